Context: an optimization exercise on an open-source flow, tuned for small area, a short achievable clock period and few clock cycles per item. The choices shown serve that exercise and are no tape-out recipe. Where RTL was checked, it was by simulation tests only, not by an equivalence proof against the original. Runs are listed by start time; runs that overlapped did not see each other's results, and the first one shown may already differ from the original design. The series may have gaps, and a smaller design here may also do less where the tests do not look. Only the layout flow was run in runs 2 and 3; the RTL was not checked for function there. Power is estimated from default activity; no workload was simulated.

**design.v**
```verilog
package addr_pkg;
  typedef union packed {
    logic [24-1:0] word;
    struct packed {
      logic [18-1:0]    tag;
      logic [4-1:0]  index;
      logic [2-1:0] offset;
    } f;
  } cache_addr_u;
endpackage
package line_pkg;
  typedef union packed {
    logic [32-1:0]         word;
    logic [(32/8)-1:0][7:0] bytes;   
  } cache_line_u;
endpackage
module tag_store (
  input  logic                      clk,
  input  logic                      reset,
  input  logic [4-1:0] index,
  input  logic [18-1:0]   tag,
  input  logic                      wr_en,       
  input  logic [2-1:0]   wr_way,
  input  logic                      set_dirty,
  output logic                      hit,
  output logic [2-1:0]   hit_way,
  output logic [18-1:0]   way_tag,     
  output logic                      way_dirty
);
  localparam int SETS = 1 << 4;
  logic [18-1:0]          tags_q [SETS][4];
  logic [SETS-1:0][4-1:0] valid_q;
  logic [SETS-1:0][4-1:0] dirty_q;
  always_comb begin
    hit = 1'b0;
    hit_way = '0;
    for (int w = 4 - 1; w >= 0; w--) begin   
      if (valid_q[index][w] && tags_q[index][w] == tag) begin
        hit = 1'b1;
        hit_way = 2'(w);
      end
    end
  end
  assign way_tag = tags_q[index][wr_way];
  assign way_dirty = valid_q[index][wr_way] & dirty_q[index][wr_way];
  always_ff @(posedge clk or posedge reset) begin
    if (reset) begin
      valid_q <= '0;
      dirty_q <= '0;
    end else if (wr_en) begin
      valid_q[index][wr_way] <= 1'b1;
      dirty_q[index][wr_way] <= 1'b0;   
    end else if (set_dirty) begin
      dirty_q[index][wr_way] <= 1'b1;
    end
  end
  always_ff @(posedge clk) begin
    if (wr_en) begin
      tags_q[index][wr_way] <= tag;
    end
  end
endmodule
module use_counters (
  input  logic                      clk,
  input  logic                      reset,
  input  logic [4-1:0] index,
  input  logic                      touch,
  input  logic                      fill,
  input  logic [2-1:0]   way,
  output logic [2-1:0]   victim_way
);
  localparam int SETS = 1 << 4;
  logic [SETS-1:0][4-1:0][3-1:0] cnt_q;
  always_comb begin
    logic [3-1:0] c0, c1, c2, c3;
    logic [3-1:0] min_lo, min_hi;
    logic                    pick_1, pick_3;
    c0 = cnt_q[index][0];
    c1 = cnt_q[index][1];
    c2 = cnt_q[index][2];
    c3 = cnt_q[index][3];
    pick_1 = c0 > c1;   
    min_lo = pick_1 ? c1 : c0;
    pick_3 = c2 > c3;
    min_hi = pick_3 ? c3 : c2;
    victim_way = {min_lo > min_hi, (min_lo <= min_hi) ? pick_1 : pick_3};
  end
  always_ff @(posedge clk or posedge reset) begin
    if (reset) begin
      cnt_q <= '0;   
    end else if (fill) begin
      cnt_q[index][way] <= 3'(1);
    end else if (touch && cnt_q[index][way] != '1) begin
      cnt_q[index][way] <= cnt_q[index][way] + 1'b1;
    end
  end
endmodule
module data_store (
  input  logic                       clk,
  input  logic [4-1:0]  index,
  input  logic [2-1:0]    way,
  input  logic [2-1:0] offset,
  input  logic                       byte_we,
  input  logic [7:0]                 wbyte,
  input  logic                       line_we,
  input  logic [32-1:0]   fill_line,
  output logic [32-1:0]   rline
);
  localparam int SETS = 1 << 4;
  logic [32-1:0] lines_q [SETS][4];
  assign rline = lines_q[index][way];
  always_ff @(posedge clk) begin
    if (line_we) begin
      lines_q[index][way] <= fill_line;
    end else if (byte_we) begin
      lines_q[index][way][8*offset +: 8] <= wbyte;   
    end
  end
endmodule
module cache_ctrl_fsm (
  input  logic                     clk,
  input  logic                     reset,
  input  logic                     cpu_req,
  input  logic                     cpu_we,
  input  logic [24-1:0] cpu_addr,
  input  logic [7:0]               cpu_wdata,
  output logic                     cpu_ack,
  output logic [7:0]               cpu_rdata,
  output logic                     mem_req,
  output logic                     mem_we,
  output logic [24-1:0] mem_addr,
  output logic [32-1:0] mem_wdata,
  input  logic                     mem_ack,
  input  logic [32-1:0] mem_rdata,
  output logic [4-1:0]  tag_index,
  output logic [18-1:0]    tag_tag,
  output logic                       tag_wr_en,
  output logic [2-1:0]    tag_wr_way,
  output logic                       tag_set_dirty,
  input  logic                       tag_hit,
  input  logic [2-1:0]    tag_hit_way,
  input  logic [18-1:0]    tag_way_tag,
  input  logic                       tag_way_dirty,
  output logic [4-1:0]  use_index,
  output logic                       use_touch,
  output logic                       use_fill,
  output logic [2-1:0]    use_way,
  input  logic [2-1:0]    use_victim_way,
  output logic [4-1:0]  data_index,
  output logic [2-1:0]    data_way,
  output logic [2-1:0] data_offset,
  output logic                       data_byte_we,
  output logic [7:0]                 data_wbyte,
  output logic                       data_line_we,
  output logic [32-1:0]   data_fill_line,
  input  logic [32-1:0]   data_rline
);
  localparam logic [2:0] S_IDLE     = 3'd0;
  localparam logic [2:0] S_LOOKUP   = 3'd1;
  localparam logic [2:0] S_WB_REQ   = 3'd2;
  localparam logic [2:0] S_WB_REL   = 3'd3;
  localparam logic [2:0] S_FILL_REQ = 3'd4;
  localparam logic [2:0] S_FILL_REL = 3'd5;
  localparam logic [2:0] S_RESPOND  = 3'd6;
  localparam logic [2:0] S_RELEASE  = 3'd7;
  logic [2:0]              state;
  addr_pkg::cache_addr_u   addr_q;      
  logic [2-1:0] way_q;       
  logic [2-1:0] cur_way;
  logic                    fill_done;
  addr_pkg::cache_addr_u   wb_addr;
  addr_pkg::cache_addr_u   fill_addr;
  line_pkg::cache_line_u   rline;
  assign cur_way = (state == S_LOOKUP) ? (tag_hit ? tag_hit_way : use_victim_way) : way_q;
  assign fill_done = (state == S_FILL_REQ) && mem_ack;
  assign rline = data_rline;
  always_comb begin
    wb_addr.f.tag = tag_way_tag;
    wb_addr.f.index = addr_q.f.index;
    wb_addr.f.offset = '0;
    fill_addr = addr_q;
    fill_addr.f.offset = '0;   
  end
  assign tag_index = addr_q.f.index;
  assign tag_tag = addr_q.f.tag;
  assign tag_wr_way = cur_way;
  assign tag_wr_en = fill_done;
  assign tag_set_dirty = (state == S_RESPOND) && cpu_we;
  assign use_index = addr_q.f.index;
  assign use_way = cur_way;
  assign use_touch = (state == S_LOOKUP) && tag_hit;
  assign use_fill = fill_done;
  assign data_index = addr_q.f.index;
  assign data_way = cur_way;
  assign data_offset = addr_q.f.offset;
  assign data_byte_we = (state == S_RESPOND) && cpu_we;
  assign data_wbyte = cpu_wdata;
  assign data_line_we = fill_done;
  assign data_fill_line = mem_rdata;
  always_ff @(posedge clk or posedge reset) begin
    if (reset) begin
      state <= S_IDLE;
      cpu_ack <= 1'b0;
      mem_req <= 1'b0;
      mem_we <= 1'b0;
    end else begin
      case (state)
        S_IDLE: if (cpu_req) state <= S_LOOKUP;
        S_LOOKUP: begin
          if (tag_hit) begin
            state <= S_RESPOND;
          end else begin
            mem_req <= 1'b1;
            mem_we <= tag_way_dirty;   
            state <= tag_way_dirty ? S_WB_REQ : S_FILL_REQ;
          end
        end
        S_WB_REQ: begin
          if (mem_ack) begin
            mem_req <= 1'b0;
            state <= S_WB_REL;
          end
        end
        S_WB_REL: begin
          if (!mem_ack) begin
            mem_req <= 1'b1;
            mem_we <= 1'b0;
            state <= S_FILL_REQ;
          end
        end
        S_FILL_REQ: begin
          if (mem_ack) begin
            mem_req <= 1'b0;
            state <= S_FILL_REL;
          end
        end
        S_FILL_REL: if (!mem_ack) state <= S_RESPOND;
        S_RESPOND: begin
          cpu_ack <= 1'b1;
          state <= S_RELEASE;
        end
        S_RELEASE: begin
          if (!cpu_req) begin
            cpu_ack <= 1'b0;
            state <= S_IDLE;
          end
        end
        default: state <= S_IDLE;
      endcase
    end
  end
  always_ff @(posedge clk) begin
    if (state == S_IDLE && cpu_req) addr_q <= cpu_addr;
    if (state == S_LOOKUP) begin
      way_q <= cur_way;
      mem_wdata <= rline.word;
      mem_addr <= tag_way_dirty ? wb_addr.word : fill_addr.word;
    end
    if (state == S_WB_REL) mem_addr <= fill_addr.word;
    if (state == S_RESPOND) begin
      cpu_rdata <= cpu_we ? cpu_wdata : rline.bytes[addr_q.f.offset];
    end
  end
endmodule
module cache_l1_top (
  input  logic                     clk,
  input  logic                     reset,
  input  logic                     cpu_req,
  input  logic                     cpu_we,
  input  logic [24-1:0] cpu_addr,
  input  logic [7:0]               cpu_wdata,
  output logic                     cpu_ack,
  output logic [7:0]               cpu_rdata,
  output logic                     mem_req,
  output logic                     mem_we,
  output logic [24-1:0] mem_addr,
  output logic [32-1:0] mem_wdata,
  input  logic                     mem_ack,
  input  logic [32-1:0] mem_rdata
);
  logic [4-1:0]  tag_index;
  logic [18-1:0]    tag_tag;
  logic                       tag_wr_en;
  logic [2-1:0]    tag_wr_way;
  logic                       tag_set_dirty;
  logic                       tag_hit;
  logic [2-1:0]    tag_hit_way;
  logic [18-1:0]    tag_way_tag;
  logic                       tag_way_dirty;
  logic [4-1:0]  use_index;
  logic                       use_touch;
  logic                       use_fill;
  logic [2-1:0]    use_way;
  logic [2-1:0]    use_victim_way;
  logic [4-1:0]  data_index;
  logic [2-1:0]    data_way;
  logic [2-1:0] data_offset;
  logic                       data_byte_we;
  logic [7:0]                 data_wbyte;
  logic                       data_line_we;
  logic [32-1:0]   data_fill_line;
  logic [32-1:0]   data_rline;
  cache_ctrl_fsm cache_ctrl_fsm_inst (
    .clk            (clk),
    .reset          (reset),
    .cpu_req        (cpu_req),
    .cpu_we         (cpu_we),
    .cpu_addr       (cpu_addr),
    .cpu_wdata      (cpu_wdata),
    .cpu_ack        (cpu_ack),
    .cpu_rdata      (cpu_rdata),
    .mem_req        (mem_req),
    .mem_we         (mem_we),
    .mem_addr       (mem_addr),
    .mem_wdata      (mem_wdata),
    .mem_ack        (mem_ack),
    .mem_rdata      (mem_rdata),
    .tag_index      (tag_index),
    .tag_tag        (tag_tag),
    .tag_wr_en      (tag_wr_en),
    .tag_wr_way     (tag_wr_way),
    .tag_set_dirty  (tag_set_dirty),
    .tag_hit        (tag_hit),
    .tag_hit_way    (tag_hit_way),
    .tag_way_tag    (tag_way_tag),
    .tag_way_dirty  (tag_way_dirty),
    .use_index      (use_index),
    .use_touch      (use_touch),
    .use_fill       (use_fill),
    .use_way        (use_way),
    .use_victim_way (use_victim_way),
    .data_index     (data_index),
    .data_way       (data_way),
    .data_offset    (data_offset),
    .data_byte_we   (data_byte_we),
    .data_wbyte     (data_wbyte),
    .data_line_we   (data_line_we),
    .data_fill_line (data_fill_line),
    .data_rline     (data_rline)
  );
  tag_store tag_store_inst (
    .clk       (clk),
    .reset     (reset),
    .index     (tag_index),
    .tag       (tag_tag),
    .wr_en     (tag_wr_en),
    .wr_way    (tag_wr_way),
    .set_dirty (tag_set_dirty),
    .hit       (tag_hit),
    .hit_way   (tag_hit_way),
    .way_tag   (tag_way_tag),
    .way_dirty (tag_way_dirty)
  );
  use_counters use_counters_inst (
    .clk        (clk),
    .reset      (reset),
    .index      (use_index),
    .touch      (use_touch),
    .fill       (use_fill),
    .way        (use_way),
    .victim_way (use_victim_way)
  );
  data_store data_store_inst (
    .clk       (clk),
    .index     (data_index),
    .way       (data_way),
    .offset    (data_offset),
    .byte_we   (data_byte_we),
    .wbyte     (data_wbyte),
    .line_we   (data_line_we),
    .fill_line (data_fill_line),
    .rline     (data_rline)
  );
endmodule
```
**run.sh**
```bash
#!/bin/bash
# synth_recipe.tcl (not shown) runs the flow's synth.tcl, then flattens the netlist and writes it again
# the make line also repeats each setting of config.mk as NAME=value (left out here)
make -C /OpenROAD-flow-scripts/flow DESIGN_CONFIG=/design/flow/config.mk WORK_HOME=/design/flow/orfs CLKGATE_MAP_FILE= SYNTH_SCRIPT=/design/flow/synth_recipe.tcl finish
```
**config.mk**
```make
export PLATFORM = sky130hd
export DESIGN_NAME = cache_l1_top
export DESIGN_NICKNAME = cache_l1_top
export VERILOG_FILES = /design/flow/design.v
export SDC_FILE = /design/flow/constraint.sdc
export NUM_CORES = 8
export LEC_CHECK = 0
export CAP_MARGIN = 20
export CORE_MARGIN = 2
export CORE_UTILIZATION = 40
export SLEW_MARGIN = 20
```
**constraint.sdc**
```tcl
create_clock -name core_clock -period 12.0 [get_ports {clk}]
set_input_delay 2.4000 -clock core_clock [delete_from_list [all_inputs] [get_ports {clk}]]
set_output_delay 2.4000 -clock core_clock [all_outputs]
set_load 0.01 [all_outputs]
```
==> impl_results.md, run 1 <==
* Outcome: complete, no violations
* Core outline area at a little over 400000 um2
* TNS Setup at 0 ns
* CP Max Fanout at between 80 and 90
* Placed cells at about 17000
* DIE WIDTH at roughly 640 um
* Final min period at 11.58 ns
* Top delay family on crit path: simple AND/OR/NAND/NOR gates
* DP Area at 171000 um2
* R2R depth at 34
* Final WL at about 700000 um
* Main combinational cell family by area after synthesis: compound AO/OA/AOI/OAI gates
* Die area at 412000 um2
* Crit path kind: flip-flop to flip-flop
* Worst stage delay on the critical path at 0.73 ns
* Final global-route overflow total at 0
* Final WS setup at 0.416 ns
* Leading cell type in the layout, fill and taps excluded: edfxtp_1
* Fillers at about 36000
* CTS sink cnt at ~3600
* # H-tree levels at 5
* Hold endpoint: tag_store_inst.valid_q[28]
* Critical Path AT at 12.40 ns
* Final Hold Fails at 0
* Number of vias after detailed routing at about 120k
* Sequential cell area at 107000 um2
* Starting density of the core at about two fifths
* Slew headroom at roughly an eighth
* GRT Total Usage at 32.5%
* Hpwl dp at roughly 420000 um
* Io pins at 136
* Final Cell Area at 184000 um2
* Final routed DRC violation total at 0
* Layout Cells excl Fill at approximately 18000
* Routability Congestion at a little over 1
* Routed WL per cell at ~40 um
* Setup-failing EPs final at 0
* Area growth from synthesis to layout at 13.1%
* Port Buffers at about 130
* Cells on Worst Hold Path at 1
* Vias in the first global route at ~110k
* Worst clock skew at 0.101 ns
* Reg-to-reg slack, setup at around 0.42 ns
* Worst vdd ir at 0.242 mV
* Worst hold start: tag_store_inst.valid_q[28]
* Adder-Cell Fraction of Synth Area at less than 1%
* Synthesized area at between 150000 and 200000 um2
* Num CTS Buffers at 388
* Simple-Gate Fraction of Synth Area at 7.48%
* First-pass GRT wire length at ~940000 um
* CTS tree: built
* Layout Nets at 11900
* Tightest Pin Transition at approximately 1.3 ns
* Worst r2r src: cache_ctrl_fsm_inst.addr_q[2]
* Worst path slowest cell: and2b_2
* Pre-CTS WS at ~0.20 ns
* PnR Total Power at 40.1 mW
* Tcrit/Tclk final at 96.5%
* Cell mode on critical path: buf_12
* Final ANT Viol Nets at 0
* Row count at approximately 230
* Mux share of post-synthesis cell area at a little over a tenth
* Final hold slack at roughly 0.48 ns
* TritonRoute pass-1 iters at 9
* Root buffer cell: clkbuf_16
* Post-CTS Setup Repair Bufs at 0
* Top FF cell, synth: edfxtp_1
* Total leakage power at roughly 62 nW
* R2r endpoint: use_counters_inst.cnt_q[22]
* Fraction of layout cells with a size suffix above 1 at roughly 15%
* EDFF count, synth at ~3300
* Clock tree buffer depth at 4
* Kind of end point of the critical path: flip-flop
* Cell count after synthesis at 11800
* WP buf/inv at 6
* Vias per cell at roughly 6.8
* Hold Crit Class: flip-flop to flip-flop
* Crit start category: flip-flop
* Worst-skew pair later-pin latency at around 1 ns
* Initial antenna violation count at 61
* Seq/Total Area, Yosys at about two thirds
* Max-cap violations at 0
* Compound-Gate Fraction of Synth Area at between 10% and 20%
* Count of different cell masters after synthesis at approximately 120
* Most frequent cells in the layout: edfxtp_1, nand2_1, a21oi_1
* Max Fclk at ~86 MHz
* Post-Route Utilization at a little under half
* Slew Limit Fails at 0
* RSZ-0062 raised after global routing: no
* Power Dens Cells at about 220 nW/um2
* Initial drt markers at 22100
* Largest net degree at the start of global routing at approximately 150
* Register clock-pin slew on the reported worst setup and hold paths at about 0.06 ns
* Syn Area/Cell at around 14 um2
* Number of synthesis warnings at 4
* Ys async rst share at 9.01%
* Multi-input logic area at about 52000 um2
* CP required at 12.82 ns
* Die H at about 640 um
* Yosys reg bits at ~3600
* Post-synthesis xor/xnor area fraction at 0.479%
## how the worst max path moves through the flow
stage	start	endpoint	slack, ns	cells past startpoint
after floorplan	cache_ctrl_fsm_inst.addr_q[2]	use_counters_inst.cnt_q[121]	-0.05	55
after global placement	cache_ctrl_fsm_inst.addr_q[2]	use_counters_inst.cnt_q[123]	0.02	34
after detailed placement	cache_ctrl_fsm_inst.addr_q[2]	use_counters_inst.cnt_q[28]	0.20	31
after CTS	cache_ctrl_fsm_inst.addr_q[2]	use_counters_inst.cnt_q[23]	0.16	31
after global routing	cache_ctrl_fsm_inst.addr_q[2]	use_counters_inst.cnt_q[92]	0.10	34
final	cache_ctrl_fsm_inst.addr_q[2]	use_counters_inst.cnt_q[22]	0.42	34
## final cells by class
class | instances | share of cell area [%]
flip-flops and latches | 3618 | 58.1
multi-input cells | 7150 | 28.1
clock buffers | 467 | 5.56
well taps | 5428 | 3.69
repair buffers | 628 | 3.11
clock inverters | 247 | 1.24
inverters | 47 | 0.122
diodes | 39 | 0.0530
## per-layer routing
metal | GRT usage [%] | share of wire (%) | up-vias
met4 | 18.8 | 6.9 | 26
met3 | 10.4 | 14 | 2155
met1 | 43.4 | 37 | 60500
met5 | 0.127 | 0.034 | -
met2 | 46.6 | 42 | 10400
li1 | - | - | 46400
## cells in the mapped netlist, types with 17 or more instances
library cell | n | area [um2]
o211ai_1 | 63 | 473
dfrtp_1 | 326 | 8160
buf_4 | 117 | 878
nor4_1 | 25 | 156
o21ai_0 | 682 | 3410
nand2b_1 | 22 | 138
nand3_1 | 384 | 1920
a31oi_1 | 169 | 1060
ha_1 | 29 | 363
clkbuf_1 | 385 | 1450
nand4_1 | 64 | 400
a32oi_1 | 27 | 236
o2bb2ai_1 | 22 | 193
a2111oi_0 | 39 | 342
nor2b_1 | 39 | 244
mux2_2 | 166 | 1870
nor3_1 | 80 | 400
and2_1 | 23 | 144
a21oi_1 | 717 | 3590
o21ai_1 | 44 | 220
a22o_1 | 78 | 683
inv_1 | 38 | 143
buf_1 | 85 | 319
o22ai_1 | 104 | 651
nor2_1 | 562 | 2110
edfxtp_1 | 3288 | 98700
or2_2 | 17 | 106
o31ai_1 | 26 | 195
a21o_1 | 80 | 601
buf_6 | 58 | 653
nand2_1 | 1428 | 5360
a311oi_1 | 36 | 315
xnor2_1 | 66 | 578
o2111ai_1 | 18 | 158
xor2_1 | 23 | 201
buf_2 | 282 | 1410
mux4_2 | 400 | 9010
and3_1 | 83 | 519
o221ai_1 | 43 | 377
a221o_1 | 83 | 831
a221oi_1 | 213 | 1870
mux2i_1 | 681 | 6820
a22oi_1 | 223 | 1670
a211oi_1 | 100 | 751
## sequential cells by signal, indices dropped and copies added, names as in the netlist, 3 cells and up, named ones only
name / cells
data_store_inst.lines_q: 2048
cache_ctrl_fsm_inst.cpu_rdata: 8
tag_store_inst.valid_q: 64
cache_ctrl_fsm_inst.addr_q: 24
cache_ctrl_fsm_inst.mem_addr: 22
use_counters_inst.cnt_q: 192
cache_ctrl_fsm_inst.mem_wdata: 32
cache_ctrl_fsm_inst.state: 3
tag_store_inst.tags_q: 1152
## cell families (layout without fill, tap and decap cells)
group	Yosys count	after routing
adder cells (fa/ha/maj)	31	31
other	1	41
buffers and inverters	984	1389
XOR/XNOR	89	89
multiplexers	1254	1254
AO/OA/AOI/OAI	2968	2968
AND/OR/NAND/NOR	2806	2806
flip-flops	3618	3618
## timing repair
item,in CTS,in global routing
resized for setup,0,2
hold buffers,0,0
setup endpoints to repair,0,77
## where the power goes
group	switching [mW]	internal, mW
Clock	5.27	6.85
Combinational	9.22	3.70
Sequential	0.665	14.4
Total	15.2	24.9
Testbench counts, summed over its fixed seeds: cycles 121,941, accesses 24,000.
==> run 2: changes to the inputs <==
==> design.v (replaced) <==
package addr_pkg;
  typedef union packed {
    logic [24-1:0] word;
    struct packed {
      logic [18-1:0]    tag;
      logic [4-1:0]  index;
      logic [2-1:0] offset;
    } f;
  } cache_addr_u;
endpackage
package line_pkg;
  typedef union packed {
    logic [32-1:0]         word;
    logic [(32/8)-1:0][7:0] bytes;   
  } cache_line_u;
endpackage
module cache_l1_top #(
  parameter bit REGIN = 1'b0
) (
  input  logic                     clk,
  input  logic                     reset,
  input  logic                     cpu_req,
  input  logic                     cpu_we,
  input  logic [24-1:0] cpu_addr,
  input  logic [7:0]               cpu_wdata,
  output logic                     cpu_ack,
  output logic [7:0]               cpu_rdata,
  output logic                     mem_req,
  output logic                     mem_we,
  output logic [24-1:0] mem_addr,
  output logic [32-1:0] mem_wdata,
  input  logic                     mem_ack,
  input  logic [32-1:0] mem_rdata
);
  localparam int SETS = 1 << 4;
  localparam int WAYS = 4;
  localparam int TW   = 18;
  localparam int IW   = 4;
  localparam int LW   = 32;
  localparam int UW   = 3;
  localparam logic [2:0] S_IDLE  = 3'd0;   
  localparam logic [2:0] S_LOOK  = 3'd1;   
  localparam logic [2:0] S_WB    = 3'd2;   
  localparam logic [2:0] S_WBREL = 3'd3;   
  localparam logic [2:0] S_FILL  = 3'd4;   
  localparam logic [2:0] S_DONE  = 3'd5;   
  localparam logic [2:0] S_MWAIT = 3'd6;   
  logic [2:0] state;
  logic [TW-1:0] tag_q   [SETS][WAYS];
  logic [LW-1:0] data_q  [SETS][WAYS];
  logic [UW-1:0] cnt_q   [SETS][WAYS];
  logic          dirty_q [SETS][WAYS];
  logic [TW-1:0] a_tag;
  logic [IW-1:0] a_idx;
  logic [1:0]    a_off;
  logic          a_we;
  logic [7:0]    a_wdata;
  logic          look;   
  if (REGIN) begin : g_regin
    logic [24-1:0] r_addr;
    logic                     r_we;
    logic [7:0]               r_wdata;
    always_ff @(posedge clk) begin
      if (state == S_IDLE) begin
        r_addr <= cpu_addr;
        r_we <= cpu_we;
        r_wdata <= cpu_wdata;
      end
    end
    assign a_tag = r_addr[23:6];
    assign a_idx = r_addr[5:2];
    assign a_off = r_addr[1:0];
    assign a_we = r_we;
    assign a_wdata = r_wdata;
    assign look = (state == S_LOOK);
  end else begin : g_direct
    assign a_tag = cpu_addr[23:6];
    assign a_idx = cpu_addr[5:2];
    assign a_off = cpu_addr[1:0];
    assign a_we = cpu_we;
    assign a_wdata = cpu_wdata;
    assign look = (state == S_IDLE) && cpu_req;
  end
  logic look_state;
  assign look_state = REGIN ? (state == S_LOOK) : (state == S_IDLE);
  logic [TW-1:0] r_tag  [WAYS];
  logic [LW-1:0] r_line [WAYS];
  logic [UW-1:0] r_cnt  [WAYS];
  logic [WAYS-1:0] r_dirty;
  logic [WAYS-1:0] hit_w;
  logic            hit;
  always_comb begin
    for (int w = 0; w < WAYS; w++) begin
      r_tag[w] = tag_q[a_idx][w];
      r_line[w] = data_q[a_idx][w];
      r_cnt[w] = cnt_q[a_idx][w];
      r_dirty[w] = dirty_q[a_idx][w];
      hit_w[w] = (r_cnt[w] != '0) && (r_tag[w] == a_tag);
    end
    hit = |hit_w;
  end
  logic [UW-1:0] min_lo, min_hi;
  logic          pick_1, pick_3;
  logic [1:0]    victim;
  logic          v_dirty;
  logic [TW-1:0] v_tag;
  logic [LW-1:0] v_line;
  always_comb begin
    pick_1 = r_cnt[0] > r_cnt[1];
    min_lo = pick_1 ? r_cnt[1] : r_cnt[0];
    pick_3 = r_cnt[2] > r_cnt[3];
    min_hi = pick_3 ? r_cnt[3] : r_cnt[2];
    victim = {min_lo > min_hi, (min_lo <= min_hi) ? pick_1 : pick_3};
    v_dirty = r_dirty[victim] && (r_cnt[victim] != '0);
    v_tag = r_tag[victim];
    v_line = r_line[victim];
  end
  logic [1:0]    hit_way;
  logic [7:0]    hit_byte;
  logic [UW-1:0] hit_cnt;
  always_comb begin
    hit_way = '0;
    hit_byte = '0;
    hit_cnt = '0;
    for (int w = 0; w < WAYS; w++) begin
      if (hit_w[w]) begin
        hit_way = hit_way | 2'(w);
        hit_byte = hit_byte | r_line[w][8*a_off +: 8];
        hit_cnt = hit_cnt | ((r_cnt[w] == '1) ? r_cnt[w] : r_cnt[w] + 1'b1);
      end
    end
  end
  logic [IW-1:0] idx_q;
  logic [1:0]    way_q;
  logic [1:0]    off_q;
  logic          we_q;
  logic [7:0]    wdata_q;
  logic [UW-1:0] cnt_new_q;
  logic          upd_q;   
  always_ff @(posedge clk) begin
    if (look_state) begin
      idx_q <= a_idx;
      way_q <= hit ? hit_way : victim;
      off_q <= a_off;
      we_q <= a_we;
      wdata_q <= a_wdata;
      cnt_new_q <= hit_cnt;
    end
  end
  always_ff @(posedge clk or posedge reset) begin
    if (reset) begin
      state <= S_IDLE;
      cpu_ack <= 1'b0;
      mem_req <= 1'b0;
      upd_q <= 1'b0;
    end else begin
      upd_q <= 1'b0;
      case (state)
        S_IDLE: begin
          if (cpu_req) begin
            if (REGIN) begin
              state <= S_LOOK;
            end else if (hit) begin
              cpu_ack <= 1'b1;
              upd_q <= 1'b1;
              state <= S_DONE;
            end else begin
              mem_req <= !mem_ack;
              state <= mem_ack ? S_MWAIT : v_dirty ? S_WB : S_FILL;
            end
          end
        end
        S_LOOK: begin
          if (hit) begin
            cpu_ack <= 1'b1;
            upd_q <= 1'b1;
            state <= S_DONE;
          end else begin
            mem_req <= !mem_ack;
            state <= mem_ack ? S_MWAIT : v_dirty ? S_WB : S_FILL;
          end
        end
        S_MWAIT: begin
          if (!mem_ack) begin
            mem_req <= 1'b1;
            state <= mem_we ? S_WB : S_FILL;
          end
        end
        S_WB: begin
          if (mem_ack) begin
            mem_req <= 1'b0;
            state <= S_WBREL;
          end
        end
        S_WBREL: begin
          if (!mem_ack) begin
            mem_req <= 1'b1;
            state <= S_FILL;
          end
        end
        S_FILL: begin
          if (mem_ack) begin
            mem_req <= 1'b0;
            cpu_ack <= 1'b1;
            state <= S_DONE;
          end
        end
        S_DONE: begin
          if (!cpu_req) begin
            cpu_ack <= 1'b0;
            state <= S_IDLE;
          end
        end
        default: state <= S_IDLE;
      endcase
    end
  end
  always_ff @(posedge clk) begin
    if (look_state) begin
      mem_we <= v_dirty;
      mem_addr <= {v_dirty ? v_tag : a_tag, a_idx, 2'b00};
      mem_wdata <= v_line;
    end else if (state == S_WBREL) begin
      mem_we <= 1'b0;
      mem_addr <= {a_tag, idx_q, 2'b00};
    end
  end
  always_ff @(posedge clk) begin
    if (look_state) begin
      cpu_rdata <= a_we ? a_wdata : hit_byte;
    end else if (state == S_FILL) begin
      cpu_rdata <= we_q ? wdata_q : mem_rdata[8*off_q +: 8];
    end
  end
  logic fill;
  assign fill = (state == S_FILL);
  logic [LW-1:0] wline;
  logic [3:0]    wbyte_en;
  logic [UW-1:0] wcnt;
  always_comb begin
    for (int b = 0; b < 4; b++) begin
      if (fill && !(we_q && off_q == 2'(b))) wline[8*b +: 8] = mem_rdata[8*b +: 8];
      else wline[8*b +: 8] = wdata_q;
      wbyte_en[b] = fill || (upd_q && we_q && off_q == 2'(b));
    end
    wcnt = fill ? UW'(1) : cnt_new_q;
  end
  for (genvar s = 0; s < SETS; s++) begin : g_set
    for (genvar w = 0; w < WAYS; w++) begin : g_way
      logic sel;
      assign sel = (idx_q == IW'(s)) && (way_q == 2'(w));
      always_ff @(posedge clk or posedge reset) begin
        if (reset) cnt_q[s][w] <= '0;   
        else if (sel && (fill || upd_q)) cnt_q[s][w] <= wcnt;
      end
      always_ff @(posedge clk) begin
        if (sel && fill) tag_q[s][w] <= a_tag;
        if (sel && (fill || (upd_q && we_q))) dirty_q[s][w] <= we_q;
        for (int b = 0; b < 4; b++) begin
          if (sel && wbyte_en[b]) data_q[s][w][8*b +: 8] <= wline[8*b +: 8];
        end
      end
    end
  end
endmodule
==> impl_results.md, run 2 <==
* Worst-skew pair later-pin latency at about 0.99 ns
* First-pass GRT wire length at slightly above 800000 um
* Area growth from synthesis to layout at 14.5%
* Pint at roughly 24 mW
* Final min period at 9.54 ns
* Die H at approximately 590 um
* Met1 GRT Util at a little over two fifths
* DP Area at roughly 150000 um2
* Worst path slowest cell: nand3b_1
* Routed WL per cell at between 40 and 50 um
* Slew headroom at about a tenth
* Slew Limit Fails at 0
* Psw at roughly 12 mW
* Largest Register: data_q
* Final global-route overflow total at 0
* TNS Setup at 0 ns
* Post-synth top cells: edfxtp_1, a22oi_1, nor2_1
* Ys async rst share at 5.59%
* Setup-failing EPs final at 0
* Number of synthesis warnings at 8
* Yosys reg bits at 3545
* Logic pwr share at between 20% and 30%
* Critical Path AT at approximately 10 ns
* Total leakage power at 50.9 nW
* Final Hold Fails at 0
* Final routed DRC violation total at 0
* Final ANT Viol Nets at 0
* Row count at approximately 220
* Crit path launch: cpu_addr[4]
* Port Buffers at 133
* Multi-input logic area at around 32000 um2
* Sw Ratio at roughly 33%
* Max Fclk at 105 MHz
* CTS sink cnt at between 3000 and 4000
* R2R depth at 20
* Worst vdd ir at approximately 0.35 mV
* Yosys top cell by area: edfxtp_1
* Fillers at just under 30000
* Power Dens Cells at 222 nW/um2
* Vias in the first global route at approximately 87000
* Leading cell type in the layout, fill and taps excluded: edfxtp_1
* DIE WIDTH at approximately 600 um
* Most common cell in the netlist: edfxtp_1
* Crit path kind: primary input to flip-flop
* Io pins at between 100 and 150
* Most frequent cells in the layout: edfxtp_1, a22oi_1, nor2_1
* Max reg flops at just over 2000
* Post-synth top area share at between 70% and 80%
* Initial antenna violation count at 65
* Crit start category: primary input
* Die area at 352000 um2
* Layer with the highest usage: met2
* Placed cells at between 10000 and 15000
* Kind of end point of the critical path: flip-flop
* Worst r2r src: cnt_q[7][0]
* Hpwl dp at approximately 390000 um
* Final WL at 615000 um
* Syn Area/Cell at roughly 16 um2
* Num CTS Buffers at around 360
* CP required at 12.69 ns
* Top FF cell, synth: edfxtp_1
* Clock tree buffer depth at 4
* Reg-to-reg slack, setup at roughly 4.7 ns
* Post-CTS Setup Repair Bufs at 0
* Tightest Pin Transition at about 1.3 ns
* CTS tree: built
* Count of different cell masters after synthesis at between 90 and 100
* Top cells by area, synth: edfxtp_1, a22oi_1, dfrtp_1
* Starting density of the core at 40.2%
* Setup crit end: mem_addr[6]
* Number of vias after detailed routing at around 96000
* Max-cap violations at 0
* Sequential cell area at ~110000 um2
* Root buffer cell: clkbuf_16
* Worst clock skew at about 0.085 ns
* CP cell instances: buf_8, nand3b_1, o2bb2ai_1, nor4_1, o211ai_1, inv_1, ha_1, nor2b_1, o21a_1, o21a_2, buf_4, nor2_1, a21oi_1, ha_1, nor2b_1, o21ai_0, a32o_2, nor4_1, a211oi_1, nand4_1, buf_4, a211oi_1, a21oi_1
* Layout Cells excl Fill at ~14000
* Hold Crit Class: flip-flop to flip-flop
* Seq/Total Area, Yosys at 75.8%
* Largest net degree at the start of global routing at ~120
* EDFF count, synth at 3347
* Layout Nets at 9158
* Final WS setup at ~2.5 ns
* Pre-CTS WS at around 1.7 ns
* # H-tree levels at 5
* Synthesized area at 139000 um2
* Worst stage delay on the critical path at around 0.79 ns
* Tcrit/Tclk final at ~80%
* CP Max Fanout at 86
* TritonRoute pass-1 iters at 9
* RSZ-0062 raised after global routing: no
* Routability Congestion at about 1
* Met3 Usage GRT at approximately an eighth
* Vias per cell at between 6 and 7
* Fraction of layout cells with a size suffix above 1 at between 10 and 15%
* Core outline area at about 350000 um2
* Top Registers: data_q (2048), tag_q (1152), cnt_q (192)
* Final Cell Area at 159000 um2
* GRT met2 Usage at a little under half
* Hold-fix buffers at CTS at 0
* Initial drt markers at slightly below 20000
* R2r endpoint: mem_addr[6]
* Cell count after synthesis at between 8000 and 9000
* GRT Total Usage at 33.9%
* Register clock-pin slew on the reported worst setup and hold paths at about 0.06 ns
* Outcome: complete, no violations
* PostCTS Resize Cnt at 0
* Clock network power share at between 30% and 40%
* Sequential power share at between 40% and 50%
==> run 2: cell count changes in the layout (fill, tap and decap cells not counted), moves of 76 or more <==
cell      before  now
nand3_1      379  295
a21oi_1      715  226
a22oi_1      223  747
mux4_2       400   48
nor2_2        17  106
nand2_1     1417  463
o21ai_0      681  320
a31oi_1      169   28
a22o_1        78  226
nand3b_1       6   82
dfrtp_1      326  198
mux2i_1      681  218
==> run 2: how the worst min path moves through the flow <==
stage	cells after the start	slack, ns	endpoint	startpoint
after floorplan	2	0.44	cnt_q[9][1]	cnt_q[9][1]
after global placement	2	0.47	cnt_q[31][2]	cnt_q[31][2]
final	2	0.49	cnt_q[33][2]	cnt_q[33][2]
after detailed placement	2	0.47	cnt_q[33][2]	cnt_q[33][2]
after global routing	2	0.52	cnt_q[1][0]	cnt_q[1][0]
after CTS	2	0.48	cnt_q[33][2]	cnt_q[33][2]
==> run 2: logic make-up (layout without fill, tap and decap cells) <==
logic type,Yosys count,count (layout),share of synthesized area [%]
AO/OA/AOI/OAI,2256,2256,11.9
XOR/XNOR,40,40,0.252
adder cells (fa/ha/maj),17,17,0.153
buffers and inverters,651,1237,2.15
flip-flops,3545,3545,75.8
multiplexers,385,385,3.31
other,1,67,0.00270
AND/OR/NAND/NOR,1878,1878,6.42
==> run 2: layout make-up <==
class                      instances  area share [%]
sequential                      3545            66.2
multi-input combinational       4578            19.8
clock buffer                     449            6.06
tap                             4578            3.60
timing repair buffer             547            2.81
clock inverter                   204            1.30
antenna                           65           0.102
inverter                          37          0.0919
==> run 2: worst max-delay path, delay by kind of cell <==
kind / cells / cell delay (ns)
compound gates: 10 / 3.29
fa+ha+maj: 2 / 0.50
buf+inv: 4 / 1.76
simple gates: 7 / 2.07
==> run 2: stage by stage <==
stage / util [%] / power (mW) / hold WS (ns)
after floorplan: - / 19.7 / 0.441
after global placement: 42.5 / 23.6 / 0.466
after detailed placement: 42.5 / 23.7 / 0.470
after CTS: 45.9 / 34.9 / 0.484
after global routing: 46.0 / 35.9 / 0.515
final: 46.0 / 35.4 / 0.487
==> run 2: power by group through the flow <==
stage               sequential (mW)  combinational [mW]  clock (mW)
global route                   16.1                7.97        11.9
detailed placement             16.3                7.42           0
finish                         16.2                7.84        11.4
global placement               16.3                7.29           0
floorplan                      15.9                3.83           0
CTS                            16.1                7.43        11.4
==> run 2: metal layers <==
layer,part of all wire [%],up-vias
met1,35,49000
met2,42,8984
li1,-,36000
met4,8.3,38
met5,0.056,-
met3,15,1877
==> run 3: changes to the inputs <==
--- a/design.v
+++ b/design.v
@@ -87,5 +87,4 @@
   logic [LW-1:0] r_line [WAYS];
   logic [UW-1:0] r_cnt  [WAYS];
-  logic [WAYS-1:0] r_dirty;
   logic [WAYS-1:0] hit_w;
   logic            hit;
@@ -95,24 +94,46 @@
       r_line[w] = data_q[a_idx][w];
       r_cnt[w] = cnt_q[a_idx][w];
-      r_dirty[w] = dirty_q[a_idx][w];
       hit_w[w] = (r_cnt[w] != '0) && (r_tag[w] == a_tag);
     end
     hit = |hit_w;
   end
-  logic [UW-1:0] min_lo, min_hi;
-  logic          pick_1, pick_3;
-  logic [1:0]    victim;
-  logic          v_dirty;
-  logic [TW-1:0] v_tag;
-  logic [LW-1:0] v_line;
-  always_comb begin
-    pick_1 = r_cnt[0] > r_cnt[1];
-    min_lo = pick_1 ? r_cnt[1] : r_cnt[0];
-    pick_3 = r_cnt[2] > r_cnt[3];
-    min_hi = pick_3 ? r_cnt[3] : r_cnt[2];
-    victim = {min_lo > min_hi, (min_lo <= min_hi) ? pick_1 : pick_3};
-    v_dirty = r_dirty[victim] && (r_cnt[victim] != '0);
-    v_tag = r_tag[victim];
-    v_line = r_line[victim];
+  logic [WAYS-1:0] vict_oh [SETS];   
+  logic            vict_d  [SETS];   
+  for (genvar s = 0; s < SETS; s++) begin : g_vict
+    always_comb begin
+      logic [UW-1:0] c0, c1, c2, c3, min_lo, min_hi;
+      logic          pick_1, pick_3, hi;
+      logic [1:0]    v;
+      c0 = cnt_q[s][0];
+      c1 = cnt_q[s][1];
+      c2 = cnt_q[s][2];
+      c3 = cnt_q[s][3];
+      pick_1 = c0 > c1;
+      min_lo = pick_1 ? c1 : c0;
+      pick_3 = c2 > c3;
+      min_hi = pick_3 ? c3 : c2;
+      hi = min_lo > min_hi;
+      v = {hi, hi ? pick_3 : pick_1};
+      vict_oh[s] = WAYS'(1) << v;
+      vict_d[s] = dirty_q[s][v] && (cnt_q[s][v] != '0);
+    end
+  end
+  logic [WAYS-1:0] v_oh;
+  logic [1:0]      victim;
+  logic            v_dirty;
+  logic [TW-1:0]   v_tag;
+  logic [LW-1:0]   v_line;
+  always_comb begin
+    v_oh = vict_oh[a_idx];
+    v_dirty = vict_d[a_idx];
+    victim = {v_oh[3] | v_oh[2], v_oh[3] | v_oh[1]};
+    v_tag = '0;
+    v_line = '0;
+    for (int w = 0; w < WAYS; w++) begin
+      if (v_oh[w]) begin
+        v_tag = v_tag | r_tag[w];
+        v_line = v_line | r_line[w];
+      end
+    end
   end
   logic [1:0]    hit_way;
==> flow/run.sh (new file) <==
#!/bin/bash
set -o pipefail
cp standard.sh standard_copy.txt
cp config.mk config_copy.txt
export SETUP_SLACK_MARGIN=7
bash standard.sh > standard.log 2>&1
==> standard.sh (new file) <==
#!/bin/bash
# synth_recipe.tcl (not shown) runs the flow's synth.tcl, then flattens the netlist and writes it again
# the make line also repeats each setting of config.mk as NAME=value (left out here)
make -C /OpenROAD-flow-scripts/flow DESIGN_CONFIG=/design/flow/config.mk WORK_HOME=/design/flow/orfs CLKGATE_MAP_FILE= SYNTH_SCRIPT=/design/flow/synth_recipe.tcl "${@:-finish}"
removed: run.sh
==> impl_results.md, run 3 <==
* CP Max Fanout at 89
* Pre-CTS WS at roughly 3.9 ns
* Leading cell type in the layout, fill and taps excluded: edfxtp_1
* Cell count after synthesis at a little over 9000
* Top FF cell, synth: edfxtp_1
* Worst hold start: cnt_q[55][1]
* Final WS setup at roughly 6.4 ns
* Hold Crit Class: flip-flop to flip-flop
* Num CTS Buffers at about 370
* Crit path kind: primary input to flip-flop
* Syn Area/Cell at roughly 16 um2
* Hold endpoint: cnt_q[55][1]
* Power Dens Cells at between 200 and 250 nW/um2
* Crit start category: primary input
* Final global-route overflow total at 0
* Met3 Usage GRT at a little under an eighth
* RSZ-0062 raised after global routing: yes
* Largest net degree at the start of global routing at 108
* Reg-to-reg slack, setup at between 6 and 7 ns
* Max reg flops at ~2000
* Number of synthesis warnings at 10
* Port Buffers at between 100 and 150
* Ys async rst share at between 5 and 6%
* Initial antenna violation count at 64
* Vias in the first global route at 92500
* Clock tree buffer depth at 4
* Register clock-pin slew on the reported worst setup and hold paths at around 0.060 ns
* Worst clock skew at 0.118 ns
* CP required at 12.75 ns
* Vias per cell at 6.70
* Max-cap violations at 0
* TNS Setup at 0 ns
* Tcrit/Tclk final at 46.4%
* Starting density of the core at 40.2%
* Top Registers: data_q (2048), tag_q (1152), cnt_q (192)
* Core outline area at 356000 um2
* Worst-skew pair later-pin latency at 1.00 ns
* Layer with the highest usage: met2
* Kind of end point of the critical path: flip-flop
* Final min period at 5.57 ns
* Worst vdd ir at 0.275 mV
* Yosys reg bits at about 3500
* Initial drt markers at roughly 18000
* Final Hold Fails at 0
* Number of vias after detailed routing at 100000
* EDFF count, synth at 3347
* Root buffer cell: clkbuf_16
* Max Fclk at around 180 MHz
* Die H at ~600 um
* Die area at between 300000 and 400000 um2
* Count of different cell masters after synthesis at 93
* Routed WL per cell at ~41 um
* GRT Total Usage at between 30% and 40%
* First-pass GRT wire length at ~820000 um
* Top cells by area, synth: edfxtp_1, a22oi_1, dfrtp_1
* Yosys top cell by area: edfxtp_1
* Post-synth top area share at 70.3%
* Fraction of layout cells with a size suffix above 1 at between 20% and 30%
* Worst r2r src: cnt_q[7][1]
* Layout Nets at 10100
* # H-tree levels at 5
* CTS sink cnt at about 3500
* Largest Register: data_q
* Total leakage power at ~56 nW
* Met1 GRT Util at between 40% and 50%
* Critical Path AT at 6.32 ns
* Setup-failing EPs final at 0
* GRT met2 Usage at 47.3%
* Most frequent cells in the layout: edfxtp_1, a22oi_1, buf_4
* R2R depth at 19
* Slew Limit Fails at 0
* DIE WIDTH at around 600 um
* R2r endpoint: mem_addr[14]
* Post-Route Utilization at a little under half
* Final ANT Viol Nets at 0
* Seq/Total Area, Yosys at roughly 74%
* Routability Congestion at between 1 and 1.5
* Post-synth top cells: edfxtp_1, a22oi_1, nor2_1
* CTS tree: built
* TritonRoute pass-1 iters at 19
* Slew headroom at 15.2%
* Io pins at between 100 and 150
* Hpwl dp at 365000 um
* Tightest Pin Transition at between 1 and 1.5 ns
* Area growth from synthesis to layout at 19.0%
* Outcome: complete, no violations
* Row count at 219
* Final routed DRC violation total at 0
* Most common cell in the netlist: edfxtp_1
* Synthesized area at around 140000 um2
* Cells on Worst Hold Path at 2
* Final WL at a little over 600000 um
run 3: power by group:
part | switching, mW | internal (mW)
logic | 9.17 | 4.63
clock network | 4.99 | 6.50
registers | 0.815 | 15.4
run 3: cells by family after synthesis:
kind of cell / after synthesis / synth area share (%)
AO/OA/AOI/OAI: 2450 / 12.6
XOR/XNOR: 57 / 0.349
adder cells (fa/ha/maj): 152 / 1.33
buffers and inverters: 759 / 2.25
flip-flops: 3545 / 73.8
multiplexers: 457 / 3.78
other: 1 / 0.00262
AND/OR/NAND/NOR: 1780 / 5.93
run 3: worst max-delay path: stages:
cell and delay [ns]:
buf_16 0.19, buf_16 0.20, and4b_4 0.29, buf_12 0.26, buf_12 0.28, a22o_1 0.43, a221oi_1 0.30, nand3_1 0.14
nor2_1 0.62, mux4_2 0.43, nor2_1 0.05, o31a_1 0.28
run 3: metal layers:
metal	vias to the layer above	share of wire [%]	wire, um
met5	-	0.036	221
met4	34	7.6	47300
met3	1793	15	91900
met2	8860	42	260000
met1	51000	35	220000
li1	38500	-	-
run 3: worst max path at each step:
stage	startpoint	end	depth (start not counted)	slack (ns)
after floorplan	cpu_addr[2]	state[1]	24	5.88
after global placement	cpu_addr[5]	way_q[1]	20	3.85
after detailed placement	cpu_addr[5]	way_q[1]	20	3.87
after CTS	cpu_addr[3]	cpu_rdata[5]	13	6.81
after global routing	cpu_addr[3]	cpu_rdata[1]	20	6.64
final	cpu_addr[4]	cpu_rdata[0]	12	6.43
run 3: area by class of cell:
| class | count | area [um2] |
|---|---|---|
| inverter | 179 | 684 |
| multi-input combinational | 4902 | 37000 |
| fill | 30100 | 186000 |
| timing repair buffer | 837 | 8990 |
| clock inverter | 225 | 2250 |
| tap | 4751 | 5940 |
| clock buffer | 442 | 9610 |
| antenna | 55 | 138 |
| sequential | 3545 | 106000 |
run 3: through the flow:
stage / hold WS [ns] / total power, mW / instances / instance area [um2]
CTS: 0.514 / 39.9 / 14800 / 169000
finish: 0.505 / 41.5 / 14900 / 170000
floorplan: 0.466 / 21.9 / 9202 / 144000
global placement: 0.487 / 26.7 / 13800 / 151000
global route: 0.545 / 42.3 / 14900 / 170000
detailed placement: 0.500 / 26.9 / 13800 / 151000
run 3: what timing repair did:
item,CTS,global route
setup buffers,242,72
gates resized for setup,493,150
pin swaps,99,51
endpoints found under the setup margin,70,69
hold buffers,0,0
cloned,52,4
==> run 4: changes to the inputs <==
--- a/design.v
+++ b/design.v
@@ -16,5 +16,6 @@
 endpackage
 module cache_l1_top #(
-  parameter bit REGIN = 1'b0
+  parameter bit REGIN = 1'b0,
+  parameter int CMP = 2    
 ) (
   input  logic                     clk,
@@ -39,4 +40,13 @@
   localparam int LW   = 32;
   localparam int UW   = 3;
+  function automatic logic gt3(input logic [2:0] a, input logic [2:0] b);
+    gt3 = (a[2] & ~b[2]) |
+          ((a[2] | ~b[2]) & ((a[1] & ~b[1]) | ((a[1] | ~b[1]) & a[0] & ~b[0])));
+  endfunction
+  function automatic logic [2:0] sat_inc(input logic [2:0] c);
+    sat_inc = {c[2] | (c[1] & c[0]),
+               (c[1] & ~c[0]) | (c[0] & (~c[1] | c[2])),
+               ~c[0] | (c[2] & c[1])};
+  endfunction
   localparam logic [2:0] S_IDLE  = 3'd0;   
   localparam logic [2:0] S_LOOK  = 3'd1;   
@@ -89,4 +99,6 @@
   logic [WAYS-1:0] hit_w;
   logic            hit;
+  logic [SETS-1:0] set_oh;
+  assign set_oh = SETS'(1) << a_idx;
   always_comb begin
     for (int w = 0; w < WAYS; w++) begin
@@ -94,27 +106,76 @@
       r_line[w] = data_q[a_idx][w];
       r_cnt[w] = cnt_q[a_idx][w];
-      hit_w[w] = (r_cnt[w] != '0) && (r_tag[w] == a_tag);
     end
-    hit = |hit_w;
   end
-  logic [WAYS-1:0] vict_oh [SETS];   
-  logic            vict_d  [SETS];   
+  if (CMP == 1) begin : g_par
+    logic [WAYS-1:0] match [SETS];
+    for (genvar s = 0; s < SETS; s++) begin : g_match
+      for (genvar w = 0; w < WAYS; w++) begin : g_way
+        assign match[s][w] = (cnt_q[s][w] != '0) && (tag_q[s][w] == a_tag);
+      end
+    end
+    always_comb begin
+      hit_w = '0;
+      for (int s = 0; s < SETS; s++) begin
+        hit_w = hit_w | (match[s] & {WAYS{set_oh[s]}});
+      end
+    end
+  end else if (CMP == 2) begin : g_grp
+    logic [3:0]      lo_oh;
+    logic [WAYS-1:0] match [4];
+    assign lo_oh = 4'(1) << a_idx[1:0];
+    for (genvar j = 0; j < 4; j++) begin : g_match
+      for (genvar w = 0; w < WAYS; w++) begin : g_way
+        logic [TW-1:0] t;
+        logic          v;
+        assign t = tag_q[{a_idx[3:2], 2'(j)}][w];
+        assign v = (cnt_q[{a_idx[3:2], 2'(j)}][w] != '0);
+        assign match[j][w] = v && (t == a_tag);
+      end
+    end
+    always_comb begin
+      hit_w = '0;
+      for (int j = 0; j < 4; j++) begin
+        hit_w = hit_w | (match[j] & {WAYS{lo_oh[j]}});
+      end
+    end
+  end else begin : g_mux
+    always_comb begin
+      for (int w = 0; w < WAYS; w++) begin
+        hit_w[w] = (r_cnt[w] != '0) && (r_tag[w] == a_tag);
+      end
+    end
+  end
+  assign hit = |hit_w;
+  logic [UW-1:0] cnt_nx   [SETS][WAYS];
+  logic          dirty_nx [SETS][WAYS];
+  logic [1:0]    vict_q   [SETS];   
+  logic          vict_d_q [SETS];   
   for (genvar s = 0; s < SETS; s++) begin : g_vict
+    logic [1:0] v;
+    logic       vd;
     always_comb begin
       logic [UW-1:0] c0, c1, c2, c3, min_lo, min_hi;
       logic          pick_1, pick_3, hi;
-      logic [1:0]    v;
-      c0 = cnt_q[s][0];
-      c1 = cnt_q[s][1];
-      c2 = cnt_q[s][2];
-      c3 = cnt_q[s][3];
-      pick_1 = c0 > c1;
+      c0 = cnt_nx[s][0];
+      c1 = cnt_nx[s][1];
+      c2 = cnt_nx[s][2];
+      c3 = cnt_nx[s][3];
+      pick_1 = gt3(c0, c1);
       min_lo = pick_1 ? c1 : c0;
-      pick_3 = c2 > c3;
+      pick_3 = gt3(c2, c3);
       min_hi = pick_3 ? c3 : c2;
-      hi = min_lo > min_hi;
+      hi = gt3(min_lo, min_hi);
       v = {hi, hi ? pick_3 : pick_1};
-      vict_oh[s] = WAYS'(1) << v;
-      vict_d[s] = dirty_q[s][v] && (cnt_q[s][v] != '0);
+      vd = dirty_nx[s][v] && (cnt_nx[s][v] != '0);
+    end
+    always_ff @(posedge clk or posedge reset) begin
+      if (reset) begin
+        vict_q[s] <= '0;   
+        vict_d_q[s] <= 1'b0;
+      end else begin
+        vict_q[s] <= v;
+        vict_d_q[s] <= vd;
+      end
     end
   end
@@ -125,7 +186,7 @@
   logic [LW-1:0]   v_line;
   always_comb begin
-    v_oh = vict_oh[a_idx];
-    v_dirty = vict_d[a_idx];
-    victim = {v_oh[3] | v_oh[2], v_oh[3] | v_oh[1]};
+    victim = vict_q[a_idx];
+    v_dirty = vict_d_q[a_idx];
+    v_oh = WAYS'(1) << victim;
     v_tag = '0;
     v_line = '0;
@@ -147,6 +208,6 @@
       if (hit_w[w]) begin
         hit_way = hit_way | 2'(w);
-        hit_byte = hit_byte | r_line[w][8*a_off +: 8];
-        hit_cnt = hit_cnt | ((r_cnt[w] == '1) ? r_cnt[w] : r_cnt[w] + 1'b1);
+        hit_byte = hit_byte | (a_we ? a_wdata : r_line[w][8*a_off +: 8]);
+        hit_cnt = hit_cnt | sat_inc(r_cnt[w]);
       end
     end
@@ -237,17 +298,17 @@
     end
   end
+  logic wb_sel;
+  assign wb_sel = v_dirty && (state == S_IDLE || state == S_LOOK ||
+                              state == S_MWAIT || state == S_WB);
   always_ff @(posedge clk) begin
-    if (look_state) begin
-      mem_we <= v_dirty;
-      mem_addr <= {v_dirty ? v_tag : a_tag, a_idx, 2'b00};
-      mem_wdata <= v_line;
-    end else if (state == S_WBREL) begin
-      mem_we <= 1'b0;
-      mem_addr <= {a_tag, idx_q, 2'b00};
-    end
+    mem_we <= wb_sel;
+    mem_addr <= {wb_sel ? v_tag : a_tag, a_idx, 2'b00};
+    mem_wdata <= v_line;
   end
-  always_ff @(posedge clk) begin
-    if (look_state) begin
-      cpu_rdata <= a_we ? a_wdata : hit_byte;
+  always_ff @(posedge clk or posedge reset) begin
+    if (reset) begin
+      cpu_rdata <= '0;
+    end else if (look_state) begin
+      cpu_rdata <= hit_byte;
     end else if (state == S_FILL) begin
       cpu_rdata <= we_q ? wdata_q : mem_rdata[8*off_q +: 8];
@@ -271,11 +332,13 @@
       logic sel;
       assign sel = (idx_q == IW'(s)) && (way_q == 2'(w));
+      assign cnt_nx[s][w] = (sel && (fill || upd_q)) ? wcnt : cnt_q[s][w];
+      assign dirty_nx[s][w] = (sel && (fill || (upd_q && we_q))) ? we_q : dirty_q[s][w];
       always_ff @(posedge clk or posedge reset) begin
         if (reset) cnt_q[s][w] <= '0;   
-        else if (sel && (fill || upd_q)) cnt_q[s][w] <= wcnt;
+        else cnt_q[s][w] <= cnt_nx[s][w];
       end
       always_ff @(posedge clk) begin
         if (sel && fill) tag_q[s][w] <= a_tag;
-        if (sel && (fill || (upd_q && we_q))) dirty_q[s][w] <= we_q;
+        dirty_q[s][w] <= dirty_nx[s][w];
         for (int b = 0; b < 4; b++) begin
           if (sel && wbyte_en[b]) data_q[s][w][8*b +: 8] <= wline[8*b +: 8];
==> flow/run.sh (replaced) <==
#!/bin/bash
set -o pipefail
bash standard.sh SETUP_SLACK_MARGIN=7.0 finish > standard.log 2>&1
--- a/config.mk
+++ b/config.mk
@@ -10,2 +10,3 @@
 export CORE_UTILIZATION = 40
 export SLEW_MARGIN = 20
+export TNS_END_PERCENT = 20
==> impl_results.md, run 4 <==
* Outcome: complete, no violations
* Total leakage power at about 61 nW
* Slew Limit Fails at 0
* Yosys top cell by area: edfxtp_1
* Hpwl dp at 437000 um
* GRT Total Usage at between 30 and 40%
* Layout Nets at ~11000
* Die area at roughly 390000 um2
* Vias per cell at about 7.0
* Largest net degree at the start of global routing at a little over 90
* Tightest Pin Transition at 1.33 ns
* Initial drt markers at roughly 22000
* Ys async rst share at a little over 7%
* CP Max Fanout at 7
* CTS sink cnt at ~3600
* Post-synth top area share at ~63%
* Row count at 227
* Register clock-pin slew on the reported worst setup and hold paths at about 0.060 ns
* Final Hold Fails at 0
* Kind of end point of the critical path: flip-flop
* EDFF count, synth at around 3200
* Max reg flops at 2048
* CP cell instances: buf_16, bufbuf_16, nor4bb_4, buf_6, clkbuf_16, buf_12, a222oi_1, nand3_1, o22ai_1, mux4_2, nor2_1, o31ai_2, a21oi_1
* Final ANT Viol Nets at 0
* WP buf/inv at 5
* Count of different cell masters after synthesis at around 110
* Tcrit/Tclk final at between 40% and 50%
* Port Buffers at between 100 and 150
* Top delay family on crit path: compound AO/OA/AOI/OAI gates
* Fillers at ~33000
* Num CTS Buffers at 373
* Crit path kind: primary input to flip-flop
* Hold-fix buffers at CTS at 0
* Final WL at between 700000 and 800000 um
* Final global-route overflow total at 0
* CP required at between 10 and 15 ns
* Initial antenna violation count at 96
* Final hold slack at ~0.49 ns
* DIE WIDTH at 624 um
* TNS Setup at 0 ns
* Die H at a little over 600 um
* Seq/Total Area, Yosys at between 60% and 70%
* Yosys reg bits at roughly 3600
* Slew headroom at about 11%
* Top Registers: data_q (2048), tag_q (1152), cnt_q (192)
* Most common cell in the netlist: edfxtp_1
* Starting density of the core at about two fifths
* Most frequent cells in the layout: edfxtp_1, a22oi_1, nor2_1
* Worst clock skew at 0.0840 ns
* Routed WL per cell at 44.7 um
* Power Dens Cells at just over 200 nW/um2
* Largest Register: data_q
* Number of vias after detailed routing at between 100k and 150k
* Worst vdd ir at 0.225 mV
* Clock tree buffer depth at 4
* Number of synthesis warnings at 13
* Critical Path AT at around 6 ns
* Top FF cell, synth: edfxtp_1
* Area growth from synthesis to layout at 17.9%
* Worst-skew pair later-pin latency at a little over 1 ns
* Worst path slowest cell: o22ai_1
* RSZ-0062 raised after global routing: yes
* Crit start category: primary input
* # H-tree levels at 5
* TritonRoute pass-1 iters at 10
* Routability Congestion at about 1.0
* Synthesized area at between 150000 and 200000 um2
* Final routed DRC violation total at 0
* Io pins at between 100 and 150
* Fraction of layout cells with a size suffix above 1 at 19.8%
* CTS tree: built
* Cell count after synthesis at between 10000 and 15000
* Max Fclk at 191 MHz
* Core outline area at roughly 380000 um2
* Setup-failing EPs final at 0
* Hold Crit Class: flip-flop to flip-flop
* Root buffer cell: clkbuf_16
* Syn Area/Cell at roughly 15 um2
* Vias in the first global route at 104000
* Top cells by area, synth: edfxtp_1, mux4_2, dfrtp_1
* Worst stage delay on the critical path at around 0.74 ns
* Leading cell type in the layout, fill and taps excluded: edfxtp_1
* Final min period at approximately 5.2 ns
* Max-cap violations at 0
* First-pass GRT wire length at ~950000 um
* Post-synth top cells: edfxtp_1, a22oi_1, nor2_1
## run 4: cell types whose count changed after synthesis, sizes merged, moves of 79 or more
cell / change
nor3: +79
nand3: -120
o211ai: +104
xnor2: +228
a22o: -137
edfxtp: -127
clkbuf: -116
mux2i: +165
ha: -152
dfxtp: +119
mux4: +247
buf: +214
a221oi: -186
## run 4: repair_timing
item / 4_1_cts / 5_1_grt
endpoints found under the setup margin: 80 / 65
gates resized for setup: 315 / 114
gates cloned: 76 / 14
pin swaps: 24 / 23
setup buffers: 96 / 106
## run 4: metal layers
| metal | GRT usage (%) | share of wire (%) | up-vias |
|---|---|---|---|
| li1 | - | - | 42300 |
| met1 | 44.0 | 34 | 57500 |
| met2 | 49.7 | 41 | 11200 |
| met3 | 13.6 | 15 | 2691 |
| met4 | 30.4 | 10 | 60 |
| met5 | 0 | 0.059 | - |
## run 4: kinds of logic after synthesis
kind of cell,count (synthesis),synth area share [%]
compound gates,2448,11.6
xor+xnor,304,1.73
fa+ha+maj,42,0.278
buf+inv,888,2.68
flops,3593,68.6
mux,907,8.52
other cells,1,0.00244
simple gates,2026,6.53
## run 4: cell type report
| class | instances | area, um2 | share of cell area (%) |
|---|---|---|---|
| diodes | 99 | 248 | 0.137 |
| clock buffers | 473 | 10000 | 5.52 |
| clock inverters | 213 | 2280 | 1.26 |
| inverters | 210 | 835 | 0.461 |
| multi-input cells | 5735 | 46100 | 25.5 |
| flip-flops and latches | 3593 | 105000 | 58.2 |
| well taps | 5038 | 6300 | 3.48 |
| repair buffers | 819 | 9920 | 5.48 |
## run 4: final timing paths
| path | startpoint | endpoint | slack (ns) | cells after the start |
|---|---|---|---|---|
| max | cpu_addr[4] | cpu_rdata[4] | 6.76 | 13 |
| min | dirty_q[20] | dirty_q[20] | 0.49 | 2 |
| max reg2reg | idx_q[2] | vict_d_q[7] | 7.01 | 9 |
| min reg2reg | dirty_q[20] | dirty_q[20] | 0.49 | 2 |
| max in group asynchronous | reset | cnt_q[11][2] | 7.64 | 4 |
| min in group asynchronous | reset | cnt_q[39][0] | 1.93 | 2 |
## run 4: where the power goes
part | switching, mW | total (mW) | internal (mW) | leakage (nW)
Combinational | 6.53 | 8.85 | 2.32 | 21.8
Clock | 5.18 | 11.9 | 6.74 | 5.99
Sequential | 1.07 | 16.7 | 15.7 | 33.4
Total | 12.8 | 37.5 | 24.7 | 61.1
## run 4: metrics by stage
| step | std cells | setup slack, ns | power, mW | instance area (um2) | util (%) |
|---|---|---|---|---|---|
| floorplan | 10200 | 6.26 | 20.7 | 154000 | - |
| global placement | 15100 | 3.91 | 24.7 | 162000 | 42.3 |
| detailed placement | 15100 | 4.24 | 24.9 | 162000 | 42.4 |
| CTS | 16000 | 6.94 | 36.8 | 179000 | 46.8 |
| global route | 16100 | 6.92 | 38.0 | 181000 | 47.3 |
| finish | 16200 | 6.76 | 37.5 | 181000 | 47.4 |
## run 4: worst min-delay path, stage by stage, from the launching register on
cell     delay (ns)
dfxtp_1        0.30
o21ai_0        0.06
o21ai_0        0.09
Testbench counts for the RTL of run 4, summed over its fixed seeds: cycles 68,342, accesses 24,000.
==> run 5: changes to the inputs <==
--- a/design.v
+++ b/design.v
@@ -16,6 +16,5 @@
 endpackage
 module cache_l1_top #(
-  parameter bit REGIN = 1'b0,
-  parameter int CMP = 2    
+  parameter bit REGIN = 1'b0
 ) (
   input  logic                     clk,
@@ -94,55 +93,36 @@
   logic look_state;
   assign look_state = REGIN ? (state == S_LOOK) : (state == S_IDLE);
-  logic [TW-1:0] r_tag  [WAYS];
-  logic [LW-1:0] r_line [WAYS];
-  logic [UW-1:0] r_cnt  [WAYS];
+  logic [TW-1:0]   r_tag  [WAYS];
+  logic [LW-1:0]   r_line [WAYS];
+  logic [UW-1:0]   r_cnt  [WAYS];
   logic [WAYS-1:0] hit_w;
   logic            hit;
-  logic [SETS-1:0] set_oh;
-  assign set_oh = SETS'(1) << a_idx;
-  always_comb begin
-    for (int w = 0; w < WAYS; w++) begin
-      r_tag[w] = tag_q[a_idx][w];
-      r_line[w] = data_q[a_idx][w];
-      r_cnt[w] = cnt_q[a_idx][w];
+  logic [3:0]      lo_oh;
+  logic [TW-1:0]   c_tag [4][WAYS];   
+  logic [UW-1:0]   c_cnt [4][WAYS];   
+  logic [WAYS-1:0] match [4];
+  assign lo_oh = 4'(1) << a_idx[1:0];
+  for (genvar j = 0; j < 4; j++) begin : g_cand
+    for (genvar w = 0; w < WAYS; w++) begin : g_way
+      assign c_tag[j][w] = tag_q[{a_idx[3:2], 2'(j)}][w];
+      assign c_cnt[j][w] = cnt_q[{a_idx[3:2], 2'(j)}][w];
+      assign match[j][w] = (c_cnt[j][w] != '0) && (c_tag[j][w] == a_tag);
     end
   end
-  if (CMP == 1) begin : g_par
-    logic [WAYS-1:0] match [SETS];
-    for (genvar s = 0; s < SETS; s++) begin : g_match
-      for (genvar w = 0; w < WAYS; w++) begin : g_way
-        assign match[s][w] = (cnt_q[s][w] != '0) && (tag_q[s][w] == a_tag);
-      end
-    end
-    always_comb begin
-      hit_w = '0;
-      for (int s = 0; s < SETS; s++) begin
-        hit_w = hit_w | (match[s] & {WAYS{set_oh[s]}});
-      end
-    end
-  end else if (CMP == 2) begin : g_grp
-    logic [3:0]      lo_oh;
-    logic [WAYS-1:0] match [4];
-    assign lo_oh = 4'(1) << a_idx[1:0];
-    for (genvar j = 0; j < 4; j++) begin : g_match
-      for (genvar w = 0; w < WAYS; w++) begin : g_way
-        logic [TW-1:0] t;
-        logic          v;
-        assign t = tag_q[{a_idx[3:2], 2'(j)}][w];
-        assign v = (cnt_q[{a_idx[3:2], 2'(j)}][w] != '0);
-        assign match[j][w] = v && (t == a_tag);
-      end
-    end
-    always_comb begin
-      hit_w = '0;
+  always_comb begin
+    hit_w = '0;
+    for (int w = 0; w < WAYS; w++) begin
+      r_tag[w] = '0;
+      r_cnt[w] = '0;
       for (int j = 0; j < 4; j++) begin
-        hit_w = hit_w | (match[j] & {WAYS{lo_oh[j]}});
+        if (lo_oh[j]) begin
+          r_tag[w] = r_tag[w] | c_tag[j][w];
+          r_cnt[w] = r_cnt[w] | c_cnt[j][w];
+        end
       end
+      r_line[w] = data_q[a_idx][w];
     end
-  end else begin : g_mux
-    always_comb begin
-      for (int w = 0; w < WAYS; w++) begin
-        hit_w[w] = (r_cnt[w] != '0) && (r_tag[w] == a_tag);
-      end
+    for (int j = 0; j < 4; j++) begin
+      hit_w = hit_w | (match[j] & {WAYS{lo_oh[j]}});
     end
   end
==> flow/run.sh (replaced) <==
#!/bin/bash
set -o pipefail
bash standard.sh SETUP_SLACK_MARGIN=7.25 finish > standard.log 2>&1
==> impl_results.md, run 5 <==
* Outcome: complete, no violations
* Root buffer cell: clkbuf_16
* Post-synth top cells: edfxtp_1, a22oi_1, nor2_1
* Fraction of layout cells with a size suffix above 1 at a little over a fifth
* Port Buffers at approximately 130
* Crit path kind: primary input to flip-flop
* Vias in the first global route at approximately 90000
* Max-cap violations at 0
* Register clock-pin slew on the reported worst setup and hold paths at roughly 0.070 ns
* Routed WL per cell at around 42 um
* Highest metal used: met5
* CP required at around 13 ns
* Count of different cell masters after synthesis at slightly below 100
* Worst path slowest cell: a222oi_1
* Worst stage delay on the critical path at between 0.5 and 0.6 ns
* Top FF cell, synth: edfxtp_1
* Hold-fix buffers at CTS at 0
* Met3 Wirelength at 79800 um
* CTS sink cnt at about 3600
* EDFF count, synth at between 3000 and 4000
* Core outline area at ~370000 um2
* Yosys top cell by area: edfxtp_1
* Final WL at around 600000 um
* Cells on Worst Hold Path at 2
* Area growth from synthesis to layout at 17.6%
* Reg-to-reg slack, setup at approximately 7.4 ns
* Most common cell in the netlist: edfxtp_1
* Setup-failing EPs final at 0
* Power Dens Cells at roughly 200 nW/um2
* R2r endpoint: vict_d_q[1]
* Io pins at 136
* Starting density of the core at 40.2%
* Worst clock skew at ~0.11 ns
* CP Max Fanout at 41
* Pre-CTS WS at roughly 4.5 ns
* First-pass GRT wire length at between 800000 and 900000 um
* Kind of end point of the critical path: flip-flop
* Number of vias after detailed routing at around 98000
* Final Hold Fails at 0
* Worst hold start: dirty_q[6]
* # H-tree levels at 5
* Top Registers: data_q (2048), tag_q (1152), cnt_q (192)
* Number of synthesis warnings at 15
* Critical Path AT at ~6 ns
* Post-synth top area share at ~66%
* Row count at around 220
* Cell count after synthesis at between 8000 and 9000
* Total leakage power at 57.8 nW
* Final min period at roughly 5.0 ns
* Crit start category: primary input
* Wire length on met1 at 212000 um
* Sequential cell area at about 110000 um2
* Slew Limit Fails at 0
* Final global-route overflow total at 0
* Multi-input logic area at 39600 um2
* Ys async rst share at 7.07%
* CP cell instances: clkbuf_16, buf_12, nor2_2, buf_4, a22o_1, a222oi_1, nand4_1, buf_4, mux4_2, a21boi_0, o21a_1, o21a_1, or3_1
* Die area at 372000 um2
* Layout Cells excl Fill at about 15000
* Final WS setup at 6.96 ns
* Largest net degree at the start of global routing at approximately 80
* Initial drt markers at 17400
* Top cells by area, synth: edfxtp_1, mux4_2, dfrtp_1
* Worst vdd ir at about 0.24 mV
* Most frequent cells in the layout: edfxtp_1, a22oi_1, nor2_1
* Initial antenna violation count at between 60 and 70
* Routability Congestion at 1.00
* DP Area at approximately 150000 um2
* Slew headroom at ~4.7%
* Met2 WL at roughly 260000 um
* Max Fclk at around 200 MHz
* CTS tree: built
* RSZ-0062 raised after global routing: yes
* Layout Nets at between 9000 and 10000
* Worst r2r src: idx_q[0]
* Tightest Pin Transition at 1.43 ns
* Hold endpoint: dirty_q[6]
* Num CTS Buffers at ~370
* Hpwl dp at approximately 360000 um
* Final Cell Area at between 150000 and 200000 um2
* Die H at 610 um
* GRT Total Usage at 31.6%
* Largest Register: data_q
* Tcrit/Tclk final at between 40% and 50%
* Synthesized area at ~150000 um2
* Worst-skew pair later-pin latency at 1.02 ns
* Placed cells at about 14000
* Clock tree buffer depth at 4
* TritonRoute pass-1 iters at 13
* DIE WIDTH at 610 um
* R2R depth at 10
* PnR Total Power at 34.8 mW
* Final ANT Viol Nets at 0
* Hold Crit Class: flip-flop to flip-flop
* Final routed DRC violation total at 0
* Leading cell type in the layout, fill and taps excluded: edfxtp_1
* TNS Setup at 0 ns
* Max reg flops at between 2000 and 2500
* Vias per cell at around 6.7
* Yosys reg bits at 3593
* Fillers at slightly above 30000
* Seq/Total Area, Yosys at 71.8%
* Syn Area/Cell at approximately 17 um2
==> run 5: metal layers <==
layer  vias up  global-route usage (%)
li1      37000                       -
met1     50400                    40.0
met2      8221                    46.1
met3      2035                    9.90
met4        36                    22.1
met5         -                   0.465
==> run 5: final cells by class <==
cell class | instances | area share, %
flip-flops and latches | 3593 | 61.1
multi-input cells | 4491 | 23.0
clock buffers | 473 | 5.75
repair buffers | 692 | 4.88
well taps | 4816 | 3.49
clock inverters | 205 | 1.22
inverters | 226 | 0.495
diodes | 70 | 0.102
==> run 5: cell families after synthesis <==
group,count (synthesis),share of synthesized area (%)
DFF,3593,71.8
adders and majority gates,34,0.234
buffers and inverters,757,2.35
and+or+nand+nor,1603,5.22
AOI/OAI and AO/OA,1744,8.90
xor gates and xnor gates,289,1.72
other,1,0.00255
muxes,814,9.74
==> run 5: per-stage QoR <==
| stage | utilization, % | hold WS, ns |
|---|---|---|
| 2_1_floorplan | - | 0.442 |
| 3_3_place_gp | 42.2 | 0.456 |
| 6_report | 47.2 | 0.470 |
| 3_5_place_dp | 42.3 | 0.462 |
| 5_1_grt | 47.2 | 0.498 |
| 4_1_cts | 46.8 | 0.470 |
==> run 5: worst max path at each step <==
stage / startpoint / to / slack [ns] / cells past startpoint
2_1_floorplan: reset / cnt_q[0][0] / 6.26 / 1
3_3_place_gp: cpu_addr[5] / cpu_rdata[7] / 4.47 / 10
3_5_place_dp: cpu_addr[5] / mem_req / 4.45 / 10
4_1_cts: cpu_rdata[2] / cpu_rdata[2] / 7.12 / 1
5_1_grt: cpu_addr[4] / cpu_rdata[1] / 7.12 / 14
6_report: cpu_addr[3] / cpu_rdata[1] / 6.96 / 13
==> run 5: critical path: cells and delay by family <==
| family | cells | cell delay [ns] |
|---|---|---|
| and+or+nand+nor | 3 | 0.64 |
| buffers and inverters | 4 | 0.97 |
| AOI/OAI and AO/OA | 5 | 1.32 |
| muxes | 1 | 0.47 |
==> run 5: power by group <==
| group | total (mW) | internal (mW) | switching (mW) |
|---|---|---|---|
| sequential | 15.9 | 15.3 | 0.573 |
| clock | 11.6 | 6.60 | 5.04 |
| combinational | 7.30 | 2.02 | 5.28 |
| total | 34.8 | 23.9 | 10.9 |
==> run 5: what timing repair did <==
action,4_1_cts,5_1_grt
setup endpoints to repair,81,59
gates resized for setup,276,119
setup buffers,143,36
pin swaps,32,38
gates cloned,72,8
Testbench counts for the RTL of run 5, summed over its fixed seeds: cycles 68,342, accesses 24,000.
==> run 6: changes to the inputs <==
--- a/design.v
+++ b/design.v
@@ -103,6 +103,11 @@
   logic [WAYS-1:0] match [4];
   assign lo_oh = 4'(1) << a_idx[1:0];
+  logic [LW-1:0]   c_line [4][WAYS];   
+  logic [3:0]      off_oh;
+  logic [7:0]      r_byte [WAYS];       
+  assign off_oh = 4'(1) << a_off;
   for (genvar j = 0; j < 4; j++) begin : g_cand
     for (genvar w = 0; w < WAYS; w++) begin : g_way
+      assign c_line[j][w] = data_q[{a_idx[3:2], 2'(j)}][w];
       assign c_tag[j][w] = tag_q[{a_idx[3:2], 2'(j)}][w];
       assign c_cnt[j][w] = cnt_q[{a_idx[3:2], 2'(j)}][w];
@@ -121,5 +126,12 @@
         end
       end
-      r_line[w] = data_q[a_idx][w];
+      r_line[w] = '0;
+      r_byte[w] = '0;
+      for (int j = 0; j < 4; j++) begin
+        if (lo_oh[j]) r_line[w] = r_line[w] | c_line[j][w];
+        for (int o = 0; o < 4; o++) begin
+          if (lo_oh[j] && off_oh[o]) r_byte[w] = r_byte[w] | c_line[j][w][8*o +: 8];
+        end
+      end
     end
     for (int j = 0; j < 4; j++) begin
@@ -188,5 +200,5 @@
       if (hit_w[w]) begin
         hit_way = hit_way | 2'(w);
-        hit_byte = hit_byte | (a_we ? a_wdata : r_line[w][8*a_off +: 8]);
+        hit_byte = hit_byte | (a_we ? a_wdata : r_byte[w]);
         hit_cnt = hit_cnt | sat_inc(r_cnt[w]);
       end
--- a/config.mk
+++ b/config.mk
@@ -9,4 +9,6 @@
 export CORE_MARGIN = 2
 export CORE_UTILIZATION = 40
+export CTS_CLUSTER_DIAMETER = 60
+export CTS_CLUSTER_SIZE = 22
 export SLEW_MARGIN = 20
 export TNS_END_PERCENT = 20
==> impl_results.md, run 6 <==
* Max reg flops at just over 2000
* Worst stage delay on the critical path at a little over 0.5 ns
* Routed WL per cell at around 35 um
* Most frequent cells in the layout: edfxtp_1, mux4_2, nor2_1
* Seq/Total Area, Yosys at 70.5%
* Worst-skew pair later-pin latency at 0.95 ns
* Final ANT Viol Nets at 0
* Clock tree buffer depth at 4
* Slew headroom at 18.9%
* EDFF count, synth at 3220
* Largest net degree at the start of global routing at approximately 160
* Syn Area/Cell at roughly 19 um2
* Power Dens Cells at 184 nW/um2
* Top FF cell, synth: edfxtp_1
* Top Registers: data_q (2048), tag_q (1152), cnt_q (192)
* Core outline area at between 300000 and 400000 um2
* Crit path kind: primary input to flip-flop
* GRT Total Usage at about a quarter
* Ys async rst share at between 7 and 8%
* CP required at approximately 13 ns
* Post-synth top area share at between 60% and 70%
* Top delay family on crit path: compound AO/OA/AOI/OAI gates
* Fraction of layout cells with a size suffix above 1 at approximately a quarter
* Most common cell in the netlist: edfxtp_1
* Yosys reg bits at 3593
* Max Fclk at 203 MHz
* Post-synth top cells: edfxtp_1, mux4_2, nor2_1
* Top cells by area, synth: edfxtp_1, mux4_2, dfrtp_1
* Synthesized area at roughly 150000 um2
* Initial antenna violation count at 47
* Slew Limit Fails at 0
* Io pins at ~140
* Yosys top cell by area: edfxtp_1
* Area growth from synthesis to layout at 12.6%
* # H-tree levels at 4
* WP buf/inv at 6
* Hpwl dp at 292000 um
* Count of different cell masters after synthesis at between 90 and 100
* Vias per cell at 6.15
* Setup-failing EPs final at 0
* Root buffer cell: clkbuf_16
* Tightest Pin Transition at between 1 and 1.5 ns
* Layout Nets at 8204
* Number of vias after detailed routing at around 82000
* CTS sink cnt at between 3000 and 4000
* Hold Crit Class: flip-flop to flip-flop
* Total leakage power at between 50 and 60 nW
* First-pass GRT wire length at roughly 650000 um
* Final global-route overflow total at 0
* Num CTS Buffers at around 230
* CTS tree: built
* TritonRoute pass-1 iters at 6
* Final Hold Fails at 0
* Worst clock skew at ~0.089 ns
* Largest Register: data_q
* Final hold slack at roughly 0.48 ns
* Crit start category: primary input
* Kind of end point of the critical path: flip-flop
* Leading cell type in the layout, fill and taps excluded: edfxtp_1
* Die area at between 300000 and 400000 um2
* Final min period at approximately 5 ns
* Worst path slowest cell: mux4_2
* Cell mode on critical path: buf_16
* Vias in the first global route at between 70000 and 80000
* Initial drt markers at about 12000
* CP Max Fanout at 10
* RSZ-0062 raised after global routing: yes
* Critical Path AT at 5.75 ns
* Outcome: complete, no violations
* Port Buffers at about 130
* Final WL at approximately 470000 um
* TNS Setup at 0 ns
* Tcrit/Tclk final at between 40% and 50%
* Register clock-pin slew on the reported worst setup and hold paths at approximately 0.090 ns
* Number of synthesis warnings at 17
* Starting density of the core at 40.2%
* CP cell instances: buf_16, buf_12, buf_16, buf_16, buf_12, buf_16, mux4_2, mux4_2, nor2b_1, a211oi_2, a21oi_1, a22oi_1, a21oi_1, a211o_1
* Worst vdd ir at 0.213 mV
* Max-cap violations at 0
* Row count at 224
* Final routed DRC violation total at 0
* Routability Congestion at about 0.94
* Die H at 615 um
* DIE WIDTH at 615 um
* Cell count after synthesis at around 7800
## run 6: cell count changes in the layout (fill, tap and decap cells not counted), moves of 123 or more
cell / change
a22oi_1: -610
mux4_2: +598
clkbuf_16: -150
nand2_1: -137
a22o_1: -136
buf_4: -129
nand4_1: -123
## run 6: final cells by class
class	count	area [um2]
inverters	217	818
repair buffers	509	6500
fillers	31400	204000
well taps	4972	6220
clock inverters	124	1360
multi-input cells	3587	42000
flip-flops and latches	3593	105000
clock buffers	276	5900
diodes	22	55.1
## run 6: through the flow
stage	setup slack [ns]	utilization (%)	power (mW)	instances	cell area (um2)
2_1_floorplan	6.26	-	19.6	7845	150000
3_3_place_gp	3.67	42.2	22.4	12700	157000
3_5_place_dp	3.70	42.2	22.6	12700	157000
4_1_cts	7.13	45.1	30.9	13200	168000
5_1_grt	7.08	45.2	31.9	13300	168000
6_report	7.07	45.2	31.0	13300	168000
## run 6: kinds of logic (layout without fill, tap and decap cells)
kind of cell | count (synthesis) | in the layout | synth area share, %
buf+inv | 665 | 1126 | 2.06
simple gates | 1022 | 1022 | 3.13
xor+xnor | 288 | 288 | 1.69
compound gates | 774 | 774 | 3.50
fa+ha+maj | 54 | 54 | 0.367
other cells | 1 | 24 | 0.00251
flops | 3593 | 3593 | 70.5
mux | 1447 | 1447 | 18.7
## run 6: per-layer routing
metal / track usage, % / up-vias / share of wire (%) / routed length (um)
li1: - / 32400 / - / -
met5: 0 / - / 0.025 / 118
met2: 38.4 / 4358 / 47 / 221000
met4: 10.0 / 18 / 4.7 / 22300
met3: 4.92 / 833 / 9.4 / 44300
met1: 33.2 / 44200 / 39 / 183000
## run 6: power by group
group	total (mW)	internal, mW	switching [mW]
logic	6.92	2.04	4.88
clock network	8.27	3.82	4.46
registers	15.9	15.4	0.438
## run 6: final timing paths
kind / depth (start not counted) / startpoint / slack [ns] / to
hold / removal: 2 / dirty_q[8] / 0.48 / dirty_q[8]
setup / recovery: 14 / cpu_addr[4] / 7.07 / cpu_rdata[4]
min in group asynchronous: 2 / reset / 2.05 / cnt_q[59][0]
max in group asynchronous: 4 / reset / 7.89 / upd_q
setup reg to reg: 9 / way_q[1] / 7.20 / vict_q[4][0]
hold reg to reg: 2 / dirty_q[8] / 0.48 / dirty_q[8]
## run 6: timing repair
action,in CTS,in global routing
setup endpoints to repair,73,77
setup buffers,57,24
gates resized for setup,232,36
hold buffers,0,0
pin swaps,16,9
gates cloned,55,8
## run 6: worst register-to-register path, delay by kind of cell (launching register included)
family,cells,cell delay (ns)
AO/OA/AOI/OAI,4,1.02
adder cells (fa/ha/maj),2,0.79
flip-flops,1,0.91
multiplexers,2,1.03
AND/OR/NAND/NOR,1,0.86
Testbench counts for the RTL of run 6, summed over its fixed seeds: cycles 68,342, accesses 24,000.
==> run 7: changes to the inputs <==
==> flow/run.sh (replaced) <==
#!/bin/bash
set -o pipefail
bash standard.sh SETUP_SLACK_MARGIN=7.4 "BUFFER_PORTS_ARGS=-buffer_cell sky130_fd_sc_hd__buf_4" finish > standard.log 2>&1
==> impl_results.md, run 7 <==
* Kind of end point of the critical path: flip-flop
* TritonRoute pass-1 iters at 6
* First-pass GRT wire length at between 600000 and 700000 um
* Most common cell in the netlist: edfxtp_1
* Register clock-pin slew on the reported worst setup and hold paths at approximately 0.090 ns
* Worst vdd ir at ~0.23 mV
* Final ANT Viol Nets at 0
* Initial antenna violation count at between 40 and 50
* Initial drt markers at between 10000 and 15000
* Routability Congestion at approximately 0.93
* Hold-fix buffers at CTS at 0
* Outcome: complete, no violations
* DIE WIDTH at between 600 and 700 um
* Slew Limit Fails at 0
* Slew headroom at a little over an eighth
* Max reg flops at between 2000 and 2500
* Routed WL per cell at 36.4 um
* Worst-skew pair later-pin latency at around 0.95 ns
* Seq/Total Area, Yosys at 70.5%
* Max Fclk at between 200 and 250 MHz
* CTS sink cnt at 3593
* Pre-CTS WS at roughly 3.5 ns
* Hold Crit Class: flip-flop to flip-flop
* TNS Setup at 0 ns
* Post-synth top area share at 64.7%
* GRT Total Usage at 24.9%
* Cells on Worst Hold Path at 2
* Post-synth top cells: edfxtp_1, mux4_2, nor2_1
* Area growth from synthesis to layout at 13.1%
* Yosys reg bits at between 3000 and 4000
* Fraction of layout cells with a size suffix above 1 at 28.1%
* CP required at 12.82 ns
* Final Hold Fails at 0
* Tightest Pin Transition at approximately 1.3 ns
* Cell count after synthesis at 7844
* CP Max Fanout at 10
* Most frequent cells in the layout: edfxtp_1, mux4_2, nor2_1
* Num CTS Buffers at about 220
* Leading cell type in the layout, fill and taps excluded: edfxtp_1
* Worst clock skew at approximately 0.079 ns
* Number of vias after detailed routing at between 80000 and 90000
* Top FF cell, synth: edfxtp_1
* Critical Path AT at about 5.7 ns
* Clock tree buffer depth at 4
* RSZ-0062 raised after global routing: yes
* Top cells by area, synth: edfxtp_1, mux4_2, dfrtp_1
* Hpwl dp at between 200000 and 300000 um
* Crit start category: primary input
* Syn Area/Cell at roughly 19 um2
* Die area at 379000 um2
* Ys async rst share at between 7 and 8%
* Layout Nets at 8215
* Final WS setup at 7.13 ns
* Final min period at a little under 5 ns
* Largest net degree at the start of global routing at around 140
* Yosys top cell by area: edfxtp_1
* Final global-route overflow total at 0
* Number of synthesis warnings at 17
* Setup-failing EPs final at 0
* Die H at a little over 600 um
* Power Dens Cells at 184 nW/um2
* Io pins at between 100 and 150
* Synthesized area at around 150000 um2
* # H-tree levels at 4
* Top Registers: data_q (2048), tag_q (1152), cnt_q (192)
* Tcrit/Tclk final at about two fifths
* Root buffer cell: clkbuf_16
* Total leakage power at between 50 and 60 nW
* Max-cap violations at 0
* Crit path kind: primary input to flip-flop
* Core outline area at between 300000 and 400000 um2
* Row count at roughly 220
* Final WL at 484000 um
* R2R depth at 12
* EDFF count, synth at around 3200
* Vias per cell at roughly 6.2
* Count of different cell masters after synthesis at between 90 and 100
* Starting density of the core at 40.2%
* Port Buffers at between 100 and 150
* Largest Register: data_q
* Final routed DRC violation total at 0
* Vias in the first global route at about 80000
* CTS tree: built
-- run 7: cell counts after synthesis --
Identical to the previous run, type by type.
-- run 7: timing repair --
action / CTS / global route
pin swaps: 30 / 38
setup buffers: 41 / 61
resized for setup: 289 / 93
cloned: 66 / 15
endpoints found under the setup margin: 108 / 95
-- run 7: cell type report --
cell class | count | area [um2]
Timing Repair Buffer | 522 | 6820
Tap cell | 4972 | 6220
Inverter | 217 | 818
Clock buffer | 276 | 5980
Multi-Input combinational cell | 3590 | 42600
Fill cell | 31400 | 203000
Sequential cell | 3593 | 105000
Clock inverter | 103 | 1160
Antenna cell | 30 | 75.1
-- run 7: cell families after synthesis --
logic type,Yosys count,share of synthesized area [%]
xor+xnor,288,1.69
fa+ha+maj,54,0.367
compound gates,774,3.50
other cells,1,0.00251
mux,1447,18.7
simple gates,1022,3.13
buf+inv,665,2.06
flops,3593,70.5
-- run 7: worst paths after layout --
path,slack (ns),endpoint,start
setup / recovery,7.13,cpu_rdata[4],cpu_addr[4]
hold / removal,0.47,dirty_q[48],dirty_q[48]
setup reg to reg,7.39,vict_q[1][0],state[2]
hold reg to reg,0.47,dirty_q[48],dirty_q[48]
max in group asynchronous,8.17,cnt_q[18][1],reset
min in group asynchronous,1.59,cnt_q[45][0],reset
-- run 7: critical path, stage by stage --
cell	delay (ns)
buf_16	0.18
buf_16	0.17
buf_12	0.12
buf_12	0.12
bufbuf_16	0.31
mux4_2	0.54
mux4_2	0.58
mux2i_1	0.46
a21oi_1	0.15
a22oi_1	0.26
a21oi_2	0.11
a211o_1	0.25
-- run 7: power breakdown --
part / switching, mW / leakage, nW / internal [mW]
Sequential: 0.420 / 33.4 / 15.4
Combinational: 5.02 / 18.9 / 2.06
Clock: 4.37 / 3.46 / 3.85
-- run 7: metal layers --
metal,vias to the layer above,routed length (um),track usage [%]
met4,20,28000,12.1
met5,-,138,0
li1,32400,-,-
met1,44300,182000,32.9
met2,4625,226000,39.1
met3,967,47300,5.38
-- run 7: metrics by stage --
stage | hold WS [ns] | util, % | cell area, um2 | std cells | power (mW)
floorplan | 0.442 | - | 150000 | 7845 | 19.6
global placement | 0.455 | 42.1 | 157000 | 12700 | 22.3
detailed placement | 0.461 | 42.1 | 157000 | 12700 | 22.6
CTS | 0.475 | 45.1 | 168000 | 13200 | 30.9
global route | 0.490 | 45.4 | 169000 | 13300 | 31.9
finish | 0.473 | 45.4 | 169000 | 13300 | 31.1
==> run 8: changes to the inputs <==
==> flow/run.sh (replaced) <==
#!/bin/bash
set -o pipefail
bash standard.sh SETUP_SLACK_MARGIN=7.25 finish > standard.log 2>&1
--- a/config.mk
+++ b/config.mk
@@ -8,5 +8,5 @@
 export CAP_MARGIN = 20
 export CORE_MARGIN = 2
-export CORE_UTILIZATION = 40
+export CORE_UTILIZATION = 50
 export CTS_CLUSTER_DIAMETER = 60
 export CTS_CLUSTER_SIZE = 22
==> impl_results.md, run 8 <==
* Outcome: complete, no violations
* Final min period at ~4.9 ns
* Max reg flops at 2048
* Synthesized area at 150000 um2
* First-pass GRT wire length at between 600000 and 700000 um
* CP Max Fanout at 48
* Clock tree buffer depth at 4
* Largest net degree at the start of global routing at between 100 and 150
* Post-synth top area share at between 60% and 70%
* Number of synthesis warnings at 17
* # H-tree levels at 5
* Leading cell type in the layout, fill and taps excluded: edfxtp_1
* Initial antenna violation count at about 40
* Largest Register: data_q
* CTS tree: built
* Most frequent cells in the layout: edfxtp_1, mux4_2, nor2_1
* Final ANT Viol Nets at 0
* Crit start category: primary input
* Fraction of layout cells with a size suffix above 1 at around a quarter
* Hold Crit Class: flip-flop to flip-flop
* Seq/Total Area, Yosys at between 70% and 80%
* GRT Total Usage at a little under a third
* Max Fclk at 205 MHz
* Final WL at about 480000 um
* Crit path kind: primary input to flip-flop
* Count of different cell masters after synthesis at around 90
* Number of vias after detailed routing at between 80000 and 90000
* Final Hold Fails at 0
* Kind of end point of the critical path: flip-flop
* Worst clock skew at slightly above 0.05 ns
* Final WS setup at about 7.1 ns
* Setup-failing EPs final at 0
* Max-cap violations at 0
* Pre-CTS WS at 4.31 ns
* Critical Path AT at around 5.7 ns
* Die H at between 500 and 600 um
* Area growth from synthesis to layout at 12.7%
* Tcrit/Tclk final at approximately two fifths
* Row count at 200
* DIE WIDTH at 551 um
* Num CTS Buffers at between 200 and 300
* Most common cell in the netlist: edfxtp_1
* Die area at approximately 300000 um2
* TNS Setup at 0 ns
* Routability Congestion at between 0.9 and 1
* RSZ-0062 raised after global routing: yes
* Ys async rst share at 7.07%
* Slew Limit Fails at 0
* Top Registers: data_q (2048), tag_q (1152), cnt_q (192)
* Vias in the first global route at 79600
* Cell count after synthesis at approximately 8000
* Slew headroom at 17.8%
* Core outline area at a little under 300000 um2
* Top cells by area, synth: edfxtp_1, mux4_2, dfrtp_1
* Fillers at 22200
* Total leakage power at between 50 and 60 nW
* Starting density of the core at approximately half
* EDFF count, synth at between 3000 and 4000
* Root buffer cell: clkbuf_16
* Vias per cell at approximately 6.7
* Power Dens Cells at approximately 190 nW/um2
* Final routed DRC violation total at 0
* Routed WL per cell at 38.7 um
* Worst-skew pair later-pin latency at 0.94 ns
* Yosys top cell by area: edfxtp_1
* CP required at between 10 and 15 ns
* Syn Area/Cell at roughly 19 um2
* Register clock-pin slew on the reported worst setup and hold paths at around 0.080 ns
* TritonRoute pass-1 iters at 6
* Worst vdd ir at 0.188 mV
* Top FF cell, synth: edfxtp_1
* Initial drt markers at about 12000
* Yosys reg bits at 3593
* CTS sink cnt at around 3600
* Final global-route overflow total at 0
* Tightest Pin Transition at between 1 and 1.5 ns
* Port Buffers at 133
* Post-synth top cells: edfxtp_1, mux4_2, nor2_1
* Io pins at between 100 and 150
* Layout Nets at 8208
* Hpwl dp at between 200000 and 300000 um
==> run 8: power by group <==
part           internal [mW]  switching (mW)
sequential              15.4           0.405
combinational           2.02            4.96
clock                   4.74            4.80
==> run 8: cell type report <==
class / instances / area [um2] / area share, %
inverters: 217 / 818 / 0.486
flip-flops and latches: 3593 / 105000 / 62.6
well taps: 3939 / 4930 / 2.92
repair buffers: 475 / 6140 / 3.64
clock buffers: 304 / 7040 / 4.18
multi-input cells: 3587 / 42100 / 25.0
diodes: 17 / 42.5 / 0.0252
clock inverters: 174 / 1990 / 1.18
==> run 8: what timing repair did <==
item,in CTS,in global routing
gates resized for setup,232,50
pin swaps,18,18
hold buffers,0,0
gates cloned,52,3
setup endpoints to repair,71,81
setup buffers,45,14
==> run 8: logic make-up (layout without fill, tap and decap cells) <==
| group | after synthesis | count (layout) | share of synthesized area, % |
|---|---|---|---|
| flops | 3593 | 3593 | 70.5 |
| mux | 1447 | 1447 | 18.7 |
| simple gates | 1022 | 1022 | 3.13 |
| compound gates | 774 | 774 | 3.50 |
| buf+inv | 665 | 1170 | 2.06 |
| xor+xnor | 288 | 288 | 1.69 |
| fa+ha+maj | 54 | 54 | 0.367 |
| other cells | 1 | 19 | 0.00251 |
==> run 8: worst paths after layout <==
path,to,depth (start not counted),slack (ns),start
min reg2reg,dirty_q[36],2,0.47,dirty_q[36]
max in group asynchronous,upd_q,4,8.47,reset
min,dirty_q[36],2,0.47,dirty_q[36]
max,cpu_rdata[0],11,7.11,cpu_addr[5]
max reg2reg,vict_d_q[7],10,7.25,way_q[1]
min in group asynchronous,cnt_q[11][2],3,2.06,reset
==> run 8: critical path, stage by stage <==
cell and delay (ns):
buf_16 0.20, buf_16 0.26, buf_16 0.28, bufbuf_16 0.42, mux4_2 0.34, mux4_2 0.54, mux2i_2 0.38, a21oi_1 0.13
a22oi_1 0.20, a21oi_1 0.10, a211o_1 0.29
==> run 8: stage by stage <==
stage | total power, mW | util (%) | hold slack, ns | instance area, um2 | std cells
after CTS | 32.2 | 56.5 | 0.479 | 168000 | 12300
after detailed placement | 22.6 | 52.4 | 0.467 | 156000 | 11700
final | 32.3 | 56.7 | 0.474 | 169000 | 12300
after floorplan | 19.6 | - | 0.442 | 150000 | 7845
after global placement | 22.4 | 52.4 | 0.457 | 156000 | 11700
after global routing | 33.2 | 56.7 | 0.503 | 168000 | 12300
==> run 8: layer usage <==
metal | GRT usage, % | part of all wire (%)
met5 | 0.469 | 0.050
met4 | 11.2 | 4.2
met3 | 6.97 | 10
met2 | 46.9 | 45
met1 | 45.6 | 40
==> run 9: changes to the inputs <==
--- a/design.v
+++ b/design.v
@@ -15,7 +15,5 @@
   } cache_line_u;
 endpackage
-module cache_l1_top #(
-  parameter bit REGIN = 1'b0
-) (
+module cache_l1_top (
   input  logic                     clk,
   input  logic                     reset,
@@ -49,5 +47,4 @@
   endfunction
   localparam logic [2:0] S_IDLE  = 3'd0;   
-  localparam logic [2:0] S_LOOK  = 3'd1;   
   localparam logic [2:0] S_WB    = 3'd2;   
   localparam logic [2:0] S_WBREL = 3'd3;   
@@ -56,78 +53,49 @@
   localparam logic [2:0] S_MWAIT = 3'd6;   
   logic [2:0] state;
+  logic       idle;
+  logic       fill;
+  logic       upd_q;   
+  assign idle = (state == S_IDLE);
+  assign fill = (state == S_FILL);
   logic [TW-1:0] tag_q   [SETS][WAYS];
   logic [LW-1:0] data_q  [SETS][WAYS];
-  logic [UW-1:0] cnt_q   [SETS][WAYS];
+  logic [UW-1:0] cnt_q   [SETS][WAYS];   
   logic          dirty_q [SETS][WAYS];
   logic [TW-1:0] a_tag;
   logic [IW-1:0] a_idx;
   logic [1:0]    a_off;
-  logic          a_we;
-  logic [7:0]    a_wdata;
-  logic          look;   
-  if (REGIN) begin : g_regin
-    logic [24-1:0] r_addr;
-    logic                     r_we;
-    logic [7:0]               r_wdata;
-    always_ff @(posedge clk) begin
-      if (state == S_IDLE) begin
-        r_addr <= cpu_addr;
-        r_we <= cpu_we;
-        r_wdata <= cpu_wdata;
-      end
-    end
-    assign a_tag = r_addr[23:6];
-    assign a_idx = r_addr[5:2];
-    assign a_off = r_addr[1:0];
-    assign a_we = r_we;
-    assign a_wdata = r_wdata;
-    assign look = (state == S_LOOK);
-  end else begin : g_direct
-    assign a_tag = cpu_addr[23:6];
-    assign a_idx = cpu_addr[5:2];
-    assign a_off = cpu_addr[1:0];
-    assign a_we = cpu_we;
-    assign a_wdata = cpu_wdata;
-    assign look = (state == S_IDLE) && cpu_req;
-  end
-  logic look_state;
-  assign look_state = REGIN ? (state == S_LOOK) : (state == S_IDLE);
-  logic [TW-1:0]   r_tag  [WAYS];
-  logic [LW-1:0]   r_line [WAYS];
-  logic [UW-1:0]   r_cnt  [WAYS];
-  logic [WAYS-1:0] hit_w;
-  logic            hit;
-  logic [3:0]      lo_oh;
-  logic [TW-1:0]   c_tag [4][WAYS];   
-  logic [UW-1:0]   c_cnt [4][WAYS];   
-  logic [WAYS-1:0] match [4];
+  assign a_tag = cpu_addr[23:6];
+  assign a_idx = cpu_addr[5:2];
+  assign a_off = cpu_addr[1:0];
+  logic [3:0]    lo_oh;
+  logic [3:0]    off_oh;
+  logic [TW-1:0] c_tag  [4][WAYS];
+  logic [UW-1:0] c_cnt  [4][WAYS];
+  logic [LW-1:0] c_line [4][WAYS];
   assign lo_oh = 4'(1) << a_idx[1:0];
-  logic [LW-1:0]   c_line [4][WAYS];   
-  logic [3:0]      off_oh;
-  logic [7:0]      r_byte [WAYS];       
   assign off_oh = 4'(1) << a_off;
   for (genvar j = 0; j < 4; j++) begin : g_cand
     for (genvar w = 0; w < WAYS; w++) begin : g_way
-      assign c_line[j][w] = data_q[{a_idx[3:2], 2'(j)}][w];
       assign c_tag[j][w] = tag_q[{a_idx[3:2], 2'(j)}][w];
       assign c_cnt[j][w] = cnt_q[{a_idx[3:2], 2'(j)}][w];
-      assign match[j][w] = (c_cnt[j][w] != '0) && (c_tag[j][w] == a_tag);
+      assign c_line[j][w] = data_q[{a_idx[3:2], 2'(j)}][w];
     end
   end
+  logic [TW-1:0] r_tag  [WAYS];   
+  logic [UW-1:0] r_cnt  [WAYS];   
+  logic [LW-1:0] r_line [WAYS];   
+  logic [7:0]    r_byte [WAYS];   
   always_comb begin
-    hit_w = '0;
     for (int w = 0; w < WAYS; w++) begin
       r_tag[w] = '0;
       r_cnt[w] = '0;
+      r_line[w] = '0;
+      r_byte[w] = '0;
       for (int j = 0; j < 4; j++) begin
         if (lo_oh[j]) begin
           r_tag[w] = r_tag[w] | c_tag[j][w];
           r_cnt[w] = r_cnt[w] | c_cnt[j][w];
+          r_line[w] = r_line[w] | c_line[j][w];
         end
-      end
-      r_line[w] = '0;
-      r_byte[w] = '0;
-      for (int j = 0; j < 4; j++) begin
-        if (lo_oh[j]) r_line[w] = r_line[w] | c_line[j][w];
         for (int o = 0; o < 4; o++) begin
           if (lo_oh[j] && off_oh[o]) r_byte[w] = r_byte[w] | c_line[j][w][8*o +: 8];
@@ -135,4 +103,15 @@
       end
     end
+  end
+  logic [WAYS-1:0] match [4];
+  logic [WAYS-1:0] hit_w;
+  logic            hit;
+  for (genvar j = 0; j < 4; j++) begin : g_match
+    for (genvar w = 0; w < WAYS; w++) begin : g_way
+      assign match[j][w] = (c_cnt[j][w] != '0) && (c_tag[j][w] == a_tag);
+    end
+  end
+  always_comb begin
+    hit_w = '0;
     for (int j = 0; j < 4; j++) begin
       hit_w = hit_w | (match[j] & {WAYS{lo_oh[j]}});
@@ -172,6 +151,6 @@
     end
   end
-  logic [WAYS-1:0] v_oh;
   logic [1:0]      victim;
+  logic [WAYS-1:0] v_oh;
   logic            v_dirty;
   logic [TW-1:0]   v_tag;
@@ -190,17 +169,9 @@
     end
   end
-  logic [1:0]    hit_way;
-  logic [7:0]    hit_byte;
-  logic [UW-1:0] hit_cnt;
+  logic [1:0] hit_way;
   always_comb begin
     hit_way = '0;
-    hit_byte = '0;
-    hit_cnt = '0;
     for (int w = 0; w < WAYS; w++) begin
-      if (hit_w[w]) begin
-        hit_way = hit_way | 2'(w);
-        hit_byte = hit_byte | (a_we ? a_wdata : r_byte[w]);
-        hit_cnt = hit_cnt | sat_inc(r_cnt[w]);
-      end
+      if (hit_w[w]) hit_way = hit_way | 2'(w);
     end
   end
@@ -210,14 +181,13 @@
   logic          we_q;
   logic [7:0]    wdata_q;
-  logic [UW-1:0] cnt_new_q;
-  logic          upd_q;   
+  logic [UW-1:0] rcnt_q [WAYS];
   always_ff @(posedge clk) begin
-    if (look_state) begin
+    if (idle) begin
       idx_q <= a_idx;
       way_q <= hit ? hit_way : victim;
       off_q <= a_off;
-      we_q <= a_we;
-      wdata_q <= a_wdata;
-      cnt_new_q <= hit_cnt;
+      we_q <= cpu_we;
+      wdata_q <= cpu_wdata;
+      for (int w = 0; w < WAYS; w++) rcnt_q[w] <= r_cnt[w];
     end
   end
@@ -233,7 +203,5 @@
         S_IDLE: begin
           if (cpu_req) begin
-            if (REGIN) begin
-              state <= S_LOOK;
-            end else if (hit) begin
+            if (hit) begin
               cpu_ack <= 1'b1;
               upd_q <= 1'b1;
@@ -245,18 +213,8 @@
           end
         end
-        S_LOOK: begin
-          if (hit) begin
-            cpu_ack <= 1'b1;
-            upd_q <= 1'b1;
-            state <= S_DONE;
-          end else begin
-            mem_req <= !mem_ack;
-            state <= mem_ack ? S_MWAIT : v_dirty ? S_WB : S_FILL;
-          end
-        end
         S_MWAIT: begin
           if (!mem_ack) begin
             mem_req <= 1'b1;
-            state <= mem_we ? S_WB : S_FILL;
+            state <= v_dirty ? S_WB : S_FILL;
           end
         end
@@ -291,6 +249,5 @@
   end
   logic wb_sel;
-  assign wb_sel = v_dirty && (state == S_IDLE || state == S_LOOK ||
-                              state == S_MWAIT || state == S_WB);
+  assign wb_sel = v_dirty && (state == S_IDLE || state == S_MWAIT || state == S_WB);
   always_ff @(posedge clk) begin
     mem_we <= wb_sel;
@@ -298,15 +255,24 @@
     mem_wdata <= v_line;
   end
+  logic [7:0]      rbyte_q [WAYS];
+  logic [WAYS-1:0] rhit_q;
   always_ff @(posedge clk or posedge reset) begin
     if (reset) begin
-      cpu_rdata <= '0;
-    end else if (look_state) begin
-      cpu_rdata <= hit_byte;
-    end else if (state == S_FILL) begin
-      cpu_rdata <= we_q ? wdata_q : mem_rdata[8*off_q +: 8];
+      for (int w = 0; w < WAYS; w++) rbyte_q[w] <= '0;
+      rhit_q <= '0;
+    end else if (idle) begin
+      for (int w = 0; w < WAYS; w++) rbyte_q[w] <= cpu_we ? cpu_wdata : r_byte[w];
+      rhit_q <= hit_w;
+    end else if (fill) begin
+      rbyte_q[0] <= we_q ? wdata_q : mem_rdata[8*off_q +: 8];
+      rhit_q <= WAYS'(1);
+    end
+  end
+  always_comb begin
+    cpu_rdata = '0;
+    for (int w = 0; w < WAYS; w++) begin
+      if (rhit_q[w]) cpu_rdata = cpu_rdata | rbyte_q[w];
     end
   end
-  logic fill;
-  assign fill = (state == S_FILL);
   logic [LW-1:0] wline;
   logic [3:0]    wbyte_en;
@@ -318,5 +284,5 @@
       wbyte_en[b] = fill || (upd_q && we_q && off_q == 2'(b));
     end
-    wcnt = fill ? UW'(1) : cnt_new_q;
+    wcnt = fill ? UW'(1) : sat_inc(rcnt_q[way_q]);
   end
   for (genvar s = 0; s < SETS; s++) begin : g_set
==> flow/run.sh (replaced) <==
#!/bin/bash
set -o pipefail
bash standard.sh SETUP_SLACK_MARGIN=7.6 "BUFFER_PORTS_ARGS=-buffer_cell sky130_fd_sc_hd__buf_4" finish > standard.log 2>&1
--- a/config.mk
+++ b/config.mk
@@ -8,5 +8,5 @@
 export CAP_MARGIN = 20
 export CORE_MARGIN = 2
-export CORE_UTILIZATION = 50
+export CORE_UTILIZATION = 40
 export CTS_CLUSTER_DIAMETER = 60
 export CTS_CLUSTER_SIZE = 22
==> impl_results.md, run 9 <==
* Hold Crit Class: flip-flop to flip-flop
* Vias per cell at approximately 6.3
* Logic pwr share at between 20% and 30%
* First-pass GRT wire length at approximately 680000 um
* Largest net degree at the start of global routing at ~150
* # H-tree levels at 5
* Io pins at 136
* Compound-Gate Fraction of Synth Area at roughly 4.3%
* Crit start category: primary input
* Post-synth top area share at about 64%
* Crit path kind: primary input to flip-flop
* Top FF cell, synth: edfxtp_1
* RSZ-0062 raised after global routing: yes
* Seq/Total Area, Yosys at between 70% and 80%
* Pre-CTS WS at approximately 4.3 ns
* Clock tree buffer depth at 4
* Cell count after synthesis at about 8100
* Final ANT Viol Nets at 0
* Outcome: complete, no violations
* Final WS setup at about 7.3 ns
* Core outline area at around 380000 um2
* Sequential cell area at between 100000 and 150000 um2
* Initial antenna violation count at between 40 and 50
* Sequential power share at 48.3%
* Max-cap violations at 0
* TNS Setup at 0 ns
* GRT Total Usage at roughly a quarter
* Starting density of the core at approximately two fifths
* Max Fclk at 213 MHz
* Total leakage power at between 50 and 60 nW
* DIE WIDTH at roughly 600 um
* Multi-input logic area at around 42000 um2
* Routed WL per cell at about 36 um
* Root buffer cell: clkbuf_16
* Hpwl dp at between 300000 and 400000 um
* Power Dens Cells at 190 nW/um2
* Die area at approximately 380000 um2
* Post-synth top cells: edfxtp_1, mux4_2, nor2_1
* Slew headroom at around 18%
* Worst clock skew at between 0.09 and 0.1 ns
* Adder-Cell Fraction of Synth Area at less than 1%
* Main combinational cell family by area after synthesis: multiplexers
* Port Buffers at approximately 130
* Top cells by area, synth: edfxtp_1, mux4_2, dfrtp_1
* Final Hold Fails at 0
* Syn Area/Cell at between 15 and 20 um2
* Synthesized area at ~150000 um2
* Most frequent cells in the layout: edfxtp_1, mux4_2, nand2_1
* Final WL at between 400000 and 500000 um
* Vias in the first global route at ~82000
* Pint at 22.4 mW
* Setup-failing EPs final at 0
* TritonRoute pass-1 iters at 7
* Ys async rst share at between 7 and 8%
* CP required at between 10 and 15 ns
* Psw at around 10 mW
* Fraction of layout cells with a size suffix above 1 at around 28%
* Post-synthesis xor/xnor area fraction at under 10%
* Top Registers: data_q (2048), tag_q (1152), cnt_q (192)
* Number of vias after detailed routing at between 80000 and 90000
* Max reg flops at between 2000 and 2500
* Mux share of post-synthesis cell area at between 15 and 20%
* WP buf/inv at 3
* Count of different cell masters after synthesis at approximately 110
* Kind of end point of the critical path: flip-flop
* Num CTS Buffers at 275
* Sw Ratio at a little under a third
* Layout Nets at between 8000 and 9000
* Die H at 618 um
* Slew Limit Fails at 0
* Tcrit/Tclk final at 39.1%
* Final global-route overflow total at 0
* Tightest Pin Transition at 1.22 ns
* Routability Congestion at 0.920
* CTS tree: built
* Largest Register: data_q
* Fillers at ~32000
* Clock network power share at around 31%
* Initial drt markers at 12600
* EDFF count, synth at 3229
* Worst vdd ir at between 0.2 and 0.25 mV
* Simple-Gate Fraction of Synth Area at 3.87%
* Row count at ~230
* Most common cell in the netlist: edfxtp_1
* Yosys top cell by area: edfxtp_1
* Worst path slowest cell: a21oi_1
* Top delay family on crit path: compound AO/OA/AOI/OAI gates
* Worst-skew pair later-pin latency at just under 1 ns
* Final routed DRC violation total at 0
* CTS sink cnt at between 3000 and 4000
* CP cell instances: buf_16, buf_4, buf_8, mux4_2, mux2i_1, o21ai_1, a21oi_1, nand2_1, o211ai_1, o21ai_0, o21ai_0, a21oi_1
* Leading cell type in the layout, fill and taps excluded: edfxtp_1
* Final min period at roughly 4.7 ns
* Final hold slack at approximately 0.48 ns
* Register clock-pin slew on the reported worst setup and hold paths at approximately 0.070 ns
* Number of synthesis warnings at 19
* Yosys reg bits at roughly 3600
* CP Max Fanout at 48
* Worst stage delay on the critical path at between 0.5 and 0.6 ns
* Critical Path AT at roughly 5.5 ns
* Area growth from synthesis to layout at 14.3%
==> run 9: cell count changes in the layout (fill, tap and decap cells not counted), moves of 55 or more <==
cell,delta
nand2_1,+195
buf_4,+142
mux2i_1,-133
clkdlybuf4s50_1,-109
xor2_1,+79
o21ai_0,+78
xnor2_1,-77
a21oi_1,-68
inv_1,-59
mux2_2,-55
==> run 9: path summary, 6_finish.rpt <==
| path | from | to | slack, ns | cells after the start |
|---|---|---|---|---|
| setup / recovery | cpu_addr[5] | rbyte_q[2][7] | 7.31 | 12 |
| hold / removal | dirty_q[0] | dirty_q[0] | 0.48 | 2 |
| setup reg to reg | way_q[0] | vict_d_q[0] | 7.37 | 8 |
| hold reg to reg | dirty_q[0] | dirty_q[0] | 0.48 | 2 |
| max in group asynchronous | reset | rbyte_q[0][7] | 8.61 | 4 |
| min in group asynchronous | reset | cnt_q[36][0] | 1.78 | 3 |
==> run 9: stage by stage <==
step	cell area, um2	power [mW]	utilization (%)	instances
2_1_floorplan	151000	19.5	-	8084
3_3_place_gp	158000	22.2	42.1	13000
3_5_place_dp	158000	22.4	42.1	13000
4_1_cts	171000	32.5	45.6	13600
5_1_grt	172000	33.6	45.9	13600
6_report	172000	32.8	45.9	13700
==> run 9: final cells by class <==
| cell class | count | area share [%] |
|---|---|---|
| sequential | 3630 | 61.7 |
| multi-input combinational | 3812 | 24.6 |
| clock buffer | 308 | 4.21 |
| timing repair buffer | 544 | 3.99 |
| tap | 4994 | 3.63 |
| clock inverter | 179 | 1.38 |
| inverter | 172 | 0.380 |
| antenna | 36 | 0.0523 |
==> run 9: what timing repair did <==
item	CTS	global route
gates cloned	59	21
pin swaps	20	20
endpoints found under the setup margin	153	140
endpoints found under the hold margin	0	0
setup buffers	74	28
hold buffers	0	0
gates resized for setup	208	95
==> run 9: per-layer routing <==
layer / global-route usage (%) / share of wire [%] / vias up
met3: 6.32 / 10 / 1002
met5: 0 / 0.036 / -
li1: - / - / 33600
met2: 38.6 / 46 / 5210
met1: 34.3 / 38 / 45900
met4: 12.8 / 5.7 / 24
==> run 9: cells by family (layout without fill, tap and decap cells) <==
group                      after synthesis  in the layout
AOI/OAI and AO/OA                      936            936
xor gates and xnor gates               290            290
adders and majority gates               25             25
buffers and inverters                  642           1203
DFF                                   3630           3630
muxes                                 1260           1260
other                                    1             38
and+or+nand+nor                       1299           1299
==> run 9: worst register-to-register path, cell delays in order, from the launching register on <==
cell	delay, ns
edfxtp_1	0.57
buf_4	0.29
nor4b_4	0.76
nand2_1	0.93
nor2_4	1.13
o2bb2ai_1	0.25
mux2i_1	0.18
nor3_1	0.10
mux2_2	0.29
==> run 9: power groups by stage <==
stage	Sequential (mW)	Combinational (mW)	Clock (mW)
2_1_floorplan	15.8	3.62	0
3_3_place_gp	16.1	6.13	0
3_5_place_dp	16.1	6.30	0
4_1_cts	15.8	6.61	10.1
5_1_grt	15.9	7.13	10.6
6_report	15.8	6.89	10.0
Testbench counts for the RTL of run 9, summed over its fixed seeds: cycles 68,342, accesses 24,000.
==> run 10: changes to the inputs <==
--- a/config.mk
+++ b/config.mk
@@ -9,6 +9,6 @@
 export CORE_MARGIN = 2
 export CORE_UTILIZATION = 40
-export CTS_CLUSTER_DIAMETER = 60
-export CTS_CLUSTER_SIZE = 22
+export CTS_CLUSTER_DIAMETER = 65
+export CTS_CLUSTER_SIZE = 26
 export SLEW_MARGIN = 20
 export TNS_END_PERCENT = 20
==> impl_results.md, run 10 <==
* Outcome: complete, no violations
* Area growth from synthesis to layout at 13.5%
* Clock tree buffer depth at 4
* Tightest Pin Transition at between 1 and 1.5 ns
* Final min period at between 4 and 5 ns
* Core outline area at around 380000 um2
* Crit start category: primary input
* Kind of end point of the critical path: flip-flop
* Worst path slowest cell: mux4_2
* Number of synthesis warnings at 19
* Final WL at around 500000 um
* Post-Route Utilization at between 40% and 50%
* Register clock-pin slew on the reported worst setup and hold paths at ~0.10 ns
* Final hold slack at 0.480 ns
* Worst vdd ir at about 0.2 mV
* # H-tree levels at 4
* Largest Register: data_q
* TritonRoute pass-1 iters at 6
* Layout Nets at 8494
* CP required at approximately 13 ns
* DIE WIDTH at between 600 and 700 um
* Port Buffers at 133
* Pint at 21.2 mW
* Critical Path AT at 5.51 ns
* Starting density of the core at about 40%
* Num CTS Buffers at 216
* TNS Setup at 0 ns
* Most common cell in the netlist: edfxtp_1
* Slew Limit Fails at 0
* CP cell instances: buf_16, buf_16, buf_12, clkbuf_16, buf_4, mux4_2, nor3_2, nor4_2, nand4_1, nand4_1, buf_6, nor4_4, nor3_2, a21oi_2, mux2_4
* CP Max Fanout at 6
* First-pass GRT wire length at 675000 um
* Top FF cell, synth: edfxtp_1
* Top cells by area, synth: edfxtp_1, mux4_2, dfrtp_1
* Worst-skew pair later-pin latency at ~1 ns
* Io pins at 136
* Tcrit/Tclk final at approximately two fifths
* Initial drt markers at ~12000
* Syn Area/Cell at about 19 um2
* Final Hold Fails at 0
* Yosys top cell by area: edfxtp_1
* Row count at around 230
* Vias per cell at between 6 and 7
* Hpwl dp at ~300000 um
* Final global-route overflow total at 0
* RSZ-0062 raised after global routing: yes
* Synthesized area at about 150000 um2
* Largest net degree at the start of global routing at ~150
* Root buffer cell: clkbuf_16
* Post-synth top cells: edfxtp_1, mux4_2, nor2_1
* EDFF count, synth at between 3000 and 4000
* Hold Crit Class: flip-flop to flip-flop
* Max reg flops at 2048
* Post-synth top area share at 64.3%
* GRT Total Usage at around a quarter
* Seq/Total Area, Yosys at between 70% and 80%
* Most frequent cells in the layout: edfxtp_1, mux4_2, nand2_1
* Routability Congestion at ~0.92
* Max-cap violations at 0
* Ys async rst share at roughly 7.8%
* Vias in the first global route at about 80000
* Number of vias after detailed routing at approximately 86000
* Die H at ~620 um
* Initial antenna violation count at 46
* Max Fclk at roughly 210 MHz
* Fraction of layout cells with a size suffix above 1 at 27.8%
* CTS tree: built
* Sequential power share at between 50% and 60%
* Clock network power share at 27.3%
* Top Registers: data_q (2048), tag_q (1152), cnt_q (192)
* Worst stage delay on the critical path at around 0.57 ns
* Cell count after synthesis at between 8000 and 9000
* Setup-failing EPs final at 0
* Crit path kind: primary input to flip-flop
* Leading cell type in the layout, fill and taps excluded: edfxtp_1
* Total leakage power at between 50 and 60 nW
* Final routed DRC violation total at 0
* Yosys reg bits at about 3600
* Routed WL per cell at roughly 37 um
* Psw at 10.1 mW
* Final ANT Viol Nets at 0
* Power Dens Cells at ~180 nW/um2
* Count of different cell masters after synthesis at about 110
* PnR Total Power at ~31 mW
* Sw Ratio at roughly 32%
* Worst clock skew at 0.0948 ns
* Slew headroom at between 10% and 20%
* Logic pwr share at between 20% and 30%
* Die area at between 300000 and 400000 um2
* CTS sink cnt at around 3600
run 10: cell counts after synthesis:
No cell type changed its count.
run 10: final timing paths:
check	from	endpoint	slack (ns)	depth (start not counted)
setup / recovery	cpu_addr[4]	mem_req	7.30	15
max in group asynchronous	reset	rhit_q[3]	8.63	4
min in group asynchronous	reset	cnt_q[53][2]	1.77	3
setup reg to reg	way_q[0]	vict_d_q[0]	7.37	8
hold reg to reg	dirty_q[43]	dirty_q[43]	0.48	2
hold / removal	dirty_q[43]	dirty_q[43]	0.48	2
run 10: layer usage:
metal	wire [um]	vias up	global-route usage (%)
met5	77	-	0
met3	51500	947	5.88
met4	29000	12	13.2
met1	190000	45800	34.2
met2	227000	5280	38.5
li1	-	33500	-
run 10: stage by stage:
| step | worst slack, ns | area [um2] | cells |
|---|---|---|---|
| final | 7.30 | 171000 | 13600 |
| after global routing | 7.31 | 171000 | 13600 |
| after CTS | 7.41 | 170000 | 13500 |
| after detailed placement | 4.26 | 158000 | 13000 |
| after global placement | 4.19 | 158000 | 13000 |
| after floorplan | 5.86 | 151000 | 8084 |
run 10: worst max-delay path, delay by kind of cell:
kind	cells	cell delay (ns)
muxes	2	0.88
AOI/OAI and AO/OA	1	0.16
and+or+nand+nor	6	1.14
buffers and inverters	6	0.86
run 10: layout make-up:
cell class	instances	area (um2)
Multi-Input combinational cell	3812	42600
Antenna cell	43	108
Tap cell	4994	6250
Sequential cell	3630	106000
Clock buffer	240	5600
Inverter	172	654
Clock inverter	151	1990
Fill cell	31700	204000
Timing Repair Buffer	593	7540
run 10: cell families after synthesis:
| family | count (synthesis) | synth area share [%] |
|---|---|---|
| DFF | 3630 | 70.6 |
| adders and majority gates | 25 | 0.171 |
| other | 1 | 0.00249 |
| AOI/OAI and AO/OA | 936 | 4.25 |
| muxes | 1260 | 17.5 |
| xor gates and xnor gates | 290 | 1.68 |
| buffers and inverters | 642 | 1.91 |
| and+or+nand+nor | 1299 | 3.87 |
run 10: timing repair:
item | in CTS | in global routing
gates resized for setup | 253 | 100
hold buffers | 0 | 0
setup endpoints to repair | 151 | 142
gates cloned | 63 | 22
setup buffers | 88 | 58
pin swaps | 28 | 25
run 10: power by group through the flow:
| stage | clock network (mW) | registers, mW | logic (mW) |
|---|---|---|---|
| after global routing | 9.04 | 15.9 | 7.19 |
| after global placement | 0 | 16.1 | 6.13 |
| final | 8.54 | 15.8 | 6.94 |
| after floorplan | 0 | 15.8 | 3.62 |
| after CTS | 8.63 | 15.8 | 6.64 |
| after detailed placement | 0 | 16.1 | 6.30 |
==> run 11: changes to the inputs <==
--- a/config.mk
+++ b/config.mk
@@ -11,4 +11,5 @@
 export CTS_CLUSTER_DIAMETER = 65
 export CTS_CLUSTER_SIZE = 26
+export PLACE_DENSITY = 0.75
 export SLEW_MARGIN = 20
 export TNS_END_PERCENT = 20
==> impl_results.md, run 11 <==
* Setup-failing EPs final at 0
* Io pins at 136
* Post-synth top cells: edfxtp_1, mux4_2, nor2_1
* Leading cell type in the layout, fill and taps excluded: edfxtp_1
* Vias in the first global route at around 82000
* Final hold slack at about 0.47 ns
* Register clock-pin slew on the reported worst setup and hold paths at approximately 0.10 ns
* CP required at around 13 ns
* Hpwl dp at 293000 um
* Sequential power share at a little over half
* GRT Total Usage at 24.6%
* Total leakage power at roughly 55 nW
* Ys async rst share at ~7.8%
* CP Max Fanout at 5
* Initial drt markers at 14500
* Routability Congestion at around 0.97
* Final ANT Viol Nets at 0
* Worst-skew pair later-pin latency at 0.99 ns
* Crit start category: primary input
* Die area at 382000 um2
* DIE WIDTH at 618 um
* Layout Cells excl Fill at roughly 13000
* Tcrit/Tclk final at about two fifths
* Area growth from synthesis to layout at 12.0%
* Synthesized area at 151000 um2
* Pint at a little over 20 mW
* Psw at between 9 and 10 mW
* TritonRoute pass-1 iters at 7
* Routed WL per cell at 35.7 um
* Core outline area at 376000 um2
* Worst clock skew at 0.116 ns
* Root buffer cell: clkbuf_16
* Tightest Pin Transition at 1.35 ns
* Worst r2r src: idx_q[3]
* Row count at roughly 230
* Fraction of layout cells with a size suffix above 1 at 26.5%
* Initial antenna violation count at 46
* Clock tree buffer depth at 4
* PnR Total Power at 30.3 mW
* Yosys reg bits at 3630
* Max-cap violations at 0
* CTS sink cnt at 3630
* Crit path kind: primary input to flip-flop
* Crit path launch: cpu_addr[4]
* Final global-route overflow total at 0
* R2R depth at 13
* # H-tree levels at 4
* Syn Area/Cell at between 15 and 20 um2
* Final min period at 4.70 ns
* Starting density of the core at 40.1%
* Die H at 618 um
* Vias per cell at 6.36
* Hold-fix buffers at CTS at 0
* Kind of end point of the critical path: flip-flop
* Top Registers: data_q (2048), tag_q (1152), cnt_q (192)
* Cell count after synthesis at 8083
* Logic pwr share at around 23%
* Largest Register: data_q
* Seq/Total Area, Yosys at between 70 and 80%
* R2r endpoint: vict_q[8][0]
* Post-synth top area share at around 64%
* First-pass GRT wire length at 661000 um
* Post-Route Utilization at between 40% and 50%
* Placed cells at between 10000 and 15000
* Most common cell in the netlist: edfxtp_1
* EDFF count, synth at 3229
* Number of vias after detailed routing at around 86000
* Top cells by area, synth: edfxtp_1, mux4_2, dfrtp_1
* Setup crit end: mem_req
* RSZ-0062 raised after global routing: yes
* Final routed DRC violation total at 0
* Top FF cell, synth: edfxtp_1
* Hold Crit Class: flip-flop to flip-flop
* Slew Limit Fails at 0
* Most frequent cells in the layout: edfxtp_1, mux4_2, nand2_1
* Largest net degree at the start of global routing at 82
* Number of synthesis warnings at 19
* Slew headroom at between 7 and 8%
* CTS tree: built
* Yosys top cell by area: edfxtp_1
* Final Hold Fails at 0
* Power Dens Cells at around 180 nW/um2
* Outcome: complete, no violations
* Num CTS Buffers at 184
* Port Buffers at approximately 130
* Critical Path AT at ~5.6 ns
* TNS Setup at 0 ns
* Worst vdd ir at between 0.2 and 0.3 mV
* Max reg flops at about 2000
* Final WL at 482000 um
* Sw Ratio at between 30% and 40%
* Clock network power share at between 20% and 30%
* Count of different cell masters after synthesis at 105
* Layout Nets at 8401
* Max Fclk at around 210 MHz
* Reg-to-reg slack, setup at between 7 and 8 ns
[run 11: cell types whose count changed in the layout (fill, tap and decap cells not counted), moves of 12 or more]
cell | before | now
buf_4 | 389 | 361
mux2i_1 | 91 | 77
buf_6 | 41 | 21
inv_8 | 15 | 3
clkbuf_1 | 17 | 42
clkbuf_16 | 242 | 199
clkinv_4 | 17 | 3
clkinv_8 | 25 | 9
[run 11: power by group through the flow]
| stage | combinational [mW] | sequential, mW | clock, mW |
|---|---|---|---|
| finish | 7.02 | 15.9 | 7.41 |
| global route | 7.22 | 15.9 | 7.81 |
| CTS | 6.62 | 15.8 | 7.42 |
| detailed placement | 6.22 | 16.1 | 0 |
| global placement | 6.02 | 16.1 | 0 |
| floorplan | 3.62 | 15.8 | 0 |
[run 11: area by class of cell]
type	instances	area (um2)
repair buffers	531	6880
well taps	4994	6250
clock inverters	73	1010
flip-flops and latches	3630	106000
clock buffers	232	4890
fillers	31300	207000
inverters	172	664
multi-input cells	3813	42700
diodes	39	97.6
[run 11: metal layers]
metal / track usage (%) / wire length (um) / vias up
met5: 0 / 171 / -
met4: 14.1 / 32600 / 26
met3: 7.85 / 66700 / 1254
met2: 36.7 / 215000 / 6754
met1: 31.8 / 168000 / 44600
li1: - / - / 33200
[run 11: worst min-delay path by stage]
stage / start / endpoint / slack, ns / depth (start not counted)
finish: dirty_q[28] / dirty_q[28] / 0.47 / 2
floorplan: dirty_q[12] / dirty_q[12] / 0.44 / 2
detailed placement: dirty_q[36] / dirty_q[36] / 0.46 / 2
CTS: dirty_q[28] / dirty_q[28] / 0.47 / 2
global placement: dirty_q[4] / dirty_q[4] / 0.45 / 2
global route: dirty_q[36] / dirty_q[36] / 0.50 / 2
[run 11: cells by family (layout without fill, tap and decap cells)]
| kind of cell | after synthesis | in the layout | synth area share [%] |
|---|---|---|---|
| buf+inv | 642 | 1008 | 1.91 |
| simple gates | 1299 | 1299 | 3.87 |
| xor+xnor | 290 | 290 | 1.68 |
| flops | 3630 | 3630 | 70.6 |
| mux | 1260 | 1260 | 17.5 |
| other cells | 1 | 41 | 0.00249 |
| fa+ha+maj | 25 | 25 | 0.171 |
| compound gates | 936 | 937 | 4.25 |
[run 11: worst max-delay path, cell delays in order]
cell and delay (ns):
buf_16 0.11, buf_16 0.14, buf_12 0.14, buf_16 0.15, mux4_2 0.54, xnor2_1 0.34
nand4_1 0.32, nor4_2 0.35, or4_4 0.30, nor4_4 0.05, buf_4 0.16, nor3_4 0.15
a21oi_2 0.06, mux2_4 0.29
[run 11: through the flow]
stage | worst slack, ns | instance area (um2)
floorplan | 5.86 | 151000
global placement | 4.39 | 158000
detailed placement | 4.37 | 158000
CTS | 7.42 | 168000
global route | 7.30 | 169000
finish | 7.30 | 169000
[run 11: timing repair]
action,in CTS,in global routing
pin swaps,29,13
cloned,68,11
setup buffers,70,28
setup endpoints to repair,154,156
resized for setup,286,66
==> run 12: changes to the inputs <==
--- a/config.mk
+++ b/config.mk
@@ -11,5 +11,5 @@
 export CTS_CLUSTER_DIAMETER = 65
 export CTS_CLUSTER_SIZE = 26
-export PLACE_DENSITY = 0.75
+export PLACE_DENSITY = 0.68
 export SLEW_MARGIN = 20
 export TNS_END_PERCENT = 20
==> impl_results.md, run 12 <==
* Most frequent cells in the layout: edfxtp_1, mux4_2, nand2_1
* Count of different cell masters after synthesis at ~110
* Setup-failing EPs final at 0
* Syn Area/Cell at roughly 19 um2
* Slew Limit Fails at 0
* Ys async rst share at 7.77%
* Leading cell type in the layout, fill and taps excluded: edfxtp_1
* Root buffer cell: clkbuf_16
* Clock tree buffer depth at 4
* GRT Total Usage at between 20 and 25%
* Final routed DRC violation total at 0
* Clock network power share at 24.8%
* Pre-CTS WS at 4.49 ns
* Crit path kind: flip-flop to output pin
* Vias per cell at around 6.4
* CTS sink cnt at around 3600
* Top cells by area, synth: edfxtp_1, mux4_2, dfrtp_1
* Number of synthesis warnings at 19
* RSZ-0062 raised after global routing: yes
* Power Dens Cells at ~180 nW/um2
* Num CTS Buffers at 187
* Layer with the highest usage: met2
* Outcome: complete, no violations
* TNS Setup at 0 ns
* Row count at ~230
* Met1 GRT Util at between 30% and 40%
* Largest net degree at the start of global routing at 84
* Yosys top cell by area: edfxtp_1
* Top FF cell, synth: edfxtp_1
* Final min period at about 4.7 ns
* Max reg flops at between 2000 and 2500
* Vias in the first global route at slightly above 80000
* Worst vdd ir at 0.226 mV
* Fraction of layout cells with a size suffix above 1 at 26.3%
* Tightest Pin Transition at between 1 and 1.5 ns
* Synthesized area at around 150000 um2
* Final WS setup at between 7 and 8 ns
* CP Max Fanout at 9
* Number of vias after detailed routing at between 80000 and 90000
* Starting density of the core at 40.1%
* Initial drt markers at between 10000 and 15000
* Cell count after synthesis at between 8000 and 9000
* Post-synth top cells: edfxtp_1, mux4_2, nor2_1
* Layout Nets at approximately 8400
* Hpwl dp at between 200000 and 300000 um
* Seq/Total Area, Yosys at a little over two thirds
* Sw Ratio at a little under a third
* Sequential power share at 52.1%
* Final Hold Fails at 0
* First-pass GRT wire length at 663000 um
* Hold Crit Class: flip-flop to flip-flop
* Met3 Usage GRT at between 7 and 8%
* # H-tree levels at 4
* Max Fclk at between 200 and 250 MHz
* Die area at 382000 um2
* Die H at slightly above 600 um
* Pint at just over 20 mW
* Tcrit/Tclk final at between 30% and 40%
* Area growth from synthesis to layout at 12.2%
* Max-cap violations at 0
* CTS tree: built
* Largest Register: data_q
* GRT met2 Usage at 36.6%
* Critical Path AT at approximately 2.3 ns
* CP required at 9.60 ns
* EDFF count, synth at 3229
* Crit start category: flip-flop
* Register clock-pin slew on the reported worst setup and hold paths at ~0.10 ns
* Logic pwr share at between 20% and 30%
* Final global-route overflow total at 0
* Psw at between 9 and 10 mW
* DIE WIDTH at between 600 and 700 um
* Routed WL per cell at between 30 and 40 um
* Final Cell Area at 169000 um2
* Post-synth top area share at about 64%
* Initial antenna violation count at 43
* Port Buffers at 133
* Most common cell in the netlist: edfxtp_1
* Top Registers: data_q (2048), tag_q (1152), cnt_q (192)
* Total leakage power at approximately 55 nW
* Final ANT Viol Nets at 0
* Worst clock skew at 0.108 ns
* Yosys reg bits at approximately 3600
* Final WL at 486000 um
* Core outline area at 376000 um2
* Io pins at 136
* Routability Congestion at 0.979
* TritonRoute pass-1 iters at 9
* Worst-skew pair later-pin latency at roughly 0.97 ns
* DP Area at 158000 um2
* Slew headroom at 16.0%
* Kind of end point of the critical path: output pin
## run 12: cell counts after synthesis
Identical to the previous run, type by type.
## run 12: per-stage QoR
step	power [mW]	cells	utilization, %	hold slack, ns
global placement	22.1	13000	42.0	0.452
global route	31.1	13500	45.0	0.501
floorplan	19.5	8084	-	0.442
detailed placement	22.4	13000	42.0	0.464
finish	30.5	13500	45.0	0.474
CTS	30.0	13400	44.8	0.477
## run 12: logic make-up (layout without fill, tap and decap cells)
kind of cell	count (synthesis)	after routing	synth area share, %
other	1	41	0.00249
flip-flops	3630	3630	70.6
multiplexers	1260	1260	17.5
adder cells (fa/ha/maj)	25	25	0.171
XOR/XNOR	290	290	1.68
AO/OA/AOI/OAI	936	937	4.25
buffers and inverters	642	1045	1.91
AND/OR/NAND/NOR	1299	1301	3.87
## run 12: worst max-delay path, stage by stage (launching register included)
cell and delay [ns]:
dfrtp_2 0.52, a22oi_1 0.34, nand2_2 0.23, buf_4 0.21
## run 12: routing by layer
layer / up-vias / part of all wire, %
met5: - / 0.092
met4: 30 / 6.4
met3: 1127 / 13
met2: 6240 / 44
met1: 45300 / 36
li1: 33300 / -
## run 12: area by class of cell
class	instances	area [um2]
fill	31500	206000
sequential	3630	106000
multi-input combinational	3815	42500
timing repair buffer	546	7040
tap	4994	6250
clock buffer	250	5080
clock inverter	77	1070
inverter	172	653
antenna	39	97.6
## run 12: power by group through the flow
stage	registers [mW]	clock network [mW]	logic, mW
2_1_floorplan	15.8	0	3.62
3_3_place_gp	16.1	0	6.05
3_5_place_dp	16.1	0	6.26
4_1_cts	15.8	7.61	6.61
5_1_grt	15.9	8.01	7.22
6_report	15.9	7.57	7.03
## run 12: worst paths after layout
kind | slack (ns) | startpoint | to | cells past startpoint
setup / recovery | 7.32 | rhit_q[2] | cpu_rdata[1] | 3
hold / removal | 0.47 | dirty_q[12] | dirty_q[12] | 2
setup reg to reg | 7.46 | way_q[1] | vict_d_q[13] | 11
hold reg to reg | 0.47 | dirty_q[12] | dirty_q[12] | 2
max in group asynchronous | 8.49 | reset | rhit_q[3] | 4
min in group asynchronous | 1.42 | reset | cnt_q[12][0] | 2
## run 12: what timing repair did
item / CTS / global route
gates resized for setup: 207 / 77
hold buffers: 0 / 0
setup buffers: 85 / 25
pin swaps: 25 / 21
setup endpoints to repair: 152 / 143
cloned: 76 / 12
==> run 13: changes to the inputs <==
--- a/design.v
+++ b/design.v
@@ -127,17 +127,26 @@
     logic       vd;
     always_comb begin
-      logic [UW-1:0] c0, c1, c2, c3, min_lo, min_hi;
-      logic          pick_1, pick_3, hi;
+      logic [UW-1:0]   c0, c1, c2, c3;
+      logic            g01, g02, g03, g12, g13, g23;
+      logic [WAYS-1:0] oh;
       c0 = cnt_nx[s][0];
       c1 = cnt_nx[s][1];
       c2 = cnt_nx[s][2];
       c3 = cnt_nx[s][3];
-      pick_1 = gt3(c0, c1);
-      min_lo = pick_1 ? c1 : c0;
-      pick_3 = gt3(c2, c3);
-      min_hi = pick_3 ? c3 : c2;
-      hi = gt3(min_lo, min_hi);
-      v = {hi, hi ? pick_3 : pick_1};
-      vd = dirty_nx[s][v] && (cnt_nx[s][v] != '0);
+      g01 = gt3(c0, c1);
+      g02 = gt3(c0, c2);
+      g03 = gt3(c0, c3);
+      g12 = gt3(c1, c2);
+      g13 = gt3(c1, c3);
+      g23 = gt3(c2, c3);
+      oh[0] = !g01 && !g02 && !g03;
+      oh[1] = g01 && !g12 && !g13;
+      oh[2] = g02 && g12 && !g23;
+      oh[3] = g03 && g13 && g23;
+      v = {oh[2] | oh[3], oh[1] | oh[3]};
+      vd = 1'b0;
+      for (int w = 0; w < WAYS; w++) begin
+        vd = vd | (oh[w] && dirty_nx[s][w] && (cnt_nx[s][w] != '0));
+      end
     end
     always_ff @(posedge clk or posedge reset) begin
@@ -257,9 +266,6 @@
   logic [7:0]      rbyte_q [WAYS];
   logic [WAYS-1:0] rhit_q;
-  always_ff @(posedge clk or posedge reset) begin
-    if (reset) begin
-      for (int w = 0; w < WAYS; w++) rbyte_q[w] <= '0;
-      rhit_q <= '0;
-    end else if (idle) begin
+  always_ff @(posedge clk) begin
+    if (idle) begin
       for (int w = 0; w < WAYS; w++) rbyte_q[w] <= cpu_we ? cpu_wdata : r_byte[w];
       rhit_q <= hit_w;
--- a/config.mk
+++ b/config.mk
@@ -11,5 +11,5 @@
 export CTS_CLUSTER_DIAMETER = 65
 export CTS_CLUSTER_SIZE = 26
-export PLACE_DENSITY = 0.68
+export PLACE_DENSITY = 0.75
 export SLEW_MARGIN = 20
 export TNS_END_PERCENT = 20
==> impl_results.md, run 13 <==
* Outcome: complete, no violations
* Post-synthesis xor/xnor area fraction at between 1.5 and 2%
* Io pins at between 100 and 150
* Power Dens Cells at around 180 nW/um2
* Largest net degree at the start of global routing at 129
* Crit start category: primary input
* Critical Path AT at 5.43 ns
* RSZ-0062 raised after global routing: yes
* Starting density of the core at around two fifths
* Reg-to-reg slack, setup at about 7.5 ns
* Compound-Gate Fraction of Synth Area at 3.73%
* Post-synth top area share at between 60% and 70%
* Final routed DRC violation total at 0
* Clock tree buffer depth at 4
* Worst-skew pair later-pin latency at roughly 0.99 ns
* Leading cell type in the layout, fill and taps excluded: edfxtp_1
* Final WL at about 470000 um
* Top cells by area, synth: edfxtp_1, mux4_2, dfrtp_1
* Multi-input logic area at about 42000 um2
* Setup-failing EPs final at 0
* Final global-route overflow total at 0
* DIE WIDTH at roughly 600 um
* CP cell instances: buf_16, buf_12, buf_16, mux4_2, o31ai_4, buf_4, nor4_1, a32oi_1, nand3_2, nor4_4, buf_4, nor3b_4, a2bb2oi_2
* Most frequent cells in the layout: edfxtp_1, mux4_2, nor2_1
* Adder-Cell Fraction of Synth Area at less than 1%
* GRT Total Usage at between 20% and 30%
* Routability Congestion at between 0.9 and 1
* Num CTS Buffers at 202
* Worst vdd ir at between 0.15 and 0.2 mV
* Tcrit/Tclk final at 38.4%
* Initial antenna violation count at between 60 and 70
* Count of different cell masters after synthesis at between 80 and 90
* Hold Crit Class: flip-flop to flip-flop
* First-pass GRT wire length at roughly 650000 um
* Slew headroom at approximately an eighth
* CTS sink cnt at approximately 3600
* Ys async rst share at 6.78%
* Main combinational cell family by area after synthesis: multiplexers
* Top FF cell, synth: edfxtp_1
* Max-cap violations at 0
* EDFF count, synth at ~3300
* Worst clock skew at about 0.11 ns
* Max Fclk at around 220 MHz
* Worst stage delay on the critical path at between 0.6 and 0.7 ns
* Placed cells at roughly 13000
* CTS tree: built
* Number of vias after detailed routing at between 80000 and 90000
* Post-synth top cells: edfxtp_1, mux4_2, nor2_1
* Vias in the first global route at between 80000 and 90000
* Port Buffers at about 130
* Final ANT Viol Nets at 0
* Root buffer cell: clkbuf_16
* Core outline area at roughly 370000 um2
* WP buf/inv at 5
* Most common cell in the netlist: edfxtp_1
* Die area at approximately 380000 um2
* Seq/Total Area, Yosys at 70.8%
* Final Hold Fails at 0
* Largest Register: data_q
* Max reg flops at approximately 2000
* Register clock-pin slew on the reported worst setup and hold paths at around 0.09 ns
* # H-tree levels at 4
* Top Registers: data_q (2048), tag_q (1152), cnt_q (192)
* Die H at 617 um
* Final min period at between 4 and 5 ns
* Tightest Pin Transition at around 1.3 ns
* Worst path slowest cell: mux4_2
* Routed WL per cell at between 30 and 40 um
* Area growth from synthesis to layout at 12.5%
* Initial drt markers at ~14000
* Top delay family on crit path: buffers and inverters
* Yosys reg bits at ~3600
* Slew Limit Fails at 0
* Fraction of layout cells with a size suffix above 1 at around a quarter
* Yosys top cell by area: edfxtp_1
* CP required at between 10 and 15 ns
* TNS Setup at 0 ns
* TritonRoute pass-1 iters at 8
* Cell count after synthesis at approximately 8000
* Layout Nets at 8329
* Vias per cell at 6.32
* Layout Cells excl Fill at 13500
* Row count at 225
* Crit path kind: primary input to flip-flop
* Hpwl dp at about 290000 um
* Sequential cell area at roughly 110000 um2
* Mux share of post-synthesis cell area at between 10% and 20%
* Simple-Gate Fraction of Synth Area at approximately 4.0%
* CP Max Fanout at 9
* Kind of end point of the critical path: flip-flop
* Fillers at 31000
* Synthesized area at between 150000 and 200000 um2
* Syn Area/Cell at 18.8 um2
* Total leakage power at roughly 55 nW
* Number of synthesis warnings at 19
run 13: cell count changes after synthesis, sizes merged, moves of 33 or more:
cell,change
buf,-57
dfrtp,-36
maj3,+59
nand2b,+34
or3,+39
nand2,-82
a31oi,-40
clkbuf,+46
nor2b,+54
edfxtp,+36
o31ai,+34
a21oi,-56
and2,-35
o21a,+33
run 13: cells by family after synthesis:
family / Yosys count
DFF: 3630
and+or+nand+nor: 1292
muxes: 1257
AOI/OAI and AO/OA: 843
buffers and inverters: 611
xor gates and xnor gates: 285
adders and majority gates: 84
other: 1
run 13: path summary, 6_finish.rpt:
path,start,endpoint,cells after the start
min reg2reg,dirty_q[3],dirty_q[3],2
max,cpu_addr[4],state[2],13
min in group asynchronous,reset,vict_d_q[7],3
max in group asynchronous,reset,cnt_q[48][1],5
max reg2reg,way_q[0],vict_d_q[12],10
min,dirty_q[3],dirty_q[3],2
run 13: what timing repair did:
action | 4_1_cts | 5_1_grt
hold buffers | 0 | 0
endpoints found under the hold margin | 0 | 0
endpoints found under the setup margin | 136 | 114
gates resized for setup | 192 | 69
pin swaps | 32 | 22
setup buffers | 55 | 48
gates cloned | 58 | 20
run 13: area by class of cell:
type	instances	area share (%)
Clock buffer	252	3.18
Timing Repair Buffer	509	3.79
Tap cell	4994	3.69
Multi-Input combinational cell	3765	25.1
Antenna cell	54	0.0798
Clock inverter	108	0.885
Inverter	152	0.340
Sequential cell	3630	62.9
run 13: metrics by stage:
step           setup WS, ns  cell area [um2]  hold WS [ns]  power, mW  utilization [%]
6_report               7.39           169000         0.482       31.2             45.2
5_1_grt                7.40           169000         0.498       31.9             45.1
4_1_cts                7.46           168000         0.485       30.8             44.8
3_5_place_dp           4.61           158000         0.476       22.7             42.1
3_3_place_gp           4.64           158000         0.456       22.5             42.1
2_1_floorplan          6.37           151000         0.439       19.8                -
run 13: routing by layer:
layer | share of wire (%) | GRT usage [%] | up-vias
met3 | 13 | 6.88 | 1198
met4 | 7.4 | 15.3 | 34
met2 | 45 | 35.7 | 6616
li1 | - | - | 33000
met5 | 0.046 | 0 | -
met1 | 34 | 31.1 | 44200
run 13: power breakdown:
group | switching [mW] | internal [mW]
logic | 5.05 | 2.11
clock network | 4.47 | 3.56
registers | 0.464 | 15.5
run 13: tightest hold or removal path: cells and delay by family, from the launching register on:
kind | cells | cell delay [ns]
AOI/OAI and AO/OA | 1 | 0.07
buffers and inverters | 1 | 0.06
DFF | 1 | 0.30
Testbench counts for the RTL of run 13, summed over its fixed seeds: cycles 68,342, accesses 24,000.
==> run 14: changes to the inputs <==
--- a/design.v
+++ b/design.v
@@ -72,4 +72,5 @@
   logic [TW-1:0] c_tag  [4][WAYS];
   logic [UW-1:0] c_cnt  [4][WAYS];
+  logic          c_dirty [4][WAYS];
   logic [LW-1:0] c_line [4][WAYS];
   assign lo_oh = 4'(1) << a_idx[1:0];
@@ -79,4 +80,5 @@
       assign c_tag[j][w] = tag_q[{a_idx[3:2], 2'(j)}][w];
       assign c_cnt[j][w] = cnt_q[{a_idx[3:2], 2'(j)}][w];
+      assign c_dirty[j][w] = dirty_q[{a_idx[3:2], 2'(j)}][w];
       assign c_line[j][w] = data_q[{a_idx[3:2], 2'(j)}][w];
     end
@@ -84,4 +86,5 @@
   logic [TW-1:0] r_tag  [WAYS];   
   logic [UW-1:0] r_cnt  [WAYS];   
+  logic          r_dirty [WAYS];  
   logic [LW-1:0] r_line [WAYS];   
   logic [7:0]    r_byte [WAYS];   
@@ -90,4 +93,5 @@
       r_tag[w] = '0;
       r_cnt[w] = '0;
+      r_dirty[w] = 1'b0;
       r_line[w] = '0;
       r_byte[w] = '0;
@@ -96,4 +100,5 @@
           r_tag[w] = r_tag[w] | c_tag[j][w];
           r_cnt[w] = r_cnt[w] | c_cnt[j][w];
+          r_dirty[w] = r_dirty[w] | c_dirty[j][w];
           r_line[w] = r_line[w] | c_line[j][w];
         end
@@ -119,45 +124,8 @@
   end
   assign hit = |hit_w;
-  logic [UW-1:0] cnt_nx   [SETS][WAYS];
-  logic          dirty_nx [SETS][WAYS];
-  logic [1:0]    vict_q   [SETS];   
-  logic          vict_d_q [SETS];   
-  for (genvar s = 0; s < SETS; s++) begin : g_vict
-    logic [1:0] v;
-    logic       vd;
-    always_comb begin
-      logic [UW-1:0]   c0, c1, c2, c3;
-      logic            g01, g02, g03, g12, g13, g23;
-      logic [WAYS-1:0] oh;
-      c0 = cnt_nx[s][0];
-      c1 = cnt_nx[s][1];
-      c2 = cnt_nx[s][2];
-      c3 = cnt_nx[s][3];
-      g01 = gt3(c0, c1);
-      g02 = gt3(c0, c2);
-      g03 = gt3(c0, c3);
-      g12 = gt3(c1, c2);
-      g13 = gt3(c1, c3);
-      g23 = gt3(c2, c3);
-      oh[0] = !g01 && !g02 && !g03;
-      oh[1] = g01 && !g12 && !g13;
-      oh[2] = g02 && g12 && !g23;
-      oh[3] = g03 && g13 && g23;
-      v = {oh[2] | oh[3], oh[1] | oh[3]};
-      vd = 1'b0;
-      for (int w = 0; w < WAYS; w++) begin
-        vd = vd | (oh[w] && dirty_nx[s][w] && (cnt_nx[s][w] != '0));
-      end
-    end
-    always_ff @(posedge clk or posedge reset) begin
-      if (reset) begin
-        vict_q[s] <= '0;   
-        vict_d_q[s] <= 1'b0;
-      end else begin
-        vict_q[s] <= v;
-        vict_d_q[s] <= vd;
-      end
-    end
-  end
+  logic [1:0] vict_q   [SETS];   
+  logic       vict_d_q [SETS];   
+  logic [1:0] nv;                
+  logic       nvd;               
   logic [1:0]      victim;
   logic [WAYS-1:0] v_oh;
@@ -191,4 +159,5 @@
   logic [7:0]    wdata_q;
   logic [UW-1:0] rcnt_q [WAYS];
+  logic          rdirty_q [WAYS];
   always_ff @(posedge clk) begin
     if (idle) begin
@@ -199,4 +168,5 @@
       wdata_q <= cpu_wdata;
       for (int w = 0; w < WAYS; w++) rcnt_q[w] <= r_cnt[w];
+      for (int w = 0; w < WAYS; w++) rdirty_q[w] <= r_dirty[w];
     end
   end
@@ -284,4 +254,5 @@
   logic [3:0]    wbyte_en;
   logic [UW-1:0] wcnt;
+  logic          wdirty;
   always_comb begin
     for (int b = 0; b < 4; b++) begin
@@ -291,4 +262,5 @@
     end
     wcnt = fill ? UW'(1) : sat_inc(rcnt_q[way_q]);
+    wdirty = fill ? we_q : (rdirty_q[way_q] | we_q);
   end
   for (genvar s = 0; s < SETS; s++) begin : g_set
@@ -296,13 +268,11 @@
       logic sel;
       assign sel = (idx_q == IW'(s)) && (way_q == 2'(w));
-      assign cnt_nx[s][w] = (sel && (fill || upd_q)) ? wcnt : cnt_q[s][w];
-      assign dirty_nx[s][w] = (sel && (fill || (upd_q && we_q))) ? we_q : dirty_q[s][w];
       always_ff @(posedge clk or posedge reset) begin
         if (reset) cnt_q[s][w] <= '0;   
-        else cnt_q[s][w] <= cnt_nx[s][w];
+        else if (sel && (fill || upd_q)) cnt_q[s][w] <= wcnt;
       end
       always_ff @(posedge clk) begin
         if (sel && fill) tag_q[s][w] <= a_tag;
-        dirty_q[s][w] <= dirty_nx[s][w];
+        if (sel && (fill || (upd_q && we_q))) dirty_q[s][w] <= we_q;
         for (int b = 0; b < 4; b++) begin
           if (sel && wbyte_en[b]) data_q[s][w][8*b +: 8] <= wline[8*b +: 8];
@@ -310,4 +280,40 @@
       end
     end
+  end
+  always_comb begin
+    logic [UW-1:0]   c [WAYS];
+    logic            d [WAYS];
+    logic            g01, g02, g03, g12, g13, g23;
+    logic [WAYS-1:0] oh;
+    for (int w = 0; w < WAYS; w++) begin
+      c[w] = (way_q == 2'(w)) ? wcnt : rcnt_q[w];
+      d[w] = (way_q == 2'(w)) ? wdirty : rdirty_q[w];
+    end
+    g01 = gt3(c[0], c[1]);
+    g02 = gt3(c[0], c[2]);
+    g03 = gt3(c[0], c[3]);
+    g12 = gt3(c[1], c[2]);
+    g13 = gt3(c[1], c[3]);
+    g23 = gt3(c[2], c[3]);
+    oh[0] = !g01 && !g02 && !g03;
+    oh[1] = g01 && !g12 && !g13;
+    oh[2] = g02 && g12 && !g23;
+    oh[3] = g03 && g13 && g23;
+    nv = {oh[2] | oh[3], oh[1] | oh[3]};
+    nvd = 1'b0;
+    for (int w = 0; w < WAYS; w++) begin
+      nvd = nvd | (oh[w] && d[w] && (c[w] != '0));
+    end
+  end
+  for (genvar s = 0; s < SETS; s++) begin : g_vict
+    always_ff @(posedge clk or posedge reset) begin
+      if (reset) begin
+        vict_q[s] <= '0;   
+        vict_d_q[s] <= 1'b0;
+      end else if ((fill || upd_q) && idx_q == IW'(s)) begin
+        vict_q[s] <= nv;
+        vict_d_q[s] <= nvd;
+      end
+    end
   end
 endmodule
==> impl_results.md, run 14 <==
* Number of vias after detailed routing at about 80000
* Total leakage power at between 50 and 60 nW
* Register clock-pin slew on the reported worst setup and hold paths at 0.10 ns
* Final WL at about 440000 um
* GRT Total Usage at 23.0%
* Crit start category: primary input
* Yosys reg bits at ~3600
* Fillers at around 30000
* Slew headroom at 18.0%
* Hold-fix buffers at CTS at 0
* Most common cell in the netlist: edfxtp_1
* Most frequent cells in the layout: edfxtp_1, mux4_2, nand2_1
* Outcome: complete, no violations
* Power Dens Cells at between 150 and 200 nW/um2
* Worst clock skew at ~0.09 ns
* R2R depth at 9
* Cells on Worst Hold Path at 2
* Ys async rst share at under 10%
* Final min period at between 4 and 5 ns
* Final hold slack at approximately 0.5 ns
* Initial drt markers at 14700
* Post-synth top area share at approximately two thirds
* Hold Crit Class: flip-flop to flip-flop
* Row count at roughly 220
* Count of different cell masters after synthesis at between 70 and 80
* Worst r2r src: way_q[1]
* Final Hold Fails at 0
* Worst vdd ir at 0.226 mV
* CTS tree: built
* Starting density of the core at 40.2%
* Worst hold start: cnt_q[35][1]
* Routability Congestion at between 0.9 and 1
* Leading cell type in the layout, fill and taps excluded: edfxtp_1
* Root buffer cell: clkbuf_16
* Slew Limit Fails at 0
* Setup-failing EPs final at 0
* CP Max Fanout at 7
* Max Fclk at ~220 MHz
* Largest net degree at the start of global routing at around 180
* Final routed DRC violation total at 0
* Number of synthesis warnings at 22
* RSZ-0062 raised after global routing: yes
* Max-cap violations at 0
* DIE WIDTH at 610 um
* CTS sink cnt at between 3000 and 4000
* Critical Path AT at approximately 5.4 ns
* Initial antenna violation count at between 40 and 50
* Routed WL per cell at ~35 um
* Core outline area at approximately 370000 um2
* Io pins at between 100 and 150
* Num CTS Buffers at around 190
* # H-tree levels at 4
* Top cells by area, synth: edfxtp_1, mux4_2, dfrtp_1
* Syn Area/Cell at 19.8 um2
* R2r endpoint: vict_q[1][1]
* Port Buffers at between 100 and 150
* Area growth from synthesis to layout at 11.5%
* TNS Setup at 0 ns
* Tcrit/Tclk final at between 30 and 40%
* First-pass GRT wire length at roughly 600000 um
* Cell count after synthesis at approximately 7400
* Hold endpoint: cnt_q[35][1]
* Reg-to-reg slack, setup at just under 8 ns
* Post-Route Utilization at roughly 45%
* Die area at around 370000 um2
* Largest Register: data_q
* Crit path kind: primary input to flip-flop
* Top FF cell, synth: edfxtp_1
* Final ANT Viol Nets at 0
* Tightest Pin Transition at about 1.2 ns
* EDFF count, synth at between 3000 and 4000
* Final global-route overflow total at 0
* Max reg flops at 2048
* Top Registers: data_q (2048), tag_q (1152), cnt_q (192)
* Die H at a little over 600 um
* Post-synth top cells: edfxtp_1, mux4_2, nand2_1
* Synthesized area at roughly 150000 um2
* Kind of end point of the critical path: flip-flop
* Hpwl dp at 267000 um
* Vias per cell at 6.35
* Vias in the first global route at between 70000 and 80000
* Clock tree buffer depth at 4
* Yosys top cell by area: edfxtp_1
* Fraction of layout cells with a size suffix above 1 at around 27%
* Layout Nets at 7739
* CP required at approximately 13 ns
* Seq/Total Area, Yosys at 73.0%
* TritonRoute pass-1 iters at 6
* Worst-skew pair later-pin latency at ~0.94 ns
-- run 14: cell types whose count changed after synthesis, moves of 64 or more --
cell and change:
inv_1 -129, o211ai_1 -81, edfxtp_1 +68, o21a_1 -69
nand2_1 +124, dfxtp_1 -64
-- run 14: metrics by stage --
step | power (mW) | area, um2 | setup slack, ns | cells
floorplan | 19.0 | 147000 | 6.37 | 7422
global placement | 21.2 | 154000 | 4.74 | 12100
detailed placement | 21.5 | 154000 | 4.66 | 12100
CTS | 28.6 | 163000 | 7.50 | 12600
global route | 29.6 | 164000 | 7.40 | 12600
finish | 28.9 | 164000 | 7.36 | 12700
-- run 14: repair_timing --
item                                    4_1_cts  5_1_grt
pin swaps                                    24       18
endpoints found under the setup margin      106       99
gates resized for setup                     227       61
setup buffers                                61       29
cloned                                       61        7
endpoints found under the hold margin         0        0
-- run 14: where the power goes --
group | leakage [nW] | total, mW | internal, mW | switching [mW]
Sequential | 33.8 | 16.1 | 15.6 | 0.463
Combinational | 15.3 | 5.67 | 1.57 | 4.09
Clock | 2.72 | 7.16 | 3.04 | 4.13
-- run 14: metal layers --
layer,share of wire (%),up-vias,track usage (%),routed length [um]
met5,0.037,-,0,165
met4,5.8,26,11.1,25500
met3,15,1112,7.63,67800
met2,45,6955,34.3,197000
met1,34,41700,30.4,150000
li1,-,30500,-,-
-- run 14: cell families after synthesis --
| logic type | after synthesis | synth area share, % |
|---|---|---|
| multiplexers | 1256 | 17.8 |
| AND/OR/NAND/NOR | 1212 | 3.53 |
| AO/OA/AOI/OAI | 576 | 2.35 |
| flip-flops | 3634 | 73.0 |
| buffers and inverters | 463 | 1.62 |
| XOR/XNOR | 279 | 1.66 |
| other | 1 | 0.00255 |
-- run 14: area by class of cell --
class	count	area [um2]	share of cell area [%]
multi-input combinational	3325	38300	23.3
timing repair buffer	496	6390	3.90
clock inverter	61	751	0.458
inverter	28	128	0.0778
antenna	57	143	0.0870
tap	4816	6030	3.68
clock buffer	236	4900	2.99
sequential	3634	107000	65.5
-- run 14: worst max-delay path, stage by stage --
cell and delay (ns):
buf_16 0.18, buf_12 0.18, mux4_2 0.58, o31ai_2 0.58, nor4_1 0.12, nand4_1 0.14, nand4_1 0.14, buf_6 0.17
nor4_4 0.25, buf_6 0.18, nor3_1 0.06, or3_1 0.38
-- run 14: worst max path at each step --
| stage | startpoint | endpoint | slack (ns) | depth (start not counted) |
|---|---|---|---|---|
| floorplan | reset | cnt_q[0][0] | 6.37 | 1 |
| global placement | cpu_addr[5] | rbyte_q[1][4] | 4.74 | 9 |
| detailed placement | cpu_addr[5] | state[2] | 4.66 | 10 |
| CTS | rhit_q[2] | cpu_rdata[6] | 7.50 | 4 |
| global route | cpu_addr[5] | state[2] | 7.40 | 13 |
| finish | cpu_addr[4] | state[2] | 7.36 | 12 |
Testbench counts for the RTL of run 14, summed over its fixed seeds: cycles 68,342, accesses 24,000.

static timing again, ports no longer ideal:
The flow's constraints put no driver on any port. The routed layouts listed below were extracted and timed again, unchanged, in two steps.
Step 1 sets driving cells, clkbuf_16 on the clock port and buf_2 on the other inputs (assumed; they add their load-dependent delay and slew).
Step 2 moves the port delays by t, midway between the first and last clock arrival at a register: inputs arrive t later, outputs are due t later. That takes back most of the time a late clock gives input paths.
a / b / c = ideal / step 1 / step 2; a / b = the first two.
| run | t (ns) | slack for setup (ns) | worst setup path at the end |
|---|---|---|---|
| run 1 | 1.084 | 0.416 / 0.416 / 0.416 | register to register |
| run 2 | 1.056 | 2.457 / 2.511 / 1.454 | input to register |
| run 3 | 1.050 | 6.428 / 6.249 / 5.199 | input to register |
| run 4 | 1.100 | 6.760 / 6.413 / 5.313 | input to register |
| run 5 | 1.075 | 6.962 / 6.603 / 5.528 | input to register |
| run 6 | 1.016 | 7.068 / 6.890 / 5.873 | input to register |
| run 7 | 1.014 | 7.126 / 6.815 / 5.802 | input to register |
| run 8 | 1.012 | 7.112 / 6.861 / 5.849 | input to register |
| run 9 | 1.038 | 7.307 / 7.022 / 5.984 | input to register |
| run 10 | 1.057 | 7.302 / 6.887 / 5.830 | input to register |
| run 11 | 1.056 | 7.303 / 7.059 / 6.003 | input to register |
| run 12 | 1.025 | 7.317 / 6.915 / 5.890 | input to register |
| run 13 | 1.028 | 7.388 / 6.949 / 5.921 | input to register |
| run 14 | 1.003 | 7.360 / 6.930 / 5.927 | input to register |
After both steps every run listed still meets setup and hold. The setup slack of run 10, which loses most, moves by -0.415 ns with the drivers and by -1.472 ns with both steps.
